Background: an optimization exercise with open tools, aiming at small area. Do not read the settings as production practice. Only simulation tests tie the RTL to the original design; equivalence was not proved. Order is by start time. A run may have started before the one above it ended, and the first run may already hold edits. The series may have gaps, and a smaller design here may also do less where the tests do not look.

==> design.v <==
package scct_timer_pkg;
   localparam int unsigned CTR_W  = 32;
   localparam int unsigned PSC_W  = 16;
   localparam int unsigned NUM_CH = 4;
   localparam logic [1:0] ACT_NONE = 2'd0;
   localparam logic [1:0] ACT_SET  = 2'd1;
   localparam logic [1:0] ACT_CLR  = 2'd2;
   localparam logic [1:0] ACT_TGL  = 2'd3;
endpackage
package scct_reg_pkg;
   localparam int unsigned ADR_W = 4;
   localparam int unsigned DAT_W = 32;
   localparam int unsigned REG_CTR     = 0;
   localparam int unsigned REG_PSC     = 1;
   localparam int unsigned REG_CTR_IE  = 2;
   localparam int unsigned REG_CTR_IS  = 3;
   localparam int unsigned REG_CH_MODE = 4;
   localparam int unsigned REG_CH_ACT  = 5;
   localparam int unsigned REG_CH_IE   = 6;
   localparam int unsigned REG_CH_IS   = 7;
   localparam int unsigned REG_CH_INP  = 8;
   localparam int unsigned REG_CH_OUT  = 9;
   localparam int unsigned REG_CCR0    = 10;
   localparam int unsigned NUM_REG = 14;
endpackage
`timescale 1ns/1ps
import scct_timer_pkg::*;
import scct_reg_pkg::*;
module scct_counter (
   input  logic              clk,
   input  logic              rst,
   input  logic [NUM_REG-1:0] wr_sel_i,
   input  logic [DAT_W-1:0]  wr_dat_i,
   output logic [CTR_W-1:0]  ctr_o,
   output logic [PSC_W-1:0]  psc_o,
   output logic              ie_o,
   output logic              is_o,
   output logic              tick_o
);
   logic [PSC_W-1:0] psc_q;
   logic [PSC_W-1:0] pcnt_q;
   logic [CTR_W-1:0] ctr_q;
   logic             ie_q;
   logic             is_q;
   logic             tick_q;
   logic             step;
   logic             wrap;
   assign step = (pcnt_q >= psc_q);
   assign wrap = step && (ctr_q == '1) && !wr_sel_i[REG_CTR];
   always_ff @(posedge clk or posedge rst) begin
      if (rst) begin
         psc_q  <= '0;
         pcnt_q <= '0;
         ctr_q  <= '0;
         ie_q   <= 1'b0;
         is_q   <= 1'b0;
         tick_q <= 1'b0;
      end else begin
         if (wr_sel_i[REG_PSC]) begin
            psc_q <= wr_dat_i[PSC_W-1:0];
         end
         if (wr_sel_i[REG_CTR_IE]) begin
            ie_q <= wr_dat_i[0];
         end
         if (wr_sel_i[REG_CTR]) begin
            ctr_q  <= wr_dat_i[CTR_W-1:0];
            pcnt_q <= '0;
            tick_q <= 1'b0;
         end else if (step) begin
            ctr_q  <= ctr_q + 1'b1;
            pcnt_q <= '0;
            tick_q <= 1'b1;
         end else begin
            pcnt_q <= pcnt_q + 1'b1;
            tick_q <= 1'b0;
         end
         is_q <= (is_q & ~(wr_sel_i[REG_CTR_IS] & wr_dat_i[0])) | wrap;
      end
   end
   assign ctr_o  = ctr_q;
   assign psc_o  = psc_q;
   assign ie_o   = ie_q;
   assign is_o   = is_q;
   assign tick_o = tick_q;
endmodule
`timescale 1ns/1ps
import scct_timer_pkg::*;
import scct_reg_pkg::*;
module scct_channel
#(
   parameter int unsigned CH_IDX = 0
) (
   input  logic               clk,
   input  logic               rst,
   input  logic [NUM_REG-1:0] wr_sel_i,
   input  logic [DAT_W-1:0]   wr_dat_i,
   input  logic [CTR_W-1:0]   ctr_i,
   input  logic               tick_i,
   input  logic               pin_i,
   output logic               mode_o,
   output logic [1:0]         act_o,
   output logic [CTR_W-1:0]   ccr_o,
   output logic               ie_o,
   output logic               is_o,
   output logic               pin_o
);
   localparam int unsigned CCR_IDX = REG_CCR0 + CH_IDX;
   logic [2:0]       sync_q;
   logic             rise_q;
   logic             mode_q;
   logic [1:0]       act_q;
   logic [CTR_W-1:0] ccr_q;
   logic             ie_q;
   logic             is_q;
   logic             pin_q;
   logic             capture;
   logic             match;
   logic             is_clr;
   assign capture = mode_q && rise_q;
   assign match   = !mode_q && tick_i && (ctr_i == ccr_q);
   assign is_clr  = wr_sel_i[REG_CH_IS] && wr_dat_i[CH_IDX];
   always_ff @(posedge clk or posedge rst) begin
      if (rst) begin
         sync_q <= '0;
         rise_q <= 1'b0;
      end else begin
         sync_q <= {sync_q[1:0], pin_i};
         rise_q <= sync_q[1] & ~sync_q[2];
      end
   end
   always_ff @(posedge clk or posedge rst) begin
      if (rst) begin
         mode_q <= 1'b0;
         act_q  <= ACT_NONE;
         ccr_q  <= '0;
         ie_q   <= 1'b0;
         is_q   <= 1'b0;
         pin_q  <= 1'b0;
      end else begin
         if (wr_sel_i[REG_CH_MODE]) begin
            mode_q <= wr_dat_i[CH_IDX];
         end
         if (wr_sel_i[REG_CH_ACT]) begin
            act_q <= wr_dat_i[2*CH_IDX +: 2];
         end
         if (wr_sel_i[REG_CH_IE]) begin
            ie_q <= wr_dat_i[CH_IDX];
         end
         if (capture) begin
            ccr_q <= ctr_i;
         end else if (wr_sel_i[CCR_IDX]) begin
            ccr_q <= wr_dat_i[CTR_W-1:0];
         end
         if (match) begin
            case (act_q)
               ACT_SET: pin_q <= 1'b1;
               ACT_CLR: pin_q <= 1'b0;
               ACT_TGL: pin_q <= ~pin_q;
               default: pin_q <= pin_q;
            endcase
         end
         is_q <= (is_q & ~is_clr) | capture | match;
      end
   end
   assign mode_o = mode_q;
   assign act_o  = act_q;
   assign ccr_o  = ccr_q;
   assign ie_o   = ie_q;
   assign is_o   = is_q;
   assign pin_o  = pin_q;
endmodule
`timescale 1ns/1ps
import scct_timer_pkg::*;
import scct_reg_pkg::*;
module scct_wb_regs (
   input  logic                    clk,
   input  logic                    rst,
   input  logic                    wb_cyc_i,
   input  logic                    wb_stb_i,
   input  logic                    wb_we_i,
   input  logic [ADR_W-1:0]        wb_adr_i,
   input  logic [DAT_W-1:0]        wb_dat_i,
   output logic [DAT_W-1:0]        wb_dat_o,
   output logic                    wb_ack_o,
   output logic [NUM_REG-1:0]      wr_sel_o,
   output logic [DAT_W-1:0]        wr_dat_o,
   input  logic [CTR_W-1:0]        ctr_i,
   input  logic [PSC_W-1:0]        psc_i,
   input  logic                    ctr_ie_i,
   input  logic                    ctr_is_i,
   input  logic [NUM_CH-1:0]       ch_mode_i,
   input  logic [2*NUM_CH-1:0]     ch_act_i,
   input  logic [CTR_W*NUM_CH-1:0] ch_ccr_i,
   input  logic [NUM_CH-1:0]       ch_ie_i,
   input  logic [NUM_CH-1:0]       ch_is_i,
   input  logic [NUM_CH-1:0]       ch_pin_i,
   input  logic [NUM_CH-1:0]       pins_i,
   output logic                    irq_o
);
   logic                ack_q;
   logic [NUM_REG-1:0]  sel_q;
   logic [DAT_W-1:0]    wdat_q;
   logic [DAT_W-1:0]    rdat_q;
   logic                req;
   logic [NUM_REG-1:0]  dec;
   logic [DAT_W-1:0]    rd_mux;
   assign req = wb_cyc_i && wb_stb_i && !ack_q;
   always_comb begin
      dec = '0;
      if (wb_adr_i < NUM_REG) begin
         dec[wb_adr_i] = 1'b1;
      end
   end
   always_comb begin
      rd_mux = '0;
      case (wb_adr_i)
         REG_CTR:     rd_mux = DAT_W'(ctr_i);
         REG_PSC:     rd_mux = DAT_W'(psc_i);
         REG_CTR_IE:  rd_mux = DAT_W'(ctr_ie_i);
         REG_CTR_IS:  rd_mux = DAT_W'(ctr_is_i);
         REG_CH_MODE: rd_mux = DAT_W'(ch_mode_i);
         REG_CH_ACT:  rd_mux = DAT_W'(ch_act_i);
         REG_CH_IE:   rd_mux = DAT_W'(ch_ie_i);
         REG_CH_IS:   rd_mux = DAT_W'(ch_is_i);
         REG_CH_INP:  rd_mux = DAT_W'(pins_i);
         REG_CH_OUT:  rd_mux = DAT_W'(ch_pin_i);
         default: begin
            for (int n = 0; n < NUM_CH; n++) begin
               if (wb_adr_i == ADR_W'(REG_CCR0 + n)) begin
                  rd_mux = DAT_W'(ch_ccr_i[CTR_W*n +: CTR_W]);
               end
            end
         end
      endcase
   end
   always_ff @(posedge clk or posedge rst) begin
      if (rst) begin
         ack_q  <= 1'b0;
         sel_q  <= '0;
         wdat_q <= '0;
         rdat_q <= '0;
      end else begin
         ack_q <= req;
         sel_q <= (req && wb_we_i) ? dec : '0;
         if (req && wb_we_i) begin
            wdat_q <= wb_dat_i;
         end
         if (req && !wb_we_i) begin
            rdat_q <= rd_mux;
         end
      end
   end
   assign wb_ack_o = ack_q;
   assign wb_dat_o = rdat_q;
   assign wr_sel_o = sel_q;
   assign wr_dat_o = wdat_q;
   assign irq_o = (ctr_ie_i & ctr_is_i) | (|(ch_ie_i & ch_is_i));
endmodule
`timescale 1ns/1ps
import scct_timer_pkg::*;
import scct_reg_pkg::*;
module scct_top (
   input  logic              clk,
   input  logic              rst,
   input  logic              wb_cyc_i,
   input  logic              wb_stb_i,
   input  logic              wb_we_i,
   input  logic [ADR_W-1:0]  wb_adr_i,
   input  logic [DAT_W-1:0]  wb_dat_i,
   output logic [DAT_W-1:0]  wb_dat_o,
   output logic              wb_ack_o,
   input  logic [NUM_CH-1:0] pins_i,
   output logic [NUM_CH-1:0] pins_o,
   output logic              irq_o
);
   logic [NUM_REG-1:0]      wr_sel;
   logic [DAT_W-1:0]        wr_dat;
   logic [CTR_W-1:0]        ctr;
   logic [PSC_W-1:0]        psc;
   logic                    ctr_ie;
   logic                    ctr_is;
   logic                    tick;
   logic [NUM_CH-1:0]       ch_mode;
   logic [2*NUM_CH-1:0]     ch_act;
   logic [CTR_W*NUM_CH-1:0] ch_ccr;
   logic [NUM_CH-1:0]       ch_ie;
   logic [NUM_CH-1:0]       ch_is;
   scct_wb_regs i_regs (
      .clk       (clk),
      .rst       (rst),
      .wb_cyc_i  (wb_cyc_i),
      .wb_stb_i  (wb_stb_i),
      .wb_we_i   (wb_we_i),
      .wb_adr_i  (wb_adr_i),
      .wb_dat_i  (wb_dat_i),
      .wb_dat_o  (wb_dat_o),
      .wb_ack_o  (wb_ack_o),
      .wr_sel_o  (wr_sel),
      .wr_dat_o  (wr_dat),
      .ctr_i     (ctr),
      .psc_i     (psc),
      .ctr_ie_i  (ctr_ie),
      .ctr_is_i  (ctr_is),
      .ch_mode_i (ch_mode),
      .ch_act_i  (ch_act),
      .ch_ccr_i  (ch_ccr),
      .ch_ie_i   (ch_ie),
      .ch_is_i   (ch_is),
      .ch_pin_i  (pins_o),
      .pins_i    (pins_i),
      .irq_o     (irq_o)
   );
   scct_counter i_counter (
      .clk      (clk),
      .rst      (rst),
      .wr_sel_i (wr_sel),
      .wr_dat_i (wr_dat),
      .ctr_o    (ctr),
      .psc_o    (psc),
      .ie_o     (ctr_ie),
      .is_o     (ctr_is),
      .tick_o   (tick)
   );
   for (genvar n = 0; n < NUM_CH; n++) begin : g_ch
      scct_channel #(
         .CH_IDX (n)
      ) i_channel (
         .clk      (clk),
         .rst      (rst),
         .wr_sel_i (wr_sel),
         .wr_dat_i (wr_dat),
         .ctr_i    (ctr),
         .tick_i   (tick),
         .pin_i    (pins_i[n]),
         .mode_o   (ch_mode[n]),
         .act_o    (ch_act[2*n +: 2]),
         .ccr_o    (ch_ccr[CTR_W*n +: CTR_W]),
         .ie_o     (ch_ie[n]),
         .is_o     (ch_is[n]),
         .pin_o    (pins_o[n])
      );
   end
endmodule
==> run.sh <==
#!/bin/bash
# synth_recipe.tcl (not shown) runs the flow's synth.tcl, then flattens the netlist and writes it again
# the make line also repeats each setting of config.mk as NAME=value (left out here)
make -C /OpenROAD-flow-scripts/flow DESIGN_CONFIG=/design/flow/config.mk WORK_HOME=/design/flow/orfs CLKGATE_MAP_FILE= SYNTH_SCRIPT=/design/flow/synth_recipe.tcl finish
==> config.mk <==
export PLATFORM = sky130hd
export DESIGN_NAME = scct_top
export DESIGN_NICKNAME = scct_top
export VERILOG_FILES = /design/flow/design.v
export SDC_FILE = /design/flow/constraint.sdc
export NUM_CORES = 4
export LEC_CHECK = 0
export CAP_MARGIN = 20
export CORE_MARGIN = 2
export CORE_UTILIZATION = 40
export PLACE_DENSITY = 0.6
export SLEW_MARGIN = 20
==> constraint.sdc <==
create_clock -name core_clock -period 10.0 [get_ports {clk}]
set_input_delay 2.0000 -clock core_clock [delete_from_list [all_inputs] [get_ports {clk}]]
set_output_delay 2.0000 -clock core_clock [all_outputs]
set_load 0.01 [all_outputs]
==> results_tabular.tex, run 1 <==
\begin{tabular}{lr}
\hline
Metric & Value \\
\hline
\multicolumn{2}{l}{\textbf{Setup path}} \\
\quad Setup crit end kind & flip-flop \\
\quad Chain of cells forming the critical path & clkdlybuf4s50\_1 > inv\_1 > ha\_1 > inv\_1 > nor2\_4 > a222oi\_1 > o21ai\_0 > a222oi\_1 > o21ai\_0 \\
\quad Depth of the most critical reg-to-reg path & 5 \\
\quad Cell type of the slowest stage on the worst timing path & nor2\_4 \\
\quad Maximum fanout encountered on the critical timing path & 33 \\
\quad RR Endpoint & i\_counter.ctr\_q[24] \\
\quad RR Startpoint & i\_counter.ctr\_q[3] \\
\quad Data arrival, critical path & 5.26 ns \\
\quad Worst endpoint required time & 10.43 ns \\
\quad Largest incremental delay on the critical path & 0.94 ns \\
\quad Crit path kind & in -> reg \\
\quad CP Launch Type & input pin \\
\quad FF-to-FF setup slack & a little under 7 ns \\
\multicolumn{2}{l}{\textbf{Hold path}} \\
\quad Launch instance of the worst min-delay path & g\_ch[0].i\_channel.sync\_q[0] \\
\quad Tightest Hold Check Type & reg -> reg \\
\quad End point of the most critical hold path & g\_ch[0].i\_channel.sync\_q[1] \\
\quad Worst hold path stage count & 0 \\
\multicolumn{2}{l}{\textbf{Clock tree}} \\
\quad Depth of the CTS H-tree & 2 \\
\quad Clock root buffer & clkbuf\_16 \\
\quad Clock Sink Count & about 310 \\
\quad Buffer count from post-CTS setup fixing & 0 \\
\quad CTS tree & built \\
\quad Inserted Clock Buffers & 37 \\
\quad Clock insertion delay at the later pin of the skew report & 0.54 ns \\
\quad Post-CTS Hold Buffers & 0 \\
\quad Gates resized, CTS repair & 0 \\
\quad Maximum clock insertion buffer count & 3 \\
\quad Post-CTS clock slew at the launch and capture registers of the worst setup and hold paths & 0.06 ns \\
\multicolumn{2}{l}{\textbf{Synth}} \\
\quad Synth top area cells & dfrtp\_1, mux2i\_1, nand2\_1, o21ai\_0, xnor2\_1 \\
\quad Main synth FF type & dfrtp\_1 \\
\quad Warnings from Yosys & 6 \\
\quad Synthesized area per cell & around 9.2 um2 \\
\quad Library cell occupying the most area in the post-synthesis netlist & dfrtp\_1 \\
\quad Leading cell types by count after synthesis & nand2\_1, dfrtp\_1, o21ai\_0 \\
\quad Post-synth EDFFs & 0 \\
\quad Mapped Cells & $\sim$1800 \\
\quad Synth top area share & 0.466 \\
\quad Synth Cell Area & 16800 um2 \\
\quad Number of distinct library cell variants in the gate-level netlist after synthesis & 59 \\
\quad Share of async-settable or async-resettable flops after synthesis & 1.00 \\
\quad Flop and latch count out of synthesis & between 300 and 400 \\
\quad Portion of the post-synthesis area used by sequential elements & 0.466 \\
\quad Most frequent cell after synthesis & nand2\_1 \\
\quad Post-synthesis net count & 1885 \\
\multicolumn{2}{l}{\textbf{Routing}} \\
\quad Routed len/inst & about 24 um \\
\quad Post-route DRC & 0 \\
\quad Number of violations reported at the end of detailed-routing iteration 0 & 1532 \\
\quad Count of TritonRoute iterations in the first routing pass & 9 \\
\quad Total Wirelength & 56400 um \\
\quad Via count & 14000 \\
\quad Number of antenna-violating nets in the routed design & 0 \\
\quad Average vias per placed instance & 5.96 \\
\multicolumn{2}{l}{\textbf{Placement}} \\
\quad Weighted congestion at the end of routability-driven global placement & 0.935 \\
\quad Input/output buffers & 82 \\
\quad Cells after DPL & 2289 \\
\quad HPWL after DPL & between 30000 and 40000 um \\
\multicolumn{2}{l}{\textbf{Finish}} \\
\quad Final std cells w/o fill & 2356 \\
\quad Number of antenna diodes & 0 \\
\quad Synth-to-layout area growth & 13.6\% \\
\quad Post-layout net count & 1863 \\
\quad Fillcell total & slightly below 4000 \\
\quad Fraction of layout cells with a size suffix above 1 & 0.0636 \\
\multicolumn{2}{l}{\textbf{Die}} \\
\quad I/O pin count & 83 \\
\quad Full die area & 43600 um2 \\
\quad Core area & 41100 um2 \\
\quad Horizontal extent of the die & 209 um \\
\quad Die Ht & 209 um \\
\quad Standard-cell rows & 74 \\
\quad Initial cell density of the core & 0.408 \\
\multicolumn{2}{l}{\textbf{Global route}} \\
\quad Number of antenna violations at the first check in global routing & 0 \\
\quad Wire length of the first global-routing pass & 85700 um \\
\quad Overall Global Routing Usage & 0.257 \\
\quad Largest net degree at the start of global routing & 160 \\
\quad Via count of the first global-routing pass & 13500 \\
\quad Remaining global-route overflow & 0 \\
\multicolumn{2}{l}{\textbf{Timing}} \\
\quad Worst-case hold slack & $\sim$0.35 ns \\
\quad Max transition margin & 0.223 \\
\quad Total count of max-transition violations in the final report & 0 \\
\quad Clock skew & 0.0132 ns \\
\quad Final hold vios & 0 \\
\quad Total Neg Setup Slack & 0 ns \\
\quad Post-route clock period utilization & 0.483 \\
\quad Measured slew at the worst slew-check pin & 1.16 ns \\
\quad Final setup viols & 0 \\
\quad Post-layout min period & between 4 and 5 ns \\
\quad Unrepaired setup endpoints after global routing & false \\
\quad Maximum clock rate & a little over 200 MHz \\
\multicolumn{2}{l}{\textbf{Job}} \\
\quad Max capacitance violation total & 0 \\
\multicolumn{2}{l}{\textbf{Status}} \\
\quad Result of the run & finished clean \\
\hline
\end{tabular}
==> worst max path at each step <==
stage,startpoint,to,cells past startpoint
final,wb_adr_i[0],i_regs.rdat_q[12],9
after global routing,wb_adr_i[0],i_regs.rdat_q[12],9
after CTS,wb_adr_i[0],i_regs.rdat_q[12],9
after detailed placement,wb_adr_i[0],i_regs.rdat_q[10],9
after global placement,wb_adr_i[0],i_regs.rdat_q[8],9
after floorplan,rst,g_ch[0].i_channel.act_q[0],1
==> registers in the layout, summed over array words and instances (netlist names), 8 cells and up <==
signal,count
g_ch.i_channel.ccr_q,128
i_regs.rdat_q,32
g_ch.i_channel.act_q,8
i_regs.wdat_q,32
i_counter.psc_q,16
i_counter.ctr_q,32
i_regs.sel_q,12
i_counter.pcnt_q,16
g_ch.i_channel.sync_q,12
==> placed cells by master, fill, tap and decap left out, types with 41 or more instances in the layout <==
| master | netlist | final |
|---|---|---|
| xnor2_1 | 97 | 97 |
| clkdlybuf4s50_1 | 0 | 82 |
| o21ai_0 | 190 | 190 |
| a21oi_1 | 53 | 53 |
| a222oi_1 | 41 | 41 |
| nand2_1 | 326 | 326 |
| xor2_1 | 46 | 46 |
| nor2_1 | 107 | 104 |
| mux2i_1 | 135 | 135 |
| dfrtp_1 | 312 | 308 |
==> kinds of logic (layout without fill, tap and decap cells) <==
family	count (synthesis)	in the layout	synth area share
AND/OR/NAND/NOR	602	602	0.160
AO/OA/AOI/OAI	395	395	0.147
flip-flops	312	312	0.466
buffers and inverters	196	202	0.0467
multiplexers	148	148	0.0894
XOR/XNOR	143	143	0.0747
adder cells (fa/ha/maj)	22	22	0.0164
==> cell type report <==
type                            count  area, um2  area share
Clock buffer                       58       1160      0.0608
Inverter                           35        135     0.00710
Sequential cell                   312       7810       0.410
Tap cell                          532        666      0.0350
Multi-Input combinational cell   1310       8210       0.431
Timing Repair Buffer              100        981      0.0515
Clock inverter                      9       76.3     0.00401
==> routing by layer <==
layer / global-route usage / routed length [um] / up-vias
li1: - / - / 6344
met1: 0.359 / 24500 / 6914
met2: 0.391 / 24700 / 650
met3: 0.0532 / 4930 / 130
met4: 0.101 / 2300 / 0
met5: 0 / 0 / -
==> critical path: cells and delay by family <==
family,cells,cell delay [ns]
AOI/OAI and AO/OA,4,0.80
adders and majority gates,1,0.51
buffers and inverters,3,0.98
and+or+nand+nor,1,0.94
==> through the flow <==
step,cell area (um2),setup WS (ns),util
after global placement,17800,4.96,0.433
after global routing,19000,4.94,0.463
after floorplan,16800,3.85,-
final,19000,5.17,0.463
after CTS,19000,5.24,0.463
after detailed placement,17800,4.73,0.433
Power of run 1 is not shown: the default activity estimate is doubtful for this run.
==> run 2: changes to the inputs <==
==> design.v (replaced) <==
package scct_timer_pkg;
   localparam int unsigned CTR_W  = 32;
   localparam int unsigned PSC_W  = 16;
   localparam int unsigned NUM_CH = 4;
   localparam logic [1:0] ACT_NONE = 2'd0;
   localparam logic [1:0] ACT_SET  = 2'd1;
   localparam logic [1:0] ACT_CLR  = 2'd2;
   localparam logic [1:0] ACT_TGL  = 2'd3;
endpackage
package scct_reg_pkg;
   localparam int unsigned ADR_W = 4;
   localparam int unsigned DAT_W = 32;
   localparam int unsigned REG_CTR     = 0;
   localparam int unsigned REG_PSC     = 1;
   localparam int unsigned REG_CTR_IE  = 2;
   localparam int unsigned REG_CTR_IS  = 3;
   localparam int unsigned REG_CH_MODE = 4;
   localparam int unsigned REG_CH_ACT  = 5;
   localparam int unsigned REG_CH_IE   = 6;
   localparam int unsigned REG_CH_IS   = 7;
   localparam int unsigned REG_CH_INP  = 8;
   localparam int unsigned REG_CH_OUT  = 9;
   localparam int unsigned REG_CCR0    = 10;
   localparam int unsigned NUM_REG = 14;
endpackage
`timescale 1ns/1ps
import scct_timer_pkg::*;
import scct_reg_pkg::*;
module scct_top (
   input  logic              clk,
   input  logic              rst,
   input  logic              wb_cyc_i,
   input  logic              wb_stb_i,
   input  logic              wb_we_i,
   input  logic [ADR_W-1:0]  wb_adr_i,
   input  logic [DAT_W-1:0]  wb_dat_i,
   output logic [DAT_W-1:0]  wb_dat_o,
   output logic              wb_ack_o,
   input  logic [NUM_CH-1:0] pins_i,
   output logic [NUM_CH-1:0] pins_o,
   output logic              irq_o
);
   logic              ack_q;
   logic [DAT_W-1:0]  rdat_q;
   logic              req;
   logic              wr;
   logic [15:0]       wsel;
   logic [DAT_W-1:0]  rd_mux;
   assign req = wb_cyc_i & wb_stb_i & ~ack_q;
   assign wr  = ack_q & wb_we_i;
   always_comb begin
      wsel = '0;
      wsel[wb_adr_i] = wr;
   end
   logic [PSC_W-1:0] psc_q;
   logic [PSC_W-1:0] pcnt_q;
   logic [CTR_W-1:0] ctr_q;
   logic             ctr_ie_q;
   logic             ctr_is_q;
   logic             tick_q;
   logic             step;
   logic             wrap;
   assign step = (pcnt_q >= psc_q);
   assign wrap = step & (&ctr_q) & ~wsel[REG_CTR];
   always_ff @(posedge clk or posedge rst) begin
      if (rst) begin
         ack_q    <= 1'b0;
         psc_q    <= '0;
         pcnt_q   <= '0;
         ctr_q    <= '0;
         ctr_ie_q <= 1'b0;
         ctr_is_q <= 1'b0;
         tick_q   <= 1'b0;
      end else begin
         ack_q <= req;
         if (wsel[REG_PSC])    psc_q    <= wb_dat_i[PSC_W-1:0];
         if (wsel[REG_CTR_IE]) ctr_ie_q <= wb_dat_i[0];
         if (wsel[REG_CTR]) begin
            ctr_q  <= wb_dat_i;
            pcnt_q <= '0;
            tick_q <= 1'b0;
         end else if (step) begin
            ctr_q  <= ctr_q + 1'b1;
            pcnt_q <= '0;
            tick_q <= 1'b1;
         end else begin
            pcnt_q <= pcnt_q + 1'b1;
            tick_q <= 1'b0;
         end
         ctr_is_q <= (ctr_is_q & ~(wsel[REG_CTR_IS] & wb_dat_i[0])) | wrap;
      end
   end
   logic [NUM_CH-1:0] ch_mode;
   logic [2*NUM_CH-1:0] ch_act;
   logic [CTR_W-1:0]  ch_ccr [NUM_CH];
   logic [NUM_CH-1:0] ch_ie;
   logic [NUM_CH-1:0] ch_is;
   logic [NUM_CH-1:0] ch_pin;
   for (genvar n = 0; n < NUM_CH; n++) begin : g_ch
      logic [2:0] sync_q;
      logic       rise_q;
      logic       capture;
      logic       match;
      assign capture = ch_mode[n] & rise_q;
      assign match   = ~ch_mode[n] & tick_q & (ctr_q == ch_ccr[n]);
      always_ff @(posedge clk or posedge rst) begin
         if (rst) begin
            sync_q         <= '0;
            rise_q         <= 1'b0;
            ch_mode[n]     <= 1'b0;
            ch_act[2*n+:2] <= ACT_NONE;
            ch_ccr[n]      <= '0;
            ch_ie[n]       <= 1'b0;
            ch_is[n]       <= 1'b0;
            ch_pin[n]      <= 1'b0;
         end else begin
            sync_q <= {sync_q[1:0], pins_i[n]};
            rise_q <= sync_q[1] & ~sync_q[2];
            if (wsel[REG_CH_MODE]) ch_mode[n]     <= wb_dat_i[n];
            if (wsel[REG_CH_ACT])  ch_act[2*n+:2] <= wb_dat_i[2*n+:2];
            if (wsel[REG_CH_IE])   ch_ie[n]       <= wb_dat_i[n];
            if (capture)                   ch_ccr[n] <= ctr_q;
            else if (wsel[REG_CCR0 + n])   ch_ccr[n] <= wb_dat_i;
            if (match) begin
               case (ch_act[2*n+:2])
                  ACT_SET: ch_pin[n] <= 1'b1;
                  ACT_CLR: ch_pin[n] <= 1'b0;
                  ACT_TGL: ch_pin[n] <= ~ch_pin[n];
                  default: ch_pin[n] <= ch_pin[n];
               endcase
            end
            ch_is[n] <= (ch_is[n] & ~(wsel[REG_CH_IS] & wb_dat_i[n])) | capture | match;
         end
      end
   end
   always_comb begin
      rd_mux = '0;
      case (wb_adr_i)
         4'd0:  rd_mux = ctr_q;
         4'd1:  rd_mux[PSC_W-1:0] = psc_q;
         4'd2:  rd_mux[0] = ctr_ie_q;
         4'd3:  rd_mux[0] = ctr_is_q;
         4'd4:  rd_mux[NUM_CH-1:0] = ch_mode;
         4'd5:  rd_mux[2*NUM_CH-1:0] = ch_act;
         4'd6:  rd_mux[NUM_CH-1:0] = ch_ie;
         4'd7:  rd_mux[NUM_CH-1:0] = ch_is;
         4'd8:  rd_mux[NUM_CH-1:0] = pins_i;
         4'd9:  rd_mux[NUM_CH-1:0] = ch_pin;
         4'd10: rd_mux = ch_ccr[0];
         4'd11: rd_mux = ch_ccr[1];
         4'd12: rd_mux = ch_ccr[2];
         4'd13: rd_mux = ch_ccr[3];
         default: rd_mux = '0;
      endcase
   end
   always_ff @(posedge clk) begin
      rdat_q <= rd_mux;
   end
   assign wb_ack_o = ack_q;
   assign wb_dat_o = rdat_q;
   assign pins_o   = ch_pin;
   assign irq_o    = (ctr_ie_q & ctr_is_q) | (|(ch_ie & ch_is));
endmodule
==> results_tabular.tex, run 2 <==
\begin{tabular}{lr}
\hline
Metric & Value \\
\hline
\multicolumn{2}{l}{\textbf{Setup path}} \\
\quad CP Launch Type & input pin \\
\quad Worst endpoint required time & 10.50 ns \\
\quad Depth of the most critical reg-to-reg path & 10 \\
\quad Maximum fanout encountered on the critical timing path & 54 \\
\quad Setup crit end kind & flip-flop \\
\quad Data arrival, critical path & 5.48 ns \\
\quad Crit path kind & in -> reg \\
\multicolumn{2}{l}{\textbf{Clock tree}} \\
\quad Buffer count from post-CTS setup fixing & 0 \\
\quad Post-CTS clock slew at the launch and capture registers of the worst setup and hold paths & 0.06 ns \\
\quad Clock Sink Count & 268 \\
\quad Gates resized, CTS repair & 0 \\
\quad Inserted Clock Buffers & 31 \\
\quad CTS tree & built \\
\quad Clock root buffer & clkbuf\_16 \\
\quad Depth of the CTS H-tree & 1 \\
\quad Post-CTS Hold Buffers & 0 \\
\quad Maximum clock insertion buffer count & 3 \\
\quad Clock insertion delay at the later pin of the skew report & 0.60 ns \\
\multicolumn{2}{l}{\textbf{Synth}} \\
\quad Portion of the post-synthesis area used by sequential elements & 0.457 \\
\quad Flop and latch count out of synthesis & 268 \\
\quad Warnings from Yosys & 2 \\
\quad Synthesized area per cell & 9.33 um2 \\
\quad Share of async-settable or async-resettable flops after synthesis & 0.881 \\
\quad Main synth FF type & dfrtp\_1 \\
\quad Most frequent cell after synthesis & dfrtp\_1 \\
\quad Leading cell types by count after synthesis & dfrtp\_1, nand2\_1, o21ai\_0 \\
\quad Synth Cell Area & 14300 um2 \\
\quad Post-synth EDFFs & 0 \\
\quad Mapped Cells & 1536 \\
\quad Synth top area share & 0.412 \\
\quad Post-synthesis net count & 1603 \\
\quad Number of distinct library cell variants in the gate-level netlist after synthesis & 48 \\
\quad Synth top area cells & dfrtp\_1, mux2i\_1, xor2\_1, nand2\_1, o21ai\_0 \\
\quad Library cell occupying the most area in the post-synthesis netlist & dfrtp\_1 \\
\multicolumn{2}{l}{\textbf{Routing}} \\
\quad Post-route DRC & 0 \\
\quad Number of violations reported at the end of detailed-routing iteration 0 & 1255 \\
\quad Routed len/inst & 22.4 um \\
\quad Count of TritonRoute iterations in the first routing pass & 6 \\
\quad Via count & 11600 \\
\quad Number of antenna-violating nets in the routed design & 0 \\
\quad Average vias per placed instance & $\sim$5.7 \\
\quad Total Wirelength & 45700 um \\
\multicolumn{2}{l}{\textbf{Die}} \\
\quad Full die area & 37300 um2 \\
\quad I/O pin count & 83 \\
\quad Horizontal extent of the die & 193 um \\
\quad Die Ht & around 190 um \\
\quad Core area & 35400 um2 \\
\quad Standard-cell rows & 69 \\
\quad Initial cell density of the core & 0.405 \\
\multicolumn{2}{l}{\textbf{Finish}} \\
\quad Multi-input gate area in the final layout & 7260 um2 \\
\quad Fraction of layout cells with a size suffix above 1 & 0.0582 \\
\quad Reg with most FFs & ch\_ccr \\
\quad Combined flip-flop and latch cell area & 6550 um2 \\
\quad Synth-to-layout area growth & 15.2\% \\
\quad Flip-flop count of the largest register after layout & approximately 130 \\
\quad Fillcell total & roughly 3400 \\
\quad Post-layout net count & $\sim$1600 \\
\quad Commonest cells after routing, fill and taps aside & dfrtp\_1, nand2\_1, o21ai\_0, mux2i\_1, xor2\_1 \\
\quad Number of antenna diodes & 0 \\
\quad Most common cell after layout, fill and taps aside & dfrtp\_1 \\
\quad Largest registers & ch\_ccr (128), ctr\_q (32), rdat\_q (32) \\
\multicolumn{2}{l}{\textbf{Global route}} \\
\quad Largest net degree at the start of global routing & 128 \\
\quad Number of antenna violations at the first check in global routing & 0 \\
\quad Remaining global-route overflow & 0 \\
\quad Wire length of the first global-routing pass & 69900 um \\
\quad Overall Global Routing Usage & 0.241 \\
\quad Via count of the first global-routing pass & roughly 11000 \\
\multicolumn{2}{l}{\textbf{Hold path}} \\
\quad Worst hold path stage count & 0 \\
\quad Tightest Hold Check Type & reg -> reg \\
\multicolumn{2}{l}{\textbf{Timing}} \\
\quad Final setup viols & 0 \\
\quad Maximum clock rate & 201 MHz \\
\quad Measured slew at the worst slew-check pin & 0.932 ns \\
\quad Total count of max-transition violations in the final report & 0 \\
\quad Unrepaired setup endpoints after global routing & false \\
\quad Clock skew & between 0.03 and 0.04 ns \\
\quad Post-layout min period & approximately 5 ns \\
\quad Total Neg Setup Slack & 0 ns \\
\quad Max transition margin & 0.373 \\
\quad Final hold vios & 0 \\
\quad Post-route clock period utilization & 0.498 \\
\multicolumn{2}{l}{\textbf{Placement}} \\
\quad HPWL after DPL & about 30000 um \\
\quad Input/output buffers & roughly 80 \\
\quad Weighted congestion at the end of routability-driven global placement & 0.901 \\
\multicolumn{2}{l}{\textbf{Status}} \\
\quad Result of the run & finished clean \\
\multicolumn{2}{l}{\textbf{Job}} \\
\quad Max capacitance violation total & 0 \\
\hline
\end{tabular}
[run 2: final cells by class]
| cell class | instances | share of cell area |
|---|---|---|
| Tap cell | 461 | 0.0350 |
| Timing Repair Buffer | 103 | 0.0593 |
| Multi-Input combinational cell | 1117 | 0.440 |
| Inverter | 35 | 0.00842 |
| Sequential cell | 268 | 0.397 |
| Clock buffer | 46 | 0.0541 |
| Clock inverter | 11 | 0.00682 |
[run 2: worst paths after layout]
| kind | startpoint | to | slack, ns |
|---|---|---|---|
| min in group asynchronous | rst | pcnt_q[1] | 2.03 |
| worst max-delay path | wb_adr_i[0] | pcnt_q[10] | 5.02 |
| worst min register to register | g_ch[1].sync_q[0] | g_ch[1].sync_q[1] | 0.35 |
| worst min-delay path | g_ch[1].sync_q[0] | g_ch[1].sync_q[1] | 0.35 |
| max in group asynchronous | rst | ch_ccr[1][27] | 6.53 |
| worst max register to register | psc_q[15] | ctr_q[15] | 6.31 |
[run 2: logic make-up after synthesis]
| logic type | synth area share |
|---|---|
| adders and majority gates | 0.0192 |
| AOI/OAI and AO/OA | 0.138 |
| buffers and inverters | 0.0410 |
| muxes | 0.0978 |
| xor gates and xnor gates | 0.105 |
| DFF | 0.457 |
| and+or+nand+nor | 0.143 |
[run 2: worst max-delay path, cell delays in order]
cell,delay [ns]
clkdlybuf4s50_1,0.65
inv_1,0.14
ha_1,0.48
nor3b_2,0.29
buf_4,0.31
nand3_2,0.13
buf_4,0.51
nand3_1,0.64
a21oi_1,0.31
[run 2: stage by stage]
stage / setup slack [ns] / cells / util / area [um2] / hold slack [ns]
final: 5.02 / 2041 / 0.466 / 16500 / 0.348
after global routing: 4.76 / 2041 / 0.466 / 16500 / 0.356
after CTS: 5.06 / 2041 / 0.466 / 16500 / 0.351
after detailed placement: 4.41 / 1984 / 0.438 / 15500 / 0.337
after global placement: 4.57 / 1984 / 0.438 / 15500 / 0.333
after floorplan: 1.53 / 1536 / - / 14300 / 0.331
[run 2: layer usage]
metal	share of wire	vias up	track usage
met5	0	-	0
met4	0.042	0	0.100
met3	0.074	112	0.0394
met2	0.44	475	0.367
met1	0.44	5661	0.342
li1	-	5394	-
Power of run 2 is not shown: the default activity estimate is doubtful for this run.
==> run 3: changes to the inputs <==
--- a/config.mk
+++ b/config.mk
@@ -8,5 +8,6 @@
 export CAP_MARGIN = 20
 export CORE_MARGIN = 2
 export CORE_UTILIZATION = 40
+export CTS_BUF_LIST = sky130_fd_sc_hd__clkbuf_4
 export PLACE_DENSITY = 0.6
 export SLEW_MARGIN = 20
==> results_tabular.tex, run 3 <==
\begin{tabular}{lr}
\hline
Metric & Value \\
\hline
\multicolumn{2}{l}{\textbf{Synth}} \\
\quad Number of distinct library cell variants in the gate-level netlist after synthesis & 48 \\
\quad Compound-gate portion of the synthesized area & 0.138 \\
\quad Mapped Cells & between 1500 and 2000 \\
\quad Leading cell types by count after synthesis & dfrtp\_1, nand2\_1, o21ai\_0 \\
\quad Post-synth EDFFs & 0 \\
\quad Share of async-settable or async-resettable flops after synthesis & 0.881 \\
\quad Main combinational cell family by area after synthesis & simple AND/OR/NAND/NOR gates \\
\quad Synthesized area per cell & 9.33 um2 \\
\quad Synth top area share & 0.412 \\
\quad Post-synthesis adder-cell area fraction & 0.0192 \\
\quad Post-synthesis net count & between 1500 and 2000 \\
\quad Main synth FF type & dfrtp\_1 \\
\quad Portion of the post-synthesis area used by sequential elements & 0.457 \\
\quad Multiplexer share of the synthesized area & 0.0978 \\
\quad Warnings from Yosys & 2 \\
\quad Xor and xnor area share after synthesis & 0.105 \\
\quad Synth top area cells & dfrtp\_1, mux2i\_1, xor2\_1, nand2\_1, o21ai\_0 \\
\quad Flop and latch count out of synthesis & 268 \\
\quad Simple-gate share of the synthesized area & 0.143 \\
\quad Most frequent cell after synthesis & dfrtp\_1 \\
\quad Library cell occupying the most area in the post-synthesis netlist & dfrtp\_1 \\
\quad Synth Cell Area & 14300 um2 \\
\multicolumn{2}{l}{\textbf{Die}} \\
\quad Die Ht & 193 um \\
\quad Horizontal extent of the die & 193 um \\
\quad Standard-cell rows & between 60 and 70 \\
\quad I/O pin count & 83 \\
\quad Core area & between 30000 and 40000 um2 \\
\quad Full die area & 37300 um2 \\
\quad Initial cell density of the core & 0.405 \\
\multicolumn{2}{l}{\textbf{Global route}} \\
\quad Largest net degree at the start of global routing & 128 \\
\quad Overall Global Routing Usage & 0.244 \\
\quad Via count of the first global-routing pass & 11400 \\
\quad Remaining global-route overflow & 0 \\
\quad Wire length of the first global-routing pass & 70100 um \\
\quad Number of antenna violations at the first check in global routing & 1 \\
\multicolumn{2}{l}{\textbf{Routing}} \\
\quad Via count & 11900 \\
\quad Post-route DRC & 0 \\
\quad Average vias per placed instance & 5.59 \\
\quad Count of TritonRoute iterations in the first routing pass & 5 \\
\quad Routed len/inst & around 22 um \\
\quad Number of antenna-violating nets in the routed design & 0 \\
\quad Total Wirelength & between 40000 and 50000 um \\
\quad Number of violations reported at the end of detailed-routing iteration 0 & 1142 \\
\multicolumn{2}{l}{\textbf{Hold path}} \\
\quad Tightest Hold Check Type & reg -> reg \\
\multicolumn{2}{l}{\textbf{Setup path}} \\
\quad CP Launch Type & input pin \\
\quad Worst endpoint required time & 10.65 ns \\
\quad Setup crit end kind & flip-flop \\
\quad Data arrival, critical path & approximately 5.5 ns \\
\quad Cell type of the slowest stage on the worst timing path & clkdlybuf4s50\_1 \\
\quad Crit path kind & in -> reg \\
\quad Maximum fanout encountered on the critical timing path & 54 \\
\quad Largest incremental delay on the critical path & around 0.65 ns \\
\quad Chain of cells forming the critical path & clkdlybuf4s50\_1 > inv\_1 > ha\_1 > nor3b\_2 > buf\_4 > nand3\_2 > buf\_4 > nand3\_1 > a21oi\_1 \\
\quad Worst Path Buf+Inv & 4 \\
\quad Category of cells accounting for the largest share of critical-path delay & buffers and inverters \\
\quad Most frequent cell on the critical path & buf\_4 \\
\multicolumn{2}{l}{\textbf{Clock tree}} \\
\quad Post-CTS clock slew at the launch and capture registers of the worst setup and hold paths & $\sim$0.06 ns \\
\quad CTS tree & built \\
\quad Clock insertion delay at the later pin of the skew report & 0.77 ns \\
\quad Buffer count from post-CTS setup fixing & 0 \\
\quad Depth of the CTS H-tree & 3 \\
\quad Clock Sink Count & 268 \\
\quad Gates resized, CTS repair & 0 \\
\quad Clock root buffer & clkbuf\_4 \\
\quad Inserted Clock Buffers & 79 \\
\quad Post-CTS Hold Buffers & 0 \\
\quad Maximum clock insertion buffer count & 3 \\
\multicolumn{2}{l}{\textbf{Timing}} \\
\quad Final setup viols & 0 \\
\quad Total Neg Setup Slack & 0 ns \\
\quad Measured slew at the worst slew-check pin & a little under 1 ns \\
\quad Final hold vios & 0 \\
\quad Post-route clock period utilization & 0.480 \\
\quad Clock skew & between 0.05 and 0.06 ns \\
\quad Total count of max-transition violations in the final report & 0 \\
\quad Unrepaired setup endpoints after global routing & false \\
\quad Max transition margin & 0.331 \\
\quad Maximum clock rate & 208 MHz \\
\quad Post-layout min period & 4.80 ns \\
\multicolumn{2}{l}{\textbf{Placement}} \\
\quad Weighted congestion at the end of routability-driven global placement & 0.901 \\
\quad Input/output buffers & around 80 \\
\quad HPWL after DPL & 30000 um \\
\multicolumn{2}{l}{\textbf{Finish}} \\
\quad Fraction of layout cells with a size suffix above 1 & 0.103 \\
\quad Synth-to-layout area growth & 15.7\% \\
\quad Utilization after layout & 0.468 \\
\quad Flip-flop count of the largest register after layout & 128 \\
\quad Most common cell after layout, fill and taps aside & dfrtp\_1 \\
\quad Commonest cells after routing, fill and taps aside & dfrtp\_1, nand2\_1, o21ai\_0, mux2i\_1, xor2\_1 \\
\quad Largest registers & ch\_ccr (128), ctr\_q (32), rdat\_q (32) \\
\quad Post-layout net count & 1671 \\
\quad Reg with most FFs & ch\_ccr \\
\multicolumn{2}{l}{\textbf{Status}} \\
\quad Result of the run & finished clean \\
\multicolumn{2}{l}{\textbf{Job}} \\
\quad Max capacitance violation total & 0 \\
\hline
\end{tabular}
-- run 3: cell types whose count changed in the layout (fill, tap and decap cells not counted), sizes merged --
cell	change
clkbuf	+75
clkinv	+11
clkinvlp	+5
diode	+1
inv	-2
-- run 3: layer usage --
layer,GRT usage,routed length (um)
met3,0.0567,3680
met5,0,0
met4,0.109,1620
met2,0.367,20500
met1,0.335,20200
-- run 3: path summary, 6_finish.rpt --
| check | cells after the start | from | slack [ns] | end |
|---|---|---|---|---|
| setup / recovery | 9 | wb_adr_i[0] | 5.20 | pcnt_q[10] |
| hold / removal | 0 | g_ch[1].sync_q[0] | 0.35 | g_ch[1].sync_q[1] |
| setup reg to reg | 10 | psc_q[15] | 6.31 | ctr_q[15] |
| hold reg to reg | 0 | g_ch[1].sync_q[0] | 0.35 | g_ch[1].sync_q[1] |
| max in group asynchronous | 3 | rst | 6.68 | ch_ccr[0][25] |
| min in group asynchronous | 2 | rst | 1.87 | pcnt_q[1] |
-- run 3: per-stage QoR --
stage | hold WS, ns | area, um2 | std cells | setup slack [ns]
after floorplan | 0.331 | 14300 | 1536 | 1.53
after global placement | 0.333 | 15500 | 1984 | 4.57
after detailed placement | 0.337 | 15500 | 1984 | 4.41
after global routing | 0.357 | 16600 | 2131 | 4.94
after CTS | 0.351 | 16600 | 2130 | 5.23
final | 0.348 | 16600 | 2131 | 5.20
-- run 3: cell families after synthesis --
logic type / after synthesis
AND/OR/NAND/NOR: 455
AO/OA/AOI/OAI: 330
flip-flops: 268
XOR/XNOR: 171
buffers and inverters: 151
multiplexers: 139
adder cells (fa/ha/maj): 22
-- run 3: final cells by class --
class / instances / area, um2
Sequential cell: 268 / 6550
Inverter: 35 / 139
Timing Repair Buffer: 103 / 978
Multi-Input combinational cell: 1117 / 7260
Tap cell: 461 / 577
Clock inverter: 25 / 165
Clock buffer: 121 / 908
Antenna cell: 1 / 2.50
Fill cell: 3451 / 18800
Power of run 3 is not shown: the default activity estimate is doubtful for this run.
==> run 4: changes to the inputs <==
--- a/config.mk
+++ b/config.mk
@@ -8,6 +8,6 @@
 export CAP_MARGIN = 20
 export CORE_MARGIN = 2
 export CORE_UTILIZATION = 40
-export CTS_BUF_LIST = sky130_fd_sc_hd__clkbuf_4
+export CTS_BUF_LIST = sky130_fd_sc_hd__clkbuf_8
 export PLACE_DENSITY = 0.6
 export SLEW_MARGIN = 20
==> results_tabular.tex, run 4 <==
\begin{tabular}{lr}
\hline
Metric & Value \\
\hline
\multicolumn{2}{l}{\textbf{Status}} \\
\quad Result of the run & finished clean \\
\multicolumn{2}{l}{\textbf{Synth}} \\
\quad Most frequent cell after synthesis & dfrtp\_1 \\
\quad Synth Cell Area & between 10000 and 15000 um2 \\
\quad Leading cell types by count after synthesis & dfrtp\_1, nand2\_1, o21ai\_0 \\
\quad Synthesized area per cell & 9.33 um2 \\
\quad Post-synthesis net count & around 1600 \\
\quad Synth top area share & 0.412 \\
\quad Share of async-settable or async-resettable flops after synthesis & 0.881 \\
\quad Main synth FF type & dfrtp\_1 \\
\quad Warnings from Yosys & 2 \\
\quad Post-synth EDFFs & 0 \\
\quad Flop and latch count out of synthesis & 268 \\
\quad Library cell occupying the most area in the post-synthesis netlist & dfrtp\_1 \\
\quad Mapped Cells & $\sim$1500 \\
\quad Number of distinct library cell variants in the gate-level netlist after synthesis & between 40 and 50 \\
\quad Portion of the post-synthesis area used by sequential elements & 0.457 \\
\quad Synth top area cells & dfrtp\_1, mux2i\_1, xor2\_1, nand2\_1, o21ai\_0 \\
\multicolumn{2}{l}{\textbf{Clock tree}} \\
\quad Gates resized, CTS repair & 0 \\
\quad Clock Sink Count & around 270 \\
\quad Post-CTS Hold Buffers & 0 \\
\quad Depth of the CTS H-tree & 2 \\
\quad CTS tree & built \\
\quad Clock insertion delay at the later pin of the skew report & 0.63 ns \\
\quad Clock root buffer & clkbuf\_8 \\
\quad Post-CTS clock slew at the launch and capture registers of the worst setup and hold paths & $\sim$0.060 ns \\
\quad Maximum clock insertion buffer count & 3 \\
\quad Buffer count from post-CTS setup fixing & 0 \\
\quad Inserted Clock Buffers & 49 \\
\multicolumn{2}{l}{\textbf{Global route}} \\
\quad Number of antenna violations at the first check in global routing & 0 \\
\quad Remaining global-route overflow & 0 \\
\quad Largest net degree at the start of global routing & 128 \\
\quad Wire length of the first global-routing pass & 69900 um \\
\quad Overall Global Routing Usage & 0.242 \\
\quad Via count of the first global-routing pass & 11200 \\
\multicolumn{2}{l}{\textbf{Routing}} \\
\quad Count of TritonRoute iterations in the first routing pass & 5 \\
\quad Post-route DRC & 0 \\
\quad Via count & 11600 \\
\quad Number of violations reported at the end of detailed-routing iteration 0 & 1163 \\
\quad Number of antenna-violating nets in the routed design & 0 \\
\quad Total Wirelength & 45800 um \\
\quad Average vias per placed instance & 5.60 \\
\quad Routed len/inst & approximately 22 um \\
\multicolumn{2}{l}{\textbf{Die}} \\
\quad Full die area & roughly 37000 um2 \\
\quad Die Ht & 193 um \\
\quad Core area & about 35000 um2 \\
\quad Initial cell density of the core & 0.405 \\
\quad I/O pin count & 83 \\
\quad Horizontal extent of the die & just under 200 um \\
\quad Standard-cell rows & 69 \\
\multicolumn{2}{l}{\textbf{Timing}} \\
\quad Total Neg Setup Slack & 0 ns \\
\quad Final setup viols & 0 \\
\quad Measured slew at the worst slew-check pin & about 0.94 ns \\
\quad Max transition margin & 0.372 \\
\quad Maximum clock rate & 202 MHz \\
\quad Post-layout min period & 4.96 ns \\
\quad Total count of max-transition violations in the final report & 0 \\
\quad Post-route clock period utilization & 0.496 \\
\quad Final hold vios & 0 \\
\quad Unrepaired setup endpoints after global routing & false \\
\quad Clock skew & 0.0382 ns \\
\multicolumn{2}{l}{\textbf{Finish}} \\
\quad Commonest cells after routing, fill and taps aside & dfrtp\_1, nand2\_1, o21ai\_0, mux2i\_1, xor2\_1 \\
\quad Utilization after layout & 0.470 \\
\quad Most common cell after layout, fill and taps aside & dfrtp\_1 \\
\quad Final instance area & approximately 17000 um2 \\
\quad Synth-to-layout area growth & 16.2\% \\
\quad Flip-flop count of the largest register after layout & 128 \\
\quad Reg with most FFs & ch\_ccr \\
\quad Largest registers & ch\_ccr (128), ctr\_q (32), rdat\_q (32) \\
\quad Number of antenna diodes & 0 \\
\quad Post-layout net count & 1641 \\
\quad Fraction of layout cells with a size suffix above 1 & 0.0786 \\
\multicolumn{2}{l}{\textbf{Hold path}} \\
\quad Tightest Hold Check Type & reg -> reg \\
\multicolumn{2}{l}{\textbf{Job}} \\
\quad Max capacitance violation total & 0 \\
\multicolumn{2}{l}{\textbf{Setup path}} \\
\quad CP Launch Type & input pin \\
\quad Setup crit end kind & flip-flop \\
\quad Maximum fanout encountered on the critical timing path & 54 \\
\quad Worst endpoint required time & 10.50 ns \\
\quad Crit path kind & in -> reg \\
\quad Data arrival, critical path & 5.46 ns \\
\multicolumn{2}{l}{\textbf{Placement}} \\
\quad Input/output buffers & 82 \\
\quad Weighted congestion at the end of routability-driven global placement & 0.901 \\
\quad Area after DPL & around 15000 um2 \\
\quad HPWL after DPL & 30000 um \\
\hline
\end{tabular}
==> run 4: cell counts after synthesis <==
No cell type changed its count.
==> run 4: critical path, cell delays in order <==
cell	delay [ns]
clkdlybuf4s50_1	0.65
inv_1	0.14
ha_1	0.47
nor3b_2	0.29
buf_4	0.29
nand3_2	0.13
buf_4	0.52
nand3_1	0.63
a21oi_1	0.30
==> run 4: metrics by stage <==
| step | setup slack, ns | std cells | hold slack, ns |
|---|---|---|---|
| final | 5.04 | 2076 | 0.349 |
| after global routing | 4.80 | 2076 | 0.356 |
| after CTS | 5.08 | 2076 | 0.351 |
| after detailed placement | 4.41 | 1984 | 0.337 |
| after global placement | 4.57 | 1984 | 0.333 |
| after floorplan | 1.53 | 1536 | 0.331 |
==> run 4: metal layers <==
layer,track usage,vias to the layer above,part of all wire
met3,0.0363,90,0.064
met1,0.345,5646,0.45
li1,-,5442,-
met4,0.0916,0,0.031
met2,0.373,452,0.45
met5,0,-,0
==> run 4: final timing paths <==
check	start	end	slack, ns	cells past startpoint
worst max-delay path	wb_adr_i[0]	pcnt_q[10]	5.04	9
worst min-delay path	g_ch[1].sync_q[0]	g_ch[1].sync_q[1]	0.35	0
worst max register to register	psc_q[15]	ctr_q[15]	6.31	10
worst min register to register	g_ch[1].sync_q[0]	g_ch[1].sync_q[1]	0.35	0
max in group asynchronous	rst	ch_ccr[0][25]	6.57	3
min in group asynchronous	rst	pcnt_q[1]	2.01	2
==> run 4: cells by family (layout without fill, tap and decap cells) <==
family | Yosys count | in the layout | share of synthesized area
compound gates | 330 | 330 | 0.138
xor+xnor | 171 | 171 | 0.105
fa+ha+maj | 22 | 22 | 0.0192
buf+inv | 151 | 230 | 0.0410
flops | 268 | 268 | 0.457
mux | 139 | 139 | 0.0978
simple gates | 455 | 455 | 0.143
==> run 4: cell type report <==
| type | count | area, um2 |
|---|---|---|
| flip-flops and latches | 268 | 6550 |
| clock buffers | 71 | 977 |
| repair buffers | 103 | 978 |
| clock inverters | 21 | 171 |
| fillers | 3388 | 18800 |
| multi-input cells | 1117 | 7260 |
| inverters | 35 | 139 |
| well taps | 461 | 577 |
Power of run 4 is not shown: the default activity estimate is doubtful for this run.
==> run 5: changes to the inputs <==
==> flow/run.sh (new file) <==
#!/bin/bash
# Own layout flow: standard.sh with
#  - an area-oriented ABC script in synthesis (flow/synth.tcl, flow/area.abc),
#  - the smallest buffer on every input and output port,
#  - a clock tree without dummy loads, built from clkbuf_8 with larger sink clusters.
# Every tool's output goes to the ORFS logs under orfs/logs; make's own output to flow_make.log.
set -euo pipefail
W=$(pwd)
export BUFFER_PORTS_ARGS="-buffer_cell sky130_fd_sc_hd__buf_1"
export CTS_ARGS="-sink_clustering_enable -repair_clock_nets -dont_use_dummy_load -buf_list sky130_fd_sc_hd__clkbuf_8 -sink_clustering_size 15 -sink_clustering_max_diameter 50"
sed "s#SYNTH_SCRIPT=[^ ]*#SYNTH_SCRIPT=$W/flow/synth.tcl #" standard.sh > own_standard.sh
bash own_standard.sh finish > flow_make.log 2>&1
==> flow/area.abc (new file) <==
strash
&get -n
&fraig -x
&put
dc2
strash
&get -n
&deepsyn -T 20
&put
strash
&get -n
&dch -f
&nf -R 1000 -p -F 8 -A 4 -C 32
&put
==> flow/synth.tcl (new file) <==
# The standard flow's synthesis (synth_recipe.tcl, unchanged) with an area-oriented ABC script
# for the combinational mapping; registers are mapped exactly as in the standard flow's synthesis.
set flowdir [file dirname [file normalize [info script]]]
set ::my_abc_script $flowdir/area.abc
proc abc {args} {
  set i [lsearch -exact $args -script]
  if {$i >= 0} { set args [lreplace $args [expr {$i+1}] [expr {$i+1}] $::my_abc_script] }
  yosys abc {*}$args
}
source [file dirname $flowdir]/synth_recipe.tcl
==> standard.sh (new file) <==
#!/bin/bash
# synth_recipe.tcl (not shown) runs the flow's synth.tcl, then flattens the netlist and writes it again
# the make line also repeats each setting of config.mk as NAME=value (left out here)
make -C /OpenROAD-flow-scripts/flow DESIGN_CONFIG=/design/flow/config.mk WORK_HOME=/design/flow/orfs CLKGATE_MAP_FILE= SYNTH_SCRIPT=/design/flow/synth_recipe.tcl "${@:-finish}"
--- a/config.mk
+++ b/config.mk
@@ -8,6 +8,5 @@
 export CAP_MARGIN = 20
 export CORE_MARGIN = 2
 export CORE_UTILIZATION = 40
-export CTS_BUF_LIST = sky130_fd_sc_hd__clkbuf_8
 export PLACE_DENSITY = 0.6
 export SLEW_MARGIN = 20
removed: run.sh
==> results_tabular.tex, run 5 <==
\begin{tabular}{lr}
\hline
Metric & Value \\
\hline
\multicolumn{2}{l}{\textbf{Synth}} \\
\quad Synth Cell Area & 12900 um2 \\
\quad Leading cell types by count after synthesis & dfrtp\_1, clkinv\_1, o22ai\_1 \\
\quad Synth top area cells & dfrtp\_1, a222oi\_1, o22ai\_1, clkinv\_1, dfxtp\_1 \\
\quad Share of async-settable or async-resettable flops after synthesis & 0.881 \\
\quad Most frequent cell after synthesis & dfrtp\_1 \\
\quad Compound-gate portion of the synthesized area & 0.283 \\
\quad Warnings from Yosys & 2 \\
\quad Portion of the post-synthesis area used by sequential elements & 0.509 \\
\quad Synthesized area per cell & 10.0 um2 \\
\quad Post-synthesis adder-cell area fraction & 0.0214 \\
\quad Number of distinct library cell variants in the gate-level netlist after synthesis & 41 \\
\quad Multiplexer share of the synthesized area & 0.00875 \\
\quad Simple-gate share of the synthesized area & 0.107 \\
\quad Post-synthesis net count & between 1000 and 1500 \\
\quad Main combinational cell family by area after synthesis & compound AO/OA/AOI/OAI gates \\
\quad Synth top area share & 0.459 \\
\quad Post-synth EDFFs & 0 \\
\quad Library cell occupying the most area in the post-synthesis netlist & dfrtp\_1 \\
\quad Flop and latch count out of synthesis & approximately 270 \\
\quad Xor and xnor area share after synthesis & 0.0211 \\
\quad Main synth FF type & dfrtp\_1 \\
\quad Mapped Cells & 1283 \\
\multicolumn{2}{l}{\textbf{Finish}} \\
\quad Synth-to-layout area growth & 11.9\% \\
\quad Fraction of layout cells with a size suffix above 1 & 0.0485 \\
\quad Multi-input gate area in the final layout & about 5700 um2 \\
\quad Post-layout net count & 1492 \\
\quad Flip-flop count of the largest register after layout & 128 \\
\quad Final instance area & 14400 um2 \\
\quad Reg with most FFs & ch\_ccr \\
\quad Fillcell total & 3080 \\
\quad Largest registers & ch\_ccr (128), ctr\_q (32), rdat\_q (32) \\
\quad Combined flip-flop and latch cell area & about 6500 um2 \\
\quad Most common cell after layout, fill and taps aside & dfrtp\_1 \\
\quad Commonest cells after routing, fill and taps aside & dfrtp\_1, clkinv\_1, o22ai\_1, a222oi\_1, nand2\_1 \\
\quad Number of antenna diodes & 0 \\
\multicolumn{2}{l}{\textbf{Status}} \\
\quad Result of the run & finished clean \\
\multicolumn{2}{l}{\textbf{Setup path}} \\
\quad RR Endpoint & ctr\_q[31] \\
\quad Cell type of the slowest stage on the worst timing path & nor3\_1 \\
\quad Crit path kind & reg -> reg \\
\quad Setup crit end kind & flip-flop \\
\quad Largest incremental delay on the critical path & 0.45 ns \\
\quad RR Startpoint & pcnt\_q[0] \\
\quad CP Launch Type & flip-flop \\
\quad Maximum fanout encountered on the critical timing path & 5 \\
\quad FF-to-FF setup slack & around 3.6 ns \\
\quad Depth of the most critical reg-to-reg path & 34 \\
\quad Worst endpoint required time & around 10 ns \\
\quad Data arrival, critical path & 6.82 ns \\
\multicolumn{2}{l}{\textbf{Clock tree}} \\
\quad Clock root buffer & clkbuf\_8 \\
\quad Maximum clock insertion buffer count & 3 \\
\quad Post-CTS clock slew at the launch and capture registers of the worst setup and hold paths & 0.10 ns \\
\quad Buffer count from post-CTS setup fixing & 0 \\
\quad Inserted Clock Buffers & 35 \\
\quad Depth of the CTS H-tree & 2 \\
\quad Clock insertion delay at the later pin of the skew report & roughly 0.57 ns \\
\quad CTS tree & built \\
\quad Gates resized, CTS repair & 0 \\
\quad Clock Sink Count & about 270 \\
\quad Post-CTS Hold Buffers & 0 \\
\multicolumn{2}{l}{\textbf{Die}} \\
\quad Initial cell density of the core & 0.407 \\
\quad Standard-cell rows & 65 \\
\quad I/O pin count & just over 80 \\
\quad Horizontal extent of the die & between 150 and 200 um \\
\quad Die Ht & about 180 um \\
\quad Core area & 31600 um2 \\
\quad Full die area & 33600 um2 \\
\multicolumn{2}{l}{\textbf{Timing}} \\
\quad Post-layout min period & 6.40 ns \\
\quad Clock skew & 0.0721 ns \\
\quad Measured slew at the worst slew-check pin & 1.22 ns \\
\quad Final hold vios & 0 \\
\quad Maximum clock rate & 156 MHz \\
\quad Total Neg Setup Slack & 0 ns \\
\quad Max transition margin & 0.177 \\
\quad Post-route clock period utilization & 0.640 \\
\quad Final setup viols & 0 \\
\quad Total count of max-transition violations in the final report & 0 \\
\quad Unrepaired setup endpoints after global routing & false \\
\multicolumn{2}{l}{\textbf{Global route}} \\
\quad Number of antenna violations at the first check in global routing & 0 \\
\quad Via count of the first global-routing pass & 12000 \\
\quad Wire length of the first global-routing pass & 86000 um \\
\quad Remaining global-route overflow & 0 \\
\quad Largest net degree at the start of global routing & 110 \\
\quad Overall Global Routing Usage & 0.352 \\
\multicolumn{2}{l}{\textbf{Routing}} \\
\quad Number of violations reported at the end of detailed-routing iteration 0 & 2271 \\
\quad Number of antenna-violating nets in the routed design & 0 \\
\quad Total Wirelength & 59300 um \\
\quad Count of TritonRoute iterations in the first routing pass & 9 \\
\quad Via count & 12700 \\
\quad Routed len/inst & between 30 and 40 um \\
\quad Post-route DRC & 0 \\
\quad Average vias per placed instance & roughly 7 \\
\multicolumn{2}{l}{\textbf{Placement}} \\
\quad Area after DPL & 13900 um2 \\
\quad Weighted congestion at the end of routability-driven global placement & 1.01 \\
\quad Input/output buffers & 82 \\
\quad HPWL after DPL & 41300 um \\
\multicolumn{2}{l}{\textbf{Hold path}} \\
\quad Tightest Hold Check Type & reg -> reg \\
\quad Launch instance of the worst min-delay path & g\_ch[3].sync\_q[0] \\
\quad Worst hold path stage count & 0 \\
\quad End point of the most critical hold path & g\_ch[3].sync\_q[1] \\
\multicolumn{2}{l}{\textbf{Job}} \\
\quad Max capacitance violation total & 0 \\
\hline
\end{tabular}
run 5: metal layers:
metal	vias to the layer above	routed length [um]	track usage
met5	-	0	0
met4	0	3000	0.155
met3	178	6080	0.0612
met2	905	26100	0.541
met1	6315	24100	0.489
li1	5344	-	-
run 5: cell type report:
class                   count  share of cell area
repair buffers            105              0.0348
well taps                 402              0.0349
inverters                 173              0.0456
multi-input cells         842               0.397
flip-flops and latches    268               0.455
clock buffers              35              0.0335
run 5: cell families (layout without fill, tap and decap cells):
family                     Yosys count  after routing
AOI/OAI and AO/OA                  498            498
xor gates and xnor gates            31             31
adders and majority gates           22             22
buffers and inverters              173            313
DFF                                268            268
muxes                               10             10
and+or+nand+nor                    281            281
run 5: how the worst max path moves through the flow:
stage | start | end | slack [ns] | depth (start not counted)
finish | pcnt_q[0] | ctr_q[31] | 3.60 | 34
CTS | pcnt_q[0] | ctr_q[31] | 3.73 | 34
floorplan | rst | ack_q | 3.69 | 1
global route | pcnt_q[0] | ctr_q[31] | 2.92 | 34
global placement | pcnt_q[0] | ctr_q[31] | 3.89 | 34
detailed placement | pcnt_q[0] | ctr_q[31] | 3.77 | 34
run 5: stage by stage:
step	hold slack (ns)	setup slack, ns	instances	utilization
after floorplan	0.331	3.69	1283	-
after global placement	0.332	3.89	1789	0.439
after detailed placement	0.336	3.77	1789	0.439
after CTS	0.348	3.73	1824	0.454
after global routing	0.363	2.92	1825	0.455
final	0.349	3.60	1825	0.455
run 5: critical path: cells and delay by family, from the launching register on:
kind | cells | cell delay, ns
buf+inv | 1 | 0.09
compound gates | 12 | 1.20
flops | 1 | 0.40
fa+ha+maj | 1 | 0.26
simple gates | 20 | 4.31
Power of run 5 is not shown: the default activity estimate is doubtful for this run.
==> run 6: changes to the inputs <==
--- a/flow/run.sh
+++ b/flow/run.sh
@@ -7,6 +7,6 @@
 set -euo pipefail
 W=$(pwd)
 export BUFFER_PORTS_ARGS="-buffer_cell sky130_fd_sc_hd__buf_1"
-export CTS_ARGS="-sink_clustering_enable -repair_clock_nets -dont_use_dummy_load -buf_list sky130_fd_sc_hd__clkbuf_8 -sink_clustering_size 15 -sink_clustering_max_diameter 50"
+export CTS_ARGS="-sink_clustering_enable -repair_clock_nets -dont_use_dummy_load -buf_list sky130_fd_sc_hd__clkbuf_16 -sink_clustering_size 30 -sink_clustering_max_diameter 60"
 sed "s#SYNTH_SCRIPT=[^ ]*#SYNTH_SCRIPT=$W/flow/synth.tcl #" standard.sh > own_standard.sh
 bash own_standard.sh finish > flow_make.log 2>&1
==> results_tabular.tex, run 6 <==
\begin{tabular}{lr}
\hline
Metric & Value \\
\hline
\multicolumn{2}{l}{\textbf{Die}} \\
\quad Standard-cell rows & 65 \\
\quad Initial cell density of the core & 0.407 \\
\quad Die Ht & roughly 180 um \\
\quad Horizontal extent of the die & 183 um \\
\quad Full die area & about 34000 um2 \\
\quad I/O pin count & 83 \\
\quad Core area & 31600 um2 \\
\multicolumn{2}{l}{\textbf{Synth}} \\
\quad Synth top area share & 0.459 \\
\quad Mapped Cells & approximately 1300 \\
\quad Post-synthesis net count & 1350 \\
\quad Synth Cell Area & approximately 13000 um2 \\
\quad Flop and latch count out of synthesis & between 200 and 300 \\
\quad Post-synth EDFFs & 0 \\
\quad Synth top area cells & dfrtp\_1, a222oi\_1, o22ai\_1, clkinv\_1, dfxtp\_1 \\
\quad Most frequent cell after synthesis & dfrtp\_1 \\
\quad Portion of the post-synthesis area used by sequential elements & 0.509 \\
\quad Warnings from Yosys & 2 \\
\quad Synthesized area per cell & 10.0 um2 \\
\quad Library cell occupying the most area in the post-synthesis netlist & dfrtp\_1 \\
\quad Main synth FF type & dfrtp\_1 \\
\quad Leading cell types by count after synthesis & dfrtp\_1, clkinv\_1, o22ai\_1 \\
\quad Share of async-settable or async-resettable flops after synthesis & 0.881 \\
\quad Number of distinct library cell variants in the gate-level netlist after synthesis & slightly above 40 \\
\multicolumn{2}{l}{\textbf{Timing}} \\
\quad Unrepaired setup endpoints after global routing & false \\
\quad Max transition margin & 0.246 \\
\quad Post-route clock period utilization & 0.638 \\
\quad Total Neg Setup Slack & 0 ns \\
\quad Clock skew & 0.0441 ns \\
\quad Measured slew at the worst slew-check pin & 1.13 ns \\
\quad Post-layout min period & 6.38 ns \\
\quad Worst-case hold slack & between 0.3 and 0.4 ns \\
\quad Total count of max-transition violations in the final report & 0 \\
\quad Final hold vios & 0 \\
\quad Final setup viols & 0 \\
\quad Maximum clock rate & 157 MHz \\
\multicolumn{2}{l}{\textbf{Clock tree}} \\
\quad Post-CTS Hold Buffers & 0 \\
\quad Clock insertion delay at the later pin of the skew report & 0.56 ns \\
\quad Post-CTS clock slew at the launch and capture registers of the worst setup and hold paths & 0.08 ns \\
\quad Buffer count from post-CTS setup fixing & 0 \\
\quad Inserted Clock Buffers & 25 \\
\quad Clock root buffer & clkbuf\_16 \\
\quad Maximum clock insertion buffer count & 3 \\
\quad CTS tree & built \\
\quad Clock Sink Count & $\sim$270 \\
\quad Depth of the CTS H-tree & 1 \\
\quad Gates resized, CTS repair & 0 \\
\multicolumn{2}{l}{\textbf{Setup path}} \\
\quad Category of cells accounting for the largest share of critical-path delay & simple AND/OR/NAND/NOR gates \\
\quad Worst Path Buf+Inv & 1 \\
\quad Cell type of the slowest stage on the worst timing path & nor3\_1 \\
\quad Setup crit end kind & flip-flop \\
\quad Data arrival, critical path & 6.82 ns \\
\quad Maximum fanout encountered on the critical timing path & 5 \\
\quad CP Launch Type & flip-flop \\
\quad Crit path kind & reg -> reg \\
\quad Largest incremental delay on the critical path & 0.45 ns \\
\quad Worst endpoint required time & 10.44 ns \\
\multicolumn{2}{l}{\textbf{Finish}} \\
\quad Fillcell total & 3063 \\
\quad Number of antenna diodes & 0 \\
\quad Final instance area & about 15000 um2 \\
\quad Reg with most FFs & ch\_ccr \\
\quad Synth-to-layout area growth & 13.1\% \\
\quad Largest registers & ch\_ccr (128), ctr\_q (32), rdat\_q (32) \\
\quad Most common cell after layout, fill and taps aside & dfrtp\_1 \\
\quad Post-layout net count & 1482 \\
\quad Utilization after layout & 0.460 \\
\quad Fraction of layout cells with a size suffix above 1 & 0.0425 \\
\quad Flip-flop count of the largest register after layout & 128 \\
\quad Commonest cells after routing, fill and taps aside & dfrtp\_1, clkinv\_1, o22ai\_1, a222oi\_1, nand2\_1 \\
\multicolumn{2}{l}{\textbf{Placement}} \\
\quad Input/output buffers & 82 \\
\quad Area after DPL & 13900 um2 \\
\quad HPWL after DPL & 41300 um \\
\quad Weighted congestion at the end of routability-driven global placement & 1.01 \\
\multicolumn{2}{l}{\textbf{Status}} \\
\quad Result of the run & finished clean \\
\multicolumn{2}{l}{\textbf{Routing}} \\
\quad Post-route DRC & 0 \\
\quad Number of antenna-violating nets in the routed design & 0 \\
\quad Number of violations reported at the end of detailed-routing iteration 0 & 2441 \\
\quad Count of TritonRoute iterations in the first routing pass & 12 \\
\quad Total Wirelength & 59200 um \\
\quad Via count & 12800 \\
\quad Routed len/inst & 32.6 um \\
\quad Average vias per placed instance & around 7 \\
\multicolumn{2}{l}{\textbf{Global route}} \\
\quad Number of antenna violations at the first check in global routing & 1 \\
\quad Overall Global Routing Usage & 0.350 \\
\quad Via count of the first global-routing pass & 11900 \\
\quad Wire length of the first global-routing pass & 85500 um \\
\quad Largest net degree at the start of global routing & 110 \\
\quad Remaining global-route overflow & 0 \\
\multicolumn{2}{l}{\textbf{Hold path}} \\
\quad Tightest Hold Check Type & reg -> reg \\
\multicolumn{2}{l}{\textbf{Job}} \\
\quad Max capacitance violation total & 0 \\
\hline
\end{tabular}
run 6: changes by cell type in the layout (fill, tap and decap cells not counted), sizes merged:
| cell | delta |
|---|---|
| clkbuf | -10 |
run 6: cell type report:
class / count / area, um2 / area share
Timing Repair Buffer: 105 / 500 / 0.0344
Sequential cell: 268 / 6550 / 0.450
Clock buffer: 25 / 626 / 0.0430
Inverter: 173 / 657 / 0.0451
Multi-Input combinational cell: 842 / 5720 / 0.393
Tap cell: 402 / 503 / 0.0346
run 6: layer usage:
metal,global-route usage,up-vias,routed length [um]
met5,0,-,0
met2,0.549,933,26400
met3,0.0651,161,6270
li1,-,5334,-
met4,0.136,0,2800
met1,0.481,6334,23700
run 6: through the flow:
stage / cells / setup slack, ns
after floorplan: 1283 / 3.69
after global placement: 1789 / 3.89
after detailed placement: 1789 / 3.77
after CTS: 1814 / 3.76
after global routing: 1815 / 2.95
final: 1815 / 3.62
run 6: path summary, 6_finish.rpt:
path	cells after the start	slack [ns]	to	start
max	34	3.62	ctr_q[31]	pcnt_q[0]
min	0	0.34	g_ch[1].sync_q[1]	g_ch[1].sync_q[0]
max reg2reg	34	3.62	ctr_q[31]	pcnt_q[0]
min reg2reg	0	0.34	g_ch[1].sync_q[1]	g_ch[1].sync_q[0]
max in group asynchronous	3	6.96	ctr_is_q	rst
min in group asynchronous	2	1.62	ctr_q[20]	rst
run 6: kinds of logic after synthesis:
logic type,after synthesis,synth area share
muxes,10,0.00875
buffers and inverters,173,0.0505
adders and majority gates,22,0.0214
xor gates and xnor gates,31,0.0211
AOI/OAI and AO/OA,498,0.283
DFF,268,0.509
and+or+nand+nor,281,0.107
Power of run 6 is not shown: the default activity estimate is doubtful for this run.
==> run 7: changes to the inputs <==
--- a/flow/run.sh
+++ b/flow/run.sh
@@ -7,6 +7,6 @@
 set -euo pipefail
 W=$(pwd)
 export BUFFER_PORTS_ARGS="-buffer_cell sky130_fd_sc_hd__buf_1"
-export CTS_ARGS="-sink_clustering_enable -repair_clock_nets -dont_use_dummy_load -buf_list sky130_fd_sc_hd__clkbuf_16 -sink_clustering_size 30 -sink_clustering_max_diameter 60"
+export CTS_ARGS="-sink_clustering_enable -repair_clock_nets -dont_use_dummy_load -buf_list sky130_fd_sc_hd__clkbuf_4 -sink_clustering_size 10 -sink_clustering_max_diameter 40"
 sed "s#SYNTH_SCRIPT=[^ ]*#SYNTH_SCRIPT=$W/flow/synth.tcl #" standard.sh > own_standard.sh
 bash own_standard.sh finish > flow_make.log 2>&1
--- a/config.mk
+++ b/config.mk
@@ -5,8 +5,8 @@
 export SDC_FILE = /design/flow/constraint.sdc
 export NUM_CORES = 4
 export LEC_CHECK = 0
-export CAP_MARGIN = 20
+export CAP_MARGIN = 0
 export CORE_MARGIN = 2
 export CORE_UTILIZATION = 40
 export PLACE_DENSITY = 0.6
-export SLEW_MARGIN = 20
+export SLEW_MARGIN = 0
==> results_tabular.tex, run 7 <==
\begin{tabular}{lr}
\hline
Metric & Value \\
\hline
\multicolumn{2}{l}{\textbf{Finish}} \\
\quad Fillcell total & 3100 \\
\quad Flip-flop count of the largest register after layout & 128 \\
\quad Multi-input gate area in the final layout & 5710 um2 \\
\quad Fraction of layout cells with a size suffix above 1 & 0.0545 \\
\quad Most common cell after layout, fill and taps aside & dfrtp\_1 \\
\quad Reg with most FFs & ch\_ccr \\
\quad Synth-to-layout area growth & 10.6\% \\
\quad Combined flip-flop and latch cell area & 6550 um2 \\
\quad Post-layout net count & 1501 \\
\quad Commonest cells after routing, fill and taps aside & dfrtp\_1, clkinv\_1, o22ai\_1, a222oi\_1, nand2\_1 \\
\quad Largest registers & ch\_ccr (128), ctr\_q (32), rdat\_q (32) \\
\multicolumn{2}{l}{\textbf{Die}} \\
\quad Standard-cell rows & 65 \\
\quad Core area & 31600 um2 \\
\quad I/O pin count & 83 \\
\quad Horizontal extent of the die & 183 um \\
\quad Die Ht & 183 um \\
\quad Full die area & 33600 um2 \\
\quad Initial cell density of the core & 0.407 \\
\multicolumn{2}{l}{\textbf{Clock tree}} \\
\quad Buffer count from post-CTS setup fixing & 0 \\
\quad Post-CTS clock slew at the launch and capture registers of the worst setup and hold paths & 0.09 ns \\
\quad Clock insertion delay at the later pin of the skew report & 0.82 ns \\
\quad Post-CTS Hold Buffers & 0 \\
\quad Maximum clock insertion buffer count & 3 \\
\quad Depth of the CTS H-tree & 2 \\
\quad Clock Sink Count & 268 \\
\quad CTS tree & built \\
\quad Inserted Clock Buffers & 45 \\
\quad Gates resized, CTS repair & 0 \\
\quad Clock root buffer & clkbuf\_4 \\
\multicolumn{2}{l}{\textbf{Hold path}} \\
\quad Tightest Hold Check Type & reg -> reg \\
\quad Launch instance of the worst min-delay path & g\_ch[0].sync\_q[0] \\
\multicolumn{2}{l}{\textbf{Synth}} \\
\quad Portion of the post-synthesis area used by sequential elements & 0.509 \\
\quad Most frequent cell after synthesis & dfrtp\_1 \\
\quad Post-synthesis net count & $\sim$1400 \\
\quad Flop and latch count out of synthesis & 268 \\
\quad Synth top area share & 0.459 \\
\quad Number of distinct library cell variants in the gate-level netlist after synthesis & 41 \\
\quad Post-synth EDFFs & 0 \\
\quad Main synth FF type & dfrtp\_1 \\
\quad Synthesized area per cell & between 10 and 15 um2 \\
\quad Library cell occupying the most area in the post-synthesis netlist & dfrtp\_1 \\
\quad Share of async-settable or async-resettable flops after synthesis & 0.881 \\
\quad Leading cell types by count after synthesis & dfrtp\_1, clkinv\_1, o22ai\_1 \\
\quad Warnings from Yosys & 2 \\
\quad Mapped Cells & between 1000 and 1500 \\
\quad Synth top area cells & dfrtp\_1, a222oi\_1, o22ai\_1, clkinv\_1, dfxtp\_1 \\
\quad Synth Cell Area & 12900 um2 \\
\multicolumn{2}{l}{\textbf{Placement}} \\
\quad HPWL after DPL & 41300 um \\
\quad Weighted congestion at the end of routability-driven global placement & 1.01 \\
\quad Input/output buffers & 82 \\
\multicolumn{2}{l}{\textbf{Routing}} \\
\quad Count of TritonRoute iterations in the first routing pass & 9 \\
\quad Number of violations reported at the end of detailed-routing iteration 0 & 2357 \\
\quad Post-route DRC & 0 \\
\quad Via count & 12800 \\
\quad Number of antenna-violating nets in the routed design & 0 \\
\quad Average vias per placed instance & 6.98 \\
\quad Total Wirelength & 59400 um \\
\quad Routed len/inst & 32.3 um \\
\multicolumn{2}{l}{\textbf{Global route}} \\
\quad Remaining global-route overflow & 0 \\
\quad Via count of the first global-routing pass & around 12000 \\
\quad Overall Global Routing Usage & 0.354 \\
\quad Number of antenna violations at the first check in global routing & 2 \\
\quad Largest net degree at the start of global routing & 110 \\
\quad Wire length of the first global-routing pass & $\sim$86000 um \\
\multicolumn{2}{l}{\textbf{Timing}} \\
\quad Measured slew at the worst slew-check pin & 1.31 ns \\
\quad Clock skew & 0.102 ns \\
\quad Final setup viols & 0 \\
\quad Post-layout min period & 6.40 ns \\
\quad Max transition margin & 0.114 \\
\quad Final hold vios & 0 \\
\quad Maximum clock rate & 156 MHz \\
\quad Unrepaired setup endpoints after global routing & false \\
\quad Total Neg Setup Slack & 0 ns \\
\quad Post-route clock period utilization & 0.640 \\
\quad Total count of max-transition violations in the final report & 0 \\
\multicolumn{2}{l}{\textbf{Job}} \\
\quad Max capacitance violation total & 0 \\
\multicolumn{2}{l}{\textbf{Status}} \\
\quad Result of the run & finished clean \\
\multicolumn{2}{l}{\textbf{Setup path}} \\
\quad Largest incremental delay on the critical path & 0.45 ns \\
\quad Setup crit end kind & flip-flop \\
\quad Crit path kind & reg -> reg \\
\quad CP Launch Point & pcnt\_q[0] \\
\quad RR Startpoint & pcnt\_q[0] \\
\quad CP Launch Type & flip-flop \\
\quad Data arrival, critical path & between 7 and 8 ns \\
\quad FF-to-FF setup slack & 3.60 ns \\
\quad Worst endpoint required time & 10.64 ns \\
\quad Maximum fanout encountered on the critical timing path & 5 \\
\quad Cell type of the slowest stage on the worst timing path & or4\_1 \\
\hline
\end{tabular}
## run 7: worst max-delay path, delay by kind of cell (launching register included)
| family | cells | cell delay (ns) |
|---|---|---|
| simple gates | 20 | 4.28 |
| compound gates | 12 | 1.20 |
| flops | 1 | 0.41 |
| fa+ha+maj | 1 | 0.26 |
| buf+inv | 1 | 0.08 |
## run 7: path summary, 6_finish.rpt
check | to | cells after the start
hold / removal | g_ch[0].sync_q[1] | 0
max in group asynchronous | ch_ccr[2][16] | 3
hold reg to reg | g_ch[0].sync_q[1] | 0
setup / recovery | ctr_q[31] | 34
min in group asynchronous | g_ch[3].sync_q[0] | 2
setup reg to reg | ctr_q[31] | 34
## run 7: area by class of cell
class,count,share of cell area
well taps,402,0.0353
flip-flops and latches,268,0.460
inverters,173,0.0461
repair buffers,104,0.0332
multi-input cells,842,0.401
diodes,3,0.000527
clock buffers,45,0.0237
## run 7: logic make-up after synthesis
group	count (synthesis)	synth area share
adder cells (fa/ha/maj)	22	0.0214
flip-flops	268	0.509
buffers and inverters	173	0.0505
AO/OA/AOI/OAI	498	0.283
multiplexers	10	0.00875
XOR/XNOR	31	0.0211
AND/OR/NAND/NOR	281	0.107
## run 7: stage by stage
stage | setup WS, ns | area [um2] | instances | hold slack, ns | util
after global placement | 3.89 | 13900 | 1789 | 0.332 | 0.439
final | 3.60 | 14200 | 1837 | 0.357 | 0.450
after detailed placement | 3.77 | 13900 | 1789 | 0.336 | 0.439
after CTS | 3.67 | 14200 | 1834 | 0.360 | 0.450
after global routing | 2.84 | 14200 | 1837 | 0.375 | 0.450
after floorplan | 3.69 | 12900 | 1283 | 0.331 | -
## run 7: metal layers
layer / part of all wire / track usage / routed length [um] / vias up
li1: - / - / - / 5380
met2: 0.45 / 0.547 / 26500 / 925
met4: 0.045 / 0.146 / 2670 / 0
met5: 0 / 0 / 0 / -
met1: 0.40 / 0.474 / 23800 / 6353
met3: 0.11 / 0.0921 / 6340 / 158
Power of run 7 is not shown: the default activity estimate is doubtful for this run.
==> run 8: changes to the inputs <==
--- a/flow/run.sh
+++ b/flow/run.sh
@@ -7,6 +7,6 @@
 set -euo pipefail
 W=$(pwd)
 export BUFFER_PORTS_ARGS="-buffer_cell sky130_fd_sc_hd__buf_1"
-export CTS_ARGS="-sink_clustering_enable -repair_clock_nets -dont_use_dummy_load -buf_list sky130_fd_sc_hd__clkbuf_4 -sink_clustering_size 10 -sink_clustering_max_diameter 40"
+export CTS_ARGS="-sink_clustering_enable -repair_clock_nets -dont_use_dummy_load -buf_list sky130_fd_sc_hd__clkbuf_8 -sink_clustering_size 20 -sink_clustering_max_diameter 40"
 sed "s#SYNTH_SCRIPT=[^ ]*#SYNTH_SCRIPT=$W/flow/synth.tcl #" standard.sh > own_standard.sh
 bash own_standard.sh finish > flow_make.log 2>&1
==> results_tabular.tex, run 8 <==
\begin{tabular}{lr}
\hline
Metric & Value \\
\hline
\multicolumn{2}{l}{\textbf{Global route}} \\
\quad Wire length of the first global-routing pass & 86100 um \\
\quad Largest net degree at the start of global routing & 110 \\
\quad Via count of the first global-routing pass & about 12000 \\
\quad Number of antenna violations at the first check in global routing & 0 \\
\quad Remaining global-route overflow & 0 \\
\quad Overall Global Routing Usage & 0.355 \\
\multicolumn{2}{l}{\textbf{Timing}} \\
\quad Total count of max-transition violations in the final report & 0 \\
\quad Post-route clock period utilization & 0.648 \\
\quad Unrepaired setup endpoints after global routing & false \\
\quad Final setup viols & 0 \\
\quad Setup ws final & approximately 3.5 ns \\
\quad Measured slew at the worst slew-check pin & 1.26 ns \\
\quad Final hold vios & 0 \\
\quad Post-layout min period & 6.48 ns \\
\quad Total Neg Setup Slack & 0 ns \\
\quad Max transition margin & 0.148 \\
\quad Maximum clock rate & 154 MHz \\
\quad Clock skew & 0.0700 ns \\
\multicolumn{2}{l}{\textbf{Placement}} \\
\quad Weighted congestion at the end of routability-driven global placement & 1.01 \\
\quad Pre-CTS WS & 3.77 ns \\
\quad Input/output buffers & 82 \\
\quad HPWL after DPL & 41300 um \\
\quad Cells after DPL & 1789 \\
\multicolumn{2}{l}{\textbf{Synth}} \\
\quad Post-synthesis net count & 1350 \\
\quad Mapped Cells & 1283 \\
\quad Synth top area share & 0.459 \\
\quad Flop and latch count out of synthesis & 268 \\
\quad Synthesized area per cell & 10.0 um2 \\
\quad Most frequent cell after synthesis & dfrtp\_1 \\
\quad Share of async-settable or async-resettable flops after synthesis & 0.881 \\
\quad Portion of the post-synthesis area used by sequential elements & 0.509 \\
\quad Number of distinct library cell variants in the gate-level netlist after synthesis & 41 \\
\quad Synth Cell Area & 12900 um2 \\
\quad Library cell occupying the most area in the post-synthesis netlist & dfrtp\_1 \\
\quad Synth top area cells & dfrtp\_1, a222oi\_1, o22ai\_1, clkinv\_1, dfxtp\_1 \\
\quad Warnings from Yosys & 2 \\
\quad Leading cell types by count after synthesis & dfrtp\_1, clkinv\_1, o22ai\_1 \\
\quad Main synth FF type & dfrtp\_1 \\
\quad Post-synth EDFFs & 0 \\
\multicolumn{2}{l}{\textbf{Routing}} \\
\quad Total Wirelength & 59600 um \\
\quad Post-route DRC & 0 \\
\quad Number of antenna-violating nets in the routed design & 0 \\
\quad Count of TritonRoute iterations in the first routing pass & 7 \\
\quad Routed len/inst & 32.5 um \\
\quad Number of violations reported at the end of detailed-routing iteration 0 & between 2000 and 2500 \\
\quad Via count & 12900 \\
\quad Average vias per placed instance & 7.02 \\
\multicolumn{2}{l}{\textbf{Setup path}} \\
\quad Cell type of the slowest stage on the worst timing path & or4\_1 \\
\quad Setup crit end kind & flip-flop \\
\quad Data arrival, critical path & 6.94 ns \\
\quad Maximum fanout encountered on the critical timing path & 5 \\
\quad Largest incremental delay on the critical path & 0.45 ns \\
\quad CP Launch Type & flip-flop \\
\quad Crit path kind & reg -> reg \\
\quad Worst endpoint required time & $\sim$10 ns \\
\quad Depth of the most critical reg-to-reg path & 34 \\
\multicolumn{2}{l}{\textbf{Finish}} \\
\quad Number of antenna diodes & 0 \\
\quad Largest registers & ch\_ccr (128), ctr\_q (32), rdat\_q (32) \\
\quad Commonest cells after routing, fill and taps aside & dfrtp\_1, clkinv\_1, o22ai\_1, a222oi\_1, nand2\_1 \\
\quad Fillcell total & 3067 \\
\quad Flip-flop count of the largest register after layout & roughly 130 \\
\quad Fraction of layout cells with a size suffix above 1 & 0.0545 \\
\quad Reg with most FFs & ch\_ccr \\
\quad Post-layout net count & 1501 \\
\quad Synth-to-layout area growth & 12.7\% \\
\quad Final std cells w/o fill & 1834 \\
\quad Most common cell after layout, fill and taps aside & dfrtp\_1 \\
\multicolumn{2}{l}{\textbf{Clock tree}} \\
\quad Clock root buffer & clkbuf\_8 \\
\quad Clock Sink Count & 268 \\
\quad Post-CTS clock slew at the launch and capture registers of the worst setup and hold paths & 0.07 ns \\
\quad Depth of the CTS H-tree & 2 \\
\quad Buffer count from post-CTS setup fixing & 0 \\
\quad Clock insertion delay at the later pin of the skew report & 0.64 ns \\
\quad Gates resized, CTS repair & 0 \\
\quad Maximum clock insertion buffer count & 3 \\
\quad Post-CTS Hold Buffers & 0 \\
\quad CTS tree & built \\
\quad Inserted Clock Buffers & 45 \\
\multicolumn{2}{l}{\textbf{Die}} \\
\quad Standard-cell rows & 65 \\
\quad Core area & approximately 32000 um2 \\
\quad Full die area & $\sim$34000 um2 \\
\quad I/O pin count & 83 \\
\quad Die Ht & 183 um \\
\quad Horizontal extent of the die & around 180 um \\
\quad Initial cell density of the core & 0.407 \\
\multicolumn{2}{l}{\textbf{Hold path}} \\
\quad Worst hold path stage count & 0 \\
\quad Tightest Hold Check Type & reg -> reg \\
\multicolumn{2}{l}{\textbf{Status}} \\
\quad Result of the run & finished clean \\
\multicolumn{2}{l}{\textbf{Job}} \\
\quad Max capacitance violation total & 0 \\
\hline
\end{tabular}
[run 8: cell counts after synthesis]
No cell type changed its count.
[run 8: metrics by stage]
stage	utilization	hold slack, ns	area [um2]
floorplan	-	0.331	12900
finish	0.459	0.358	14500
CTS	0.459	0.359	14500
global placement	0.439	0.332	13900
detailed placement	0.439	0.336	13900
global route	0.459	0.369	14500
[run 8: final cells by class]
cell class                 count  area [um2]  area share
sequential                   268        6550       0.451
timing repair buffer         104         473      0.0326
inverter                     173         657      0.0453
tap                          402         503      0.0347
multi-input combinational    842        5710       0.394
clock buffer                  45         619      0.0427
[run 8: worst paths after layout]
check	from	endpoint	slack [ns]
hold / removal	g_ch[1].sync_q[0]	g_ch[1].sync_q[1]	0.36
min in group asynchronous	rst	g_ch[2].rise_q	1.55
hold reg to reg	g_ch[1].sync_q[0]	g_ch[1].sync_q[1]	0.36
setup reg to reg	pcnt_q[0]	ctr_q[31]	3.52
max in group asynchronous	rst	ch_ccr[2][16]	7.01
setup / recovery	pcnt_q[0]	ctr_q[31]	3.52
[run 8: cell families (layout without fill, tap and decap cells)]
logic type,after synthesis,count (layout),share of synthesized area
AOI/OAI and AO/OA,498,498,0.283
muxes,10,10,0.00875
xor gates and xnor gates,31,31,0.0211
buffers and inverters,173,322,0.0505
and+or+nand+nor,281,281,0.107
adders and majority gates,22,22,0.0214
DFF,268,268,0.509
[run 8: worst max-delay path: cells and delay by family (launching register included)]
kind            cells  cell delay [ns]
compound gates     12             1.22
fa+ha+maj           1             0.26
buf+inv             1             0.08
flops               1             0.40
simple gates       20             4.34
[run 8: metal layers]
metal | share of wire | routed length [um] | vias up | global-route usage
met2 | 0.44 | 26500 | 973 | 0.553
li1 | - | - | 5361 | -
met3 | 0.11 | 6570 | 161 | 0.0723
met1 | 0.40 | 23800 | 6381 | 0.480
met5 | 0 | 0 | - | 0
met4 | 0.046 | 2730 | 0 | 0.156
Power of run 8 is not shown: the default activity estimate is doubtful for this run.
==> run 9: changes to the inputs <==
--- a/design.v
+++ b/design.v
@@ -65,16 +65,22 @@
    always_ff @(posedge clk or posedge rst) begin
       if (rst) begin
          ack_q    <= 1'b0;
-         psc_q    <= '0;
-         pcnt_q   <= '0;
-         ctr_q    <= '0;
          ctr_ie_q <= 1'b0;
          ctr_is_q <= 1'b0;
-         tick_q   <= 1'b0;
       end else begin
          ack_q <= req;
-         if (wsel[REG_PSC])    psc_q    <= wb_dat_i[PSC_W-1:0];
          if (wsel[REG_CTR_IE]) ctr_ie_q <= wb_dat_i[0];
+         ctr_is_q <= (ctr_is_q & ~(wsel[REG_CTR_IS] & wb_dat_i[0])) | wrap;
+      end
+   end
+   always_ff @(posedge clk) begin
+      if (rst) begin
+         psc_q  <= '0;
+         pcnt_q <= '0;
+         ctr_q  <= '0;
+         tick_q <= 1'b0;
+      end else begin
+         if (wsel[REG_PSC]) psc_q <= wb_dat_i[PSC_W-1:0];
          if (wsel[REG_CTR]) begin
             ctr_q  <= wb_dat_i;
             pcnt_q <= '0;
@@ -87,7 +93,6 @@
             pcnt_q <= pcnt_q + 1'b1;
             tick_q <= 1'b0;
          end
-         ctr_is_q <= (ctr_is_q & ~(wsel[REG_CTR_IS] & wb_dat_i[0])) | wrap;
       end
    end
    logic [NUM_CH-1:0] ch_mode;
@@ -105,22 +110,15 @@
       assign match   = ~ch_mode[n] & tick_q & (ctr_q == ch_ccr[n]);
       always_ff @(posedge clk or posedge rst) begin
          if (rst) begin
-            sync_q         <= '0;
-            rise_q         <= 1'b0;
-            ch_mode[n]     <= 1'b0;
-            ch_act[2*n+:2] <= ACT_NONE;
-            ch_ccr[n]      <= '0;
-            ch_ie[n]       <= 1'b0;
-            ch_is[n]       <= 1'b0;
-            ch_pin[n]      <= 1'b0;
+            sync_q    <= '0;
+            rise_q    <= 1'b0;
+            ch_ie[n]  <= 1'b0;
+            ch_is[n]  <= 1'b0;
+            ch_pin[n] <= 1'b0;
          end else begin
             sync_q <= {sync_q[1:0], pins_i[n]};
             rise_q <= sync_q[1] & ~sync_q[2];
-            if (wsel[REG_CH_MODE]) ch_mode[n]     <= wb_dat_i[n];
-            if (wsel[REG_CH_ACT])  ch_act[2*n+:2] <= wb_dat_i[2*n+:2];
-            if (wsel[REG_CH_IE])   ch_ie[n]       <= wb_dat_i[n];
-            if (capture)                   ch_ccr[n] <= ctr_q;
-            else if (wsel[REG_CCR0 + n])   ch_ccr[n] <= wb_dat_i;
+            if (wsel[REG_CH_IE]) ch_ie[n] <= wb_dat_i[n];
             if (match) begin
                case (ch_act[2*n+:2])
                   ACT_SET: ch_pin[n] <= 1'b1;
@@ -130,6 +128,18 @@
                endcase
             end
             ch_is[n] <= (ch_is[n] & ~(wsel[REG_CH_IS] & wb_dat_i[n])) | capture | match;
+         end
+      end
+      always_ff @(posedge clk) begin
+         if (rst) begin
+            ch_mode[n]     <= 1'b0;
+            ch_act[2*n+:2] <= ACT_NONE;
+            ch_ccr[n]      <= '0;
+         end else begin
+            if (wsel[REG_CH_MODE]) ch_mode[n]     <= wb_dat_i[n];
+            if (wsel[REG_CH_ACT])  ch_act[2*n+:2] <= wb_dat_i[2*n+:2];
+            if (capture)                 ch_ccr[n] <= ctr_q;
+            else if (wsel[REG_CCR0 + n]) ch_ccr[n] <= wb_dat_i;
          end
       end
    end
--- a/flow/run.sh
+++ b/flow/run.sh
@@ -7,6 +7,6 @@
 set -euo pipefail
 W=$(pwd)
 export BUFFER_PORTS_ARGS="-buffer_cell sky130_fd_sc_hd__buf_1"
-export CTS_ARGS="-sink_clustering_enable -repair_clock_nets -dont_use_dummy_load -buf_list sky130_fd_sc_hd__clkbuf_8 -sink_clustering_size 20 -sink_clustering_max_diameter 40"
+export CTS_ARGS="-sink_clustering_enable -repair_clock_nets -dont_use_dummy_load -buf_list sky130_fd_sc_hd__clkbuf_8 -sink_clustering_size 15 -sink_clustering_max_diameter 50"
 sed "s#SYNTH_SCRIPT=[^ ]*#SYNTH_SCRIPT=$W/flow/synth.tcl #" standard.sh > own_standard.sh
 bash own_standard.sh finish > flow_make.log 2>&1
--- a/config.mk
+++ b/config.mk
@@ -5,8 +5,8 @@
 export SDC_FILE = /design/flow/constraint.sdc
 export NUM_CORES = 4
 export LEC_CHECK = 0
-export CAP_MARGIN = 0
+export CAP_MARGIN = 20
 export CORE_MARGIN = 2
 export CORE_UTILIZATION = 40
 export PLACE_DENSITY = 0.6
-export SLEW_MARGIN = 0
+export SLEW_MARGIN = 20
==> results_tabular.tex, run 9 <==
\begin{tabular}{lr}
\hline
Metric & Value \\
\hline
\multicolumn{2}{l}{\textbf{Timing}} \\
\quad Total count of max-transition violations in the final report & 0 \\
\quad Max transition margin & 0.302 \\
\quad Clock skew & 0.0549 ns \\
\quad Final setup viols & 0 \\
\quad Post-layout min period & 5.89 ns \\
\quad Total Neg Setup Slack & 0 ns \\
\quad Unrepaired setup endpoints after global routing & false \\
\quad Measured slew at the worst slew-check pin & 1.04 ns \\
\quad Final hold vios & 0 \\
\quad Post-route clock period utilization & 0.589 \\
\quad Maximum clock rate & roughly 170 MHz \\
\multicolumn{2}{l}{\textbf{Clock tree}} \\
\quad Depth of the CTS H-tree & 1 \\
\quad Maximum clock insertion buffer count & 3 \\
\quad Inserted Clock Buffers & 30 \\
\quad Buffer count from post-CTS setup fixing & 0 \\
\quad Clock Sink Count & 268 \\
\quad Clock root buffer & clkbuf\_8 \\
\quad Post-CTS Hold Buffers & 0 \\
\quad Clock insertion delay at the later pin of the skew report & 0.61 ns \\
\quad CTS tree & built \\
\quad Gates resized, CTS repair & 0 \\
\quad Post-CTS clock slew at the launch and capture registers of the worst setup and hold paths & approximately 0.09 ns \\
\multicolumn{2}{l}{\textbf{Setup path}} \\
\quad Crit path kind & reg -> reg \\
\quad Maximum fanout encountered on the critical timing path & 6 \\
\quad Cell type of the slowest stage on the worst timing path & dfxtp\_1 \\
\quad Setup crit end kind & flip-flop \\
\quad CP Launch Type & flip-flop \\
\quad Depth of the most critical reg-to-reg path & 36 \\
\quad Most frequent cell on the critical path & nand3\_1 \\
\quad Data arrival, critical path & 6.37 ns \\
\quad Worst endpoint required time & between 10 and 15 ns \\
\quad Largest incremental delay on the critical path & about 0.41 ns \\
\multicolumn{2}{l}{\textbf{Routing}} \\
\quad Routed len/inst & 27.7 um \\
\quad Via count & 11900 \\
\quad Total Wirelength & 49100 um \\
\quad Average vias per placed instance & approximately 6.7 \\
\quad Number of antenna-violating nets in the routed design & 0 \\
\quad Count of TritonRoute iterations in the first routing pass & 11 \\
\quad Post-route DRC & 0 \\
\quad Number of violations reported at the end of detailed-routing iteration 0 & 2312 \\
\multicolumn{2}{l}{\textbf{Die}} \\
\quad Full die area & 31200 um2 \\
\quad Core area & 29500 um2 \\
\quad Die Ht & 177 um \\
\quad Standard-cell rows & 63 \\
\quad I/O pin count & 83 \\
\quad Initial cell density of the core & 0.405 \\
\quad Horizontal extent of the die & 177 um \\
\multicolumn{2}{l}{\textbf{Finish}} \\
\quad Reg with most FFs & ch\_ccr \\
\quad Commonest cells after routing, fill and taps aside & dfxtp\_1, clkinv\_1, a222oi\_1, nand2\_1, buf\_1 \\
\quad Flip-flop count of the largest register after layout & 128 \\
\quad Post-layout net count & between 1000 and 1500 \\
\quad Fillcell total & 2953 \\
\quad Largest registers & ch\_ccr (128), ctr\_q (32), rdat\_q (32) \\
\quad Final instance area & 13300 um2 \\
\quad Fraction of layout cells with a size suffix above 1 & 0.0471 \\
\quad Most common cell after layout, fill and taps aside & dfxtp\_1 \\
\quad Synth-to-layout area growth & 11.7\% \\
\quad Utilization after layout & 0.452 \\
\quad Number of antenna diodes & 0 \\
\multicolumn{2}{l}{\textbf{Status}} \\
\quad Result of the run & finished clean \\
\multicolumn{2}{l}{\textbf{Hold path}} \\
\quad Tightest Hold Check Type & reg -> reg \\
\quad Worst hold path stage count & 0 \\
\multicolumn{2}{l}{\textbf{Synth}} \\
\quad Flop and latch count out of synthesis & 268 \\
\quad Synth top area share & 0.398 \\
\quad Synthesized area per cell & $\sim$9.5 um2 \\
\quad Number of distinct library cell variants in the gate-level netlist after synthesis & 43 \\
\quad Post-synth EDFFs & 0 \\
\quad Portion of the post-synthesis area used by sequential elements & 0.463 \\
\quad Mapped Cells & 1250 \\
\quad Most frequent cell after synthesis & dfxtp\_1 \\
\quad Share of async-settable or async-resettable flops after synthesis & 0.116 \\
\quad Main synth FF type & dfxtp\_1 \\
\quad Warnings from Yosys & 2 \\
\quad Post-synthesis net count & between 1000 and 1500 \\
\quad Leading cell types by count after synthesis & dfxtp\_1, clkinv\_1, a222oi\_1 \\
\quad Library cell occupying the most area in the post-synthesis netlist & dfxtp\_1 \\
\quad Synth top area cells & dfxtp\_1, a222oi\_1, dfrtp\_1, clkinv\_1, a22o\_1 \\
\quad Synth Cell Area & 11900 um2 \\
\multicolumn{2}{l}{\textbf{Global route}} \\
\quad Wire length of the first global-routing pass & 73100 um \\
\quad Via count of the first global-routing pass & 11200 \\
\quad Overall Global Routing Usage & 0.311 \\
\quad Remaining global-route overflow & 0 \\
\quad Largest net degree at the start of global routing & between 40 and 50 \\
\quad Number of antenna violations at the first check in global routing & 0 \\
\multicolumn{2}{l}{\textbf{Job}} \\
\quad Max capacitance violation total & 0 \\
\multicolumn{2}{l}{\textbf{Placement}} \\
\quad Input/output buffers & 82 \\
\quad Weighted congestion at the end of routability-driven global placement & 0.992 \\
\quad Area after DPL & 12900 um2 \\
\quad HPWL after DPL & 33900 um \\
\hline
\end{tabular}
## run 9: changes by cell type in the layout (fill, tap and decap cells not counted), sizes merged, moves of 20 or more
| cell | delta |
|---|---|
| dfrtp | -205 |
| dfxtp | +205 |
| o22ai | -81 |
| nand3 | +23 |
| a222oi | +65 |
| a22o | +25 |
| a21oi | -37 |
| a31oi | -20 |
| clkinv | +32 |
## run 9: cell type report
type	count	area (um2)	area share
multi-input cells	777	5680	0.427
flip-flops and latches	268	5520	0.414
inverters	205	769	0.0578
well taps	390	488	0.0366
repair buffers	101	450	0.0338
clock buffers	30	413	0.0310
## run 9: logic make-up (layout without fill, tap and decap cells)
family	after synthesis	in the layout	synth area share
compound gates	445	445	0.311
simple gates	278	278	0.114
flops	268	268	0.463
buf+inv	205	336	0.0645
xor+xnor	27	27	0.0198
fa+ha+maj	22	22	0.0231
mux	5	5	0.00472
## run 9: stage by stage
stage               cells  hold WS (ns)  worst slack (ns)
floorplan            1250         0.331              3.98
global placement     1741         0.333              4.40
detailed placement   1741         0.339              4.24
CTS                  1771         0.334              4.16
global route         1771         0.338              3.46
finish               1771         0.331              4.11
## run 9: layer usage
metal | track usage | wire, um
met4 | 0.105 | 1540
met2 | 0.501 | 22700
met5 | 0 | 0
met1 | 0.428 | 20300
met3 | 0.0430 | 4580
## run 9: worst paths after layout
path | slack, ns | startpoint | end
worst max register to register | 4.11 | pcnt_q[0] | ctr_q[30]
worst min register to register | 0.33 | g_ch[3].sync_q[0] | g_ch[3].sync_q[1]
worst min-delay path | 0.33 | g_ch[3].sync_q[0] | g_ch[3].sync_q[1]
worst max-delay path | 4.11 | pcnt_q[0] | ctr_q[30]
max in group asynchronous | 7.57 | rst | ctr_is_q
min in group asynchronous | 1.95 | rst | ch_is[3]
## run 9: critical path: cells and delay by family, from the launching register on
| family | cells | cell delay, ns |
|---|---|---|
| adder cells (fa/ha/maj) | 1 | 0.27 |
| AND/OR/NAND/NOR | 26 | 4.17 |
| buffers and inverters | 1 | 0.09 |
| flip-flops | 1 | 0.41 |
| AO/OA/AOI/OAI | 8 | 0.80 |
Power of run 9 is not shown: the default activity estimate is doubtful for this run.
==> run 10: changes to the inputs <==
--- a/config.mk
+++ b/config.mk
@@ -7,6 +7,6 @@
 export LEC_CHECK = 0
 export CAP_MARGIN = 20
 export CORE_MARGIN = 2
-export CORE_UTILIZATION = 40
-export PLACE_DENSITY = 0.6
+export CORE_UTILIZATION = 65
+export PLACE_DENSITY = 0.75
 export SLEW_MARGIN = 20
==> results_tabular.tex, run 10 <==
\begin{tabular}{lr}
\hline
Metric & Value \\
\hline
\multicolumn{2}{l}{\textbf{Clock tree}} \\
\quad Buffer count from post-CTS setup fixing & 0 \\
\quad Gates resized, CTS repair & 0 \\
\quad Clock insertion delay at the later pin of the skew report & 0.58 ns \\
\quad Maximum clock insertion buffer count & 3 \\
\quad CTS tree & built \\
\quad Clock Sink Count & roughly 270 \\
\quad Inserted Clock Buffers & 25 \\
\quad Depth of the CTS H-tree & 1 \\
\quad Post-CTS clock slew at the launch and capture registers of the worst setup and hold paths & 0.09 ns \\
\quad Post-CTS Hold Buffers & 0 \\
\quad Clock root buffer & clkbuf\_8 \\
\multicolumn{2}{l}{\textbf{Finish}} \\
\quad Reg with most FFs & ch\_ccr \\
\quad Synth-to-layout area growth & 9.59\% \\
\quad Flip-flop count of the largest register after layout & about 130 \\
\quad Most common cell after layout, fill and taps aside & dfxtp\_1 \\
\quad Fraction of layout cells with a size suffix above 1 & 0.0393 \\
\quad Largest registers & ch\_ccr (128), ctr\_q (32), rdat\_q (32) \\
\quad Commonest cells after routing, fill and taps aside & dfxtp\_1, clkinv\_1, a222oi\_1, nand2\_1, buf\_1 \\
\quad Number of antenna diodes & 0 \\
\quad Post-layout net count & about 1400 \\
\multicolumn{2}{l}{\textbf{Setup path}} \\
\quad Data arrival, critical path & 6.53 ns \\
\quad Largest incremental delay on the critical path & about 0.40 ns \\
\quad Most frequent cell on the critical path & nand3\_1 \\
\quad Worst Path Buf+Inv & 1 \\
\quad Depth of the most critical reg-to-reg path & 36 \\
\quad CP Launch Type & flip-flop \\
\quad Setup crit end kind & flip-flop \\
\quad FF-to-FF setup slack & about 3.9 ns \\
\quad RR Startpoint & pcnt\_q[0] \\
\quad Category of cells accounting for the largest share of critical-path delay & simple AND/OR/NAND/NOR gates \\
\quad Maximum fanout encountered on the critical timing path & 6 \\
\quad Cell type of the slowest stage on the worst timing path & dfxtp\_1 \\
\quad Crit path kind & reg -> reg \\
\quad RR Endpoint & ctr\_q[30] \\
\quad Worst endpoint required time & 10.46 ns \\
\multicolumn{2}{l}{\textbf{Routing}} \\
\quad Post-route DRC & 0 \\
\quad Number of antenna-violating nets in the routed design & 0 \\
\quad Average vias per placed instance & 7.87 \\
\quad Routed len/inst & between 20 and 30 um \\
\quad Number of violations reported at the end of detailed-routing iteration 0 & 3321 \\
\quad Total Wirelength & 45800 um \\
\quad Via count & roughly 13000 \\
\quad Count of TritonRoute iterations in the first routing pass & 15 \\
\multicolumn{2}{l}{\textbf{Timing}} \\
\quad Total Neg Setup Slack & 0 ns \\
\quad Post-route clock period utilization & 0.607 \\
\quad Final hold vios & 0 \\
\quad Unrepaired setup endpoints after global routing & false \\
\quad Final setup viols & 0 \\
\quad Post-layout min period & 6.07 ns \\
\quad Clock skew & 0.0727 ns \\
\quad Total count of max-transition violations in the final report & 0 \\
\quad Max transition margin & 0.251 \\
\quad Maximum clock rate & 165 MHz \\
\quad Measured slew at the worst slew-check pin & 1.11 ns \\
\multicolumn{2}{l}{\textbf{Placement}} \\
\quad HPWL after DPL & 31500 um \\
\quad Input/output buffers & 82 \\
\quad Weighted congestion at the end of routability-driven global placement & 1.08 \\
\multicolumn{2}{l}{\textbf{Global route}} \\
\quad Wire length of the first global-routing pass & between 60000 and 70000 um \\
\quad Via count of the first global-routing pass & roughly 12000 \\
\quad Overall Global Routing Usage & 0.454 \\
\quad Largest net degree at the start of global routing & 46 \\
\quad Remaining global-route overflow & 0 \\
\quad Number of antenna violations at the first check in global routing & 0 \\
\multicolumn{2}{l}{\textbf{Hold path}} \\
\quad End point of the most critical hold path & g\_ch[2].sync\_q[1] \\
\quad Worst hold path stage count & 0 \\
\quad Tightest Hold Check Type & reg -> reg \\
\quad Launch instance of the worst min-delay path & g\_ch[2].sync\_q[0] \\
\multicolumn{2}{l}{\textbf{Synth}} \\
\quad Most frequent cell after synthesis & dfxtp\_1 \\
\quad Share of async-settable or async-resettable flops after synthesis & 0.116 \\
\quad Post-synth EDFFs & 0 \\
\quad Number of distinct library cell variants in the gate-level netlist after synthesis & 43 \\
\quad Warnings from Yosys & 2 \\
\quad Synthesized area per cell & 9.54 um2 \\
\quad Mapped Cells & 1250 \\
\quad Leading cell types by count after synthesis & dfxtp\_1, clkinv\_1, a222oi\_1 \\
\quad Synth Cell Area & between 10000 and 15000 um2 \\
\quad Portion of the post-synthesis area used by sequential elements & 0.463 \\
\quad Synth top area share & 0.398 \\
\quad Main synth FF type & dfxtp\_1 \\
\quad Flop and latch count out of synthesis & 268 \\
\quad Synth top area cells & dfxtp\_1, a222oi\_1, dfrtp\_1, clkinv\_1, a22o\_1 \\
\quad Post-synthesis net count & around 1300 \\
\quad Library cell occupying the most area in the post-synthesis netlist & dfxtp\_1 \\
\multicolumn{2}{l}{\textbf{Die}} \\
\quad Horizontal extent of the die & between 100 and 150 um \\
\quad Initial cell density of the core & 0.664 \\
\quad Full die area & $\sim$20000 um2 \\
\quad Standard-cell rows & 49 \\
\quad I/O pin count & 83 \\
\quad Core area & about 18000 um2 \\
\quad Die Ht & 139 um \\
\multicolumn{2}{l}{\textbf{Status}} \\
\quad Result of the run & finished clean \\
\multicolumn{2}{l}{\textbf{Job}} \\
\quad Max capacitance violation total & 0 \\
\hline
\end{tabular}
==> run 10: changes by cell type in the layout (fill, tap and decap cells not counted), sizes merged <==
cell / delta
clkbuf: -5
buf: -3
==> run 10: per-layer routing <==
metal	vias to the layer above	wire length, um	global-route usage
met5	-	0	0
met4	0	3220	0.247
met3	267	6820	0.119
met2	1246	19900	0.698
met1	5849	15800	0.586
li1	5246	-	-
==> run 10: worst max path at each step <==
stage	start	endpoint	slack, ns	depth (start not counted)
6_report	pcnt_q[0]	ctr_q[30]	3.93	36
5_1_grt	pcnt_q[0]	ctr_q[29]	3.42	35
4_1_cts	pcnt_q[0]	ctr_q[29]	4.08	35
3_5_place_dp	pcnt_q[0]	ctr_q[29]	4.15	35
3_3_place_gp	pcnt_q[0]	ctr_q[30]	4.47	36
2_1_floorplan	wb_adr_i[0]	ch_ccr[0][4]	3.98	7
==> run 10: kinds of logic after synthesis <==
kind of cell | synth area share
muxes | 0.00472
xor gates and xnor gates | 0.0198
AOI/OAI and AO/OA | 0.311
adders and majority gates | 0.0231
buffers and inverters | 0.0645
and+or+nand+nor | 0.114
DFF | 0.463
==> run 10: layout make-up <==
cell class | instances | area [um2]
tap | 229 | 287
timing repair buffer | 98 | 428
inverter | 205 | 769
multi-input combinational | 777 | 5720
clock buffer | 25 | 344
fill | 1359 | 4890
sequential | 268 | 5520
==> run 10: worst register-to-register path, delay by kind of cell (launching register included) <==
| kind | cells | cell delay (ns) |
|---|---|---|
| AO/OA/AOI/OAI | 8 | 0.88 |
| flip-flops | 1 | 0.40 |
| buffers and inverters | 1 | 0.09 |
| AND/OR/NAND/NOR | 26 | 4.29 |
| adder cells (fa/ha/maj) | 1 | 0.28 |
==> run 10: metrics by stage <==
step	hold WS, ns	setup slack [ns]	util	cell area (um2)	std cells
detailed placement	0.337	4.15	0.707	12700	1577
CTS	0.354	4.08	0.727	13100	1602
finish	0.350	3.93	0.728	13100	1602
global route	0.358	3.42	0.728	13100	1602
global placement	0.332	4.47	0.707	12700	1577
floorplan	0.331	3.98	-	11900	1250
Power of run 10 is not shown: the default activity estimate is doubtful for this run.
==> run 11: changes to the inputs <==
--- a/flow/run.sh
+++ b/flow/run.sh
@@ -7,6 +7,6 @@
 set -euo pipefail
 W=$(pwd)
 export BUFFER_PORTS_ARGS="-buffer_cell sky130_fd_sc_hd__buf_1"
-export CTS_ARGS="-sink_clustering_enable -repair_clock_nets -dont_use_dummy_load -buf_list sky130_fd_sc_hd__clkbuf_8 -sink_clustering_size 15 -sink_clustering_max_diameter 50"
+export CTS_ARGS="-sink_clustering_enable -repair_clock_nets -dont_use_dummy_load -buf_list sky130_fd_sc_hd__clkbuf_4 -sink_clustering_size 10 -sink_clustering_max_diameter 40"
 sed "s#SYNTH_SCRIPT=[^ ]*#SYNTH_SCRIPT=$W/flow/synth.tcl #" standard.sh > own_standard.sh
 bash own_standard.sh finish > flow_make.log 2>&1
--- a/config.mk
+++ b/config.mk
@@ -7,6 +7,6 @@
 export LEC_CHECK = 0
 export CAP_MARGIN = 20
 export CORE_MARGIN = 2
-export CORE_UTILIZATION = 65
-export PLACE_DENSITY = 0.75
+export CORE_UTILIZATION = 40
+export PLACE_DENSITY = 0.6
 export SLEW_MARGIN = 20
==> results_tabular.tex, run 11 <==
\begin{tabular}{lr}
\hline
Metric & Value \\
\hline
\multicolumn{2}{l}{\textbf{Synth}} \\
\quad Flop and latch count out of synthesis & 268 \\
\quad Warnings from Yosys & 2 \\
\quad Share of async-settable or async-resettable flops after synthesis & 0.116 \\
\quad Library cell occupying the most area in the post-synthesis netlist & dfxtp\_1 \\
\quad Synthesized area per cell & 9.54 um2 \\
\quad Synth Cell Area & 11900 um2 \\
\quad Number of distinct library cell variants in the gate-level netlist after synthesis & 43 \\
\quad Main synth FF type & dfxtp\_1 \\
\quad Post-synth EDFFs & 0 \\
\quad Most frequent cell after synthesis & dfxtp\_1 \\
\quad Portion of the post-synthesis area used by sequential elements & 0.463 \\
\quad Mapped Cells & 1250 \\
\quad Synth top area cells & dfxtp\_1, a222oi\_1, dfrtp\_1, clkinv\_1, a22o\_1 \\
\quad Leading cell types by count after synthesis & dfxtp\_1, clkinv\_1, a222oi\_1 \\
\quad Post-synthesis net count & between 1000 and 1500 \\
\quad Synth top area share & 0.398 \\
\multicolumn{2}{l}{\textbf{Clock tree}} \\
\quad Inserted Clock Buffers & 44 \\
\quad Post-CTS clock slew at the launch and capture registers of the worst setup and hold paths & 0.11 ns \\
\quad Depth of the CTS H-tree & 2 \\
\quad Clock root buffer & clkbuf\_4 \\
\quad Buffer count from post-CTS setup fixing & 0 \\
\quad Post-CTS Hold Buffers & 0 \\
\quad Clock Sink Count & 268 \\
\quad Clock insertion delay at the later pin of the skew report & 0.70 ns \\
\quad Gates resized, CTS repair & 0 \\
\quad Maximum clock insertion buffer count & 3 \\
\quad CTS tree & built \\
\multicolumn{2}{l}{\textbf{Setup path}} \\
\quad Category of cells accounting for the largest share of critical-path delay & simple AND/OR/NAND/NOR gates \\
\quad Setup crit end kind & flip-flop \\
\quad Crit path kind & reg -> reg \\
\quad Depth of the most critical reg-to-reg path & 36 \\
\quad FF-to-FF setup slack & 4.09 ns \\
\quad CP Launch Type & flip-flop \\
\quad Most frequent cell on the critical path & nand3\_1 \\
\quad Worst endpoint required time & 10.57 ns \\
\quad Largest incremental delay on the critical path & 0.42 ns \\
\quad Worst Path Buf+Inv & 1 \\
\quad Maximum fanout encountered on the critical timing path & 6 \\
\quad Crit path depth & 36 \\
\quad Cell type of the slowest stage on the worst timing path & dfxtp\_1 \\
\quad Data arrival, critical path & 6.48 ns \\
\multicolumn{2}{l}{\textbf{Routing}} \\
\quad Number of antenna-violating nets in the routed design & 0 \\
\quad Total Wirelength & 49200 um \\
\quad Via count & 12000 \\
\quad Number of violations reported at the end of detailed-routing iteration 0 & 2229 \\
\quad Post-route DRC & 0 \\
\quad Count of TritonRoute iterations in the first routing pass & 13 \\
\quad Routed len/inst & 27.5 um \\
\quad Average vias per placed instance & a little under 7 \\
\multicolumn{2}{l}{\textbf{Die}} \\
\quad Standard-cell rows & 63 \\
\quad Die Ht & about 180 um \\
\quad Horizontal extent of the die & between 150 and 200 um \\
\quad Initial cell density of the core & 0.405 \\
\quad Core area & 29500 um2 \\
\quad Full die area & 31200 um2 \\
\quad I/O pin count & 83 \\
\multicolumn{2}{l}{\textbf{Timing}} \\
\quad Total count of max-transition violations in the final report & 0 \\
\quad Unrepaired setup endpoints after global routing & false \\
\quad Post-route clock period utilization & 0.591 \\
\quad Measured slew at the worst slew-check pin & 0.999 ns \\
\quad Max transition margin & 0.328 \\
\quad Post-layout min period & 5.91 ns \\
\quad Clock skew & 0.0820 ns \\
\quad Total Neg Setup Slack & 0 ns \\
\quad Final hold vios & 0 \\
\quad Maximum clock rate & 169 MHz \\
\quad Final setup viols & 0 \\
\multicolumn{2}{l}{\textbf{Status}} \\
\quad Result of the run & finished clean \\
\multicolumn{2}{l}{\textbf{Finish}} \\
\quad Flip-flop count of the largest register after layout & 128 \\
\quad Commonest cells after routing, fill and taps aside & dfxtp\_1, clkinv\_1, a222oi\_1, nand2\_1, buf\_1 \\
\quad Utilization after layout & 0.449 \\
\quad Fraction of layout cells with a size suffix above 1 & 0.0566 \\
\quad Largest registers & ch\_ccr (128), ctr\_q (32), rdat\_q (32) \\
\quad Reg with most FFs & ch\_ccr \\
\quad Fillcell total & 2970 \\
\quad Synth-to-layout area growth & 11.1\% \\
\quad Final std cells w/o fill & approximately 1800 \\
\quad Post-layout net count & 1464 \\
\quad Most common cell after layout, fill and taps aside & dfxtp\_1 \\
\multicolumn{2}{l}{\textbf{Placement}} \\
\quad HPWL after DPL & 33900 um \\
\quad Cells after DPL & 1741 \\
\quad Weighted congestion at the end of routability-driven global placement & 0.992 \\
\quad Input/output buffers & 82 \\
\multicolumn{2}{l}{\textbf{Job}} \\
\quad Max capacitance violation total & 0 \\
\multicolumn{2}{l}{\textbf{Global route}} \\
\quad Wire length of the first global-routing pass & roughly 73000 um \\
\quad Number of antenna violations at the first check in global routing & 1 \\
\quad Largest net degree at the start of global routing & 46 \\
\quad Via count of the first global-routing pass & $\sim$11000 \\
\quad Remaining global-route overflow & 0 \\
\quad Overall Global Routing Usage & 0.312 \\
\multicolumn{2}{l}{\textbf{Hold path}} \\
\quad Worst hold path stage count & 0 \\
\quad Tightest Hold Check Type & reg -> reg \\
\hline
\end{tabular}
-- run 11: cell count changes in the layout (fill, tap and decap cells not counted), sizes merged --
cell,before,now
buf,98,101
clkbuf,25,44
diode,0,2
-- run 11: worst reg2reg max path: cells and delay by family, from the launching register on --
| family | cells | cell delay (ns) |
|---|---|---|
| and+or+nand+nor | 26 | 4.19 |
| adders and majority gates | 1 | 0.27 |
| buffers and inverters | 1 | 0.09 |
| DFF | 1 | 0.42 |
| AOI/OAI and AO/OA | 8 | 0.81 |
-- run 11: worst paths after layout --
kind,start,to
min reg2reg,g_ch[3].sync_q[0],g_ch[3].sync_q[1]
min,g_ch[3].sync_q[0],g_ch[3].sync_q[1]
min in group asynchronous,rst,g_ch[3].sync_q[1]
max,pcnt_q[0],ctr_q[30]
max in group asynchronous,rst,ch_ie[2]
max reg2reg,pcnt_q[0],ctr_q[30]
-- run 11: layer usage --
layer / up-vias / wire (um) / track usage
met1: 5845 / 20100 / 0.426
met2: 754 / 22600 / 0.496
met5: - / 0 / 0
met4: 0 / 1620 / 0.117
met3: 111 / 4920 / 0.0526
li1: 5308 / - / -
-- run 11: stage by stage --
step / setup WS [ns] / cell area (um2) / hold WS [ns]
2_1_floorplan: 3.98 / 11900 / 0.331
3_3_place_gp: 4.40 / 12900 / 0.333
3_5_place_dp: 4.24 / 12900 / 0.339
4_1_cts: 4.12 / 13200 / 0.350
5_1_grt: 3.42 / 13200 / 0.347
6_report: 4.09 / 13200 / 0.313
-- run 11: logic make-up after synthesis --
group                      Yosys count  synth area share
AOI/OAI and AO/OA                  445             0.311
xor gates and xnor gates            27            0.0198
adders and majority gates           22            0.0231
buffers and inverters              205            0.0645
DFF                                268             0.463
muxes                                5           0.00472
and+or+nand+nor                    278             0.114
-- run 11: final cells by class --
cell class | instances | area, um2 | area share
flip-flops and latches | 268 | 5520 | 0.417
repair buffers | 101 | 450 | 0.0340
diodes | 2 | 5.00 | 0.000378
clock buffers | 44 | 330 | 0.0249
inverters | 205 | 769 | 0.0581
well taps | 390 | 488 | 0.0368
multi-input cells | 777 | 5680 | 0.429
Power of run 11 is not shown: the default activity estimate is doubtful for this run.
==> run 12: changes to the inputs <==
--- a/design.v
+++ b/design.v
@@ -65,22 +65,22 @@
    always_ff @(posedge clk or posedge rst) begin
       if (rst) begin
          ack_q    <= 1'b0;
-         ctr_ie_q <= 1'b0;
          ctr_is_q <= 1'b0;
       end else begin
          ack_q <= req;
-         if (wsel[REG_CTR_IE]) ctr_ie_q <= wb_dat_i[0];
          ctr_is_q <= (ctr_is_q & ~(wsel[REG_CTR_IS] & wb_dat_i[0])) | wrap;
       end
    end
    always_ff @(posedge clk) begin
       if (rst) begin
-         psc_q  <= '0;
-         pcnt_q <= '0;
-         ctr_q  <= '0;
-         tick_q <= 1'b0;
+         psc_q    <= '0;
+         pcnt_q   <= '0;
+         ctr_q    <= '0;
+         tick_q   <= 1'b0;
+         ctr_ie_q <= 1'b0;
       end else begin
-         if (wsel[REG_PSC]) psc_q <= wb_dat_i[PSC_W-1:0];
+         if (wsel[REG_PSC])    psc_q    <= wb_dat_i[PSC_W-1:0];
+         if (wsel[REG_CTR_IE]) ctr_ie_q <= wb_dat_i[0];
          if (wsel[REG_CTR]) begin
             ctr_q  <= wb_dat_i;
             pcnt_q <= '0;
@@ -111,14 +111,10 @@
       always_ff @(posedge clk or posedge rst) begin
          if (rst) begin
             sync_q    <= '0;
-            rise_q    <= 1'b0;
-            ch_ie[n]  <= 1'b0;
             ch_is[n]  <= 1'b0;
             ch_pin[n] <= 1'b0;
          end else begin
             sync_q <= {sync_q[1:0], pins_i[n]};
-            rise_q <= sync_q[1] & ~sync_q[2];
-            if (wsel[REG_CH_IE]) ch_ie[n] <= wb_dat_i[n];
             if (match) begin
                case (ch_act[2*n+:2])
                   ACT_SET: ch_pin[n] <= 1'b1;
@@ -132,10 +128,14 @@
       end
       always_ff @(posedge clk) begin
          if (rst) begin
+            rise_q         <= 1'b0;
             ch_mode[n]     <= 1'b0;
             ch_act[2*n+:2] <= ACT_NONE;
+            ch_ie[n]       <= 1'b0;
             ch_ccr[n]      <= '0;
          end else begin
+            rise_q <= sync_q[1] & ~sync_q[2];
+            if (wsel[REG_CH_IE])   ch_ie[n]       <= wb_dat_i[n];
             if (wsel[REG_CH_MODE]) ch_mode[n]     <= wb_dat_i[n];
             if (wsel[REG_CH_ACT])  ch_act[2*n+:2] <= wb_dat_i[2*n+:2];
             if (capture)                 ch_ccr[n] <= ctr_q;
==> results_tabular.tex, run 12 <==
\begin{tabular}{lr}
\hline
Metric & Value \\
\hline
\multicolumn{2}{l}{\textbf{Hold path}} \\
\quad Tightest Hold Check Type & reg -> reg \\
\quad Launch instance of the worst min-delay path & g\_ch[0].sync\_q[0] \\
\multicolumn{2}{l}{\textbf{Routing}} \\
\quad Routed len/inst & $\sim$28 um \\
\quad Average vias per placed instance & 6.83 \\
\quad Post-route DRC & 0 \\
\quad Number of antenna-violating nets in the routed design & 0 \\
\quad Count of TritonRoute iterations in the first routing pass & 12 \\
\quad Total Wirelength & 51100 um \\
\quad Via count & 12300 \\
\quad Number of violations reported at the end of detailed-routing iteration 0 & 2433 \\
\multicolumn{2}{l}{\textbf{Timing}} \\
\quad Post-route clock period utilization & 0.636 \\
\quad Final setup viols & 0 \\
\quad Max transition margin & 0.350 \\
\quad Total Neg Setup Slack & 0 ns \\
\quad Maximum clock rate & 157 MHz \\
\quad Post-layout min period & 6.36 ns \\
\quad Unrepaired setup endpoints after global routing & false \\
\quad Total count of max-transition violations in the final report & 0 \\
\quad Clock skew & 0.0675 ns \\
\quad Final hold vios & 0 \\
\quad Worst-case hold slack & approximately 0.35 ns \\
\quad Measured slew at the worst slew-check pin & 0.972 ns \\
\multicolumn{2}{l}{\textbf{Synth}} \\
\quad Xor and xnor area share after synthesis & 0.0147 \\
\quad Number of distinct library cell variants in the gate-level netlist after synthesis & between 40 and 50 \\
\quad Flop and latch count out of synthesis & around 270 \\
\quad Compound-gate portion of the synthesized area & 0.323 \\
\quad Library cell occupying the most area in the post-synthesis netlist & dfxtp\_1 \\
\quad Main combinational cell family by area after synthesis & compound AO/OA/AOI/OAI gates \\
\quad Simple-gate share of the synthesized area & 0.113 \\
\quad Synth Cell Area & about 12000 um2 \\
\quad Post-synthesis adder-cell area fraction & 0.0232 \\
\quad Mapped Cells & about 1300 \\
\quad Leading cell types by count after synthesis & dfxtp\_1, clkinv\_1, a222oi\_1 \\
\quad Synthesized area per cell & 9.39 um2 \\
\quad Post-synth EDFFs & 0 \\
\quad Warnings from Yosys & 2 \\
\quad Synth top area cells & dfxtp\_1, a222oi\_1, clkinv\_1, dfrtp\_1, a22o\_1 \\
\quad Share of async-settable or async-resettable flops after synthesis & 0.0821 \\
\quad Synth top area share & 0.415 \\
\quad Multiplexer share of the synthesized area & 0 \\
\quad Most frequent cell after synthesis & dfxtp\_1 \\
\quad Main synth FF type & dfxtp\_1 \\
\quad Portion of the post-synthesis area used by sequential elements & 0.461 \\
\quad Post-synthesis net count & 1332 \\
\multicolumn{2}{l}{\textbf{Status}} \\
\quad Result of the run & finished clean \\
\multicolumn{2}{l}{\textbf{Die}} \\
\quad Standard-cell rows & 63 \\
\quad Horizontal extent of the die & about 180 um \\
\quad Core area & 29400 um2 \\
\quad Full die area & 31100 um2 \\
\quad Die Ht & 176 um \\
\quad I/O pin count & 83 \\
\quad Initial cell density of the core & 0.404 \\
\multicolumn{2}{l}{\textbf{Global route}} \\
\quad Overall Global Routing Usage & 0.323 \\
\quad Number of antenna violations at the first check in global routing & 2 \\
\quad Largest net degree at the start of global routing & 33 \\
\quad Via count of the first global-routing pass & 11500 \\
\quad Remaining global-route overflow & 0 \\
\quad Wire length of the first global-routing pass & 75600 um \\
\multicolumn{2}{l}{\textbf{Finish}} \\
\quad Flip-flop count of the largest register after layout & roughly 130 \\
\quad Commonest cells after routing, fill and taps aside & dfxtp\_1, clkinv\_1, a222oi\_1, nand2\_1, buf\_1 \\
\quad Largest registers & ch\_ccr (128), ctr\_q (32), rdat\_q (32) \\
\quad Fraction of layout cells with a size suffix above 1 & 0.0559 \\
\quad Most common cell after layout, fill and taps aside & dfxtp\_1 \\
\quad Reg with most FFs & ch\_ccr \\
\quad Multi-input gate area in the final layout & 5690 um2 \\
\quad Combined flip-flop and latch cell area & between 5000 and 6000 um2 \\
\quad Synth-to-layout area growth & 11.3\% \\
\quad Fillcell total & 2970 \\
\quad Final instance area & 13200 um2 \\
\quad Post-layout net count & 1481 \\
\multicolumn{2}{l}{\textbf{Clock tree}} \\
\quad Buffer count from post-CTS setup fixing & 0 \\
\quad Post-CTS clock slew at the launch and capture registers of the worst setup and hold paths & approximately 0.090 ns \\
\quad CTS tree & built \\
\quad Post-CTS Hold Buffers & 0 \\
\quad Clock root buffer & clkbuf\_4 \\
\quad Clock insertion delay at the later pin of the skew report & around 0.7 ns \\
\quad Gates resized, CTS repair & 0 \\
\quad Depth of the CTS H-tree & 2 \\
\quad Inserted Clock Buffers & 43 \\
\quad Clock Sink Count & 268 \\
\quad Maximum clock insertion buffer count & 3 \\
\multicolumn{2}{l}{\textbf{Setup path}} \\
\quad Setup crit end kind & flip-flop \\
\quad Worst endpoint required time & between 10 and 15 ns \\
\quad Maximum fanout encountered on the critical timing path & 5 \\
\quad Category of cells accounting for the largest share of critical-path delay & simple AND/OR/NAND/NOR gates \\
\quad Cell type of the slowest stage on the worst timing path & dfxtp\_1 \\
\quad CP Launch Point & pcnt\_q[0] \\
\quad CP Launch Type & flip-flop \\
\quad Crit path kind & reg -> reg \\
\quad Largest incremental delay on the critical path & 0.40 ns \\
\quad Worst Path Buf+Inv & 1 \\
\quad Data arrival, critical path & 6.92 ns \\
\quad RR Startpoint & pcnt\_q[0] \\
\quad Most frequent cell on the critical path & nand3\_1 \\
\multicolumn{2}{l}{\textbf{Placement}} \\
\quad Weighted congestion at the end of routability-driven global placement & 1.02 \\
\quad Area after DPL & 12900 um2 \\
\quad HPWL after DPL & roughly 35000 um \\
\quad Input/output buffers & 82 \\
\multicolumn{2}{l}{\textbf{Job}} \\
\quad Max capacitance violation total & 0 \\
\hline
\end{tabular}
## run 12: changes by cell type after synthesis, sizes merged, moves of 6 or more
cell   change
nor3       +6
nand2     +11
dfrtp      -9
dfxtp      +9
a21oi      +7
and2       -6
o21ai      +8
## run 12: final timing paths
path                                          end  slack (ns)  cells past startpoint
worst min register to register  g_ch[0].sync_q[1]        0.35                      0
worst min-delay path            g_ch[0].sync_q[1]        0.35                      0
min in group asynchronous       g_ch[1].sync_q[0]        1.61                      4
worst max register to register           ctr_is_q        3.64                     40
max in group asynchronous                   ack_q        8.06                      4
worst max-delay path                     ctr_is_q        3.64                     40
## run 12: area by class of cell
| type | instances | share of cell area |
|---|---|---|
| Tap cell | 390 | 0.0369 |
| Inverter | 206 | 0.0585 |
| Antenna cell | 1 | 0.000189 |
| Clock buffer | 43 | 0.0244 |
| Multi-Input combinational cell | 791 | 0.430 |
| Timing Repair Buffer | 104 | 0.0358 |
| Sequential cell | 268 | 0.414 |
## run 12: worst reg2reg max path: cells and delay by family, from the launching register on
| kind | cells | cell delay [ns] |
|---|---|---|
| AND/OR/NAND/NOR | 27 | 4.45 |
| AO/OA/AOI/OAI | 11 | 1.08 |
| flip-flops | 1 | 0.40 |
| adder cells (fa/ha/maj) | 1 | 0.26 |
| buffers and inverters | 1 | 0.08 |
## run 12: cells by family (layout without fill, tap and decap cells)
kind of cell,Yosys count,in the layout
AO/OA/AOI/OAI,468,468
other,0,1
buffers and inverters,206,353
flip-flops,268,268
AND/OR/NAND/NOR,281,281
adder cells (fa/ha/maj),22,22
XOR/XNOR,20,20
## run 12: stage by stage
stage / setup slack [ns] / utilization / instances
2_1_floorplan: 3.60 / - / 1265
3_3_place_gp: 3.92 / 0.439 / 1759
3_5_place_dp: 3.80 / 0.439 / 1759
4_1_cts: 3.71 / 0.450 / 1802
5_1_grt: 2.77 / 0.450 / 1803
6_report: 3.64 / 0.450 / 1803
## run 12: per-layer routing
layer / up-vias / part of all wire / GRT usage / wire [um]
met4: 2 / 0.048 / 0.157 / 2460
met3: 169 / 0.11 / 0.0745 / 5570
met2: 857 / 0.44 / 0.487 / 22300
met1: 5924 / 0.41 / 0.437 / 20800
met5: - / 0.00018 / 0 / 9
li1: 5371 / - / - / -
Power of run 12 is not shown: the default activity estimate is doubtful for this run.
==> run 13: changes to the inputs <==
--- a/design.v
+++ b/design.v
@@ -98,6 +98,7 @@
    logic [NUM_CH-1:0] ch_mode;
    logic [2*NUM_CH-1:0] ch_act;
    logic [CTR_W-1:0]  ch_ccr [NUM_CH];
+   logic [CTR_W-1:0]  ch_nccr [NUM_CH];
    logic [NUM_CH-1:0] ch_ie;
    logic [NUM_CH-1:0] ch_is;
    logic [NUM_CH-1:0] ch_pin;
@@ -106,15 +107,14 @@
       logic       rise_q;
       logic       capture;
       logic       match;
+      assign ch_ccr[n] = ~ch_nccr[n];
       assign capture = ch_mode[n] & rise_q;
       assign match   = ~ch_mode[n] & tick_q & (ctr_q == ch_ccr[n]);
       always_ff @(posedge clk or posedge rst) begin
          if (rst) begin
-            sync_q    <= '0;
             ch_is[n]  <= 1'b0;
             ch_pin[n] <= 1'b0;
          end else begin
-            sync_q <= {sync_q[1:0], pins_i[n]};
             if (match) begin
                case (ch_act[2*n+:2])
                   ACT_SET: ch_pin[n] <= 1'b1;
@@ -128,18 +128,20 @@
       end
       always_ff @(posedge clk) begin
          if (rst) begin
+            sync_q         <= '0;
             rise_q         <= 1'b0;
             ch_mode[n]     <= 1'b0;
             ch_act[2*n+:2] <= ACT_NONE;
             ch_ie[n]       <= 1'b0;
-            ch_ccr[n]      <= '0;
+            ch_nccr[n]     <= '1;
          end else begin
+            sync_q <= {sync_q[1:0], pins_i[n]};
             rise_q <= sync_q[1] & ~sync_q[2];
             if (wsel[REG_CH_IE])   ch_ie[n]       <= wb_dat_i[n];
             if (wsel[REG_CH_MODE]) ch_mode[n]     <= wb_dat_i[n];
             if (wsel[REG_CH_ACT])  ch_act[2*n+:2] <= wb_dat_i[2*n+:2];
-            if (capture)                 ch_ccr[n] <= ctr_q;
-            else if (wsel[REG_CCR0 + n]) ch_ccr[n] <= wb_dat_i;
+            if (capture)                 ch_nccr[n] <= ~ctr_q;
+            else if (wsel[REG_CCR0 + n]) ch_nccr[n] <= ~wb_dat_i;
          end
       end
    end
==> flow/run.sh (replaced) <==
#!/bin/bash
# Own layout flow: standard.sh with
#  - an area-oriented ABC script in synthesis (flow/synth.tcl, flow/area.abc),
#  - the smallest buffer on every input and output port,
#  - a clock tree without dummy loads, built from clkbuf_4 with small sink clusters.
# Every tool's output goes to the ORFS logs under orfs/logs; make's own output to flow_make.log.
set -euo pipefail
W=$(pwd)
export BUFFER_PORTS_ARGS="-buffer_cell sky130_fd_sc_hd__buf_1"
export CTS_ARGS="-sink_clustering_enable -repair_clock_nets -dont_use_dummy_load -buf_list sky130_fd_sc_hd__clkbuf_8 -sink_clustering_size 12 -sink_clustering_max_diameter 45"
sed "s#SYNTH_SCRIPT=[^ ]*#SYNTH_SCRIPT=$W/flow/synth.tcl #" standard.sh > own_standard.sh
bash own_standard.sh finish > flow_make.log 2>&1
--- a/config.mk
+++ b/config.mk
@@ -7,6 +7,6 @@
 export LEC_CHECK = 0
 export CAP_MARGIN = 20
 export CORE_MARGIN = 2
-export CORE_UTILIZATION = 40
-export PLACE_DENSITY = 0.6
+export CORE_UTILIZATION = 50
+export PLACE_DENSITY = 0.65
 export SLEW_MARGIN = 20
==> results_tabular.tex, run 13 <==
\begin{tabular}{lr}
\hline
Metric & Value \\
\hline
\multicolumn{2}{l}{\textbf{Global route}} \\
\quad Number of antenna violations at the first check in global routing & 1 \\
\quad Overall Global Routing Usage & 0.392 \\
\quad Remaining global-route overflow & 0 \\
\quad Via count of the first global-routing pass & 11300 \\
\quad Wire length of the first global-routing pass & $\sim$73000 um \\
\quad Largest net degree at the start of global routing & 33 \\
\multicolumn{2}{l}{\textbf{Clock tree}} \\
\quad Clock root buffer & clkbuf\_8 \\
\quad Post-CTS clock slew at the launch and capture registers of the worst setup and hold paths & 0.07 ns \\
\quad Post-CTS Hold Buffers & 0 \\
\quad Clock insertion delay at the later pin of the skew report & 0.62 ns \\
\quad Maximum clock insertion buffer count & 3 \\
\quad Buffer count from post-CTS setup fixing & 0 \\
\quad Gates resized, CTS repair & 0 \\
\quad Clock Sink Count & 268 \\
\quad CTS tree & built \\
\quad Inserted Clock Buffers & 31 \\
\quad Depth of the CTS H-tree & 1 \\
\multicolumn{2}{l}{\textbf{Finish}} \\
\quad Largest registers & ch\_nccr (128), ctr\_q (32), rdat\_q (32) \\
\quad Fillcell total & about 2100 \\
\quad Reg with most FFs & ch\_nccr \\
\quad Post-layout net count & 1484 \\
\quad Most common cell after layout, fill and taps aside & dfxtp\_1 \\
\quad Synth-to-layout area growth & 11.3\% \\
\quad Flip-flop count of the largest register after layout & 128 \\
\quad Commonest cells after routing, fill and taps aside & dfxtp\_1, nor2\_1, a221oi\_1, nand2\_1, a21oi\_1 \\
\quad Fraction of layout cells with a size suffix above 1 & 0.0495 \\
\multicolumn{2}{l}{\textbf{Timing}} \\
\quad Clock skew & 0.0896 ns \\
\quad Total count of max-transition violations in the final report & 0 \\
\quad Maximum clock rate & 166 MHz \\
\quad Final hold vios & 0 \\
\quad Final setup viols & 0 \\
\quad Total Neg Setup Slack & 0 ns \\
\quad Post-route clock period utilization & 0.602 \\
\quad Measured slew at the worst slew-check pin & 1.23 ns \\
\quad Post-layout min period & 6.02 ns \\
\quad Max transition margin & 0.182 \\
\quad Unrepaired setup endpoints after global routing & false \\
\multicolumn{2}{l}{\textbf{Setup path}} \\
\quad Cell type of the slowest stage on the worst timing path & dfxtp\_1 \\
\quad Largest incremental delay on the critical path & slightly below 0.4 ns \\
\quad Worst Path Buf+Inv & 1 \\
\quad Category of cells accounting for the largest share of critical-path delay & simple AND/OR/NAND/NOR gates \\
\quad Worst endpoint required time & 10.46 ns \\
\quad Setup crit end kind & flip-flop \\
\quad Crit path kind & reg -> reg \\
\quad Data arrival, critical path & approximately 6.5 ns \\
\quad Maximum fanout encountered on the critical timing path & 6 \\
\quad CP Launch Type & flip-flop \\
\multicolumn{2}{l}{\textbf{Synth}} \\
\quad Mapped Cells & 1278 \\
\quad Main synth FF type & dfxtp\_1 \\
\quad Synth top area share & 0.445 \\
\quad Xor and xnor area share after synthesis & 0.0128 \\
\quad Portion of the post-synthesis area used by sequential elements & 0.466 \\
\quad Main combinational cell family by area after synthesis & compound AO/OA/AOI/OAI gates \\
\quad Leading cell types by count after synthesis & dfxtp\_1, nor2\_1, a221oi\_1 \\
\quad Post-synthesis adder-cell area fraction & 0.0237 \\
\quad Library cell occupying the most area in the post-synthesis netlist & dfxtp\_1 \\
\quad Synth top area cells & dfxtp\_1, a221oi\_1, nor2\_1, a21oi\_1, nand2\_1 \\
\quad Flop and latch count out of synthesis & 268 \\
\quad Compound-gate portion of the synthesized area & 0.317 \\
\quad Most frequent cell after synthesis & dfxtp\_1 \\
\quad Post-synth EDFFs & 0 \\
\quad Synth Cell Area & 11600 um2 \\
\quad Post-synthesis net count & 1345 \\
\quad Multiplexer share of the synthesized area & 0 \\
\quad Warnings from Yosys & 3 \\
\quad Synthesized area per cell & 9.09 um2 \\
\quad Simple-gate share of the synthesized area & 0.172 \\
\quad Number of distinct library cell variants in the gate-level netlist after synthesis & 47 \\
\quad Share of async-settable or async-resettable flops after synthesis & 0.0373 \\
\multicolumn{2}{l}{\textbf{Die}} \\
\quad Standard-cell rows & 55 \\
\quad Die Ht & about 160 um \\
\quad Full die area & roughly 24000 um2 \\
\quad Horizontal extent of the die & 156 um \\
\quad Initial cell density of the core & 0.511 \\
\quad Core area & 22700 um2 \\
\quad I/O pin count & 83 \\
\multicolumn{2}{l}{\textbf{Routing}} \\
\quad Number of antenna-violating nets in the routed design & 0 \\
\quad Via count & 12300 \\
\quad Average vias per placed instance & approximately 7.2 \\
\quad Total Wirelength & between 40000 and 50000 um \\
\quad Count of TritonRoute iterations in the first routing pass & 6 \\
\quad Routed len/inst & 28.4 um \\
\quad Number of violations reported at the end of detailed-routing iteration 0 & around 1900 \\
\quad Post-route DRC & 0 \\
\multicolumn{2}{l}{\textbf{Placement}} \\
\quad Input/output buffers & just over 80 \\
\quad HPWL after DPL & 32800 um \\
\quad Weighted congestion at the end of routability-driven global placement & between 1 and 1.5 \\
\multicolumn{2}{l}{\textbf{Status}} \\
\quad Result of the run & finished clean \\
\multicolumn{2}{l}{\textbf{Hold path}} \\
\quad Tightest Hold Check Type & reg -> reg \\
\multicolumn{2}{l}{\textbf{Job}} \\
\quad Max capacitance violation total & 0 \\
\hline
\end{tabular}
==> run 13: cells by family after synthesis <==
family                   count (synthesis)
adder cells (fa/ha/maj)                 22
AND/OR/NAND/NOR                        440
XOR/XNOR                                17
flip-flops                             268
buffers and inverters                   24
AO/OA/AOI/OAI                          507
==> run 13: path summary, 6_finish.rpt <==
check,start,endpoint,slack [ns],cells past startpoint
worst max-delay path,pcnt_q[0],ctr_q[30],3.98,35
worst min-delay path,g_ch[2].sync_q[2],g_ch[2].rise_q,0.38,1
worst max register to register,pcnt_q[0],ctr_q[30],3.98,35
worst min register to register,g_ch[2].sync_q[2],g_ch[2].rise_q,0.38,1
max in group asynchronous,rst,ctr_is_q,7.97,4
min in group asynchronous,rst,ch_pin[3],1.72,4
==> run 13: layout make-up <==
type                       count  area, um2  share of cell area
tap                          285        357              0.0276
inverter                      24       90.1             0.00697
timing repair buffer         106        488              0.0377
multi-input combinational    986       6150               0.476
clock buffer                  31        427              0.0330
antenna                        1       2.50            0.000194
sequential                   268       5420               0.419
==> run 13: metal layers <==
layer | track usage | vias to the layer above | part of all wire
li1 | - | 5379 | -
met1 | 0.532 | 5887 | 0.41
met2 | 0.611 | 849 | 0.44
met3 | 0.0723 | 175 | 0.10
met4 | 0.173 | 0 | 0.049
met5 | 0 | - | 0
==> run 13: worst reg2reg max path, delay by kind of cell, from the launching register on <==
kind,cells,cell delay [ns]
adders and majority gates,1,0.26
buffers and inverters,1,0.09
AOI/OAI and AO/OA,11,0.97
and+or+nand+nor,22,4.14
DFF,1,0.39
==> run 13: metrics by stage <==
step | utilization | setup slack [ns] | cell area [um2] | cells | hold WS [ns]
floorplan | - | 4.27 | 11600 | 1278 | 0.367
global placement | 0.550 | 4.34 | 12500 | 1669 | 0.371
detailed placement | 0.550 | 4.12 | 12500 | 1669 | 0.372
CTS | 0.569 | 4.04 | 12900 | 1700 | 0.382
global route | 0.569 | 3.37 | 12900 | 1700 | 0.395
finish | 0.569 | 3.98 | 12900 | 1701 | 0.382
Power of run 13 is not shown: the default activity estimate is doubtful for this run.
==> run 14: changes to the inputs <==
--- a/flow/run.sh
+++ b/flow/run.sh
@@ -7,6 +7,6 @@
 set -euo pipefail
 W=$(pwd)
 export BUFFER_PORTS_ARGS="-buffer_cell sky130_fd_sc_hd__buf_1"
-export CTS_ARGS="-sink_clustering_enable -repair_clock_nets -dont_use_dummy_load -buf_list sky130_fd_sc_hd__clkbuf_8 -sink_clustering_size 12 -sink_clustering_max_diameter 45"
+export CTS_ARGS="-sink_clustering_enable -repair_clock_nets -dont_use_dummy_load -buf_list sky130_fd_sc_hd__clkbuf_4 -sink_clustering_size 8 -sink_clustering_max_diameter 35"
 sed "s#SYNTH_SCRIPT=[^ ]*#SYNTH_SCRIPT=$W/flow/synth.tcl #" standard.sh > own_standard.sh
 bash own_standard.sh finish > flow_make.log 2>&1
--- a/config.mk
+++ b/config.mk
@@ -7,6 +7,6 @@
 export LEC_CHECK = 0
 export CAP_MARGIN = 20
 export CORE_MARGIN = 2
-export CORE_UTILIZATION = 50
-export PLACE_DENSITY = 0.65
+export CORE_UTILIZATION = 40
+export PLACE_DENSITY = 0.6
 export SLEW_MARGIN = 20
==> results_tabular.tex, run 14 <==
\begin{tabular}{lr}
\hline
Metric & Value \\
\hline
\multicolumn{2}{l}{\textbf{Placement}} \\
\quad HPWL after DPL & around 34000 um \\
\quad Weighted congestion at the end of routability-driven global placement & 0.981 \\
\quad Pre-CTS WS & 4.05 ns \\
\quad Input/output buffers & between 80 and 90 \\
\multicolumn{2}{l}{\textbf{Routing}} \\
\quad Average vias per placed instance & between 6 and 7 \\
\quad Count of TritonRoute iterations in the first routing pass & 6 \\
\quad Via count & 12200 \\
\quad M1 WL & 21700 um \\
\quad Total Wirelength & $\sim$50000 um \\
\quad Amount of wire on met3 after detailed routing & 3850 um \\
\quad Number of antenna-violating nets in the routed design & 0 \\
\quad Uppermost layer routed & met4 \\
\quad Routed len/inst & 27.5 um \\
\quad Post-route DRC & 0 \\
\quad Detailed route wirelength on metal2 & 23100 um \\
\quad Number of violations reported at the end of detailed-routing iteration 0 & 1491 \\
\multicolumn{2}{l}{\textbf{Setup path}} \\
\quad Worst endpoint required time & about 11 ns \\
\quad Data arrival, critical path & roughly 6.5 ns \\
\quad Crit path kind & reg -> reg \\
\quad Most frequent cell on the critical path & nor2b\_1 \\
\quad Maximum fanout encountered on the critical timing path & 6 \\
\quad CP Launch Type & flip-flop \\
\quad Setup crit end kind & flip-flop \\
\quad Cell type of the slowest stage on the worst timing path & dfxtp\_1 \\
\quad Largest incremental delay on the critical path & 0.39 ns \\
\multicolumn{2}{l}{\textbf{Global route}} \\
\quad Largest net degree at the start of global routing & 34 \\
\quad Number of antenna violations at the first check in global routing & 1 \\
\quad Wire length of the first global-routing pass & 75500 um \\
\quad Via count of the first global-routing pass & 11400 \\
\quad Remaining global-route overflow & 0 \\
\quad Overall Global Routing Usage & 0.326 \\
\multicolumn{2}{l}{\textbf{Synth}} \\
\quad Flop and latch count out of synthesis & 268 \\
\quad Main synth FF type & dfxtp\_1 \\
\quad Warnings from Yosys & 3 \\
\quad Post-synth EDFFs & 0 \\
\quad Leading cell types by count after synthesis & dfxtp\_1, nor2\_1, a221oi\_1 \\
\quad Synth Cell Area & 11600 um2 \\
\quad Number of distinct library cell variants in the gate-level netlist after synthesis & 47 \\
\quad Library cell occupying the most area in the post-synthesis netlist & dfxtp\_1 \\
\quad Most frequent cell after synthesis & dfxtp\_1 \\
\quad Post-synthesis net count & 1345 \\
\quad Synth top area cells & dfxtp\_1, a221oi\_1, nor2\_1, a21oi\_1, nand2\_1 \\
\quad Synth top area share & 0.445 \\
\quad Share of async-settable or async-resettable flops after synthesis & 0.0373 \\
\quad Synthesized area per cell & 9.09 um2 \\
\quad Portion of the post-synthesis area used by sequential elements & 0.466 \\
\quad Mapped Cells & 1278 \\
\multicolumn{2}{l}{\textbf{Job}} \\
\quad Max capacitance violation total & 0 \\
\multicolumn{2}{l}{\textbf{Finish}} \\
\quad Synth-to-layout area growth & 12.4\% \\
\quad Utilization after layout & 0.456 \\
\quad Most common cell after layout, fill and taps aside & dfxtp\_1 \\
\quad Fraction of layout cells with a size suffix above 1 & 0.0660 \\
\quad Reg with most FFs & ch\_nccr \\
\quad Flip-flop count of the largest register after layout & $\sim$130 \\
\quad Largest registers & ch\_nccr (128), ctr\_q (32), rdat\_q (32) \\
\quad Commonest cells after routing, fill and taps aside & dfxtp\_1, nor2\_1, a221oi\_1, nand2\_1, a21oi\_1 \\
\quad Post-layout net count & 1509 \\
\multicolumn{2}{l}{\textbf{Clock tree}} \\
\quad Depth of the CTS H-tree & 2 \\
\quad Clock root buffer & clkbuf\_4 \\
\quad Buffer count from post-CTS setup fixing & 0 \\
\quad Clock insertion delay at the later pin of the skew report & between 0.7 and 0.8 ns \\
\quad Clock Sink Count & 268 \\
\quad Post-CTS clock slew at the launch and capture registers of the worst setup and hold paths & 0.08 ns \\
\quad Maximum clock insertion buffer count & 3 \\
\quad Inserted Clock Buffers & 53 \\
\quad Gates resized, CTS repair & 0 \\
\quad Post-CTS Hold Buffers & 0 \\
\quad CTS tree & built \\
\multicolumn{2}{l}{\textbf{Die}} \\
\quad Die Ht & 174 um \\
\quad Initial cell density of the core & 0.406 \\
\quad Full die area & roughly 30000 um2 \\
\quad Standard-cell rows & 62 \\
\quad Horizontal extent of the die & 174 um \\
\quad I/O pin count & 83 \\
\quad Core area & 28600 um2 \\
\multicolumn{2}{l}{\textbf{Hold path}} \\
\quad Tightest Hold Check Type & reg -> reg \\
\multicolumn{2}{l}{\textbf{Timing}} \\
\quad Post-route clock period utilization & 0.591 \\
\quad Clock skew & 0.0908 ns \\
\quad Setup ws final & 4.09 ns \\
\quad Worst-case hold slack & between 0.3 and 0.4 ns \\
\quad Total count of max-transition violations in the final report & 0 \\
\quad Unrepaired setup endpoints after global routing & false \\
\quad Post-layout min period & 5.91 ns \\
\quad Max transition margin & 0.239 \\
\quad Total Neg Setup Slack & 0 ns \\
\quad Final hold vios & 0 \\
\quad Maximum clock rate & 169 MHz \\
\quad Measured slew at the worst slew-check pin & $\sim$1.1 ns \\
\quad Final setup viols & 0 \\
\multicolumn{2}{l}{\textbf{Status}} \\
\quad Result of the run & finished clean \\
\hline
\end{tabular}
[run 14: changes by cell type in the layout (fill, tap and decap cells not counted)]
cell      previous run  this run
buf_4               24        27
clkbuf_4             0        53
clkbuf_8            31         0
nor2_1             188       189
nor2_2               3         2
nor4_1               8         7
nor4_2               0         1
[run 14: cells by family after synthesis]
family | after synthesis | share of synthesized area
adders and majority gates | 22 | 0.0237
xor gates and xnor gates | 17 | 0.0128
buffers and inverters | 24 | 0.00776
DFF | 268 | 0.466
and+or+nand+nor | 440 | 0.172
AOI/OAI and AO/OA | 507 | 0.317
[run 14: final timing paths]
check	slack, ns	depth (start not counted)	endpoint	start
hold reg to reg	0.36	1	g_ch[0].rise_q	g_ch[0].sync_q[2]
min in group asynchronous	1.65	4	ch_pin[3]	rst
setup / recovery	4.09	35	ctr_q[31]	pcnt_q[0]
max in group asynchronous	8.02	4	ch_is[2]	rst
setup reg to reg	4.09	35	ctr_q[31]	pcnt_q[0]
hold / removal	0.36	1	g_ch[0].rise_q	g_ch[0].sync_q[2]
[run 14: per-layer routing]
| layer | track usage | vias up |
|---|---|---|
| li1 | - | 5437 |
| met1 | 0.453 | 5920 |
| met2 | 0.525 | 701 |
| met3 | 0.0431 | 110 |
| met4 | 0.105 | 0 |
| met5 | 0 | - |
[run 14: metrics by stage]
stage / cell area [um2] / instances
finish: 13100 / 1825
global route: 13100 / 1825
CTS: 13000 / 1824
detailed placement: 12600 / 1771
global placement: 12600 / 1771
floorplan: 11600 / 1278
[run 14: area by class of cell]
cell class	instances	area [um2]
Antenna cell	1	2.50
Multi-Input combinational cell	986	6150
Clock buffer	53	398
Timing Repair Buffer	109	510
Fill cell	2886	15600
Inverter	24	90.1
Sequential cell	268	5420
Tap cell	384	480
[run 14: worst max-delay path: cells and delay by family (launching register included)]
kind	cells	cell delay, ns
simple gates	21	3.86
buf+inv	1	0.09
flops	1	0.39
compound gates	12	1.14
fa+ha+maj	1	0.26
Power of run 14 is not shown: the default activity estimate is doubtful for this run.
==> run 15: changes to the inputs <==
==> flow/run.sh (replaced) <==
#!/bin/bash
# Own layout flow: standard.sh with
#  - an area-oriented ABC script in synthesis (flow/synth.tcl, flow/area.abc),
#  - the smallest buffer on every input and output port,
#  - a clock tree without dummy loads, built from clkbuf_8 with small sink clusters.
# Every tool's output goes to the ORFS logs under orfs/logs; make's own output to flow_make.log.
set -euo pipefail
W=$(pwd)
export BUFFER_PORTS_ARGS="-buffer_cell sky130_fd_sc_hd__buf_1"
export CTS_ARGS="-sink_clustering_enable -repair_clock_nets -dont_use_dummy_load -buf_list sky130_fd_sc_hd__clkbuf_8 -sink_clustering_size 12 -sink_clustering_max_diameter 45"
sed "s#SYNTH_SCRIPT=[^ ]*#SYNTH_SCRIPT=$W/flow/synth.tcl #" standard.sh > own_standard.sh
bash own_standard.sh finish > flow_make.log 2>&1
--- a/config.mk
+++ b/config.mk
@@ -7,6 +7,6 @@
 export LEC_CHECK = 0
 export CAP_MARGIN = 20
 export CORE_MARGIN = 2
-export CORE_UTILIZATION = 40
-export PLACE_DENSITY = 0.6
+export CORE_UTILIZATION = 50
+export PLACE_DENSITY = 0.65
 export SLEW_MARGIN = 20
==> results_tabular.tex, run 15 <==
\begin{tabular}{lr}
\hline
Metric & Value \\
\hline
\multicolumn{2}{l}{\textbf{Status}} \\
\quad Result of the run & finished clean \\
\multicolumn{2}{l}{\textbf{Synth}} \\
\quad Number of distinct library cell variants in the gate-level netlist after synthesis & 47 \\
\quad Synth top area cells & dfxtp\_1, a221oi\_1, nor2\_1, a21oi\_1, nand2\_1 \\
\quad Synth top area share & 0.445 \\
\quad Post-synth EDFFs & 0 \\
\quad Portion of the post-synthesis area used by sequential elements & 0.466 \\
\quad Mapped Cells & $\sim$1300 \\
\quad Warnings from Yosys & 3 \\
\quad Post-synthesis net count & 1345 \\
\quad Most frequent cell after synthesis & dfxtp\_1 \\
\quad Main synth FF type & dfxtp\_1 \\
\quad Synth Cell Area & 11600 um2 \\
\quad Library cell occupying the most area in the post-synthesis netlist & dfxtp\_1 \\
\quad Share of async-settable or async-resettable flops after synthesis & 0.0373 \\
\quad Leading cell types by count after synthesis & dfxtp\_1, nor2\_1, a221oi\_1 \\
\quad Synthesized area per cell & 9.09 um2 \\
\quad Flop and latch count out of synthesis & 268 \\
\multicolumn{2}{l}{\textbf{Clock tree}} \\
\quad Depth of the CTS H-tree & 1 \\
\quad Clock insertion delay at the later pin of the skew report & 0.62 ns \\
\quad Maximum clock insertion buffer count & 3 \\
\quad Post-CTS Hold Buffers & 0 \\
\quad Inserted Clock Buffers & 31 \\
\quad Clock Sink Count & 268 \\
\quad Post-CTS clock slew at the launch and capture registers of the worst setup and hold paths & 0.07 ns \\
\quad Buffer count from post-CTS setup fixing & 0 \\
\quad Gates resized, CTS repair & 0 \\
\quad CTS tree & built \\
\quad Clock root buffer & clkbuf\_8 \\
\multicolumn{2}{l}{\textbf{Die}} \\
\quad Core area & 22700 um2 \\
\quad Horizontal extent of the die & between 150 and 200 um \\
\quad Initial cell density of the core & 0.511 \\
\quad Full die area & between 20000 and 25000 um2 \\
\quad Standard-cell rows & 55 \\
\quad Die Ht & 156 um \\
\quad I/O pin count & 83 \\
\multicolumn{2}{l}{\textbf{Global route}} \\
\quad Number of antenna violations at the first check in global routing & 1 \\
\quad Largest net degree at the start of global routing & 33 \\
\quad Via count of the first global-routing pass & between 10000 and 15000 \\
\quad Wire length of the first global-routing pass & around 73000 um \\
\quad Overall Global Routing Usage & 0.392 \\
\quad Remaining global-route overflow & 0 \\
\multicolumn{2}{l}{\textbf{Timing}} \\
\quad Final hold vios & 0 \\
\quad Unrepaired setup endpoints after global routing & false \\
\quad Maximum clock rate & 166 MHz \\
\quad Total count of max-transition violations in the final report & 0 \\
\quad Total Neg Setup Slack & 0 ns \\
\quad Measured slew at the worst slew-check pin & 1.23 ns \\
\quad Post-layout min period & 6.02 ns \\
\quad Post-route clock period utilization & 0.602 \\
\quad Final setup viols & 0 \\
\quad Setup ws final & 3.98 ns \\
\quad Clock skew & 0.0896 ns \\
\quad Max transition margin & 0.182 \\
\multicolumn{2}{l}{\textbf{Finish}} \\
\quad Synth-to-layout area growth & 11.3\% \\
\quad Commonest cells after routing, fill and taps aside & dfxtp\_1, nor2\_1, a221oi\_1, nand2\_1, a21oi\_1 \\
\quad Largest registers & ch\_nccr (128), ctr\_q (32), rdat\_q (32) \\
\quad Flip-flop count of the largest register after layout & $\sim$130 \\
\quad Post-layout net count & 1484 \\
\quad Reg with most FFs & ch\_nccr \\
\quad Most common cell after layout, fill and taps aside & dfxtp\_1 \\
\quad Fraction of layout cells with a size suffix above 1 & 0.0495 \\
\multicolumn{2}{l}{\textbf{Routing}} \\
\quad Routed len/inst & 28.4 um \\
\quad Average vias per placed instance & 7.23 \\
\quad Total Wirelength & 48400 um \\
\quad Number of violations reported at the end of detailed-routing iteration 0 & 1856 \\
\quad Count of TritonRoute iterations in the first routing pass & 6 \\
\quad Post-route DRC & 0 \\
\quad Number of antenna-violating nets in the routed design & 0 \\
\quad Via count & 12300 \\
\multicolumn{2}{l}{\textbf{Setup path}} \\
\quad Worst Path Buf+Inv & 1 \\
\quad FF-to-FF setup slack & around 4.0 ns \\
\quad Worst endpoint required time & 10.46 ns \\
\quad Data arrival, critical path & 6.47 ns \\
\quad Maximum fanout encountered on the critical timing path & 6 \\
\quad Setup crit end kind & flip-flop \\
\quad Crit path kind & reg -> reg \\
\quad Category of cells accounting for the largest share of critical-path delay & simple AND/OR/NAND/NOR gates \\
\quad Largest incremental delay on the critical path & 0.39 ns \\
\quad Cell type of the slowest stage on the worst timing path & dfxtp\_1 \\
\quad CP Launch Type & flip-flop \\
\multicolumn{2}{l}{\textbf{Placement}} \\
\quad Weighted congestion at the end of routability-driven global placement & 1.06 \\
\quad Input/output buffers & 82 \\
\quad Pre-CTS WS & 4.12 ns \\
\quad HPWL after DPL & around 33000 um \\
\multicolumn{2}{l}{\textbf{Job}} \\
\quad Max capacitance violation total & 0 \\
\multicolumn{2}{l}{\textbf{Hold path}} \\
\quad Tightest Hold Check Type & reg -> reg \\
\hline
\end{tabular}
run 15: cell count changes in the layout (fill, tap and decap cells not counted), sizes merged:
cell,change
clkbuf,-22
buf,-3
run 15: metal layers:
metal | part of all wire | track usage | routed length, um
met5 | 0 | 0 | 0
met4 | 0.049 | 0.173 | 2360
met3 | 0.10 | 0.0723 | 4920
met2 | 0.44 | 0.611 | 21400
met1 | 0.41 | 0.532 | 19700
run 15: logic make-up (layout without fill, tap and decap cells):
group	Yosys count	after routing	share of synthesized area
adders and majority gates	22	22	0.0237
xor gates and xnor gates	17	17	0.0128
and+or+nand+nor	440	440	0.172
buffers and inverters	24	161	0.00776
DFF	268	268	0.466
other	0	1	0
AOI/OAI and AO/OA	507	507	0.317
run 15: path summary, 6_finish.rpt:
path / to / from / cells after the start
worst max-delay path: ctr_q[30] / pcnt_q[0] / 35
min in group asynchronous: ch_pin[3] / rst / 4
worst min register to register: g_ch[2].rise_q / g_ch[2].sync_q[2] / 1
worst max register to register: ctr_q[30] / pcnt_q[0] / 35
max in group asynchronous: ctr_is_q / rst / 4
worst min-delay path: g_ch[2].rise_q / g_ch[2].sync_q[2] / 1
run 15: area by class of cell:
cell class,instances,area (um2)
diodes,1,2.50
clock buffers,31,427
fillers,2133,9780
inverters,24,90.1
multi-input cells,986,6150
flip-flops and latches,268,5420
well taps,285,357
repair buffers,106,488
run 15: worst register-to-register path, delay by kind of cell, from the launching register on:
kind / cells / cell delay (ns)
buffers and inverters: 1 / 0.09
DFF: 1 / 0.39
AOI/OAI and AO/OA: 11 / 0.97
and+or+nand+nor: 22 / 4.14
adders and majority gates: 1 / 0.26
run 15: per-stage QoR:
stage | std cells | hold slack [ns] | instance area [um2] | utilization
2_1_floorplan | 1278 | 0.367 | 11600 | -
3_3_place_gp | 1669 | 0.371 | 12500 | 0.550
3_5_place_dp | 1669 | 0.372 | 12500 | 0.550
4_1_cts | 1700 | 0.382 | 12900 | 0.569
5_1_grt | 1700 | 0.395 | 12900 | 0.569
6_report | 1701 | 0.382 | 12900 | 0.569
Power of run 15 is not shown: the default activity estimate is doubtful for this run.
==> run 16: changes to the inputs <==
==> flow/run.sh (replaced) <==
#!/bin/bash
# Own layout flow: standard.sh with
#  - an area-oriented ABC script in synthesis (flow/synth.tcl, flow/area.abc), and
#    adders left to ABC instead of being mapped to half/full-adder cells first,
#  - the smallest buffer on every input and output port,
#  - a clock tree without dummy loads, built from clkbuf_8 with small sink clusters.
# Every tool's output goes to the ORFS logs under orfs/logs; make's own output to flow_make.log.
set -euo pipefail
W=$(pwd)
export ADDER_MAP_FILE=""
export BUFFER_PORTS_ARGS="-buffer_cell sky130_fd_sc_hd__buf_1"
export CTS_ARGS="-sink_clustering_enable -repair_clock_nets -dont_use_dummy_load -buf_list sky130_fd_sc_hd__clkbuf_8 -sink_clustering_size 12 -sink_clustering_max_diameter 45"
sed "s#SYNTH_SCRIPT=[^ ]*#SYNTH_SCRIPT=$W/flow/synth.tcl #" standard.sh > own_standard.sh
bash own_standard.sh finish > flow_make.log 2>&1
==> results_tabular.tex, run 16 <==
\begin{tabular}{lr}
\hline
Metric & Value \\
\hline
\multicolumn{2}{l}{\textbf{Status}} \\
\quad Result of the run & finished clean \\
\multicolumn{2}{l}{\textbf{Synth}} \\
\quad Mapped Cells & 1218 \\
\quad Warnings from Yosys & 3 \\
\quad Main synth FF type & dfxtp\_1 \\
\quad Leading cell types by count after synthesis & dfxtp\_1, nor2\_1, a221oi\_1 \\
\quad Synth top area share & 0.462 \\
\quad Portion of the post-synthesis area used by sequential elements & 0.485 \\
\quad Post-synthesis net count & 1263 \\
\quad Library cell occupying the most area in the post-synthesis netlist & dfxtp\_1 \\
\quad Synth top area cells & dfxtp\_1, a221oi\_1, nor2\_1, nand2\_1, a22o\_1 \\
\quad Flop and latch count out of synthesis & 268 \\
\quad Share of async-settable or async-resettable flops after synthesis & 0.0373 \\
\quad Synth Cell Area & $\sim$11000 um2 \\
\quad Number of distinct library cell variants in the gate-level netlist after synthesis & just over 40 \\
\quad Most frequent cell after synthesis & dfxtp\_1 \\
\quad Post-synth EDFFs & 0 \\
\quad Synthesized area per cell & 9.17 um2 \\
\multicolumn{2}{l}{\textbf{Die}} \\
\quad I/O pin count & 83 \\
\quad Full die area & about 24000 um2 \\
\quad Die Ht & between 150 and 200 um \\
\quad Horizontal extent of the die & 153 um \\
\quad Standard-cell rows & 54 \\
\quad Core area & 21900 um2 \\
\quad Initial cell density of the core & 0.510 \\
\multicolumn{2}{l}{\textbf{Clock tree}} \\
\quad Gates resized, CTS repair & 0 \\
\quad Inserted Clock Buffers & 30 \\
\quad Buffer count from post-CTS setup fixing & 0 \\
\quad Post-CTS Hold Buffers & 0 \\
\quad Clock Sink Count & 268 \\
\quad CTS tree & built \\
\quad Maximum clock insertion buffer count & 3 \\
\quad Clock root buffer & clkbuf\_8 \\
\quad Clock insertion delay at the later pin of the skew report & 0.60 ns \\
\quad Post-CTS clock slew at the launch and capture registers of the worst setup and hold paths & approximately 0.080 ns \\
\quad Depth of the CTS H-tree & 1 \\
\multicolumn{2}{l}{\textbf{Placement}} \\
\quad Area after DPL & 12100 um2 \\
\quad Input/output buffers & a little over 80 \\
\quad HPWL after DPL & between 30000 and 40000 um \\
\quad Weighted congestion at the end of routability-driven global placement & 0.973 \\
\multicolumn{2}{l}{\textbf{Finish}} \\
\quad Synth-to-layout area growth & 11.7\% \\
\quad Post-layout net count & about 1400 \\
\quad Number of antenna diodes & 0 \\
\quad Most common cell after layout, fill and taps aside & dfxtp\_1 \\
\quad Largest registers & ch\_nccr (128), ctr\_q (32), rdat\_q (32) \\
\quad Flip-flop count of the largest register after layout & roughly 130 \\
\quad Fillcell total & 2011 \\
\quad Commonest cells after routing, fill and taps aside & dfxtp\_1, nor2\_1, a221oi\_1, nand2\_1, buf\_1 \\
\quad Fraction of layout cells with a size suffix above 1 & 0.0517 \\
\quad Final instance area & 12500 um2 \\
\quad Reg with most FFs & ch\_nccr \\
\multicolumn{2}{l}{\textbf{Setup path}} \\
\quad Cell type of the slowest stage on the worst timing path & dfxtp\_1 \\
\quad Maximum fanout encountered on the critical timing path & 6 \\
\quad CP Launch Point & pcnt\_q[0] \\
\quad Largest incremental delay on the critical path & 0.41 ns \\
\quad Worst endpoint required time & approximately 10 ns \\
\quad Crit path kind & reg -> reg \\
\quad Most frequent cell on the critical path & maj3\_1 \\
\quad RR Startpoint & pcnt\_q[0] \\
\quad Data arrival, critical path & about 9.3 ns \\
\quad CP Launch Type & flip-flop \\
\quad Setup crit end kind & flip-flop \\
\multicolumn{2}{l}{\textbf{Timing}} \\
\quad Clock skew & roughly 0.041 ns \\
\quad Post-route clock period utilization & 0.881 \\
\quad Measured slew at the worst slew-check pin & 1.05 ns \\
\quad Max transition margin & 0.300 \\
\quad Post-layout min period & between 8 and 9 ns \\
\quad Unrepaired setup endpoints after global routing & false \\
\quad Total Neg Setup Slack & 0 ns \\
\quad Final hold vios & 0 \\
\quad Final setup viols & 0 \\
\quad Total count of max-transition violations in the final report & 0 \\
\quad Maximum clock rate & $\sim$110 MHz \\
\multicolumn{2}{l}{\textbf{Routing}} \\
\quad Post-route DRC & 0 \\
\quad Number of violations reported at the end of detailed-routing iteration 0 & 1270 \\
\quad Number of antenna-violating nets in the routed design & 0 \\
\quad Detailed route wirelength on metal2 & 19900 um \\
\quad Uppermost layer routed & met4 \\
\quad M1 WL & around 19000 um \\
\quad Total Wirelength & around 47000 um \\
\quad Average vias per placed instance & 7.17 \\
\quad Count of TritonRoute iterations in the first routing pass & 5 \\
\quad Amount of wire on met3 after detailed routing & 6460 um \\
\quad Via count & 11700 \\
\quad Routed len/inst & 29.0 um \\
\multicolumn{2}{l}{\textbf{Global route}} \\
\quad Overall Global Routing Usage & 0.392 \\
\quad Number of antenna violations at the first check in global routing & 1 \\
\quad Remaining global-route overflow & 0 \\
\quad Via count of the first global-routing pass & 10800 \\
\quad Wire length of the first global-routing pass & 70500 um \\
\quad Largest net degree at the start of global routing & 35 \\
\multicolumn{2}{l}{\textbf{Job}} \\
\quad Max capacitance violation total & 0 \\
\multicolumn{2}{l}{\textbf{Hold path}} \\
\quad Tightest Hold Check Type & reg -> reg \\
\quad Launch instance of the worst min-delay path & g\_ch[1].sync\_q[2] \\
\hline
\end{tabular}
## run 16: cell types whose count changed in the layout (fill, tap and decap cells not counted), moves of 8 or more
cell,delta
o21ai_0,-8
nand3_1,-13
o31ai_1,+8
ha_1,-22
a31oi_1,-9
maj3_1,+9
and4_1,-11
a21oi_1,-29
and2_0,+8
nor2_1,+26
a221oi_1,+8
a211oi_1,+8
nand4_1,-9
## run 16: path summary, 6_finish.rpt
path	slack, ns	cells after the start	to
worst max-delay path	1.19	38	ctr_q[31]
max in group asynchronous	8.15	4	ch_is[3]
min in group asynchronous	1.62	4	ctr_is_q
worst max register to register	1.19	38	ctr_q[31]
worst min-delay path	0.39	1	g_ch[1].rise_q
worst min register to register	0.39	1	g_ch[1].rise_q
## run 16: worst max-delay path: cells and delay by family (launching register included)
family | cells | cell delay, ns
flops | 1 | 0.41
compound gates | 8 | 0.82
fa+ha+maj | 9 | 2.58
simple gates | 21 | 4.90
## run 16: through the flow
stage | hold WS, ns | util | setup WS [ns] | std cells
floorplan | 0.367 | - | 2.36 | 1218
global placement | 0.374 | 0.551 | 1.55 | 1604
detailed placement | 0.378 | 0.551 | 1.33 | 1604
CTS | 0.388 | 0.570 | 1.30 | 1634
global route | 0.394 | 0.570 | 0.403 | 1634
finish | 0.386 | 0.570 | 1.19 | 1634
## run 16: kinds of logic (layout without fill, tap and decap cells)
logic type	Yosys count	count (layout)	share of synthesized area
XOR/XNOR	15	15	0.0118
adder cells (fa/ha/maj)	9	9	0.00806
AND/OR/NAND/NOR	427	427	0.167
AO/OA/AOI/OAI	480	480	0.322
flip-flops	268	268	0.485
buffers and inverters	19	155	0.00638
## run 16: area by class of cell
type | count | area (um2) | area share
inverter | 19 | 71.3 | 0.00571
multi-input combinational | 931 | 5740 | 0.460
timing repair buffer | 106 | 488 | 0.0391
tap | 280 | 350 | 0.0281
sequential | 268 | 5420 | 0.434
clock buffer | 30 | 413 | 0.0331
## run 16: layer usage
layer	up-vias	global-route usage
met3	144	0.126
met5	-	0
li1	5140	-
met1	5530	0.540
met4	0	0.165
met2	902	0.565
Power of run 16 is not shown: the default activity estimate is doubtful for this run.
==> run 17: changes to the inputs <==
--- a/flow/run.sh
+++ b/flow/run.sh
@@ -9,6 +9,6 @@
 W=$(pwd)
 export ADDER_MAP_FILE=""
 export BUFFER_PORTS_ARGS="-buffer_cell sky130_fd_sc_hd__buf_1"
-export CTS_ARGS="-sink_clustering_enable -repair_clock_nets -dont_use_dummy_load -buf_list sky130_fd_sc_hd__clkbuf_8 -sink_clustering_size 12 -sink_clustering_max_diameter 45"
+export CTS_ARGS="-sink_clustering_enable -repair_clock_nets -dont_use_dummy_load -buf_list sky130_fd_sc_hd__clkbuf_4 -sink_clustering_size 8 -sink_clustering_max_diameter 35"
 sed "s#SYNTH_SCRIPT=[^ ]*#SYNTH_SCRIPT=$W/flow/synth.tcl #" standard.sh > own_standard.sh
 bash own_standard.sh finish > flow_make.log 2>&1
==> results_tabular.tex, run 17 <==
\begin{tabular}{lr}
\hline
Metric & Value \\
\hline
\multicolumn{2}{l}{\textbf{Global route}} \\
\quad Overall Global Routing Usage & 0.395 \\
\quad Wire length of the first global-routing pass & 71200 um \\
\quad Largest net degree at the start of global routing & 35 \\
\quad Number of antenna violations at the first check in global routing & 1 \\
\quad Remaining global-route overflow & 0 \\
\quad Via count of the first global-routing pass & 10900 \\
\multicolumn{2}{l}{\textbf{Finish}} \\
\quad Fraction of layout cells with a size suffix above 1 & 0.0614 \\
\quad Commonest cells after routing, fill and taps aside & dfxtp\_1, nor2\_1, a221oi\_1, nand2\_1, buf\_1 \\
\quad Multi-input gate area in the final layout & 5740 um2 \\
\quad Post-layout net count & $\sim$1400 \\
\quad Flip-flop count of the largest register after layout & about 130 \\
\quad Combined flip-flop and latch cell area & 5420 um2 \\
\quad Synth-to-layout area growth & 11.0\% \\
\quad Fillcell total & 2028 \\
\quad Largest registers & ch\_nccr (128), ctr\_q (32), rdat\_q (32) \\
\quad Most common cell after layout, fill and taps aside & dfxtp\_1 \\
\quad Utilization after layout & 0.566 \\
\quad Reg with most FFs & ch\_nccr \\
\multicolumn{2}{l}{\textbf{Synth}} \\
\quad Most frequent cell after synthesis & dfxtp\_1 \\
\quad Portion of the post-synthesis area used by sequential elements & 0.485 \\
\quad Post-synthesis net count & 1263 \\
\quad Warnings from Yosys & 3 \\
\quad Synth top area share & 0.462 \\
\quad Main synth FF type & dfxtp\_1 \\
\quad Library cell occupying the most area in the post-synthesis netlist & dfxtp\_1 \\
\quad Synth Cell Area & 11200 um2 \\
\quad Share of async-settable or async-resettable flops after synthesis & 0.0373 \\
\quad Flop and latch count out of synthesis & 268 \\
\quad Synth top area cells & dfxtp\_1, a221oi\_1, nor2\_1, nand2\_1, a22o\_1 \\
\quad Leading cell types by count after synthesis & dfxtp\_1, nor2\_1, a221oi\_1 \\
\quad Post-synth EDFFs & 0 \\
\quad Mapped Cells & 1218 \\
\quad Synthesized area per cell & 9.17 um2 \\
\quad Number of distinct library cell variants in the gate-level netlist after synthesis & between 40 and 50 \\
\multicolumn{2}{l}{\textbf{Timing}} \\
\quad Clock skew & 0.0902 ns \\
\quad Post-route clock period utilization & 0.877 \\
\quad Total Neg Setup Slack & 0 ns \\
\quad Final setup viols & 0 \\
\quad Unrepaired setup endpoints after global routing & false \\
\quad Max transition margin & 0.291 \\
\quad Measured slew at the worst slew-check pin & 1.06 ns \\
\quad Total count of max-transition violations in the final report & 0 \\
\quad Final hold vios & 0 \\
\quad Post-layout min period & 8.77 ns \\
\quad Maximum clock rate & 114 MHz \\
\multicolumn{2}{l}{\textbf{Routing}} \\
\quad Amount of wire on met3 after detailed routing & 6150 um \\
\quad Detailed route wirelength on metal2 & 20100 um \\
\quad Routed len/inst & 28.9 um \\
\quad Number of violations reported at the end of detailed-routing iteration 0 & between 1000 and 1500 \\
\quad Average vias per placed instance & 7.16 \\
\quad Via count & roughly 12000 \\
\quad Total Wirelength & 47600 um \\
\quad Uppermost layer routed & met4 \\
\quad Count of TritonRoute iterations in the first routing pass & 8 \\
\quad M1 WL & 19600 um \\
\quad Post-route DRC & 0 \\
\quad Number of antenna-violating nets in the routed design & 0 \\
\multicolumn{2}{l}{\textbf{Setup path}} \\
\quad Maximum fanout encountered on the critical timing path & 6 \\
\quad RR Startpoint & pcnt\_q[0] \\
\quad Setup crit end kind & flip-flop \\
\quad RR Endpoint & ctr\_q[31] \\
\quad CP Launch Point & pcnt\_q[0] \\
\quad Worst Setup EP & ctr\_q[31] \\
\quad Most frequent cell on the critical path & maj3\_1 \\
\quad Depth of the most critical reg-to-reg path & 38 \\
\quad Worst endpoint required time & 10.59 ns \\
\quad CP Launch Type & flip-flop \\
\quad Data arrival, critical path & 9.36 ns \\
\quad FF-to-FF setup slack & around 1.2 ns \\
\quad Crit path kind & reg -> reg \\
\quad Largest incremental delay on the critical path & 0.42 ns \\
\quad Cell type of the slowest stage on the worst timing path & dfxtp\_1 \\
\multicolumn{2}{l}{\textbf{Status}} \\
\quad Result of the run & finished clean \\
\multicolumn{2}{l}{\textbf{Die}} \\
\quad Full die area & 23600 um2 \\
\quad Core area & between 20000 and 25000 um2 \\
\quad I/O pin count & 83 \\
\quad Die Ht & between 150 and 200 um \\
\quad Initial cell density of the core & 0.510 \\
\quad Horizontal extent of the die & 153 um \\
\quad Standard-cell rows & 54 \\
\multicolumn{2}{l}{\textbf{Clock tree}} \\
\quad Buffer count from post-CTS setup fixing & 0 \\
\quad Clock root buffer & clkbuf\_4 \\
\quad Depth of the CTS H-tree & 2 \\
\quad Post-CTS clock slew at the launch and capture registers of the worst setup and hold paths & 0.09 ns \\
\quad CTS tree & built \\
\quad Post-CTS Hold Buffers & 0 \\
\quad Gates resized, CTS repair & 0 \\
\quad Inserted Clock Buffers & 44 \\
\quad Clock Sink Count & 268 \\
\quad Maximum clock insertion buffer count & 3 \\
\quad Clock insertion delay at the later pin of the skew report & about 0.70 ns \\
\multicolumn{2}{l}{\textbf{Placement}} \\
\quad Input/output buffers & 82 \\
\quad Weighted congestion at the end of routability-driven global placement & 0.973 \\
\quad HPWL after DPL & 31200 um \\
\multicolumn{2}{l}{\textbf{Job}} \\
\quad Max capacitance violation total & 0 \\
\multicolumn{2}{l}{\textbf{Hold path}} \\
\quad Tightest Hold Check Type & reg -> reg \\
\hline
\end{tabular}
==> run 17: cell counts after synthesis <==
No cell type changed its count.
==> run 17: through the flow <==
step / hold WS (ns) / setup WS (ns) / cell area, um2 / std cells
after global routing: 0.397 / 0.440 / 12400 / 1649
after detailed placement: 0.378 / 1.33 / 12100 / 1604
after CTS: 0.389 / 1.30 / 12400 / 1648
after floorplan: 0.367 / 2.36 / 11200 / 1218
after global placement: 0.374 / 1.55 / 12100 / 1604
final: 0.388 / 1.23 / 12400 / 1649
==> run 17: cells by family after synthesis <==
| group | count (synthesis) | share of synthesized area |
|---|---|---|
| buffers and inverters | 19 | 0.00638 |
| AND/OR/NAND/NOR | 427 | 0.167 |
| AO/OA/AOI/OAI | 480 | 0.322 |
| flip-flops | 268 | 0.485 |
| adder cells (fa/ha/maj) | 9 | 0.00806 |
| XOR/XNOR | 15 | 0.0118 |
==> run 17: area by class of cell <==
class,instances,area share
Antenna cell,1,0.000202
Clock buffer,44,0.0266
Inverter,19,0.00575
Multi-Input combinational cell,931,0.463
Sequential cell,268,0.437
Tap cell,280,0.0283
Timing Repair Buffer,106,0.0394
==> run 17: worst min-delay path by stage <==
stage	startpoint	end	slack, ns	cells after the start
floorplan	g_ch[0].sync_q[2]	g_ch[0].rise_q	0.37	1
global placement	g_ch[1].sync_q[2]	g_ch[1].rise_q	0.37	1
detailed placement	g_ch[3].sync_q[2]	g_ch[3].rise_q	0.38	1
CTS	g_ch[1].sync_q[2]	g_ch[1].rise_q	0.39	1
global route	g_ch[2].sync_q[2]	g_ch[2].rise_q	0.40	1
finish	g_ch[3].sync_q[2]	g_ch[3].rise_q	0.39	1
==> run 17: worst max-delay path, delay by kind of cell, from the launching register on <==
family                   cells  cell delay [ns]
flip-flops                   1             0.42
AO/OA/AOI/OAI                8             0.82
adder cells (fa/ha/maj)      9             2.57
AND/OR/NAND/NOR             21             4.88
==> run 17: layer usage <==
| layer | track usage | vias to the layer above |
|---|---|---|
| met5 | 0 | - |
| met4 | 0.152 | 0 |
| met3 | 0.0987 | 144 |
| met2 | 0.576 | 850 |
| met1 | 0.562 | 5632 |
| li1 | - | 5179 |
Power of run 17 is not shown: the default activity estimate is doubtful for this run.
==> run 18: changes to the inputs <==
--- a/flow/run.sh
+++ b/flow/run.sh
@@ -3,7 +3,7 @@
 #  - an area-oriented ABC script in synthesis (flow/synth.tcl, flow/area.abc), and
 #    adders left to ABC instead of being mapped to half/full-adder cells first,
 #  - the smallest buffer on every input and output port,
-#  - a clock tree without dummy loads, built from clkbuf_8 with small sink clusters.
+#  - a clock tree without dummy loads, built from clkbuf_4 with small sink clusters.
 # Every tool's output goes to the ORFS logs under orfs/logs; make's own output to flow_make.log.
 set -euo pipefail
 W=$(pwd)
==> results_tabular.tex, run 18 <==
\begin{tabular}{lr}
\hline
Metric & Value \\
\hline
\multicolumn{2}{l}{\textbf{Die}} \\
\quad Initial cell density of the core & 0.510 \\
\quad Standard-cell rows & 54 \\
\quad Die Ht & 153 um \\
\quad I/O pin count & 83 \\
\quad Core area & around 22000 um2 \\
\quad Horizontal extent of the die & 153 um \\
\quad Full die area & 23600 um2 \\
\multicolumn{2}{l}{\textbf{Synth}} \\
\quad Library cell occupying the most area in the post-synthesis netlist & dfxtp\_1 \\
\quad Synth top area cells & dfxtp\_1, a221oi\_1, nor2\_1, nand2\_1, a22o\_1 \\
\quad Synth top area share & 0.462 \\
\quad Flop and latch count out of synthesis & 268 \\
\quad Synth Cell Area & 11200 um2 \\
\quad Most frequent cell after synthesis & dfxtp\_1 \\
\quad Number of distinct library cell variants in the gate-level netlist after synthesis & 41 \\
\quad Post-synthesis net count & about 1300 \\
\quad Warnings from Yosys & 3 \\
\quad Mapped Cells & about 1200 \\
\quad Portion of the post-synthesis area used by sequential elements & 0.485 \\
\quad Leading cell types by count after synthesis & dfxtp\_1, nor2\_1, a221oi\_1 \\
\quad Share of async-settable or async-resettable flops after synthesis & 0.0373 \\
\quad Main synth FF type & dfxtp\_1 \\
\quad Post-synth EDFFs & 0 \\
\quad Synthesized area per cell & about 9 um2 \\
\multicolumn{2}{l}{\textbf{Clock tree}} \\
\quad Maximum clock insertion buffer count & 3 \\
\quad Gates resized, CTS repair & 0 \\
\quad CTS tree & built \\
\quad Buffer count from post-CTS setup fixing & 0 \\
\quad Clock insertion delay at the later pin of the skew report & 0.70 ns \\
\quad Clock Sink Count & 268 \\
\quad Post-CTS clock slew at the launch and capture registers of the worst setup and hold paths & 0.09 ns \\
\quad Post-CTS Hold Buffers & 0 \\
\quad Inserted Clock Buffers & 44 \\
\quad Depth of the CTS H-tree & 2 \\
\quad Clock root buffer & clkbuf\_4 \\
\multicolumn{2}{l}{\textbf{Hold path}} \\
\quad Tightest Hold Check Type & reg -> reg \\
\multicolumn{2}{l}{\textbf{Setup path}} \\
\quad Setup crit end kind & flip-flop \\
\quad Maximum fanout encountered on the critical timing path & 6 \\
\quad CP Launch Type & flip-flop \\
\quad Worst endpoint required time & 10.59 ns \\
\quad FF-to-FF setup slack & 1.23 ns \\
\quad Data arrival, critical path & 9.36 ns \\
\quad Most frequent cell on the critical path & maj3\_1 \\
\quad Crit path kind & reg -> reg \\
\quad Cell type of the slowest stage on the worst timing path & dfxtp\_1 \\
\quad Largest incremental delay on the critical path & 0.42 ns \\
\multicolumn{2}{l}{\textbf{Placement}} \\
\quad Input/output buffers & 82 \\
\quad HPWL after DPL & 31200 um \\
\quad Pre-CTS WS & 1.33 ns \\
\quad Weighted congestion at the end of routability-driven global placement & 0.973 \\
\multicolumn{2}{l}{\textbf{Finish}} \\
\quad Reg with most FFs & ch\_nccr \\
\quad Commonest cells after routing, fill and taps aside & dfxtp\_1, nor2\_1, a221oi\_1, nand2\_1, buf\_1 \\
\quad Fraction of layout cells with a size suffix above 1 & 0.0614 \\
\quad Most common cell after layout, fill and taps aside & dfxtp\_1 \\
\quad Flip-flop count of the largest register after layout & 128 \\
\quad Largest registers & ch\_nccr (128), ctr\_q (32), rdat\_q (32) \\
\quad Post-layout net count & 1415 \\
\quad Synth-to-layout area growth & 11.0\% \\
\multicolumn{2}{l}{\textbf{Routing}} \\
\quad Routed len/inst & approximately 29 um \\
\quad Post-route DRC & 0 \\
\quad Count of TritonRoute iterations in the first routing pass & 8 \\
\quad Average vias per placed instance & 7.16 \\
\quad Number of antenna-violating nets in the routed design & 0 \\
\quad Via count & 11800 \\
\quad Number of violations reported at the end of detailed-routing iteration 0 & 1321 \\
\quad Total Wirelength & about 48000 um \\
\multicolumn{2}{l}{\textbf{Global route}} \\
\quad Overall Global Routing Usage & 0.395 \\
\quad Remaining global-route overflow & 0 \\
\quad Largest net degree at the start of global routing & 35 \\
\quad Number of antenna violations at the first check in global routing & 1 \\
\quad Via count of the first global-routing pass & 10900 \\
\quad Wire length of the first global-routing pass & approximately 71000 um \\
\multicolumn{2}{l}{\textbf{Timing}} \\
\quad Post-layout min period & around 9 ns \\
\quad Final hold vios & 0 \\
\quad Clock skew & 0.0902 ns \\
\quad Maximum clock rate & 114 MHz \\
\quad Setup ws final & $\sim$1.2 ns \\
\quad Total count of max-transition violations in the final report & 0 \\
\quad Measured slew at the worst slew-check pin & around 1.1 ns \\
\quad Total Neg Setup Slack & 0 ns \\
\quad Unrepaired setup endpoints after global routing & false \\
\quad Final setup viols & 0 \\
\quad Post-route clock period utilization & 0.877 \\
\quad Max transition margin & 0.291 \\
\multicolumn{2}{l}{\textbf{Status}} \\
\quad Result of the run & finished clean \\
\multicolumn{2}{l}{\textbf{Job}} \\
\quad Max capacitance violation total & 0 \\
\hline
\end{tabular}
==> run 18: layout make-up <==
type	instances	area, um2
Antenna cell	1	2.50
Clock buffer	44	330
Fill cell	2028	9490
Inverter	19	71.3
Multi-Input combinational cell	931	5740
Sequential cell	268	5420
Tap cell	280	350
Timing Repair Buffer	106	488
==> run 18: cells by family (layout without fill, tap and decap cells) <==
kind of cell,after synthesis,in the layout,share of synthesized area
XOR/XNOR,15,15,0.0118
buffers and inverters,19,169,0.00638
AND/OR/NAND/NOR,427,427,0.167
other,0,1,0
AO/OA/AOI/OAI,480,480,0.322
adder cells (fa/ha/maj),9,9,0.00806
flip-flops,268,268,0.485
==> run 18: path summary, 6_finish.rpt <==
check / to / from / cells past startpoint
max in group asynchronous: ch_is[2] / rst / 4
max reg2reg: ctr_q[31] / pcnt_q[0] / 38
min: g_ch[3].rise_q / g_ch[3].sync_q[2] / 1
min in group asynchronous: ctr_is_q / rst / 4
min reg2reg: g_ch[3].rise_q / g_ch[3].sync_q[2] / 1
max: ctr_q[31] / pcnt_q[0] / 38
==> run 18: worst max-delay path, delay by kind of cell, from the launching register on <==
family	cells	cell delay (ns)
and+or+nand+nor	21	4.88
adders and majority gates	9	2.57
AOI/OAI and AO/OA	8	0.82
DFF	1	0.42
==> run 18: routing by layer <==
metal	track usage	part of all wire	up-vias
met4	0.152	0.037	0
li1	-	-	5179
met2	0.576	0.42	850
met3	0.0987	0.13	144
met5	0	0	-
met1	0.562	0.41	5632
==> run 18: per-stage QoR <==
step | cell area, um2 | hold slack, ns | utilization | instances
global placement | 12100 | 0.374 | 0.551 | 1604
global route | 12400 | 0.397 | 0.566 | 1649
detailed placement | 12100 | 0.378 | 0.551 | 1604
CTS | 12400 | 0.389 | 0.566 | 1648
finish | 12400 | 0.388 | 0.566 | 1649
floorplan | 11200 | 0.367 | - | 1218
Power of run 18 is not shown: the default activity estimate is doubtful for this run.
==> run 19: changes to the inputs <==
--- a/design.v
+++ b/design.v
@@ -53,6 +53,8 @@
       wsel[wb_adr_i] = wr;
    end
    logic [PSC_W-1:0] psc_q;
+   logic [PSC_W-1:0] psc_nq;
+   assign psc_q = ~psc_nq;
    logic [PSC_W-1:0] pcnt_q;
    logic [CTR_W-1:0] ctr_q;
    logic             ctr_ie_q;
@@ -73,13 +75,13 @@
    end
    always_ff @(posedge clk) begin
       if (rst) begin
-         psc_q    <= '0;
+         psc_nq   <= '1;
          pcnt_q   <= '0;
          ctr_q    <= '0;
          tick_q   <= 1'b0;
          ctr_ie_q <= 1'b0;
       end else begin
-         if (wsel[REG_PSC])    psc_q    <= wb_dat_i[PSC_W-1:0];
+         if (wsel[REG_PSC])    psc_nq   <= ~wb_dat_i[PSC_W-1:0];
          if (wsel[REG_CTR_IE]) ctr_ie_q <= wb_dat_i[0];
          if (wsel[REG_CTR]) begin
             ctr_q  <= wb_dat_i;
==> flow/area.abc (replaced) <==
strash
&get -n
&fraig -x
&put
dc2
strash
&get -n
&deepsyn -T 60
&put
dc2
strash
&get -n
&deepsyn -T 60
&put
strash
&get -n
&dch -f
&nf -R 1000 -p -F 8 -A 4 -C 32
&put
==> results_tabular.tex, run 19 <==
\begin{tabular}{lr}
\hline
Metric & Value \\
\hline
\multicolumn{2}{l}{\textbf{Synth}} \\
\quad Post-synth EDFFs & 0 \\
\quad Warnings from Yosys & 3 \\
\quad Mapped Cells & 1207 \\
\quad Leading cell types by count after synthesis & dfxtp\_1, nor2\_1, a221oi\_1 \\
\quad Number of distinct library cell variants in the gate-level netlist after synthesis & 40 \\
\quad Synth top area share & 0.467 \\
\quad Library cell occupying the most area in the post-synthesis netlist & dfxtp\_1 \\
\quad Synth top area cells & dfxtp\_1, a221oi\_1, nor2\_1, a21oi\_1, o22ai\_1 \\
\quad Portion of the post-synthesis area used by sequential elements & 0.490 \\
\quad Flop and latch count out of synthesis & 268 \\
\quad Synthesized area per cell & 9.16 um2 \\
\quad Share of async-settable or async-resettable flops after synthesis & 0.0373 \\
\quad Main synth FF type & dfxtp\_1 \\
\quad Most frequent cell after synthesis & dfxtp\_1 \\
\quad Post-synthesis net count & 1252 \\
\quad Synth Cell Area & 11100 um2 \\
\multicolumn{2}{l}{\textbf{Global route}} \\
\quad Via count of the first global-routing pass & between 10000 and 15000 \\
\quad Number of antenna violations at the first check in global routing & 1 \\
\quad Overall Global Routing Usage & 0.403 \\
\quad Remaining global-route overflow & 0 \\
\quad Largest net degree at the start of global routing & 33 \\
\quad Wire length of the first global-routing pass & 72000 um \\
\multicolumn{2}{l}{\textbf{Timing}} \\
\quad Total Neg Setup Slack & 0 ns \\
\quad Unrepaired setup endpoints after global routing & false \\
\quad Maximum clock rate & 127 MHz \\
\quad Final hold vios & 0 \\
\quad Clock skew & just under 0.1 ns \\
\quad Measured slew at the worst slew-check pin & 1.10 ns \\
\quad Post-layout min period & 7.85 ns \\
\quad Total count of max-transition violations in the final report & 0 \\
\quad Final setup viols & 0 \\
\quad Max transition margin & 0.248 \\
\quad Post-route clock period utilization & 0.785 \\
\quad Worst-case hold slack & 0.392 ns \\
\multicolumn{2}{l}{\textbf{Finish}} \\
\quad Fraction of layout cells with a size suffix above 1 & 0.0647 \\
\quad Fillcell total & 2029 \\
\quad Flip-flop count of the largest register after layout & 128 \\
\quad Final std cells w/o fill & around 1600 \\
\quad Most common cell after layout, fill and taps aside & dfxtp\_1 \\
\quad Post-layout net count & 1408 \\
\quad Synth-to-layout area growth & 11.4\% \\
\quad Reg with most FFs & ch\_nccr \\
\quad Final instance area & 12300 um2 \\
\quad Commonest cells after routing, fill and taps aside & dfxtp\_1, nor2\_1, a221oi\_1, a21oi\_1 \\
\quad Combined flip-flop and latch cell area & 5420 um2 \\
\quad Multi-input gate area in the final layout & 5700 um2 \\
\quad Largest registers & ch\_nccr (128), ctr\_q (32), rdat\_q (32) \\
\multicolumn{2}{l}{\textbf{Status}} \\
\quad Result of the run & finished clean \\
\multicolumn{2}{l}{\textbf{Setup path}} \\
\quad RR Endpoint & ctr\_is\_q \\
\quad Worst Setup EP & ctr\_is\_q \\
\quad Setup crit end kind & flip-flop \\
\quad Maximum fanout encountered on the critical timing path & 5 \\
\quad RR Startpoint & pcnt\_q[1] \\
\quad CP Launch Type & flip-flop \\
\quad Largest incremental delay on the critical path & 0.39 ns \\
\quad Data arrival, critical path & 8.40 ns \\
\quad Depth of the most critical reg-to-reg path & 37 \\
\quad Worst endpoint required time & 10.55 ns \\
\quad Crit path kind & reg -> reg \\
\quad FF-to-FF setup slack & 2.15 ns \\
\quad CP Launch Point & pcnt\_q[1] \\
\quad Cell type of the slowest stage on the worst timing path & a21oi\_1 \\
\multicolumn{2}{l}{\textbf{Clock tree}} \\
\quad Depth of the CTS H-tree & 2 \\
\quad CTS tree & built \\
\quad Buffer count from post-CTS setup fixing & 0 \\
\quad Inserted Clock Buffers & 46 \\
\quad Clock Sink Count & 268 \\
\quad Post-CTS clock slew at the launch and capture registers of the worst setup and hold paths & 0.09 ns \\
\quad Clock root buffer & clkbuf\_4 \\
\quad Clock insertion delay at the later pin of the skew report & 0.71 ns \\
\quad Gates resized, CTS repair & 0 \\
\quad Maximum clock insertion buffer count & 3 \\
\quad Post-CTS Hold Buffers & 0 \\
\multicolumn{2}{l}{\textbf{Placement}} \\
\quad Input/output buffers & 82 \\
\quad Cells after DPL & between 1500 and 2000 \\
\quad HPWL after DPL & 32000 um \\
\quad Weighted congestion at the end of routability-driven global placement & 1.10 \\
\quad Area after DPL & 12000 um2 \\
\multicolumn{2}{l}{\textbf{Die}} \\
\quad I/O pin count & 83 \\
\quad Full die area & 23300 um2 \\
\quad Die Ht & around 150 um \\
\quad Standard-cell rows & 54 \\
\quad Horizontal extent of the die & 153 um \\
\quad Initial cell density of the core & 0.508 \\
\quad Core area & 21800 um2 \\
\multicolumn{2}{l}{\textbf{Hold path}} \\
\quad Tightest Hold Check Type & reg -> reg \\
\quad Worst hold path stage count & 1 \\
\multicolumn{2}{l}{\textbf{Routing}} \\
\quad Routed len/inst & 29.5 um \\
\quad Count of TritonRoute iterations in the first routing pass & 9 \\
\quad Average vias per placed instance & 7.29 \\
\quad Post-route DRC & 0 \\
\quad Number of antenna-violating nets in the routed design & 0 \\
\quad Via count & 12000 \\
\quad Number of violations reported at the end of detailed-routing iteration 0 & between 1500 and 2000 \\
\quad Total Wirelength & 48400 um \\
\multicolumn{2}{l}{\textbf{Job}} \\
\quad Max capacitance violation total & 0 \\
\hline
\end{tabular}
## run 19: changes by cell type after synthesis, moves of 12 or more
cell      change
a22o_1       -17
o22ai_1      +15
o21ai_0      -12
nor2_1       +20
clkinv_1     -17
nand2_1      -17
a21oi_1      +28
## run 19: area by class of cell
| class | count | share of cell area |
|---|---|---|
| clock buffer | 46 | 0.0280 |
| timing repair buffer | 108 | 0.0408 |
| antenna | 1 | 0.000203 |
| tap | 280 | 0.0284 |
| multi-input combinational | 937 | 0.462 |
| sequential | 268 | 0.439 |
| inverter | 2 | 0.000609 |
## run 19: critical path: cells and delay by family (launching register included)
kind | cells | cell delay (ns)
AND/OR/NAND/NOR | 24 | 5.00
flip-flops | 1 | 0.35
AO/OA/AOI/OAI | 13 | 2.37
## run 19: how the worst min path moves through the flow
stage                 startpoint           endpoint  slack (ns)
4_1_cts        g_ch[3].sync_q[2]     g_ch[3].rise_q        0.39
3_3_place_gp   g_ch[0].sync_q[2]     g_ch[0].rise_q        0.37
5_1_grt        g_ch[1].sync_q[0]  g_ch[1].sync_q[1]        0.40
3_5_place_dp   g_ch[3].sync_q[2]     g_ch[3].rise_q        0.38
6_report       g_ch[3].sync_q[2]     g_ch[3].rise_q        0.39
2_1_floorplan  g_ch[0].sync_q[2]     g_ch[0].rise_q        0.37
## run 19: cell families (layout without fill, tap and decap cells)
logic type | Yosys count | in the layout | share of synthesized area
other | 0 | 1 | 0
xor gates and xnor gates | 24 | 24 | 0.0190
AOI/OAI and AO/OA | 485 | 485 | 0.323
buffers and inverters | 2 | 156 | 0.000679
and+or+nand+nor | 428 | 428 | 0.168
DFF | 268 | 268 | 0.490
## run 19: layer usage
metal  up-vias  track usage  wire length, um
met5         -            0                0
met4         0        0.191             2390
met3       162        0.102             6190
met2       905        0.577            20300
met1      5740        0.569            19500
li1       5157            -                -
## run 19: stage by stage
step                      utilization  worst slack (ns)
final                           0.566              2.15
after global routing            0.566              1.47
after CTS                       0.566              2.26
after detailed placement        0.550              2.34
after global placement          0.550              2.39
after floorplan                     -              3.41
Power of run 19 is not shown: the default activity estimate is doubtful for this run.
==> run 20: changes to the inputs <==
--- a/flow/run.sh
+++ b/flow/run.sh
@@ -8,6 +8,7 @@
 set -euo pipefail
 W=$(pwd)
 export ADDER_MAP_FILE=""
+export DONT_USE_CELLS="sky130_fd_sc_hd__buf_4 sky130_fd_sc_hd__buf_6 sky130_fd_sc_hd__buf_8 sky130_fd_sc_hd__buf_12 sky130_fd_sc_hd__buf_16"
 export BUFFER_PORTS_ARGS="-buffer_cell sky130_fd_sc_hd__buf_1"
 export CTS_ARGS="-sink_clustering_enable -repair_clock_nets -dont_use_dummy_load -buf_list sky130_fd_sc_hd__clkbuf_4 -sink_clustering_size 8 -sink_clustering_max_diameter 35"
 sed "s#SYNTH_SCRIPT=[^ ]*#SYNTH_SCRIPT=$W/flow/synth.tcl #" standard.sh > own_standard.sh
==> results_tabular.tex, run 20 <==
\begin{tabular}{lr}
\hline
Metric & Value \\
\hline
\multicolumn{2}{l}{\textbf{Global route}} \\
\quad Number of antenna violations at the first check in global routing & 1 \\
\quad Largest net degree at the start of global routing & 33 \\
\quad Remaining global-route overflow & 0 \\
\quad Overall Global Routing Usage & 0.403 \\
\quad Via count of the first global-routing pass & 11100 \\
\quad Wire length of the first global-routing pass & 72000 um \\
\multicolumn{2}{l}{\textbf{Clock tree}} \\
\quad Maximum clock insertion buffer count & 3 \\
\quad Depth of the CTS H-tree & 2 \\
\quad CTS tree & built \\
\quad Post-CTS Hold Buffers & 0 \\
\quad Inserted Clock Buffers & between 40 and 50 \\
\quad Gates resized, CTS repair & 0 \\
\quad Buffer count from post-CTS setup fixing & 0 \\
\quad Clock insertion delay at the later pin of the skew report & roughly 0.71 ns \\
\quad Clock Sink Count & 268 \\
\quad Clock root buffer & clkbuf\_4 \\
\quad Post-CTS clock slew at the launch and capture registers of the worst setup and hold paths & about 0.09 ns \\
\multicolumn{2}{l}{\textbf{Synth}} \\
\quad Library cell occupying the most area in the post-synthesis netlist & dfxtp\_1 \\
\quad Synth top area share & 0.467 \\
\quad Leading cell types by count after synthesis & dfxtp\_1, nor2\_1, a221oi\_1 \\
\quad Synth Cell Area & 11100 um2 \\
\quad Warnings from Yosys & 3 \\
\quad Synthesized area per cell & 9.16 um2 \\
\quad Share of async-settable or async-resettable flops after synthesis & 0.0373 \\
\quad Most frequent cell after synthesis & dfxtp\_1 \\
\quad Flop and latch count out of synthesis & 268 \\
\quad Synth top area cells & dfxtp\_1, a221oi\_1, nor2\_1, a21oi\_1, o22ai\_1 \\
\quad Mapped Cells & 1207 \\
\quad Main synth FF type & dfxtp\_1 \\
\quad Post-synthesis net count & 1252 \\
\quad Number of distinct library cell variants in the gate-level netlist after synthesis & 40 \\
\quad Post-synth EDFFs & 0 \\
\quad Portion of the post-synthesis area used by sequential elements & 0.490 \\
\multicolumn{2}{l}{\textbf{Setup path}} \\
\quad Maximum fanout encountered on the critical timing path & 5 \\
\quad Worst Path Buf+Inv & 0 \\
\quad Crit path kind & reg -> reg \\
\quad CP Launch Type & flip-flop \\
\quad Worst endpoint required time & 10.55 ns \\
\quad Largest incremental delay on the critical path & 0.39 ns \\
\quad Category of cells accounting for the largest share of critical-path delay & simple AND/OR/NAND/NOR gates \\
\quad Cell type of the slowest stage on the worst timing path & a21oi\_1 \\
\quad RR Startpoint & pcnt\_q[1] \\
\quad CP Launch Point & pcnt\_q[1] \\
\quad FF-to-FF setup slack & between 2 and 2.5 ns \\
\quad Data arrival, critical path & 8.40 ns \\
\quad Setup crit end kind & flip-flop \\
\multicolumn{2}{l}{\textbf{Routing}} \\
\quad Via count & 12000 \\
\quad Amount of wire on met3 after detailed routing & 6190 um \\
\quad Count of TritonRoute iterations in the first routing pass & 9 \\
\quad Detailed route wirelength on metal2 & 20300 um \\
\quad Number of antenna-violating nets in the routed design & 0 \\
\quad Number of violations reported at the end of detailed-routing iteration 0 & 1723 \\
\quad M1 WL & 19500 um \\
\quad Total Wirelength & 48400 um \\
\quad Average vias per placed instance & 7.29 \\
\quad Routed len/inst & 29.5 um \\
\quad Uppermost layer routed & met4 \\
\quad Post-route DRC & 0 \\
\multicolumn{2}{l}{\textbf{Die}} \\
\quad I/O pin count & 83 \\
\quad Standard-cell rows & 54 \\
\quad Initial cell density of the core & 0.508 \\
\quad Full die area & 23300 um2 \\
\quad Core area & $\sim$22000 um2 \\
\quad Die Ht & 153 um \\
\quad Horizontal extent of the die & 153 um \\
\multicolumn{2}{l}{\textbf{Timing}} \\
\quad Final hold vios & 0 \\
\quad Total count of max-transition violations in the final report & 0 \\
\quad Measured slew at the worst slew-check pin & 1.10 ns \\
\quad Clock skew & just under 0.1 ns \\
\quad Maximum clock rate & 127 MHz \\
\quad Max transition margin & 0.248 \\
\quad Post-route clock period utilization & 0.785 \\
\quad Unrepaired setup endpoints after global routing & false \\
\quad Total Neg Setup Slack & 0 ns \\
\quad Post-layout min period & 7.85 ns \\
\quad Final setup viols & 0 \\
\multicolumn{2}{l}{\textbf{Placement}} \\
\quad Weighted congestion at the end of routability-driven global placement & 1.10 \\
\quad Area after DPL & 12000 um2 \\
\quad HPWL after DPL & about 32000 um \\
\quad Cells after DPL & about 1600 \\
\quad Input/output buffers & 82 \\
\multicolumn{2}{l}{\textbf{Finish}} \\
\quad Post-layout net count & 1408 \\
\quad Final std cells w/o fill & $\sim$1600 \\
\quad Reg with most FFs & ch\_nccr \\
\quad Most common cell after layout, fill and taps aside & dfxtp\_1 \\
\quad Commonest cells after routing, fill and taps aside & dfxtp\_1, nor2\_1, a221oi\_1, a21oi\_1 \\
\quad Fraction of layout cells with a size suffix above 1 & 0.0647 \\
\quad Fillcell total & 2029 \\
\quad Flip-flop count of the largest register after layout & 128 \\
\quad Largest registers & ch\_nccr (128), ctr\_q (32), rdat\_q (32) \\
\quad Synth-to-layout area growth & 11.4\% \\
\quad Final instance area & 12300 um2 \\
\multicolumn{2}{l}{\textbf{Status}} \\
\quad Result of the run & finished clean \\
\multicolumn{2}{l}{\textbf{Job}} \\
\quad Max capacitance violation total & 0 \\
\multicolumn{2}{l}{\textbf{Hold path}} \\
\quad Launch instance of the worst min-delay path & g\_ch[3].sync\_q[2] \\
\quad Tightest Hold Check Type & reg -> reg \\
\hline
\end{tabular}
==> run 20: per-layer routing <==
metal	up-vias	track usage
met5	-	0
met4	0	0.191
met3	162	0.102
met2	905	0.577
met1	5740	0.569
li1	5157	-
==> run 20: final cells by class <==
class	instances	area, um2	area share
Antenna cell	1	2.50	0.000203
Clock buffer	46	345	0.0280
Inverter	2	7.51	0.000609
Multi-Input combinational cell	937	5700	0.462
Sequential cell	268	5420	0.439
Tap cell	280	350	0.0284
Timing Repair Buffer	108	503	0.0408
==> run 20: kinds of logic (layout without fill, tap and decap cells) <==
group | count (synthesis) | in the layout | share of synthesized area
flip-flops | 268 | 268 | 0.490
AO/OA/AOI/OAI | 485 | 485 | 0.323
buffers and inverters | 2 | 156 | 0.000679
AND/OR/NAND/NOR | 428 | 428 | 0.168
XOR/XNOR | 24 | 24 | 0.0190
other | 0 | 1 | 0
==> run 20: path summary, 6_finish.rpt <==
check,end,depth (start not counted)
max,ctr_is_q,37
min,g_ch[3].rise_q,1
max reg2reg,ctr_is_q,37
min reg2reg,g_ch[3].rise_q,1
max in group asynchronous,ch_pin[0],4
min in group asynchronous,ch_pin[3],4
==> run 20: stage by stage <==
step           hold slack [ns]   util  setup slack, ns
3_5_place_dp             0.382  0.550             2.34
3_3_place_gp             0.375  0.550             2.39
4_1_cts                  0.394  0.566             2.26
5_1_grt                  0.400  0.566             1.47
2_1_floorplan            0.367      -             3.41
6_report                 0.392  0.566             2.15
Power of run 20 is not shown: the default activity estimate is doubtful for this run.

## port drivers added, routing unchanged
Ports are ideal in the flow. The routed layouts listed here were re-timed in OpenROAD.
Step 1 sets driving cells, clkbuf_16 on the clock port and buf_2 on the other inputs (assumed; they add their load-dependent delay and slew).
Step 2 moves the port delays by t, midway between the first and last clock arrival at a register: inputs arrive t later, outputs are due t later. That takes back most of the time a late clock gives input paths.
Three values: ideal ports, drivers, drivers and shift; two values: the first two.
run	t, ns	setup WS [ns]	worst setup path at the end	clock arrival spread, ns
run 1	0.586	5.166 / 5.185 / 4.599	input to register	0.014 / 0.014
run 2	0.636	5.020 / 5.040 / 4.404	input to register	0.032 / 0.032
run 3	0.787	5.198 / 5.212 / 4.424	input to register	0.057 / 0.057
run 4	0.656	5.043 / 5.060 / 4.404	input to register	0.040 / 0.040
run 5	0.584	3.600 / 3.600 / 3.600	register to register	0.072 / 0.073
run 6	0.591	3.622 / 3.622 / 3.622	register to register	0.045 / 0.045
run 7	0.815	3.600 / 3.600 / 3.600	register to register	0.102 / 0.102
run 8	0.658	3.525 / 3.525 / 3.525	register to register	0.070 / 0.070
run 9	0.627	4.113 / 4.113 / 4.113	register to register	0.055 / 0.055
run 10	0.591	3.929 / 3.929 / 3.929	register to register	0.074 / 0.074
run 11	0.706	4.090 / 4.090 / 4.090	register to register	0.082 / 0.083
run 12	0.707	3.637 / 3.637 / 3.637	register to register	0.068 / 0.067
run 13	0.628	3.984 / 3.984 / 3.984	register to register	0.090 / 0.090
run 14	0.716	4.092 / 4.092 / 3.991	input to register	0.097 / 0.097
run 15	0.628	3.984 / 3.984 / 3.984	register to register	0.090 / 0.090
run 16	0.623	1.192 / 1.192 / 1.192	register to register	0.041 / 0.042
run 17	0.693	1.230 / 1.230 / 1.230	register to register	0.090 / 0.091
run 18	0.693	1.230 / 1.230 / 1.230	register to register	0.090 / 0.091
run 19	0.711	2.153 / 2.153 / 2.153	register to register	0.098 / 0.099
run 20	0.711	2.153 / 2.153 / 2.153	register to register	0.098 / 0.099
After both steps setup and hold are still met in every run listed. For run 3, which loses most, drivers alone change the setup slack by +0.014 ns; drivers and shift together by -0.774 ns.
